Source: an optimization exercise on an open RTL-to-GDS flow (aim: small area and a short achievable clock period). Production flows keep margins and buffers that such runs may drop. Where RTL was checked, it was by simulation tests only, not by an equivalence proof against the original. The runs stand in the order in which they began. Some may have run side by side, so a run need not build on the results above it, and the first need not be the original design. The series may have gaps, and a smaller design here may also do less where the tests do not look. For runs 2 to 4, only the layout was checked, not whether the RTL still works.

<file path="flow/config.mk">
export PLATFORM = sky130hd
export DESIGN_NAME = pq_top
export DESIGN_NICKNAME = pq_top
export VERILOG_FILES = /design/flow/design.v
export SDC_FILE = /design/flow/constraint.sdc
export NUM_CORES = 4
export LEC_CHECK = 0
export CAP_MARGIN = 20
export CORE_MARGIN = 2
export CORE_UTILIZATION = 40
export SLEW_MARGIN = 20
</file>
<file path="flow/constraint.sdc">
create_clock -name core_clock -period 8.0 [get_ports {clk}]
set_input_delay 1.6000 -clock core_clock [delete_from_list [all_inputs] [get_ports {clk}]]
set_output_delay 1.6000 -clock core_clock [all_outputs]
set_load 0.01 [all_outputs]
</file>
<file path="flow/design.v">
`default_nettype none
module pkt_fifo #(
    parameter int fifo_depth = 32,
    parameter int data_w     = 32
) (
    input  wire                            clk,
    input  wire                            rst,
    input  wire                            wr_sop,
    input  wire                            wr_eop,
    input  wire                            wr_vld,
    input  wire  [data_w-1:0]              wr_data,
    output logic                           rd_sop,
    output logic                           rd_eop,
    output logic                           rd_vld,
    output logic [data_w-1:0]              rd_data,
    input  wire                            rd_next,
    output logic [$clog2(fifo_depth):0]    free_words,
    output logic                           pkt_avail
);
    localparam int aw = $clog2(fifo_depth);
    logic [data_w+2:0] mem [fifo_depth];
    logic [aw:0] wptr;
    logic [aw:0] rptr;
    logic [aw:0] used;
    logic [aw:0] pkt_cnt;
    logic empty;
    logic head_vld;
    logic wr_eop_ev;
    logic rd_eop_ev;
    assign used  = wptr - rptr;
    assign empty = (wptr == rptr);
    assign free_words = (aw+1)'(fifo_depth) - used;
    assign {rd_sop, rd_eop, head_vld, rd_data} = mem[rptr[aw-1:0]];
    assign rd_vld = head_vld && !empty;
    assign wr_eop_ev = wr_vld && wr_eop;
    assign rd_eop_ev = rd_next && rd_eop;
    assign pkt_avail = (pkt_cnt != '0);
    always_ff @(posedge clk) begin
        if (wr_vld) begin
            mem[wptr[aw-1:0]] <= {wr_sop, wr_eop, wr_vld, wr_data};
        end
    end
    always_ff @(posedge clk) begin
        if (rst) begin
            wptr <= '0;
            rptr <= '0;
        end else begin
            if (wr_vld) begin
                wptr <= wptr + 1'b1;
            end
            if (rd_next) begin
                rptr <= rptr + 1'b1;
            end
        end
    end
    always_ff @(posedge clk) begin
        if (rst) begin
            pkt_cnt <= '0;
        end else begin
            case ({wr_eop_ev, rd_eop_ev})
                2'b10:   pkt_cnt <= pkt_cnt + 1'b1;
                2'b01:   pkt_cnt <= pkt_cnt - 1'b1;
                default: pkt_cnt <= pkt_cnt;
            endcase
        end
    end
endmodule
`default_nettype wire
`default_nettype none
module pkt_classifier #(
    parameter int num_prio = 4,
    parameter int data_w   = 32,
    parameter int len_w    = 8
) (
    input  wire                        clk,
    input  wire                        rst,
    input  wire                        in_sop,
    input  wire                        in_eop,
    input  wire                        in_vld,
    input  wire  [data_w-1:0]          in_data,
    input  wire  [num_prio-1:0]        prio_en,
    input  wire  [num_prio*len_w-1:0]  free_words,
    output logic [num_prio-1:0]        q_vld,
    output logic                       drop
);
    logic [2:0]       hdr_prio;
    logic [len_w-1:0] hdr_len;
    logic keep_now;
    logic keep_cur;
    logic [2:0] sel_cur;
    logic             in_pkt;
    logic             keep_q;
    logic [2:0]       sel_q;
    logic [len_w-1:0] len_q;
    logic [len_w-1:0] word_cnt;
    assign hdr_prio = in_data[data_w-1 -: 3];
    assign hdr_len  = in_data[data_w-4 -: len_w];
    always_comb begin
        keep_now = 1'b0;
        for (int i = 0; i < num_prio; i++) begin
            if (hdr_prio == 3'(i)) begin
                keep_now = prio_en[i] && (free_words[i*len_w +: len_w] >= hdr_len);
            end
        end
    end
    assign keep_cur = in_sop ? keep_now : (in_pkt && keep_q);
    assign sel_cur  = in_sop ? hdr_prio : sel_q;
    for (genvar g = 0; g < num_prio; g++) begin : g_steer
        assign q_vld[g] = in_vld && keep_cur && (sel_cur == 3'(g));
    end
    always_ff @(posedge clk) begin
        if (rst) begin
            in_pkt   <= 1'b0;
            keep_q   <= 1'b0;
            sel_q    <= '0;
            len_q    <= '0;
            word_cnt <= '0;
            drop     <= 1'b0;
        end else begin
            drop <= in_vld && in_sop && !keep_now;
            if (in_vld) begin
                if (in_sop) begin
                    keep_q   <= keep_now;
                    sel_q    <= hdr_prio;
                    len_q    <= hdr_len;
                    word_cnt <= len_w'(1);
                end else begin
                    word_cnt <= word_cnt + 1'b1;
                end
                in_pkt <= in_sop ? !in_eop : (in_pkt && !in_eop);
            end
        end
    end
endmodule
`default_nettype wire
`default_nettype none
module strict_sched #(
    parameter int num_prio = 4,
    parameter int data_w   = 32
) (
    input  wire                        clk,
    input  wire                        rst,
    input  wire  [num_prio-1:0]        pkt_avail,
    input  wire  [num_prio-1:0]        head_sop,
    input  wire  [num_prio-1:0]        head_eop,
    input  wire  [num_prio-1:0]        head_vld,
    input  wire  [num_prio*data_w-1:0] head_data,
    output logic [num_prio-1:0]        q_next,
    input  wire                        out_ready,
    output logic                       out_sop,
    output logic                       out_eop,
    output logic                       out_vld,
    output logic [data_w-1:0]          out_data,
    output logic                       fwd
);
    localparam int sel_w = $clog2(num_prio);
    logic             busy;
    logic [sel_w-1:0] grant;
    logic [sel_w-1:0] hi_idx;
    logic             take;
    always_comb begin
        hi_idx = '0;
        for (int i = 0; i < num_prio; i++) begin
            if (pkt_avail[i]) begin
                hi_idx = sel_w'(i);
            end
        end
    end
    for (genvar g = 0; g < num_prio; g++) begin : g_head
        assign q_next[g] = take && (grant == sel_w'(g));
    end
    assign out_vld  = busy && head_vld[grant];
    assign out_sop  = head_sop[grant];
    assign out_eop  = head_eop[grant];
    assign out_data = head_data[grant*data_w +: data_w];
    assign take = out_vld && out_ready;
    always_ff @(posedge clk) begin
        if (rst) begin
            busy  <= 1'b0;
            grant <= '0;
            fwd   <= 1'b0;
        end else begin
            fwd <= take && out_eop;
            if (!busy) begin
                if (|pkt_avail) begin
                    busy  <= 1'b1;
                    grant <= hi_idx;
                end
            end else if (take && out_eop) begin
                busy <= 1'b0;
            end
        end
    end
endmodule
`default_nettype wire
`default_nettype none
module pq_regs #(
    parameter int num_prio = 4,
    parameter int data_w   = 32,
    parameter int addr_w   = 4,
    parameter int cnt_w    = 16
) (
    input  wire                 clk,
    input  wire                 rst,
    input  wire                 psel,
    input  wire                 penable,
    input  wire                 pwrite,
    input  wire  [addr_w-1:0]   paddr,
    input  wire  [data_w-1:0]   pwdata,
    output logic [data_w-1:0]   prdata,
    output logic                pready,
    output logic                pslverr,
    input  wire                 drop,
    input  wire                 fwd,
    input  wire  [num_prio-1:0] pkt_avail,
    output logic [num_prio-1:0] prio_en
);
    localparam logic [addr_w-1:0] reg_ctrl     = 4'h0;
    localparam logic [addr_w-1:0] reg_status   = 4'h4;
    localparam logic [addr_w-1:0] reg_drop_cnt = 4'h8;
    localparam logic [addr_w-1:0] reg_fwd_cnt  = 4'hc;
    logic [cnt_w-1:0] drop_cnt;
    logic [cnt_w-1:0] fwd_cnt;
    logic access;
    logic mapped;
    logic wr_ctrl;
    logic wr_drop;
    logic wr_fwd;
    assign access = psel && penable;
    assign pready = 1'b1;
    assign mapped = (paddr == reg_ctrl) || (paddr == reg_status) ||
                    (paddr == reg_drop_cnt) || (paddr == reg_fwd_cnt);
    assign pslverr = access && !mapped;
    assign wr_ctrl = access && pwrite && (paddr == reg_ctrl);
    assign wr_drop = access && pwrite && (paddr == reg_drop_cnt);
    assign wr_fwd  = access && pwrite && (paddr == reg_fwd_cnt);
    always_comb begin
        case (paddr)
            reg_ctrl:     prdata = data_w'(prio_en);
            reg_status:   prdata = data_w'(pkt_avail);
            reg_drop_cnt: prdata = data_w'(drop_cnt);
            reg_fwd_cnt:  prdata = data_w'(fwd_cnt);
            default:      prdata = '0;
        endcase
    end
    always_ff @(posedge clk) begin
        if (rst) begin
            prio_en <= '1;
        end else if (wr_ctrl) begin
            prio_en <= pwdata[num_prio-1:0];
        end
    end
    always_ff @(posedge clk) begin
        if (rst) begin
            drop_cnt <= '0;
        end else if (wr_drop) begin
            drop_cnt <= cnt_w'(drop);
        end else if (drop && (drop_cnt != '1)) begin
            drop_cnt <= drop_cnt + 1'b1;
        end
    end
    always_ff @(posedge clk) begin
        if (rst) begin
            fwd_cnt <= '0;
        end else if (wr_fwd) begin
            fwd_cnt <= cnt_w'(fwd);
        end else if (fwd && (fwd_cnt != '1)) begin
            fwd_cnt <= fwd_cnt + 1'b1;
        end
    end
endmodule
`default_nettype wire
`default_nettype none
module pq_top #(
    parameter int num_prio   = 4,
    parameter int fifo_depth = 32
) (
    input  wire           clk,
    input  wire           rst,
    input  wire           in_sop,
    input  wire           in_eop,
    input  wire           in_vld,
    input  wire  [31:0]   in_data,
    output logic          out_sop,
    output logic          out_eop,
    output logic          out_vld,
    output logic [31:0]   out_data,
    input  wire           out_ready,
    input  wire           psel,
    input  wire           penable,
    input  wire           pwrite,
    input  wire  [3:0]    paddr,
    input  wire  [31:0]   pwdata,
    output logic [31:0]   prdata,
    output logic          pready,
    output logic          pslverr
);
    localparam int data_w = 32;
    localparam int len_w  = 8;
    localparam int fw_w   = $clog2(fifo_depth) + 1;
    logic [num_prio-1:0]        wr_vld;
    logic [num_prio-1:0]        rd_sop;
    logic [num_prio-1:0]        rd_eop;
    logic [num_prio-1:0]        rd_vld;
    logic [num_prio*data_w-1:0] rd_data;
    logic [num_prio-1:0]        rd_next;
    logic [num_prio-1:0]        prio_en;
    logic [num_prio-1:0]        pkt_avail;
    logic [fw_w-1:0]            fifo_free [num_prio];
    logic [num_prio*len_w-1:0]  cls_free;
    logic                       drop;
    logic                       fwd;
    pq_regs #(.num_prio(num_prio)) i_regs (
        .clk(clk), .rst(rst),
        .psel(psel), .penable(penable), .pwrite(pwrite),
        .paddr(paddr), .pwdata(pwdata),
        .prdata(prdata), .pready(pready), .pslverr(pslverr),
        .drop(drop), .fwd(fwd), .pkt_avail(pkt_avail), .prio_en(prio_en)
    );
    pkt_classifier #(.num_prio(num_prio)) i_cls (
        .clk(clk), .rst(rst),
        .in_sop(in_sop), .in_eop(in_eop), .in_vld(in_vld), .in_data(in_data),
        .prio_en(prio_en), .free_words(cls_free), .q_vld(wr_vld), .drop(drop)
    );
    for (genvar g = 0; g < num_prio; g++) begin : g_fifo
        pkt_fifo #(.fifo_depth(fifo_depth)) i_fifo (
            .clk(clk), .rst(rst),
            .wr_sop(in_sop), .wr_eop(in_eop), .wr_vld(wr_vld[g]), .wr_data(in_data),
            .rd_sop(rd_sop[g]), .rd_eop(rd_eop[g]), .rd_vld(rd_vld[g]),
            .rd_data(rd_data[g*data_w +: data_w]), .rd_next(rd_next[g]),
            .free_words(fifo_free[g]), .pkt_avail(pkt_avail[g])
        );
        assign cls_free[g*len_w +: len_w] = (fifo_free[g] >= fw_w'(2**len_w - 1)) ? '1
                                                                              : len_w'(fifo_free[g]);
    end
    strict_sched #(.num_prio(num_prio)) i_sched (
        .clk(clk), .rst(rst),
        .pkt_avail(pkt_avail),
        .head_sop(rd_sop), .head_eop(rd_eop), .head_vld(rd_vld), .head_data(rd_data),
        .q_next(rd_next), .out_ready(out_ready),
        .out_sop(out_sop), .out_eop(out_eop), .out_vld(out_vld),
        .out_data(out_data), .fwd(fwd)
    );
endmodule
`default_nettype wire
</file>
<file path="flow/run.sh">
#!/bin/bash
# synth_recipe.tcl (not shown) runs the flow's synth.tcl, then flattens the netlist and writes it again
# the make line also repeats each setting of config.mk as NAME=value (left out here)
make -C /OpenROAD-flow-scripts/flow DESIGN_CONFIG=/design/flow/config.mk WORK_HOME=/design/flow/orfs CLKGATE_MAP_FILE= SYNTH_SCRIPT=/design/flow/synth_recipe.tcl finish
</file>
==> results of run 1 <==
==> final timing paths <==
| check | startpoint | to | depth (start not counted) |
|---|---|---|---|
| worst max register to register | g_fifo[2].i_fifo.wptr[1] | g_fifo[1].i_fifo.mem[21][5] | 19 |
| worst min register to register | i_cls.sel_q[2] | i_cls.sel_q[2] | 2 |
| worst max-delay path | flip-flop | out_data[2] | 8 |
| worst min-delay path | i_cls.sel_q[2] | i_cls.sel_q[2] | 2 |
==> state kept, by name (all words and copies together), names as in the netlist, named ones only <==
name and cells:
g_fifo.i_fifo.mem 4352, g_fifo.i_fifo.pkt_cnt 24, g_fifo.i_fifo.rptr 24, g_fifo.i_fifo.wptr 24, i_regs.drop_cnt 16, i_regs.fwd_cnt 16
i_regs.prio_en 4, i_cls.sel_q 3, i_sched.grant 2, i_cls.drop 1, i_cls.in_pkt 1, i_cls.keep_q 1
i_sched.busy 1, i_sched.fwd 1
==> critical path, stage by stage, from the launching register on <==
cell and delay (ps):
dfxtp_4 940, buf_4 590, buf_12 540, mux4_2 590
mux4_2 490, mux2i_1 150, o22a_1 330, o221ai_1 340
clkdlybuf4s50_1 600
==> area by class of cell <==
cell class / instances / area, sq um
Antenna cell: 26 / 65.06
Clock buffer: 562 / 11620
Clock inverter: 246 / 2281
Fill cell: 35370 / 235900
Inverter: 69 / 259.0
Multi-Input combinational cell: 2636 / 40090
Sequential cell: 4490 / 133500
Tap cell: 5734 / 7174
Timing Repair Buffer: 405 / 3593
==> Yosys cell counts, types with 10 or more instances <==
master / n
a22o_1: 12
nand2b_1: 13
xor2_1: 47
nand3_2: 12
a21o_1: 18
nand4_1: 20
o221ai_1: 34
xnor2_1: 34
a21oi_1: 105
nor2_1: 261
edfxtp_1: 4352
nand3_1: 84
buf_4: 28
a22oi_1: 16
or3_1: 13
nor3_1: 21
nand2_1: 81
mux2i_1: 201
ha_1: 110
buf_1: 37
or4_1: 13
o21ai_0: 29
mux4_2: 1321
nor2b_1: 13
clkbuf_1: 209
nand4b_1: 11
dfxtp_1: 138
inv_1: 69
o22a_1: 33
buf_2: 128
a211oi_1: 10
==> cell families (layout without fill, tap and decap cells) <==
kind of cell	Yosys count	in the layout	share of synthesized area (%)
multiplexers	1526	1526	18.23
XOR/XNOR	81	81	0.4065
AO/OA/AOI/OAI	305	305	1.202
adder cells (fa/ha/maj)	118	118	0.8804
flip-flops	4490	4490	76.46
other	2	43	0.004303
buffers and inverters	474	1282	1.184
AND/OR/NAND/NOR	589	589	1.636
==> layer usage <==
metal  track usage, %  wire length, um
met4            6.150            13980
met2            33.27           222200
met5                0               15
met3            2.702            28230
met1            26.65           177500
==> stage by stage <==
stage | utilization, % | hold WS, ps | cell area (sq um) | worst slack [ps] | cells
detailed placement | 42.49 | 455.4 | 184600 | 857.3 | 13330
global route | 45.70 | 496.8 | 198600 | 384.6 | 14150
floorplan | - | 435.7 | 174600 | 2359 | 7600
global placement | 42.48 | 443.3 | 184600 | 923.0 | 13330
CTS | 45.69 | 463.2 | 198500 | 525.9 | 14140
finish | 45.71 | 465.0 | 198600 | 687.8 | 14170
==> impl_metrics.json, run 1 <==
{
  "slew_headroom_pct": 15.81,
  "cts_resized": 0,
  "die_w_um": 664.5,
  "crit_type": "reg -> out",
  "postCtsHoldBufs": 0,
  "drc": 0,
  "fin_crit_ps": 7312,
  "finalSetupTns_ps": 0,
  "start_kind": "flip-flop",
  "postCtsSetupBuffers": 0,
  "htreeDepth": 5,
  "syn_area_sq_um": 174500,
  "setup_viol": 0,
  "ant_nets": 0,
  "antenna_found_initial": 23,
  "final_layout_size_suffix_gt1_share_pct": 29.20,
  "slew_viol_final": 0,
  "drt-pass1-iter-count": 7,
  "hold_class": "reg -> reg",
  "dp_hpwl_um": 254500,
  "outcome": "complete, no violations",
  "cts_tree": "built",
  "yosys_warnings": 6,
  "die_y_um": 664.5,
  "cap_violations": 0,
  "cts.sinks": 4490,
  "final_common_cell": "edfxtp_1",
  "syn_to_final_growth_pct": 13.79,
  "ios": 146,
  "worst-r2r-setup-slack_ps": 1120,
  "mostFrequentLayoutCells": "edfxtp_1 (4,352), mux4_2 (1,321), clkbuf_16 (445), buf_4 (308), mux2i_1 (197)",
  "ys_seq_area_share_pct": 76.46,
  "place_congestion": 0.8227,
  "worstSkewPairLatency_ps": 1000,
  "grt_max_degree": 110,
  "wl_per_cell_um": 31.20,
  "synth-edff-count": 4352,
  "fmax_ghz": 0.1368,
  "synth.area.top_cells": "edfxtp_1 (75%), mux4_2 (17%), dfxtp_1 (1.6%), mux2i_1 (1.2%), ha_1 (0.79%)",
  "dr_total_vias": 81220,
  "overflow": 0,
  "clock_skew_ps": 60.87,
  "die_area_sq_um": 441600,
  "ys.flop_type": "edfxtp_1",
  "row_count": 242,
  "syn_area_per_cell_sq_um": 23.01,
  "start_util_pct": 40.17,
  "cp_max_fo": 79,
  "synth_cells": 7585,
  "grt_pass1_vias": 83050,
  "drt-initial-drc-count": 9335,
  "numCtsBuffers": 439,
  "yosysUniqueCellTypes": 66,
  "fin_crit_sh_pct": 91.40,
  "cp-end-kind": "primary output",
  "root_buffer": "clkbuf_16",
  "synth_area_leader_cell": "edfxtp_1",
  "hold_viol_final": 0,
  "worstPathArrival_ps": 5710,
  "portBuffers": 100,
  "yosysTopAreaCellShare_pct": 74.88,
  "clkTransAtPathRegs_ps": 60,
  "critical_path_required_ps": 6400,
  "async_flop_share_pct": 0,
  "track_usage_pct": 19.71,
  "coreArea_sq_um": 434500,
  "worst_pin_slew_ps": 1251,
  "grt_pass1_wl_um": 621400,
  "final_nets": 8236,
  "ctsLongestPathBuffers": 4,
  "totalWireLength_um": 442000,
  "via_per_inst": 5.733,
  "rsz0062_at_grt": "no",
  "synth-seq-cells": 4490
}
Power of run 1 is not shown: the default activity estimate is doubtful for this run.
==> run 2: changes to the inputs <==
==> flow/design.v (replaced) <==
`default_nettype none
module pkt_fifo #(
    parameter int fifo_depth = 32,
    parameter int word_w     = 33
) (
    input  wire                            clk,
    input  wire                            wr_en,
    input  wire  [$clog2(fifo_depth)-1:0]  wr_addr,
    input  wire  [word_w-1:0]              wr_word,
    input  wire  [$clog2(fifo_depth)-1:0]  rd_addr,
    output logic [word_w-1:0]              rd_word
);
    logic [word_w-1:0] mem [fifo_depth];
    always_ff @(posedge clk) begin
        if (wr_en) begin
            mem[wr_addr] <= wr_word;
        end
    end
    assign rd_word = mem[rd_addr];
endmodule
`default_nettype wire
`default_nettype none
module pkt_classifier #(
    parameter int num_prio = 4,
    parameter int data_w   = 32,
    parameter int len_w    = 8,
    parameter int fw_w     = 6
) (
    input  wire                        clk,
    input  wire                        rst,
    input  wire                        in_sop,
    input  wire                        in_eop,
    input  wire                        in_vld,
    input  wire  [data_w-1:0]          in_data,
    input  wire  [num_prio-1:0]        prio_en,
    input  wire  [num_prio*fw_w-1:0]   free_words,
    output logic [num_prio-1:0]        q_vld,
    output logic [1:0]                 q_sel,
    output logic                       drop
);
    logic [2:0]       hdr_prio;
    logic [len_w-1:0] hdr_len;
    logic keep_now;
    logic keep_cur;
    logic       in_pkt;
    logic       keep_q;
    logic [1:0] sel_q;
    assign hdr_prio = in_data[data_w-1 -: 3];
    assign hdr_len  = in_data[data_w-4 -: len_w];
    always_comb begin
        keep_now = 1'b0;
        for (int i = 0; i < num_prio; i++) begin
            if (hdr_prio == 3'(i)) begin
                keep_now = prio_en[i] && (len_w'(free_words[i*fw_w +: fw_w]) >= hdr_len);
            end
        end
    end
    assign keep_cur = in_sop ? keep_now : (in_pkt && keep_q);
    assign q_sel    = in_sop ? hdr_prio[1:0] : sel_q;
    for (genvar g = 0; g < num_prio; g++) begin : g_steer
        assign q_vld[g] = in_vld && keep_cur && (q_sel == 2'(g));
    end
    always_ff @(posedge clk) begin
        if (rst) begin
            in_pkt <= 1'b0;
            drop   <= 1'b0;
        end else begin
            drop <= in_vld && in_sop && !keep_now;
            if (in_vld) begin
                in_pkt <= in_sop ? !in_eop : (in_pkt && !in_eop);
            end
        end
    end
    always_ff @(posedge clk) begin
        if (in_vld && in_sop) begin
            keep_q <= keep_now;
            sel_q  <= hdr_prio[1:0];
        end
    end
endmodule
`default_nettype wire
`default_nettype none
module strict_sched #(
    parameter int num_prio = 4,
    parameter int word_w   = 33,
    parameter int aw       = 5
) (
    input  wire                        clk,
    input  wire                        rst,
    input  wire  [num_prio-1:0]        avail,
    input  wire  [num_prio-1:0]        avail_next,
    input  wire  [num_prio*aw-1:0]     rptr,
    output logic [1:0]                 ra_q,
    output logic [aw-1:0]              ra_i,
    input  wire  [word_w-1:0]          ra_word,
    output logic                       take,
    output logic [1:0]                 grant,
    input  wire                        out_ready,
    output logic                       out_sop,
    output logic                       out_eop,
    output logic                       out_vld,
    output logic [word_w-2:0]          out_data,
    output logic                       fwd
);
    logic       busy;
    logic       lock;
    logic       last;
    logic [1:0] hi_n;
    logic [aw-1:0] idx_n;
    assign out_vld = busy;
    assign take    = busy && out_ready;
    assign lock    = !busy && (|avail);
    assign last    = take && out_eop;
    always_comb begin
        hi_n = '0;
        for (int i = 0; i < num_prio; i++) begin
            if (avail_next[i]) begin
                hi_n = 2'(i);
            end
        end
    end
    assign idx_n = (take && (hi_n == grant)) ? ra_i : rptr[hi_n*aw +: aw];
    always_ff @(posedge clk) begin
        if (busy ? last : !lock) begin
            ra_q <= hi_n;
            ra_i <= idx_n;
        end else if (lock || take) begin
            ra_i <= ra_i + 1'b1;
        end
    end
    always_ff @(posedge clk) begin
        if (lock || take) begin
            {out_eop, out_data} <= ra_word;
        end
        if (lock) begin
            grant   <= ra_q;
            out_sop <= 1'b1;
        end else if (take) begin
            out_sop <= 1'b0;
        end
    end
    always_ff @(posedge clk) begin
        if (rst) begin
            busy <= 1'b0;
            fwd  <= 1'b0;
        end else begin
            fwd <= last;
            if (lock) begin
                busy <= 1'b1;
            end else if (last) begin
                busy <= 1'b0;
            end
        end
    end
endmodule
`default_nettype wire
`default_nettype none
module pq_regs #(
    parameter int num_prio = 4,
    parameter int data_w   = 32,
    parameter int addr_w   = 4,
    parameter int cnt_w    = 16
) (
    input  wire                 clk,
    input  wire                 rst,
    input  wire                 psel,
    input  wire                 penable,
    input  wire                 pwrite,
    input  wire  [addr_w-1:0]   paddr,
    input  wire  [data_w-1:0]   pwdata,
    output logic [data_w-1:0]   prdata,
    output logic                pready,
    output logic                pslverr,
    input  wire                 drop,
    input  wire                 fwd,
    input  wire  [num_prio-1:0] pkt_avail,
    output logic [num_prio-1:0] prio_en
);
    logic [cnt_w-1:0] drop_cnt;
    logic [cnt_w-1:0] fwd_cnt;
    logic access;
    logic wr_ctrl;
    logic wr_drop;
    logic wr_fwd;
    logic sel_ctrl, sel_status, sel_drop, sel_fwd;
    assign access = psel && penable;
    assign pready = 1'b1;
    always_ff @(posedge clk) begin
        sel_ctrl   <= (paddr == 4'h0);
        sel_status <= (paddr == 4'h4);
        sel_drop   <= (paddr == 4'h8);
        sel_fwd    <= (paddr == 4'hc);
        pslverr    <= (paddr[1:0] != 2'b00);
    end
    assign wr_ctrl = access && pwrite && (paddr == 4'h0);
    assign wr_drop = access && pwrite && (paddr == 4'h8);
    assign wr_fwd  = access && pwrite && (paddr == 4'hc);
    assign prdata[data_w-1:cnt_w] = '0;
    assign prdata[cnt_w-1:num_prio] = ({(cnt_w-num_prio){sel_drop}} & drop_cnt[cnt_w-1:num_prio]) |
                                      ({(cnt_w-num_prio){sel_fwd}}  & fwd_cnt[cnt_w-1:num_prio]);
    assign prdata[num_prio-1:0] = ({num_prio{sel_ctrl}}   & prio_en) |
                                  ({num_prio{sel_status}} & pkt_avail) |
                                  ({num_prio{sel_drop}}   & drop_cnt[num_prio-1:0]) |
                                  ({num_prio{sel_fwd}}    & fwd_cnt[num_prio-1:0]);
    always_ff @(posedge clk) begin
        if (rst) begin
            prio_en <= '1;
        end else if (wr_ctrl) begin
            prio_en <= pwdata[num_prio-1:0];
        end
    end
    always_ff @(posedge clk) begin
        if (rst) begin
            drop_cnt <= '0;
        end else if (wr_drop) begin
            drop_cnt <= cnt_w'(drop);
        end else if (drop && (drop_cnt != '1)) begin
            drop_cnt <= drop_cnt + 1'b1;
        end
    end
    always_ff @(posedge clk) begin
        if (rst) begin
            fwd_cnt <= '0;
        end else if (wr_fwd) begin
            fwd_cnt <= cnt_w'(fwd);
        end else if (fwd && (fwd_cnt != '1)) begin
            fwd_cnt <= fwd_cnt + 1'b1;
        end
    end
endmodule
`default_nettype wire
`default_nettype none
module pq_top #(
    parameter int num_prio   = 4,
    parameter int fifo_depth = 32
) (
    input  wire           clk,
    input  wire           rst,
    input  wire           in_sop,
    input  wire           in_eop,
    input  wire           in_vld,
    input  wire  [31:0]   in_data,
    output logic          out_sop,
    output logic          out_eop,
    output logic          out_vld,
    output logic [31:0]   out_data,
    input  wire           out_ready,
    input  wire           psel,
    input  wire           penable,
    input  wire           pwrite,
    input  wire  [3:0]    paddr,
    input  wire  [31:0]   pwdata,
    output logic [31:0]   prdata,
    output logic          pready,
    output logic          pslverr
);
    localparam int data_w = 32;
    localparam int word_w = data_w + 1;
    localparam int aw     = $clog2(fifo_depth);
    localparam int fw_w   = aw + 1;
    logic [num_prio-1:0]       wr;
    logic [1:0]                wr_sel;
    logic                      drop;
    logic                      fwd;
    logic [num_prio-1:0]       prio_en;
    logic [fw_w-1:0]           wptr [num_prio];
    logic [fw_w-1:0]           rptr [num_prio];
    logic [fw_w-1:0]           pkt_cnt [num_prio];
    logic [num_prio-1:0]       avail;
    logic [num_prio-1:0]       avail_next;
    logic [num_prio*fw_w-1:0]  free_words;
    logic [num_prio*aw-1:0]    rptr_flat;
    logic [num_prio-1:0]       s_we;
    logic [aw-1:0]             s_addr;
    logic [word_w-1:0]         s_word;
    logic [word_w-1:0]         q_word [num_prio];
    logic [1:0]                ra_q;
    logic [aw-1:0]             ra_i;
    logic [word_w-1:0]         ra_word;
    logic                      take;
    logic [1:0]                grant;
    pq_regs #(.num_prio(num_prio)) i_regs (
        .clk(clk), .rst(rst),
        .psel(psel), .penable(penable), .pwrite(pwrite),
        .paddr(paddr), .pwdata(pwdata),
        .prdata(prdata), .pready(pready), .pslverr(pslverr),
        .drop(drop), .fwd(fwd), .pkt_avail(avail), .prio_en(prio_en)
    );
    pkt_classifier #(.num_prio(num_prio), .fw_w(fw_w)) i_cls (
        .clk(clk), .rst(rst),
        .in_sop(in_sop), .in_eop(in_eop), .in_vld(in_vld), .in_data(in_data),
        .prio_en(prio_en), .free_words(free_words),
        .q_vld(wr), .q_sel(wr_sel), .drop(drop)
    );
    always_ff @(posedge clk) begin
        if (rst) begin
            s_we <= '0;
        end else begin
            s_we <= wr;
        end
        s_addr <= wptr[wr_sel][aw-1:0];
        s_word <= {in_eop, in_data};
    end
    for (genvar g = 0; g < num_prio; g++) begin : g_q
        logic inc;
        logic dec;
        pkt_fifo #(.fifo_depth(fifo_depth), .word_w(word_w)) i_fifo (
            .clk(clk),
            .wr_en(s_we[g]), .wr_addr(s_addr), .wr_word(s_word),
            .rd_addr(ra_i), .rd_word(q_word[g])
        );
        assign free_words[g*fw_w +: fw_w] = fw_w'(fifo_depth) - (wptr[g] - rptr[g]);
        assign rptr_flat[g*aw +: aw]      = rptr[g][aw-1:0];
        assign inc = wr[g] && in_eop;
        assign dec = take && (grant == 2'(g)) && out_eop;
        assign avail_next[g] = inc || (pkt_cnt[g] > fw_w'(1)) ||
                               ((pkt_cnt[g] == fw_w'(1)) && !dec);
        always_ff @(posedge clk) begin
            if (rst) begin
                wptr[g]    <= '0;
                rptr[g]    <= '0;
                pkt_cnt[g] <= '0;
                avail[g]   <= 1'b0;
            end else begin
                if (wr[g]) begin
                    wptr[g] <= wptr[g] + 1'b1;
                end
                if (take && (grant == 2'(g))) begin
                    rptr[g] <= rptr[g] + 1'b1;
                end
                if (inc && !dec) begin
                    pkt_cnt[g] <= pkt_cnt[g] + 1'b1;
                end else if (dec && !inc) begin
                    pkt_cnt[g] <= pkt_cnt[g] - 1'b1;
                end
                avail[g] <= avail_next[g];
            end
        end
    end
    assign ra_word = (s_we[ra_q] && (s_addr == ra_i)) ? s_word : q_word[ra_q];
    strict_sched #(.num_prio(num_prio), .word_w(word_w), .aw(aw)) i_sched (
        .clk(clk), .rst(rst),
        .avail(avail), .avail_next(avail_next), .rptr(rptr_flat),
        .ra_q(ra_q), .ra_i(ra_i), .ra_word(ra_word),
        .take(take), .grant(grant), .out_ready(out_ready),
        .out_sop(out_sop), .out_eop(out_eop), .out_vld(out_vld),
        .out_data(out_data), .fwd(fwd)
    );
endmodule
`default_nettype wire
==> impl_metrics.json, run 2 <==
{
  "slowest_delay_ps": 460,
  "final_common_cell": "edfxtp_1",
  "yosysUniqueCellTypes": 60,
  "ctsLongestPathBuffers": 4,
  "worst_pin_slew_ps": 1154,
  "syn_to_final_growth_pct": 13.23,
  "fin_crit_sh_pct": 67.53,
  "crit_top_cell": "ha_1",
  "crit_type": "reg -> reg",
  "critical_path_required_ps": 8820,
  "cp_slowest_cell": "fa_1",
  "drt-pass1-iter-count": 6,
  "clkTransAtPathRegs_ps": 60,
  "slew_headroom_pct": 22.80,
  "slew_viol_final": 0,
  "place_congestion": 0.8104,
  "cts.sinks": 4438,
  "crit_chain": "inv_1 > ha_1 > ha_1 > fa_1 > a21o_1 > a21oi_1 > xnor2_1 > ha_1 > a211oi_1 > a31oi_1 > o22a_1 > a211oi_2 > buf_4 > nor2_1 > and2_1 > nand2_1 > inv_1 > ha_1 > or4_1 > a21oi_1 > o21ai_0 > xor2_1 > nor2_1",
  "synth-seq-cells": 4438,
  "postCtsSetupBuffers": 0,
  "largest_reg_flops": 4224,
  "postCtsHoldBufs": 0,
  "row_count": 240,
  "ff2ff_path_depth": 23,
  "ant_nets": 0,
  "r2r-end": "pkt_cnt[0][5]",
  "yosysTopAreaCellShare_pct": 74.81,
  "holdPathStages": 2,
  "fin_crit_ps": 5403,
  "fmax_ghz": 0.1851,
  "via_per_inst": 5.735,
  "cp-end-kind": "flip-flop",
  "dp_hpwl_um": 233400,
  "wl_per_cell_um": 31.07,
  "htreeDepth": 5,
  "finalSetupTns_ps": 0,
  "start_kind": "flip-flop",
  "final_layout_size_suffix_gt1_share_pct": 30.04,
  "root_buffer": "clkbuf_16",
  "cts_tree": "built",
  "die_area_sq_um": 433700,
  "grt_pass1_vias": 80770,
  "drt-initial-drc-count": 8900,
  "cp_max_fo": 12,
  "ys.flop_type": "edfxtp_1",
  "numCtsBuffers": 431,
  "cap_violations": 0,
  "die_y_um": 658.5,
  "r2r_start": "wptr[0][1]",
  "hold_class": "reg -> reg",
  "synth.area.top_cells": "edfxtp_1 (75%), mux4_2 (18%), dfxtp_1 (2.0%), ha_1 (0.64%), clkbuf_1 (0.54%)",
  "rsz0062_at_grt": "no",
  "min_delay_worst_endpoint": "i_sched.out_sop",
  "overflow": 0,
  "outcome": "complete, no violations",
  "synth_area_leader_cell": "edfxtp_1",
  "clock_skew_ps": 46.27,
  "worstPathArrival_ps": 6230,
  "dr_total_vias": 78770,
  "worst-r2r-setup-slack_ps": 2600,
  "grt_pass1_wl_um": 601900,
  "fin_util_pct": 45.44,
  "coreArea_sq_um": 427000,
  "portBuffers": 100,
  "grt_max_degree": 134,
  "antenna_found_initial": 39,
  "async_flop_share_pct": 0,
  "mostFrequentLayoutCells": "edfxtp_1 (4,269), mux4_2 (1,381), clkbuf_16 (444), buf_4 (212), nor2_1 (160)",
  "yosys_warnings": 12,
  "synth-edff-count": 4269,
  "die_w_um": 658.5,
  "synth_cells": 7279,
  "setup_viol": 0,
  "syn_area_per_cell_sq_um": 23.54,
  "final_nets": 7842,
  "ys_top_cells_by_count": "edfxtp_1 (4,269), mux4_2 (1,381), clkbuf_1 (245)",
  "ios": 146,
  "track_usage_pct": 19.41,
  "drc": 0,
  "hold_start": "i_sched.out_sop",
  "worstSkewPairLatency_ps": 970,
  "totalWireLength_um": 426700,
  "yosysMostFrequentCell": "edfxtp_1",
  "cts_resized": 0,
  "hold_viol_final": 0,
  "start_util_pct": 40.13,
  "syn_area_sq_um": 171400,
  "ys_seq_area_share_pct": 76.78
}
[run 2: cell types whose count changed in the layout (fill, tap and decap cells not counted), moves of 28 or more]
cell	change
buf_4	-96
o22a_1	-32
o21ai_0	+34
o221ai_1	-33
and2_2	+128
edfxtp_1	-83
a21oi_1	-61
mux2i_1	-148
mux4_2	+60
nor2_4	-128
clkdlybuf4s50_1	+34
nand3_1	-43
nor2_1	+28
[run 2: worst max path at each step]
stage	start	endpoint	slack (ps)	cells past startpoint
2_1_floorplan	in_data[21]	pkt_cnt[0][5]	3030	19
3_3_place_gp	in_data[21]	pkt_cnt[0][5]	2130	18
3_5_place_dp	in_data[21]	pkt_cnt[0][5]	2110	18
4_1_cts	wptr[0][1]	pkt_cnt[0][5]	2650	23
5_1_grt	wptr[0][1]	pkt_cnt[0][5]	2300	23
6_report	wptr[0][1]	pkt_cnt[0][5]	2600	23
[run 2: logic make-up (layout without fill, tap and decap cells)]
logic type | count (synthesis) | in the layout | share of synthesized area (%)
muxes | 1438 | 1438 | 18.49
AOI/OAI and AO/OA | 200 | 200 | 0.7549
other | 2 | 30 | 0.004382
DFF | 4438 | 4438 | 76.78
buffers and inverters | 450 | 1192 | 1.092
adders and majority gates | 91 | 91 | 0.6819
and+or+nand+nor | 548 | 548 | 1.625
xor gates and xnor gates | 112 | 112 | 0.5724
[run 2: routing by layer]
layer  part of all wire (%)  vias up  GRT usage [%]
li1                       -    31780              -
met1                     41    43380          26.94
met2                     49     3073          31.93
met3                    7.8      530          3.524
met4                    2.6        6          4.863
met5                 0.0091        -              0
[run 2: worst max-delay path, delay by kind of cell, from the launching register on]
family	cells	cell delay (ps)
xor+xnor	2	330
buf+inv	3	430
fa+ha+maj	5	1550
flops	1	380
compound gates	8	1610
simple gates	5	950
[run 2: final cells by class]
class	count	area, sq um
diodes	13	32.53
clock inverters	252	2181
multi-input cells	2406	38180
repair buffers	335	3054
well taps	5687	7116
flip-flops and latches	4438	131700
inverters	62	232.7
clock buffers	543	11520
fillers	35010	233000
[run 2: through the flow]
stage	std cells	hold slack (ps)	instance area, sq um	worst slack, ps
floorplan	7294	424.4	171400	3033
global route	13720	514.8	194000	2299
global placement	12930	463.4	180300	2132
CTS	13720	482.4	194000	2652
detailed placement	12930	470.1	180300	2110
finish	13740	475.1	194000	2597
Power of run 2 is not shown: the default activity estimate is doubtful for this run.
==> run 3: changes to the inputs <==
--- a/flow/design.v
+++ b/flow/design.v
@@ -16,7 +16,12 @@
             mem[wr_addr] <= wr_word;
         end
     end
-    assign rd_word = mem[rd_addr];
+    always_comb begin
+        rd_word = '0;
+        for (int i = 0; i < fifo_depth; i++) begin
+            rd_word = rd_word | ({word_w{rd_addr == i}} & mem[i]);
+        end
+    end
 endmodule
 `default_nettype wire
 `default_nettype none
@@ -119,7 +124,11 @@
             end
         end
     end
-    assign idx_n = (take && (hi_n == grant)) ? ra_i : rptr[hi_n*aw +: aw];
+    logic [aw-1:0] head_n [num_prio];
+    for (genvar g = 0; g < num_prio; g++) begin : g_head
+        assign head_n[g] = (busy && (grant == 2'(g))) ? ra_i : rptr[g*aw +: aw];
+    end
+    assign idx_n = head_n[hi_n];
     always_ff @(posedge clk) begin
         if (busy ? last : !lock) begin
             ra_q <= hi_n;
@@ -266,6 +275,7 @@
     logic [fw_w-1:0]           wptr [num_prio];
     logic [fw_w-1:0]           rptr [num_prio];
     logic [fw_w-1:0]           pkt_cnt [num_prio];
+    logic [fw_w-1:0]           free [num_prio];
     logic [num_prio-1:0]       avail;
     logic [num_prio-1:0]       avail_next;
     logic [num_prio*fw_w-1:0]  free_words;
@@ -309,7 +319,9 @@
             .wr_en(s_we[g]), .wr_addr(s_addr), .wr_word(s_word),
             .rd_addr(ra_i), .rd_word(q_word[g])
         );
-        assign free_words[g*fw_w +: fw_w] = fw_w'(fifo_depth) - (wptr[g] - rptr[g]);
+        logic rd;
+        assign rd = take && (grant == 2'(g));
+        assign free_words[g*fw_w +: fw_w] = free[g];
         assign rptr_flat[g*aw +: aw]      = rptr[g][aw-1:0];
         assign inc = wr[g] && in_eop;
         assign dec = take && (grant == 2'(g)) && out_eop;
@@ -320,14 +332,20 @@
                 wptr[g]    <= '0;
                 rptr[g]    <= '0;
                 pkt_cnt[g] <= '0;
+                free[g]    <= fw_w'(fifo_depth);
                 avail[g]   <= 1'b0;
             end else begin
                 if (wr[g]) begin
                     wptr[g] <= wptr[g] + 1'b1;
                 end
-                if (take && (grant == 2'(g))) begin
+                if (rd) begin
                     rptr[g] <= rptr[g] + 1'b1;
                 end
+                if (wr[g] && !rd) begin
+                    free[g] <= free[g] - 1'b1;
+                end else if (rd && !wr[g]) begin
+                    free[g] <= free[g] + 1'b1;
+                end
                 if (inc && !dec) begin
                     pkt_cnt[g] <= pkt_cnt[g] + 1'b1;
                 end else if (dec && !inc) begin
@@ -337,7 +355,15 @@
             end
         end
     end
-    assign ra_word = (s_we[ra_q] && (s_addr == ra_i)) ? s_word : q_word[ra_q];
+    always_comb begin
+        ra_word = '0;
+        for (int g = 0; g < num_prio; g++) begin
+            ra_word = ra_word | ({word_w{ra_q == 2'(g)}} & q_word[g]);
+        end
+        if (s_we[ra_q] && (s_addr == ra_i)) begin
+            ra_word = s_word;
+        end
+    end
     strict_sched #(.num_prio(num_prio), .word_w(word_w), .aw(aw)) i_sched (
         .clk(clk), .rst(rst),
         .avail(avail), .avail_next(avail_next), .rptr(rptr_flat),
==> impl_metrics.json, run 3 <==
{
  "largest_reg_flops": 4224,
  "worstSkewPairLatency_ps": 1020,
  "row_count": 233,
  "yosysUniqueCellTypes": 80,
  "fin_crit_sh_pct": 73.26,
  "via_per_inst": 6.642,
  "crit_family": "compound AO/OA/AOI/OAI gates",
  "place_congestion": 0.8855,
  "dp_hpwl_um": 300500,
  "yosysTopAreaCellShare_pct": 79.00,
  "clock_skew_ps": 47.71,
  "synth_cells": 8944,
  "cp_slowest_cell": "a2111oi_1",
  "worst-r2r-setup-slack_ps": 2140,
  "clkTransAtPathRegs_ps": 60,
  "hold_viol_final": 0,
  "fin_util_pct": 46.09,
  "fin_ws_ps": 2139,
  "ios": 146,
  "die_y_um": 640.9,
  "worstPathArrival_ps": 6540,
  "crit_type": "reg -> reg",
  "slew_headroom_pct": 15.60,
  "crit_chain": "buf_4 > inv_1 > ha_4 > buf_12 > a222oi_1 > nand2_1 > a2111oi_1 > a21oi_1 > a21oi_1 > a31oi_1",
  "dr_total_vias": 100200,
  "track_usage_pct": 28.24,
  "final_nets": 9470,
  "die_area_sq_um": 410800,
  "ctsLongestPathBuffers": 4,
  "portBuffers": 100,
  "syn_area_sq_um": 162300,
  "syn_to_final_growth_pct": 14.53,
  "yosysMostFrequentCell": "edfxtp_1",
  "setup_viol": 0,
  "cts_tree": "built",
  "ys_seq_area_share_pct": 81.23,
  "dp_cells": 14270,
  "synth.area.top_cells": "edfxtp_1 (79%), a22oi_1 (4.4%), dfxtp_1 (2.2%), a221oi_1 (2.0%), a22o_1 (1.9%)",
  "cp-end-kind": "flip-flop",
  "cap_violations": 0,
  "cts.sinks": 4449,
  "ys_top_cells_by_count": "edfxtp_1 (4,269), a22oi_1 (950), a221oi_1 (374)",
  "root_buffer": "clkbuf_16",
  "htreeDepth": 5,
  "crit_top_cell": "a21oi_1",
  "grt_pass1_wl_um": 796900,
  "antenna_found_initial": 42,
  "cp_max_fo": 53,
  "worst_pin_slew_ps": 1266,
  "drc": 0,
  "totalWireLength_um": 595300,
  "outcome": "complete, no violations",
  "final_common_cell": "edfxtp_1",
  "hold_class": "reg -> reg",
  "fmax_ghz": 0.1706,
  "pre_cts_slack_ps": 1408,
  "cts_resized": 0,
  "synth-seq-cells": 4449,
  "async_flop_share_pct": 0,
  "slew_viol_final": 0,
  "ys.flop_type": "edfxtp_1",
  "fin_crit_ps": 5861,
  "drt-pass1-iter-count": 10,
  "ant_nets": 0,
  "critPathLaunch": "i_sched.ra_i[4]",
  "slowest_delay_ps": 970,
  "start_kind": "flip-flop",
  "synth-edff-count": 4269,
  "mostFrequentLayoutCells": "edfxtp_1 (4,269), a22oi_1 (950), clkbuf_16 (442), a221oi_1 (374), a22o_1 (350)",
  "yosys_warnings": 15,
  "cp.buffers_inverters": 3,
  "start_util_pct": 40.24,
  "syn_area_per_cell_sq_um": 18.14,
  "grt_pass1_vias": 93720,
  "hold_start": "i_cls.in_pkt",
  "rsz0062_at_grt": "no",
  "postCtsHoldBufs": 0,
  "wl_per_cell_um": 39.46,
  "numCtsBuffers": 439,
  "die_w_um": 640.9,
  "critical_path_required_ps": 8680,
  "finalNonFillerCells": 15090,
  "r2r_start": "i_sched.ra_i[4]",
  "finalSetupTns_ps": 0,
  "drt-initial-drc-count": 19560,
  "grt_max_degree": 106,
  "synth_area_leader_cell": "edfxtp_1",
  "final_layout_size_suffix_gt1_share_pct": 12.79,
  "overflow": 0,
  "postCtsSetupBuffers": 0,
  "coreArea_sq_um": 403200
}
==> run 3: cell types whose count changed in the layout (fill, tap and decap cells not counted), sizes merged, moves of 98 or more <==
cell,delta
a221oi,+374
nand4,+298
a21oi,+116
a222oi,+213
a22o,+338
buf,+148
a22oi,+942
mux4,-1380
nand3,+98
nand2,+201
==> run 3: final timing paths <==
kind / endpoint / cells after the start
max: i_sched.out_data[16] / 10
min: i_cls.in_pkt / 1
max reg2reg: i_sched.out_data[16] / 10
min reg2reg: i_cls.in_pkt / 1
==> run 3: stage by stage <==
step | area [sq um] | hold WS [ps]
floorplan | 162300 | 424.4
global placement | 171600 | 453.5
detailed placement | 171600 | 444.4
CTS | 185700 | 459.4
global route | 185800 | 470.5
finish | 185800 | 469.0
==> run 3: routing by layer <==
layer	part of all wire (%)	track usage [%]	vias up
met1	35	37.65	51750
met2	45	43.63	8596
li1	-	-	38250
met4	5.2	11.88	24
met3	15	7.731	1592
met5	0.044	0	-
==> run 3: layout make-up <==
type                            count  area [sq um]
Fill cell                       33550        217400
Sequential cell                  4449        131900
Multi-Input combinational cell   3885         28290
Clock buffer                      540         11460
Tap cell                         5405          6763
Timing Repair Buffer              483          4544
Clock inverter                    256          2610
Inverter                           55         206.4
Antenna cell                       15         37.54
==> run 3: kinds of logic (layout without fill, tap and decap cells) <==
| group | count (synthesis) | in the layout | synth area share [%] |
|---|---|---|---|
| other | 2 | 32 | 0.004628 |
| DFF | 4449 | 4449 | 81.23 |
| and+or+nand+nor | 1369 | 1369 | 4.455 |
| muxes | 41 | 41 | 0.2699 |
| adders and majority gates | 80 | 80 | 0.6354 |
| xor gates and xnor gates | 100 | 100 | 0.5398 |
| buffers and inverters | 625 | 1334 | 1.672 |
| AOI/OAI and AO/OA | 2278 | 2278 | 11.20 |
Power of run 3 is not shown: the default activity estimate is doubtful for this run.
==> run 4: changes to the inputs <==
--- a/flow/config.mk
+++ b/flow/config.mk
@@ -5,7 +5,9 @@
 export SDC_FILE = /design/flow/constraint.sdc
 export NUM_CORES = 4
 export LEC_CHECK = 0
+export ABC_CLOCK_PERIOD_IN_PS = 3000
 export CAP_MARGIN = 20
 export CORE_MARGIN = 2
 export CORE_UTILIZATION = 40
+export SETUP_SLACK_MARGIN = 4.8
 export SLEW_MARGIN = 20
==> impl_metrics.json, run 4 <==
{
  "yosysUniqueCellTypes": 80,
  "dp_hpwl_um": 295400,
  "antenna_found_initial": 59,
  "clock_skew_ps": 57.81,
  "synth_cells": 8944,
  "ys_top_cells_by_count": "edfxtp_1 (4,269), a22oi_1 (950), a221oi_1 (374)",
  "place_congestion": 0.9029,
  "start_util_pct": 40.24,
  "cts.sinks": 4449,
  "worst-r2r-setup-slack_ps": 3930,
  "largest_reg_flops": 4224,
  "yosysMostFrequentCell": "edfxtp_1",
  "critPathLaunch": "i_sched.ra_i[4]",
  "fin_crit_ps": 4070,
  "drc": 0,
  "synth_area_leader_cell": "edfxtp_1",
  "hold_start": "i_cls.in_pkt",
  "outcome": "complete, no violations",
  "slew_viol_final": 0,
  "mostFrequentLayoutCells": "edfxtp_1 (4,269), a22oi_1 (911), buf_4 (485), clkbuf_16 (451), a22o_1 (350)",
  "cts_tree": "built",
  "coreArea_sq_um": 403200,
  "via_per_inst": 6.883,
  "fin_crit_sh_pct": 50.88,
  "critical_path_required_ps": 8750,
  "async_flop_share_pct": 0,
  "syn_area_per_cell_sq_um": 18.14,
  "wl_per_cell_um": 43.54,
  "start_kind": "flip-flop",
  "crit_type": "reg -> reg",
  "cp-end-kind": "flip-flop",
  "hold_class": "reg -> reg",
  "yosys_warnings": 15,
  "synth-edff-count": 4269,
  "track_usage_pct": 32.17,
  "die_area_sq_um": 410800,
  "die_w_um": 640.9,
  "fmax_ghz": 0.2457,
  "final_common_cell": "edfxtp_1",
  "totalWireLength_um": 678700,
  "ys_seq_area_share_pct": 81.23,
  "ant_nets": 0,
  "worstSkewPairLatency_ps": 1070,
  "final_nets": 9947,
  "crit_chain": "buf_12 > bufbuf_16 > and4b_4 > buf_6 > buf_4 > a22o_1 > a221oi_2 > nand3_2 > nor4_4 > a21oi_4 > nor4_4 > a21oi_4",
  "final_layout_size_suffix_gt1_share_pct": 22.34,
  "r2r_start": "i_sched.ra_i[4]",
  "dr_total_vias": 107300,
  "syn_area_sq_um": 162300,
  "drt-initial-drc-count": 22480,
  "numCtsBuffers": 437,
  "grt_pass1_wl_um": 886400,
  "drt-pass1-iter-count": 11,
  "row_count": 233,
  "yosysTopAreaCellShare_pct": 79.00,
  "finalSetupTns_ps": 0,
  "setup_viol": 0,
  "cap_violations": 0,
  "clkTransAtPathRegs_ps": 60,
  "overflow": 0,
  "synth.area.top_cells": "edfxtp_1 (79%), a22oi_1 (4.4%), dfxtp_1 (2.2%), a221oi_1 (2.0%), a22o_1 (1.9%)",
  "portBuffers": 100,
  "htreeDepth": 5,
  "fillers": 32370,
  "grt_pass1_vias": 98270,
  "ctsLongestPathBuffers": 4,
  "worst_pin_slew_ps": 1283,
  "root_buffer": "clkbuf_16",
  "ios": 146,
  "slowest_delay_ps": 820,
  "ys.flop_type": "edfxtp_1",
  "worstPathArrival_ps": 4820,
  "syn_to_final_growth_pct": 21.52,
  "rsz0062_at_grt": "yes",
  "cp_slowest_cell": "nor4_4",
  "grt_max_degree": 111,
  "die_y_um": 640.9,
  "hold_viol_final": 0,
  "slew_headroom_pct": 13.53,
  "cp_max_fo": 15,
  "synth-seq-cells": 4449
}
-- run 4: repair_timing --
item,4_1_cts,5_1_grt
endpoints found under the setup margin,173,181
setup buffers,348,82
pin swaps,320,232
hold buffers,0,0
gates cloned,83,4
resized for setup,1072,224
-- run 4: worst paths after layout --
kind / endpoint / depth (start not counted)
worst max-delay path: i_sched.out_data[30] / 12
worst min-delay path: i_cls.in_pkt / 1
worst max register to register: i_sched.out_data[30] / 12
worst min register to register: i_cls.in_pkt / 1
-- run 4: cell type report --
class	count	area, sq um	share of cell area (%)
Antenna cell	38	95.09	0.04822
Clock buffer	544	11570	5.868
Clock inverter	252	2240	1.136
Inverter	55	256.5	0.1301
Multi-Input combinational cell	3891	32420	16.44
Sequential cell	4449	131900	66.91
Tap cell	5405	6763	3.430
Timing Repair Buffer	956	11900	6.033
-- run 4: per-layer routing --
layer | track usage (%) | up-vias | part of all wire, % | routed length [um]
li1 | - | 39320 | - | -
met1 | 40.03 | 54650 | 32 | 220200
met2 | 46.51 | 10850 | 42 | 286400
met3 | 13.19 | 2465 | 18 | 119000
met4 | 20.23 | 36 | 7.8 | 52660
met5 | 0 | - | 0.067 | 456
-- run 4: kinds of logic after synthesis --
kind of cell             after synthesis  share of synthesized area (%)
adder cells (fa/ha/maj)               80                         0.6354
buffers and inverters                625                          1.672
other                                  2                       0.004628
flip-flops                          4449                          81.23
XOR/XNOR                             100                         0.5398
multiplexers                          41                         0.2699
AO/OA/AOI/OAI                       2278                          11.20
AND/OR/NAND/NOR                     1369                          4.455
-- run 4: through the flow --
| stage | instance area [sq um] | cells | hold slack, ps | setup slack, ps | util [%] |
|---|---|---|---|---|---|
| floorplan | 162900 | 8959 | 424.4 | 3020 | - |
| global placement | 171800 | 14240 | 448.2 | 1691 | 42.60 |
| detailed placement | 171800 | 14240 | 473.7 | 1704 | 42.61 |
| CTS | 194900 | 15460 | 487.6 | 3939 | 48.35 |
| global route | 197100 | 15560 | 515.9 | 3752 | 48.89 |
| finish | 197200 | 15590 | 481.9 | 3930 | 48.91 |
-- run 4: worst max-delay path: cells and delay by family, from the launching register on --
kind                   cells  cell delay (ps)
AND/OR/NAND/NOR            4             1530
buffers and inverters      4              910
flip-flops                 1              430
AO/OA/AOI/OAI              4              880
Power of run 4 is not shown: the default activity estimate is doubtful for this run.
==> run 5: changes to the inputs <==
==> flow/design.v (replaced) <==
`default_nettype none
module pkt_fifo #(
    parameter int fifo_depth = 32,
    parameter int word_w     = 33
) (
    input  wire                            clk,
    input  wire                            wr_en,
    input  wire  [$clog2(fifo_depth)-1:0]  wr_addr,
    input  wire  [word_w-1:0]              wr_word,
    input  wire  [$clog2(fifo_depth)-1:0]  rd_addr,
    output logic [word_w-1:0]              rd_word
);
    logic [word_w-1:0] mem [fifo_depth];
    always_ff @(posedge clk) begin
        if (wr_en) begin
            mem[wr_addr] <= wr_word;
        end
    end
    assign rd_word = mem[rd_addr];
endmodule
`default_nettype wire
`default_nettype none
module pkt_classifier #(
    parameter int num_prio = 4,
    parameter int data_w   = 32,
    parameter int len_w    = 8,
    parameter int fw_w     = 6
) (
    input  wire                        clk,
    input  wire                        rst,
    input  wire                        in_sop,
    input  wire                        in_eop,
    input  wire                        in_vld,
    input  wire  [data_w-1:0]          in_data,
    input  wire  [num_prio-1:0]        prio_en,
    input  wire  [num_prio*fw_w-1:0]   free_words,
    output logic [num_prio-1:0]        q_vld,
    output logic [1:0]                 q_sel,
    output logic                       q_eop,
    output logic                       drop
);
    logic [2:0]       hdr_prio;
    logic [len_w-1:0] hdr_len;
    logic [num_prio-1:0] fit;
    logic keep_now;
    logic keep_cur;
    logic       in_pkt;
    logic       keep_q;
    logic [1:0] sel_q;
    assign hdr_prio = in_data[data_w-1 -: 3];
    assign hdr_len  = in_data[data_w-4 -: len_w];
    for (genvar g = 0; g < num_prio; g++) begin : g_fit
        assign fit[g] = prio_en[g] && (len_w'(free_words[g*fw_w +: fw_w]) >= hdr_len);
    end
    assign keep_now = !hdr_prio[2] && fit[hdr_prio[1:0]];
    assign keep_cur = in_sop ? keep_now : (in_pkt && keep_q);
    assign q_sel    = in_sop ? hdr_prio[1:0] : sel_q;
    assign q_eop    = in_vld && keep_cur && in_eop;
    for (genvar g = 0; g < num_prio; g++) begin : g_steer
        assign q_vld[g] = in_vld && keep_cur && (q_sel == 2'(g));
    end
    always_ff @(posedge clk) begin
        if (rst) begin
            in_pkt <= 1'b0;
            drop   <= 1'b0;
        end else begin
            drop <= in_vld && in_sop && !keep_now;
            if (in_vld) begin
                in_pkt <= in_sop ? !in_eop : (in_pkt && !in_eop);
            end
        end
    end
    always_ff @(posedge clk) begin
        if (in_vld && in_sop) begin
            keep_q <= keep_now;
            sel_q  <= hdr_prio[1:0];
        end
    end
endmodule
`default_nettype wire
`default_nettype none
module strict_sched #(
    parameter int num_prio = 4,
    parameter int word_w   = 33,
    parameter int aw       = 5
) (
    input  wire                        clk,
    input  wire                        rst,
    input  wire  [num_prio-1:0]        ge1,
    input  wire  [num_prio-1:0]        ge2,
    input  wire                        in_inc,
    input  wire  [1:0]                 in_q,
    input  wire  [num_prio*aw-1:0]     rptr,
    output logic [1:0]                 ra_q,
    output logic [aw-1:0]              ra_i,
    input  wire  [word_w-1:0]          ra_word,
    output logic                       take,
    output logic                       busy,
    output logic [1:0]                 grant,
    input  wire                        out_ready,
    output logic                       out_sop,
    output logic                       out_eop,
    output logic                       out_vld,
    output logic [word_w-2:0]          out_data,
    output logic                       fwd
);
    logic          lock;
    logic          last;
    logic          reload;
    logic          step;
    logic [num_prio-1:0] base;
    logic [1:0]          hi_b;
    logic                any_b;
    logic [aw-1:0]       head_n [num_prio];
    logic [1:0]          cq_n;
    logic [aw-1:0]       ci_n;
    logic [1:0]          cq_i [num_prio];
    logic [aw-1:0]       ci_i [num_prio];
    logic [1:0]          lq;
    logic [aw-1:0]       li;
    logic [aw-1:0]       ra_i1;
    logic [word_w-1:0] word_a;
    logic [word_w-1:0] word_b;
    assign out_vld = busy;
    assign {out_eop, out_data} = word_a;
    assign take    = busy && out_ready;
    assign lock    = !busy && (|ge1);
    assign last    = take && out_eop;
    assign reload  = busy ? last : !lock;
    assign step    = (lock || take) && !reload;
    for (genvar g = 0; g < num_prio; g++) begin : g_base
        assign base[g]   = (busy && (grant == 2'(g))) ? ge2[g] : ge1[g];
        assign head_n[g] = (busy && (grant == 2'(g))) ? ra_i : rptr[g*aw +: aw];
    end
    always_comb begin
        hi_b = '0;
        for (int i = 0; i < num_prio; i++) begin
            if (base[i]) begin
                hi_b = 2'(i);
            end
        end
    end
    assign any_b = |base;
    assign cq_n  = hi_b;
    assign ci_n  = head_n[hi_b];
    for (genvar g = 0; g < num_prio; g++) begin : g_cand
        assign cq_i[g] = (!any_b || (2'(g) >= hi_b)) ? 2'(g) : cq_n;
        assign ci_i[g] = (!any_b || (2'(g) >= hi_b)) ? head_n[g] : ci_n;
    end
    assign lq = in_inc ? cq_i[in_q] : cq_n;
    assign li = in_inc ? ci_i[in_q] : ci_n;
    assign ra_i1 = ra_i + 1'b1;
    always_ff @(posedge clk) begin
        if (reload) begin
            ra_q <= lq;
        end
        ra_i <= ({aw{reload}} & li) | ({aw{step}} & ra_i1) |
                ({aw{!reload && !step}} & ra_i);
    end
    always_ff @(posedge clk) begin
        word_a <= (lock || take) ? ra_word : word_b;
        word_b <= (lock || take) ? ra_word : word_a;
        if (lock) begin
            grant   <= ra_q;
            out_sop <= 1'b1;
        end else if (take) begin
            out_sop <= 1'b0;
        end
    end
    always_ff @(posedge clk) begin
        if (rst) begin
            busy <= 1'b0;
            fwd  <= 1'b0;
        end else begin
            fwd <= last;
            if (lock) begin
                busy <= 1'b1;
            end else if (last) begin
                busy <= 1'b0;
            end
        end
    end
endmodule
`default_nettype wire
`default_nettype none
module pq_regs #(
    parameter int num_prio = 4,
    parameter int data_w   = 32,
    parameter int addr_w   = 4,
    parameter int cnt_w    = 16
) (
    input  wire                 clk,
    input  wire                 rst,
    input  wire                 psel,
    input  wire                 penable,
    input  wire                 pwrite,
    input  wire  [addr_w-1:0]   paddr,
    input  wire  [data_w-1:0]   pwdata,
    output logic [data_w-1:0]   prdata,
    output logic                pready,
    output logic                pslverr,
    input  wire                 drop,
    input  wire                 fwd,
    input  wire  [num_prio-1:0] pkt_avail_next,
    output logic [num_prio-1:0] prio_en
);
    logic [cnt_w-1:0] drop_cnt;
    logic [cnt_w-1:0] fwd_cnt;
    logic [cnt_w-1:0] drop_cnt_d;
    logic [cnt_w-1:0] fwd_cnt_d;
    logic [cnt_w-1:0] drop_cnt_1;
    logic [cnt_w-1:0] fwd_cnt_1;
    logic [num_prio-1:0] prio_en_d;
    logic [cnt_w-1:0] rd_d;
    logic access;
    logic wr_ctrl;
    logic wr_drop;
    logic wr_fwd;
    logic drop_up;
    logic fwd_up;
    assign access = psel && penable;
    assign pready = 1'b1;
    assign wr_ctrl = access && pwrite && (paddr == 4'h0);
    assign wr_drop = access && pwrite && (paddr == 4'h8);
    assign wr_fwd  = access && pwrite && (paddr == 4'hc);
    assign drop_cnt_1 = drop_cnt + 1'b1;
    assign fwd_cnt_1  = fwd_cnt + 1'b1;
    assign drop_up    = drop && (drop_cnt != '1);
    assign fwd_up     = fwd && (fwd_cnt != '1);
    assign prio_en_d  = rst ? '1 : wr_ctrl ? pwdata[num_prio-1:0] : prio_en;
    assign drop_cnt_d = rst ? '0 : wr_drop ? cnt_w'(drop) :
                        (({cnt_w{drop_up}} & drop_cnt_1) | ({cnt_w{!drop_up}} & drop_cnt));
    assign fwd_cnt_d  = rst ? '0 : wr_fwd ? cnt_w'(fwd) :
                        (({cnt_w{fwd_up}} & fwd_cnt_1) | ({cnt_w{!fwd_up}} & fwd_cnt));
    always_ff @(posedge clk) begin
        prio_en  <= prio_en_d;
        drop_cnt <= drop_cnt_d;
        fwd_cnt  <= fwd_cnt_d;
    end
    always_comb begin
        case (paddr)
            4'h0:    rd_d = cnt_w'(prio_en_d);
            4'h4:    rd_d = cnt_w'(pkt_avail_next);
            4'h8:    rd_d = drop_cnt_d;
            4'hc:    rd_d = fwd_cnt_d;
            default: rd_d = '0;
        endcase
    end
    always_ff @(posedge clk) begin
        prdata[cnt_w-1:0] <= rd_d;
        pslverr           <= (paddr[1:0] != 2'b00);
    end
    assign prdata[data_w-1:cnt_w] = '0;
endmodule
`default_nettype wire
`default_nettype none
module pq_top #(
    parameter int num_prio   = 4,
    parameter int fifo_depth = 32
) (
    input  wire           clk,
    input  wire           rst,
    input  wire           in_sop,
    input  wire           in_eop,
    input  wire           in_vld,
    input  wire  [31:0]   in_data,
    output logic          out_sop,
    output logic          out_eop,
    output logic          out_vld,
    output logic [31:0]   out_data,
    input  wire           out_ready,
    input  wire           psel,
    input  wire           penable,
    input  wire           pwrite,
    input  wire  [3:0]    paddr,
    input  wire  [31:0]   pwdata,
    output logic [31:0]   prdata,
    output logic          pready,
    output logic          pslverr
);
    localparam int data_w = 32;
    localparam int word_w = data_w + 1;
    localparam int aw     = $clog2(fifo_depth);
    localparam int fw_w   = aw + 1;
    logic [num_prio-1:0]       wr;
    logic [1:0]                wr_sel;
    logic                      wr_eop;
    logic                      drop;
    logic                      fwd;
    logic [num_prio-1:0]       prio_en;
    logic [fw_w-1:0]           wptr [num_prio];
    logic [fw_w-1:0]           rptr [num_prio];
    logic [fw_w-1:0]           pkt_cnt [num_prio];
    logic [fw_w-1:0]           free [num_prio];
    logic [num_prio-1:0]       avail;
    logic [num_prio-1:0]       avail_next;
    logic [num_prio-1:0]       ge2;
    logic [num_prio*fw_w-1:0]  free_words;
    logic [num_prio*aw-1:0]    rptr_flat;
    logic [num_prio-1:0]       s_we;
    logic [aw-1:0]             s_addr;
    logic [word_w-1:0]         s_word;
    logic [word_w-1:0]         q_word [num_prio];
    logic [1:0]                ra_q;
    logic [aw-1:0]             ra_i;
    logic [word_w-1:0]         ra_word;
    logic                      take;
    logic                      busy;
    logic [1:0]                grant;
    pq_regs #(.num_prio(num_prio)) i_regs (
        .clk(clk), .rst(rst),
        .psel(psel), .penable(penable), .pwrite(pwrite),
        .paddr(paddr), .pwdata(pwdata),
        .prdata(prdata), .pready(pready), .pslverr(pslverr),
        .drop(drop), .fwd(fwd), .pkt_avail_next(avail_next), .prio_en(prio_en)
    );
    pkt_classifier #(.num_prio(num_prio), .fw_w(fw_w)) i_cls (
        .clk(clk), .rst(rst),
        .in_sop(in_sop), .in_eop(in_eop), .in_vld(in_vld), .in_data(in_data),
        .prio_en(prio_en), .free_words(free_words),
        .q_vld(wr), .q_sel(wr_sel), .q_eop(wr_eop), .drop(drop)
    );
    always_ff @(posedge clk) begin
        if (rst) begin
            s_we <= '0;
        end else begin
            s_we <= wr;
        end
        s_addr <= wptr[wr_sel][aw-1:0];
        s_word <= {in_eop, in_data};
    end
    for (genvar g = 0; g < num_prio; g++) begin : g_q
        logic inc;
        logic dec;
        logic rd;
        logic [fw_w-1:0] wptr_1;
        logic [fw_w-1:0] rptr_1;
        logic [fw_w-1:0] cnt_p1;
        logic [fw_w-1:0] cnt_m1;
        logic [fw_w-1:0] free_p1;
        logic [fw_w-1:0] free_m1;
        logic            cnt_up;
        logic            cnt_dn;
        logic            free_up;
        logic            free_dn;
        pkt_fifo #(.fifo_depth(fifo_depth), .word_w(word_w)) i_fifo (
            .clk(clk),
            .wr_en(s_we[g]), .wr_addr(s_addr), .wr_word(s_word),
            .rd_addr(ra_i), .rd_word(q_word[g])
        );
        assign free_words[g*fw_w +: fw_w] = free[g];
        assign rptr_flat[g*aw +: aw]      = rptr[g][aw-1:0];
        assign ge2[g] = (pkt_cnt[g] > fw_w'(1));
        assign avail_next[g] = inc || ge2[g] || (avail[g] && !dec);
        assign rd  = take && (grant == 2'(g));
        assign inc = wr[g] && in_eop;
        assign dec = rd && out_eop;
        assign wptr_1  = wptr[g] + 1'b1;
        assign rptr_1  = rptr[g] + 1'b1;
        assign cnt_p1  = pkt_cnt[g] + 1'b1;
        assign cnt_m1  = pkt_cnt[g] - 1'b1;
        assign free_p1 = free[g] + 1'b1;
        assign free_m1 = free[g] - 1'b1;
        assign cnt_up  = inc && !dec;
        assign cnt_dn  = dec && !inc;
        assign free_up = rd && !wr[g];
        assign free_dn = wr[g] && !rd;
        always_ff @(posedge clk) begin
            if (rst) begin
                wptr[g]    <= '0;
                rptr[g]    <= '0;
                pkt_cnt[g] <= '0;
                free[g]    <= fw_w'(fifo_depth);
                avail[g]   <= 1'b0;
            end else begin
                wptr[g]    <= ({fw_w{wr[g]}} & wptr_1) | ({fw_w{!wr[g]}} & wptr[g]);
                rptr[g]    <= ({fw_w{rd}} & rptr_1) | ({fw_w{!rd}} & rptr[g]);
                pkt_cnt[g] <= ({fw_w{cnt_up}} & cnt_p1) | ({fw_w{cnt_dn}} & cnt_m1) |
                              ({fw_w{!cnt_up && !cnt_dn}} & pkt_cnt[g]);
                free[g]    <= ({fw_w{free_up}} & free_p1) | ({fw_w{free_dn}} & free_m1) |
                              ({fw_w{!free_up && !free_dn}} & free[g]);
                avail[g]   <= avail_next[g];
            end
        end
    end
    assign ra_word = (s_we[ra_q] && (s_addr == ra_i)) ? s_word : q_word[ra_q];
    strict_sched #(.num_prio(num_prio), .word_w(word_w), .aw(aw)) i_sched (
        .clk(clk), .rst(rst),
        .ge1(avail), .ge2(ge2), .in_inc(wr_eop), .in_q(wr_sel), .rptr(rptr_flat),
        .ra_q(ra_q), .ra_i(ra_i), .ra_word(ra_word),
        .take(take), .busy(busy), .grant(grant), .out_ready(out_ready),
        .out_sop(out_sop), .out_eop(out_eop), .out_vld(out_vld),
        .out_data(out_data), .fwd(fwd)
    );
endmodule
`default_nettype wire
==> flow/config.mk (replaced) <==
export PLATFORM = sky130hd
export DESIGN_NAME = pq_top
export DESIGN_NICKNAME = pq_top
export VERILOG_FILES = /design/flow/design.v
export SDC_FILE = /design/flow/constraint.sdc
export NUM_CORES = 4
export LEC_CHECK = 0
export CAP_MARGIN = 20
export CORE_MARGIN = 2
export CORE_UTILIZATION = 55
export SETUP_SLACK_MARGIN = 4.8
export SLEW_MARGIN = 20
==> impl_metrics.json, run 5 <==
{
  "outcome": "complete, no violations",
  "final_nets": 8972,
  "ys_seq_area_share_pct": 75.93,
  "ios": 146,
  "topRoutingLayerUsed": "met5",
  "rsz0062_at_grt": "yes",
  "final_layout_size_suffix_gt1_share_pct": 32.34,
  "crit_type": "reg -> reg",
  "htreeDepth": 5,
  "drt-met1-wl_um": 191400,
  "grt_max_degree": 90,
  "setup_viol": 0,
  "die_w_um": 566.9,
  "die_area_sq_um": 321400,
  "synth.area.top_cells": "edfxtp_1 (73%), mux4_2 (15%), dfxtp_1 (3.0%), mux2i_1 (1.9%), nand2_1 (0.51%)",
  "grt_pass1_wl_um": 676400,
  "drc": 0,
  "totalWireLength_um": 488900,
  "worstSkewPairLatency_ps": 990,
  "final_cell_area_sq_um": 203300,
  "cp_max_fo": 6,
  "syn_area_sq_um": 174300,
  "final_common_cell": "edfxtp_1",
  "start_kind": "flip-flop",
  "crit_family": "multiplexers",
  "largest_reg_flops": 4224,
  "synth_cells": 8166,
  "cp.buffers_inverters": 5,
  "die_y_um": 566.9,
  "syn_to_final_growth_pct": 16.66,
  "track_usage_pct": 30.18,
  "finalSetupTns_ps": 0,
  "worst_pin_slew_ps": 1122,
  "drt-initial-drc-count": 11690,
  "antenna_found_initial": 23,
  "ctsLongestPathBuffers": 4,
  "via_per_inst": 6.623,
  "grt_pass1_vias": 87580,
  "cts_tree": "built",
  "clock_skew_ps": 62.58,
  "slew_headroom_pct": 25.23,
  "crit_chain": "buf_12 > buf_16 > buf_12 > buf_16 > buf_6 > mux4_2 > mux4_2 > a311o_2 > nor4_4 > a211o_1 > nand2_1",
  "root_buffer": "clkbuf_16",
  "worstPathArrival_ps": 4400,
  "placed_area_sq_um": 181500,
  "numCtsBuffers": 451,
  "async_flop_share_pct": 0,
  "cap_violations": 0,
  "fin_crit_ps": 3531,
  "critical_path_required_ps": 8870,
  "mostFrequentLayoutCells": "edfxtp_1 (4,231), mux4_2 (1,156), clkbuf_16 (467), buf_4 (321), mux2i_1 (273)",
  "fin_crit_sh_pct": 44.13,
  "fin_util_pct": 64.49,
  "yosys_warnings": 18,
  "synth_area_leader_cell": "edfxtp_1",
  "hold_class": "reg -> reg",
  "ant_nets": 0,
  "wl_met2_um": 235200,
  "cts.sinks": 4494,
  "synth-edff-count": 4231,
  "cp_slowest_cell": "mux4_2",
  "yosysTopAreaCellShare_pct": 72.91,
  "clkTransAtPathRegs_ps": 60,
  "yosysMostFrequentCell": "edfxtp_1",
  "place_congestion": 0.8438,
  "coreArea_sq_um": 315200,
  "ys_top_cells_by_count": "edfxtp_1 (4,231), mux4_2 (1,156), mux2i_1 (334)",
  "drt-pass1-iter-count": 5,
  "ys.flop_type": "edfxtp_1",
  "synth-seq-cells": 4494,
  "syn_area_per_cell_sq_um": 21.34,
  "row_count": 206,
  "fmax_ghz": 0.2832,
  "wl_per_cell_um": 36.50,
  "overflow": 0,
  "start_util_pct": 55.28,
  "dp_hpwl_um": 255900,
  "dr_total_vias": 88700,
  "slowest_delay_ps": 600,
  "slew_viol_final": 0,
  "cp-end-kind": "flip-flop",
  "yosysUniqueCellTypes": 74,
  "portBuffers": 100,
  "hold_viol_final": 0,
  "postCtsHoldBufs": 0,
  "route.met3.wl_um": 42720
}
-- run 5: cell type report --
cell class	instances	area [sq um]
flip-flops and latches	4494	132500
fillers	20980	111900
multi-input cells	3162	42330
clock buffers	555	11820
repair buffers	653	8229
well taps	4160	5205
clock inverters	291	2860
inverters	62	285.3
diodes	16	40.04
-- run 5: per-layer routing --
| metal | track usage [%] | vias up |
|---|---|---|
| met3 | 4.914 | 729 |
| met5 | 0 | - |
| met4 | 10.47 | 2 |
| met1 | 42.88 | 48270 |
| li1 | - | 35530 |
| met2 | 48.15 | 4167 |
-- run 5: final timing paths --
check / from / to / slack, ps / depth (start not counted)
worst min-delay path: i_sched.word_b[11] / i_sched.word_a[11] / 420 / 2
worst min register to register: i_sched.word_b[11] / i_sched.word_a[11] / 420 / 2
worst max-delay path: i_sched.ra_i[0] / i_sched.word_a[13] / 4470 / 11
worst max register to register: i_sched.ra_i[0] / i_sched.word_a[13] / 4470 / 11
-- run 5: stage by stage --
step | std cells | worst slack (ps) | hold WS [ps]
after CTS | 13280 | 4504 | 419.0
after detailed placement | 12250 | 2411 | 412.8
final | 13390 | 4469 | 417.0
after global placement | 12250 | 2326 | 407.8
after global routing | 13380 | 4469 | 430.9
after floorplan | 8181 | 3774 | 399.3
-- run 5: kinds of logic (layout without fill, tap and decap cells) --
logic type,count (synthesis),after routing,share of synthesized area (%)
AOI/OAI and AO/OA,564,564,2.206
other,2,33,0.004310
and+or+nand+nor,934,934,2.652
adders and majority gates,71,71,0.5098
muxes,1500,1500,16.92
buffers and inverters,525,1561,1.394
DFF,4494,4494,75.93
xor gates and xnor gates,76,76,0.3820
-- run 5: repair_timing --
action                     4_1_cts  5_1_grt
resized for setup              671      214
pin swaps                       88      113
setup endpoints to repair      619      296
cloned                          51       13
setup buffers                  132       77
-- run 5: worst min-delay path, delay by kind of cell, from the launching register on --
kind	cells	cell delay, ps
DFF	1	290
and+or+nand+nor	2	90
Power of run 5 is not shown: the default activity estimate is doubtful for this run.
==> run 6: changes to the inputs <==
--- a/flow/design.v
+++ b/flow/design.v
@@ -326,45 +326,31 @@
         end else begin
             s_we <= wr;
         end
-        s_addr <= wptr[wr_sel][aw-1:0];
+        s_addr <= wptr_t[wr_sel][aw-1:0];
         s_word <= {in_eop, in_data};
     end
+    logic [fw_w-1:0]           wptr_t [num_prio];
     for (genvar g = 0; g < num_prio; g++) begin : g_q
-        logic inc;
         logic dec;
         logic rd;
-        logic [fw_w-1:0] wptr_1;
-        logic [fw_w-1:0] rptr_1;
-        logic [fw_w-1:0] cnt_p1;
-        logic [fw_w-1:0] cnt_m1;
-        logic [fw_w-1:0] free_p1;
-        logic [fw_w-1:0] free_m1;
-        logic            cnt_up;
-        logic            cnt_dn;
-        logic            free_up;
-        logic            free_dn;
+        logic s_inc;
+        logic [fw_w-1:0] free_t;
+        logic [fw_w-1:0] cnt_t;
         pkt_fifo #(.fifo_depth(fifo_depth), .word_w(word_w)) i_fifo (
             .clk(clk),
             .wr_en(s_we[g]), .wr_addr(s_addr), .wr_word(s_word),
             .rd_addr(ra_i), .rd_word(q_word[g])
         );
-        assign free_words[g*fw_w +: fw_w] = free[g];
+        assign s_inc     = s_we[g] && s_word[word_w-1];
+        assign wptr_t[g] = wptr[g] + fw_w'(s_we[g]);
+        assign free_t    = free[g] - fw_w'(s_we[g]);
+        assign cnt_t     = pkt_cnt[g] + fw_w'(s_inc);
+        assign free_words[g*fw_w +: fw_w] = free_t;
         assign rptr_flat[g*aw +: aw]      = rptr[g][aw-1:0];
-        assign ge2[g] = (pkt_cnt[g] > fw_w'(1));
-        assign avail_next[g] = inc || ge2[g] || (avail[g] && !dec);
+        assign ge2[g] = (cnt_t > fw_w'(1));
         assign rd  = take && (grant == 2'(g));
-        assign inc = wr[g] && in_eop;
         assign dec = rd && out_eop;
-        assign wptr_1  = wptr[g] + 1'b1;
-        assign rptr_1  = rptr[g] + 1'b1;
-        assign cnt_p1  = pkt_cnt[g] + 1'b1;
-        assign cnt_m1  = pkt_cnt[g] - 1'b1;
-        assign free_p1 = free[g] + 1'b1;
-        assign free_m1 = free[g] - 1'b1;
-        assign cnt_up  = inc && !dec;
-        assign cnt_dn  = dec && !inc;
-        assign free_up = rd && !wr[g];
-        assign free_dn = wr[g] && !rd;
+        assign avail_next[g] = (wr[g] && in_eop) || ge2[g] || (avail[g] && !dec);
         always_ff @(posedge clk) begin
             if (rst) begin
                 wptr[g]    <= '0;
@@ -373,12 +359,10 @@
                 free[g]    <= fw_w'(fifo_depth);
                 avail[g]   <= 1'b0;
             end else begin
-                wptr[g]    <= ({fw_w{wr[g]}} & wptr_1) | ({fw_w{!wr[g]}} & wptr[g]);
-                rptr[g]    <= ({fw_w{rd}} & rptr_1) | ({fw_w{!rd}} & rptr[g]);
-                pkt_cnt[g] <= ({fw_w{cnt_up}} & cnt_p1) | ({fw_w{cnt_dn}} & cnt_m1) |
-                              ({fw_w{!cnt_up && !cnt_dn}} & pkt_cnt[g]);
-                free[g]    <= ({fw_w{free_up}} & free_p1) | ({fw_w{free_dn}} & free_m1) |
-                              ({fw_w{!free_up && !free_dn}} & free[g]);
+                wptr[g]    <= wptr_t[g];
+                rptr[g]    <= rptr[g] + fw_w'(rd);
+                pkt_cnt[g] <= cnt_t - fw_w'(dec);
+                free[g]    <= free_t + fw_w'(rd);
                 avail[g]   <= avail_next[g];
             end
         end
==> impl_metrics.json, run 6 <==
{
  "yosysUniqueCellTypes": 69,
  "final_common_cell": "edfxtp_1",
  "slew_viol_final": 0,
  "ios": 146,
  "syn_area_per_cell_sq_um": 22.48,
  "critPathLaunch": "i_sched.ra_i[0]",
  "slew_headroom_pct": 10.93,
  "layout.area.seq_sq_um": 132500,
  "async_flop_share_pct": 0,
  "drt-initial-drc-count": 11920,
  "worstSkewPairLatency_ps": 980,
  "r2r-end": "i_sched.word_b[22]",
  "dp_hpwl_um": 250200,
  "numCtsBuffers": 456,
  "synth-edff-count": 4231,
  "coreArea_sq_um": 314500,
  "yosysTopAreaCellShare_pct": 73.19,
  "outcome": "complete, no violations",
  "worstPathArrival_ps": 4400,
  "cts_tree": "built",
  "overflow": 0,
  "postCtsHoldBufs": 0,
  "fin_crit_sh_pct": 44.48,
  "setup_viol": 0,
  "worst-r2r-setup-slack_ps": 4440,
  "r2r_start": "i_sched.ra_i[0]",
  "totalWireLength_um": 491100,
  "fmax_ghz": 0.2811,
  "hold_viol_final": 0,
  "drc": 0,
  "crit_chain": "buf_16 > buf_12 > buf_16 > buf_16 > buf_4 > mux4_2 > mux4_2 > mux4_2 > a21oi_4 > a221o_1 > nand2_1",
  "cp-end-kind": "flip-flop",
  "finalSetupTns_ps": 0,
  "synth_cells": 7722,
  "dr_total_vias": 86120,
  "fin_crit_ps": 3558,
  "hold_class": "reg -> reg",
  "fillers": 20840,
  "drt-pass1-iter-count": 6,
  "grt_pass1_vias": 85680,
  "rsz0062_at_grt": "yes",
  "synth.area.top_cells": "edfxtp_1 (73%), mux4_2 (17%), dfxtp_1 (3.0%), ha_1 (0.54%), and2_1 (0.52%)",
  "wl_per_cell_um": 37.82,
  "ys.flop_type": "edfxtp_1",
  "die_area_sq_um": 320100,
  "grt_pass1_wl_um": 674600,
  "htreeDepth": 5,
  "cap_violations": 0,
  "grt_max_degree": 104,
  "ant_nets": 0,
  "worst_pin_slew_ps": 1331,
  "yosysMostFrequentCell": "edfxtp_1",
  "multiInputGateArea_sq_um": 41480,
  "track_usage_pct": 30.80,
  "die_y_um": 565.8,
  "start_kind": "flip-flop",
  "cts.sinks": 4494,
  "ff2ff_path_depth": 11,
  "final_nets": 8580,
  "crit_type": "reg -> reg",
  "clock_skew_ps": 54.05,
  "row_count": 206,
  "largest_reg_flops": 4224,
  "die_w_um": 565.8,
  "antenna_found_initial": 32,
  "cp_max_fo": 8,
  "root_buffer": "clkbuf_16",
  "final_layout_size_suffix_gt1_share_pct": 35.19,
  "synth_area_leader_cell": "edfxtp_1",
  "clkTransAtPathRegs_ps": 60,
  "critical_path_required_ps": 8840,
  "syn_area_sq_um": 173600,
  "cp_slowest_cell": "mux4_2",
  "mostFrequentLayoutCells": "edfxtp_1 (4,231), mux4_2 (1,327), clkbuf_16 (471), buf_4 (319), dfxtp_1 (197)",
  "ys_top_cells_by_count": "edfxtp_1 (4,231), mux4_2 (1,327), dfxtp_1 (263)",
  "yosys_warnings": 20,
  "place_congestion": 0.8577,
  "portBuffers": 100,
  "synth-seq-cells": 4494,
  "slowest_delay_ps": 560,
  "via_per_inst": 6.632,
  "endpoint": "i_sched.word_b[22]",
  "ctsLongestPathBuffers": 4,
  "ys_seq_area_share_pct": 76.23,
  "start_util_pct": 55.20,
  "syn_to_final_growth_pct": 16.78
}
[run 6: layer usage]
metal | part of all wire, % | vias up | global-route usage, % | routed length, um
li1 | - | 33970 | - | -
met1 | 39 | 47020 | 44.29 | 191300
met2 | 48 | 4373 | 48.91 | 237100
met3 | 9.0 | 753 | 4.739 | 44270
met4 | 3.8 | 6 | 10.64 | 18500
met5 | 0.0092 | - | 0 | 45
[run 6: how the worst min path moves through the flow]
| stage | slack (ps) | end | start | cells past startpoint |
|---|---|---|---|---|
| 2_1_floorplan | 390 | i_sched.word_a[12] | i_sched.word_b[12] | 2 |
| 3_3_place_gp | 410 | i_sched.word_a[20] | i_sched.word_b[20] | 2 |
| 5_1_grt | 430 | i_sched.word_a[15] | i_sched.word_b[15] | 2 |
| 3_5_place_dp | 410 | i_sched.word_a[20] | i_sched.word_b[20] | 2 |
| 6_report | 420 | i_sched.word_a[20] | i_sched.word_b[20] | 2 |
| 4_1_cts | 420 | i_sched.word_a[20] | i_sched.word_b[20] | 2 |
[run 6: cell families (layout without fill, tap and decap cells)]
group / count (synthesis) / after routing / share of synthesized area, %
AOI/OAI and AO/OA: 341 / 342 / 1.304
xor gates and xnor gates: 111 / 111 / 0.5601
adders and majority gates: 75 / 75 / 0.5406
buffers and inverters: 477 / 1550 / 1.277
DFF: 4494 / 4494 / 76.23
muxes: 1437 / 1437 / 17.87
other: 2 / 31 / 0.004326
and+or+nand+nor: 785 / 785 / 2.219
[run 6: final cells by class]
cell class | count | area share [%]
well taps | 4160 | 2.568
multi-input cells | 2767 | 20.46
clock inverters | 272 | 1.307
repair buffers | 656 | 4.205
inverters | 53 | 0.1068
clock buffers | 569 | 5.950
diodes | 14 | 0.01728
flip-flops and latches | 4494 | 65.38
[run 6: repair_timing]
item | in CTS | in global routing
pin swaps | 81 | 72
setup buffers | 166 | 53
cloned | 65 | 13
setup endpoints to repair | 364 | 107
resized for setup | 731 | 152
[run 6: critical path, delay by kind of cell (launching register included)]
family	cells	cell delay (ps)
multiplexers	3	1540
AO/OA/AOI/OAI	2	540
flip-flops	1	430
buffers and inverters	5	790
AND/OR/NAND/NOR	1	80
[run 6: metrics by stage]
stage               hold WS (ps)  utilization, %  cell area (sq um)  setup slack (ps)  cells
finish                     420.1           64.47             202700              4442  12990
global placement           405.2           57.44             180600              2623  11830
detailed placement         406.1           57.44             180600              2609  11830
global route               432.3           64.46             202700              4438  12970
floorplan                  391.8               -             173800              4384   7737
CTS                        416.4           64.00             201200              4448  12900
Power of run 6 is not shown: the default activity estimate is doubtful for this run.
==> run 7: changes to the inputs <==
--- a/flow/config.mk
+++ b/flow/config.mk
@@ -8,5 +8,7 @@
 export CAP_MARGIN = 20
 export CORE_MARGIN = 2
 export CORE_UTILIZATION = 55
+export CTS_BUF_LIST = sky130_fd_sc_hd__clkbuf_8
+export CTS_CLUSTER_SIZE = 30
 export SETUP_SLACK_MARGIN = 4.8
 export SLEW_MARGIN = 20
==> impl_metrics.json, run 7 <==
{
  "drt-initial-drc-count": 11030,
  "hold_class": "reg -> reg",
  "yosysMostFrequentCell": "edfxtp_1",
  "fin_crit_sh_pct": 44.64,
  "final_nets": 8827,
  "grt_max_degree": 104,
  "dr_total_vias": 87200,
  "ys_seq_area_share_pct": 76.23,
  "rsz0062_at_grt": "yes",
  "synth-edff-count": 4231,
  "grt_pass1_wl_um": 670500,
  "ff2ff_path_depth": 12,
  "cp.buffers_inverters": 5,
  "cp_slowest_cell": "mux4_2",
  "worstPathArrival_ps": 4700,
  "syn_to_final_growth_pct": 15.36,
  "row_count": 206,
  "htreeDepth": 6,
  "synth_cells": 7722,
  "track_usage_pct": 30.55,
  "fillers": 21400,
  "hold_start": "i_sched.word_b[20]",
  "numCtsBuffers": 718,
  "cp_max_fo": 6,
  "synth_area_leader_cell": "edfxtp_1",
  "synth_compound_area_share_pct": 1.304,
  "fmax_ghz": 0.2800,
  "antenna_found_initial": 34,
  "critical_path_required_ps": 9130,
  "finalSetupTns_ps": 0,
  "syn_area_per_cell_sq_um": 22.48,
  "dp_hpwl_um": 250200,
  "synthXorXnorAreaFrac_pct": 0.5601,
  "clock_skew_ps": 58.63,
  "die_y_um": 565.8,
  "final_cell_area_sq_um": 200200,
  "totalWireLength_um": 492900,
  "setup_viol": 0,
  "ios": 146,
  "slew_viol_final": 0,
  "die_area_sq_um": 320100,
  "coreArea_sq_um": 314500,
  "yosys_warnings": 20,
  "hold-worst-slack_ps": 419.3,
  "holdPathStages": 2,
  "start_kind": "flip-flop",
  "postCtsHoldBufs": 0,
  "synth-seq-cells": 4494,
  "fin_crit_ps": 3572,
  "synthAdderAreaFrac_pct": 0.5406,
  "placed_area_sq_um": 180600,
  "cp-end-kind": "flip-flop",
  "worst-r2r-setup-slack_ps": 4430,
  "overflow": 0,
  "ctsLongestPathBuffers": 4,
  "hold_viol_final": 0,
  "crit_type": "reg -> reg",
  "wl_per_cell_um": 36.70,
  "syn_area_sq_um": 173600,
  "mostFrequentLayoutCells": "edfxtp_1 (4,231), mux4_2 (1,327), clkbuf_8 (750), inv_1 (338), buf_4 (337)",
  "portBuffers": 100,
  "worstSkewPairLatency_ps": 1260,
  "yosysUniqueCellTypes": 69,
  "grt_pass1_vias": 87170,
  "synthSimpleGateAreaFrac_pct": 2.219,
  "ys.flop_type": "edfxtp_1",
  "place_congestion": 0.8577,
  "slew_headroom_pct": 12.38,
  "crit_chain": "buf_12 > clkbuf_16 > buf_6 > buf_16 > buf_6 > mux4_2 > mux4_2 > a22o_4 > nand2_4 > a32o_2 > a21oi_4 > a21o_1",
  "final_layout_size_suffix_gt1_share_pct": 35.48,
  "start_util_pct": 55.20,
  "ant_nets": 0,
  "outcome": "complete, no violations",
  "min_delay_worst_endpoint": "i_sched.word_a[20]",
  "largest_reg_flops": 4224,
  "async_flop_share_pct": 0,
  "cap_violations": 0,
  "worst_pin_slew_ps": 1310,
  "slowest_delay_ps": 570,
  "finalNonFillerCells": 13430,
  "crit_family": "multiplexers",
  "root_buffer": "clkbuf_8",
  "drc": 0,
  "yosysTopAreaCellShare_pct": 73.19,
  "synth_comb_area_leader": "multiplexers",
  "cts.sinks": 4494,
  "drt-pass1-iter-count": 8,
  "via_per_inst": 6.492,
  "ys_top_cells_by_count": "edfxtp_1 (4,231), mux4_2 (1,327), dfxtp_1 (263)",
  "final_common_cell": "edfxtp_1",
  "synth.area.top_cells": "edfxtp_1 (73%), mux4_2 (17%), dfxtp_1 (3.0%), ha_1 (0.54%), and2_1 (0.52%)",
  "synthMuxAreaShare_pct": 17.87,
  "clkTransAtPathRegs_ps": 70,
  "r2r_start": "i_sched.ra_i[0]",
  "r2r-end": "i_sched.word_a[25]",
  "cts_tree": "built",
  "dp_cells": 11830,
  "die_w_um": 565.8
}
==> run 7: cell counts after synthesis <==
No cell type changed its count.
==> run 7: layout make-up <==
cell class                 instances  area [sq um]  area share [%]
clock buffer                     750         10320           5.155
inverter                          53         214.0          0.1068
tap                             4160          5205           2.599
sequential                      4494        132600           66.21
timing repair buffer             642          8128           4.059
multi-input combinational       2766         41150           20.55
clock inverter                   546          2596           1.297
antenna                           21         52.55         0.02624
==> run 7: through the flow <==
step           setup WS (ps)  util, %
2_1_floorplan           4384        -
3_3_place_gp            2623    57.44
3_5_place_dp            2609    57.44
4_1_cts                 4457    62.85
5_1_grt                 4422    63.67
6_report                4428    63.68
==> run 7: timing repair <==
item / CTS / global route
resized for setup: 679 / 217
cloned: 46 / 25
setup buffers: 98 / 113
endpoints found under the hold margin: 0 / 0
endpoints found under the setup margin: 543 / 134
pin swaps: 48 / 64
==> run 7: cell families after synthesis <==
group	after synthesis
buffers and inverters	477
other	2
xor gates and xnor gates	111
DFF	4494
and+or+nand+nor	785
adders and majority gates	75
AOI/OAI and AO/OA	341
muxes	1437
==> run 7: worst max path at each step <==
stage                         start                  to  slack [ps]  cells after the start
floorplan               in_data[21]    i_regs.prdata[0]        4380                      9
global placement        in_data[21]    i_regs.prdata[0]        2620                     10
detailed placement      in_data[21]    i_regs.prdata[0]        2610                     10
CTS                 i_sched.ra_i[0]   i_sched.word_a[9]        4460                     11
global route        i_sched.ra_i[0]  i_sched.word_a[21]        4420                     14
finish              i_sched.ra_i[0]  i_sched.word_a[25]        4430                     12
==> run 7: worst min-delay path: cells and delay by family, from the launching register on <==
| family | cells | cell delay (ps) |
|---|---|---|
| flip-flops | 1 | 300 |
| AND/OR/NAND/NOR | 2 | 90 |
==> run 7: per-layer routing <==
| layer | GRT usage, % | share of wire [%] | up-vias |
|---|---|---|---|
| li1 | - | - | 34590 |
| met1 | 43.36 | 39 | 47240 |
| met2 | 48.66 | 48 | 4636 |
| met3 | 5.855 | 9.8 | 733 |
| met4 | 9.618 | 3.1 | 4 |
| met5 | 0 | 0.0043 | - |
Power of run 7 is not shown: the default activity estimate is doubtful for this run.
==> run 8: changes to the inputs <==
--- a/flow/design.v
+++ b/flow/design.v
@@ -81,21 +81,16 @@
 `default_nettype none
 module strict_sched #(
     parameter int num_prio = 4,
-    parameter int word_w   = 33,
-    parameter int aw       = 5
+    parameter int word_w   = 33
 ) (
     input  wire                        clk,
     input  wire                        rst,
-    input  wire  [num_prio-1:0]        ge1,
-    input  wire  [num_prio-1:0]        ge2,
-    input  wire                        in_inc,
-    input  wire  [1:0]                 in_q,
-    input  wire  [num_prio*aw-1:0]     rptr,
-    output logic [1:0]                 ra_q,
-    output logic [aw-1:0]              ra_i,
-    input  wire  [word_w-1:0]          ra_word,
+    input  wire  [num_prio-1:0]        pkt_avail,
+    input  wire  [num_prio*word_w-1:0] nxt_word,
+    input  wire  [num_prio-1:0]        nxt_byp,
+    input  wire  [word_w-1:0]          s_word,
+    output logic [num_prio-1:0]        q_load,
     output logic                       take,
-    output logic                       busy,
     output logic [1:0]                 grant,
     input  wire                        out_ready,
     output logic                       out_sop,
@@ -104,68 +99,39 @@
     output logic [word_w-2:0]          out_data,
     output logic                       fwd
 );
-    logic          lock;
-    logic          last;
-    logic          reload;
-    logic          step;
-    logic [num_prio-1:0] base;
-    logic [1:0]          hi_b;
-    logic                any_b;
-    logic [aw-1:0]       head_n [num_prio];
-    logic [1:0]          cq_n;
-    logic [aw-1:0]       ci_n;
-    logic [1:0]          cq_i [num_prio];
-    logic [aw-1:0]       ci_i [num_prio];
-    logic [1:0]          lq;
-    logic [aw-1:0]       li;
-    logic [aw-1:0]       ra_i1;
+    logic             busy;
+    logic             lock;
+    logic             last;
+    logic [1:0]       hi_idx;
+    logic [1:0]       sel;
+    logic [word_w-1:0] word_n;
     logic [word_w-1:0] word_a;
     logic [word_w-1:0] word_b;
     assign out_vld = busy;
     assign {out_eop, out_data} = word_a;
     assign take    = busy && out_ready;
-    assign lock    = !busy && (|ge1);
+    assign lock    = !busy && (|pkt_avail);
     assign last    = take && out_eop;
-    assign reload  = busy ? last : !lock;
-    assign step    = (lock || take) && !reload;
-    for (genvar g = 0; g < num_prio; g++) begin : g_base
-        assign base[g]   = (busy && (grant == 2'(g))) ? ge2[g] : ge1[g];
-        assign head_n[g] = (busy && (grant == 2'(g))) ? ra_i : rptr[g*aw +: aw];
-    end
     always_comb begin
-        hi_b = '0;
+        hi_idx = '0;
         for (int i = 0; i < num_prio; i++) begin
-            if (base[i]) begin
-                hi_b = 2'(i);
+            if (pkt_avail[i]) begin
+                hi_idx = 2'(i);
             end
         end
     end
-    assign any_b = |base;
-    assign cq_n  = hi_b;
-    assign ci_n  = head_n[hi_b];
-    for (genvar g = 0; g < num_prio; g++) begin : g_cand
-        assign cq_i[g] = (!any_b || (2'(g) >= hi_b)) ? 2'(g) : cq_n;
-        assign ci_i[g] = (!any_b || (2'(g) >= hi_b)) ? head_n[g] : ci_n;
+    assign sel    = busy ? grant : hi_idx;
+    assign word_n = nxt_byp[sel] ? s_word : nxt_word[sel*word_w +: word_w];
+    for (genvar g = 0; g < num_prio; g++) begin : g_load
+        assign q_load[g] = (lock || (take && !out_eop)) && (sel == 2'(g));
     end
-    assign lq = in_inc ? cq_i[in_q] : cq_n;
-    assign li = in_inc ? ci_i[in_q] : ci_n;
-    assign ra_i1 = ra_i + 1'b1;
     always_ff @(posedge clk) begin
-        if (reload) begin
-            ra_q <= lq;
-        end
-        ra_i <= ({aw{reload}} & li) | ({aw{step}} & ra_i1) |
-                ({aw{!reload && !step}} & ra_i);
-    end
-    always_ff @(posedge clk) begin
-        word_a <= (lock || take) ? ra_word : word_b;
-        word_b <= (lock || take) ? ra_word : word_a;
+        word_a <= (lock || take) ? word_n : word_b;
+        word_b <= (lock || take) ? word_n : word_a;
         if (lock) begin
-            grant   <= ra_q;
-            out_sop <= 1'b1;
-        end else if (take) begin
-            out_sop <= 1'b0;
+            grant <= hi_idx;
         end
+        out_sop <= lock || (out_sop && !take);
     end
     always_ff @(posedge clk) begin
         if (rst) begin
@@ -289,23 +255,20 @@
     logic                      fwd;
     logic [num_prio-1:0]       prio_en;
     logic [fw_w-1:0]           wptr [num_prio];
-    logic [fw_w-1:0]           rptr [num_prio];
+    logic [fw_w-1:0]           wptr_t [num_prio];
     logic [fw_w-1:0]           pkt_cnt [num_prio];
     logic [fw_w-1:0]           free [num_prio];
     logic [num_prio-1:0]       avail;
     logic [num_prio-1:0]       avail_next;
-    logic [num_prio-1:0]       ge2;
     logic [num_prio*fw_w-1:0]  free_words;
-    logic [num_prio*aw-1:0]    rptr_flat;
     logic [num_prio-1:0]       s_we;
     logic [aw-1:0]             s_addr;
+    logic [aw-1:0]             s_addr1;
     logic [word_w-1:0]         s_word;
-    logic [word_w-1:0]         q_word [num_prio];
-    logic [1:0]                ra_q;
-    logic [aw-1:0]             ra_i;
-    logic [word_w-1:0]         ra_word;
+    logic [num_prio*word_w-1:0] nxt_flat;
+    logic [num_prio-1:0]       nxt_byp;
+    logic [num_prio-1:0]       q_load;
     logic                      take;
-    logic                      busy;
     logic [1:0]                grant;
     pq_regs #(.num_prio(num_prio)) i_regs (
         .clk(clk), .rst(rst),
@@ -326,53 +289,61 @@
         end else begin
             s_we <= wr;
         end
-        s_addr <= wptr_t[wr_sel][aw-1:0];
-        s_word <= {in_eop, in_data};
+        s_addr  <= wptr_t[wr_sel][aw-1:0];
+        s_addr1 <= wptr_t[wr_sel][aw-1:0] + 1'b1;
+        s_word  <= {in_eop, in_data};
     end
-    logic [fw_w-1:0]           wptr_t [num_prio];
     for (genvar g = 0; g < num_prio; g++) begin : g_q
         logic dec;
         logic rd;
         logic s_inc;
-        logic [fw_w-1:0] free_t;
-        logic [fw_w-1:0] cnt_t;
+        logic [fw_w-1:0]   free_t;
+        logic [fw_w-1:0]   cnt_t;
+        logic [aw-1:0]     ra;
+        logic [word_w-1:0] rd_word;
+        logic [word_w-1:0] nxt;
         pkt_fifo #(.fifo_depth(fifo_depth), .word_w(word_w)) i_fifo (
             .clk(clk),
             .wr_en(s_we[g]), .wr_addr(s_addr), .wr_word(s_word),
-            .rd_addr(ra_i), .rd_word(q_word[g])
+            .rd_addr(ra), .rd_word(rd_word)
         );
         assign s_inc     = s_we[g] && s_word[word_w-1];
         assign wptr_t[g] = wptr[g] + fw_w'(s_we[g]);
         assign free_t    = free[g] - fw_w'(s_we[g]);
         assign cnt_t     = pkt_cnt[g] + fw_w'(s_inc);
         assign free_words[g*fw_w +: fw_w] = free_t;
-        assign rptr_flat[g*aw +: aw]      = rptr[g][aw-1:0];
-        assign ge2[g] = (cnt_t > fw_w'(1));
         assign rd  = take && (grant == 2'(g));
         assign dec = rd && out_eop;
-        assign avail_next[g] = (wr[g] && in_eop) || ge2[g] || (avail[g] && !dec);
+        assign avail_next[g] = (wr[g] && in_eop) || (cnt_t > fw_w'(1)) || (avail[g] && !dec);
+        assign nxt_byp[g] = s_we[g] && (s_addr1 == ra);
+        assign nxt_flat[g*word_w +: word_w] = nxt;
         always_ff @(posedge clk) begin
             if (rst) begin
                 wptr[g]    <= '0;
-                rptr[g]    <= '0;
                 pkt_cnt[g] <= '0;
                 free[g]    <= fw_w'(fifo_depth);
                 avail[g]   <= 1'b0;
+                ra         <= aw'(1);
             end else begin
                 wptr[g]    <= wptr_t[g];
-                rptr[g]    <= rptr[g] + fw_w'(rd);
                 pkt_cnt[g] <= cnt_t - fw_w'(dec);
                 free[g]    <= free_t + fw_w'(rd);
                 avail[g]   <= avail_next[g];
+                ra         <= ra + aw'(q_load[g]);
+            end
+        end
+        always_ff @(posedge clk) begin
+            if (q_load[g]) begin
+                nxt <= (s_we[g] && (s_addr == ra)) ? s_word : rd_word;
+            end else if (nxt_byp[g]) begin
+                nxt <= s_word;
             end
         end
     end
-    assign ra_word = (s_we[ra_q] && (s_addr == ra_i)) ? s_word : q_word[ra_q];
-    strict_sched #(.num_prio(num_prio), .word_w(word_w), .aw(aw)) i_sched (
+    strict_sched #(.num_prio(num_prio), .word_w(word_w)) i_sched (
         .clk(clk), .rst(rst),
-        .ge1(avail), .ge2(ge2), .in_inc(wr_eop), .in_q(wr_sel), .rptr(rptr_flat),
-        .ra_q(ra_q), .ra_i(ra_i), .ra_word(ra_word),
-        .take(take), .busy(busy), .grant(grant), .out_ready(out_ready),
+        .pkt_avail(avail), .nxt_word(nxt_flat), .nxt_byp(nxt_byp), .s_word(s_word),
+        .q_load(q_load), .take(take), .grant(grant), .out_ready(out_ready),
         .out_sop(out_sop), .out_eop(out_eop), .out_vld(out_vld),
         .out_data(out_data), .fwd(fwd)
     );
--- a/flow/config.mk
+++ b/flow/config.mk
@@ -8,7 +8,5 @@
 export CAP_MARGIN = 20
 export CORE_MARGIN = 2
 export CORE_UTILIZATION = 55
-export CTS_BUF_LIST = sky130_fd_sc_hd__clkbuf_8
-export CTS_CLUSTER_SIZE = 30
 export SETUP_SLACK_MARGIN = 4.8
 export SLEW_MARGIN = 20
==> impl_metrics.json, run 8 <==
{
  "cp_slowest_cell": "and2_4",
  "dr_total_vias": 85360,
  "die_y_um": 573.6,
  "dp_hpwl_um": 234800,
  "cts_tree": "built",
  "yosysTopAreaCellShare_pct": 73.38,
  "via_per_inst": 6.494,
  "root_buffer": "clkbuf_16",
  "hold_class": "reg -> reg",
  "worstPathArrival_ps": 3890,
  "setup_viol": 0,
  "row_count": 209,
  "syn_area_per_cell_sq_um": 22.33,
  "mostFrequentLayoutCells": "edfxtp_1 (4,361), mux4_2 (1,324), clkbuf_16 (476), nor2_1 (332), buf_4 (194)",
  "yosysUniqueCellTypes": 66,
  "rsz0062_at_grt": "yes",
  "outcome": "complete, but fails checks",
  "largest_reg_flops": 4224,
  "grt_pass1_wl_um": 645100,
  "final_common_cell": "edfxtp_1",
  "portBuffers": 100,
  "fmax_ghz": 0.3025,
  "start_util_pct": 55.17,
  "cap_violations": 0,
  "clock_skew_ps": 40.53,
  "synth.area.top_cells": "edfxtp_1 (73%), mux4_2 (17%), dfxtp_1 (3.0%), nor2_1 (0.73%), mux2i_1 (0.63%)",
  "critical_path_required_ps": 8580,
  "cp-end-kind": "flip-flop",
  "syn_area_sq_um": 178500,
  "async_flop_share_pct": 0,
  "ys.flop_type": "edfxtp_1",
  "so.violations": "antenna violations",
  "yosysMostFrequentCell": "edfxtp_1",
  "hold-worst-slack_ps": 433.8,
  "synth-edff-count": 4361,
  "hold_viol_final": 0,
  "grt_max_degree": 141,
  "synth_cells": 7991,
  "slew_headroom_pct": 18.88,
  "clkTransAtPathRegs_ps": 60,
  "crit_chain": "or3b_2 > nor2_2 > and2_4",
  "antenna_found_initial": 35,
  "drt-initial-drc-count": 11330,
  "drc": 0,
  "cts.sinks": 4624,
  "drt-pass1-iter-count": 6,
  "wl_per_cell_um": 35.21,
  "worst_pin_slew_ps": 1217,
  "ctsLongestPathBuffers": 4,
  "final_layout_size_suffix_gt1_share_pct": 30.87,
  "htreeDepth": 5,
  "numCtsBuffers": 466,
  "fin_crit_ps": 3306,
  "ys_seq_area_share_pct": 76.33,
  "finalSetupTns_ps": 0,
  "overflow": 0,
  "slew_viol_final": 0,
  "grt_pass1_vias": 86170,
  "slowest_delay_ps": 840,
  "worstSkewPairLatency_ps": 980,
  "start_kind": "flip-flop",
  "cp_max_fo": 33,
  "track_usage_pct": 27.93,
  "synth_area_leader_cell": "edfxtp_1",
  "fin_util_pct": 62.54,
  "die_area_sq_um": 329100,
  "coreArea_sq_um": 323500,
  "ios": 146,
  "ant_nets": 1,
  "final_nets": 8551,
  "fin_crit_sh_pct": 41.33,
  "ys_top_cells_by_count": "edfxtp_1 (4,361), mux4_2 (1,323), nor2_1 (349)",
  "place_congestion": 0.8676,
  "syn_to_final_growth_pct": 13.36,
  "synth-seq-cells": 4624,
  "postCtsHoldBufs": 0,
  "yosys_warnings": 10,
  "totalWireLength_um": 462700,
  "crit_type": "reg -> reg",
  "die_w_um": 573.6
}
-- run 8: cell types whose count changed after synthesis, moves of 19 or more --
cell | previous run | this run
a21o_1 | 48 | 8
a221oi_1 | 1 | 67
a2bb2oi_1 | 0 | 32
buf_2 | 139 | 114
buf_4 | 41 | 22
clkbuf_1 | 191 | 270
edfxtp_1 | 4231 | 4361
mux2_2 | 24 | 66
mux2i_1 | 86 | 113
nand2_1 | 204 | 111
nand3_1 | 90 | 50
nor2_1 | 188 | 349
xor2_1 | 53 | 84
-- run 8: area by class of cell --
type / count / area (sq um)
inverter: 57 / 214.0
clock buffer: 586 / 12420
fill: 22000 / 121200
sequential: 4624 / 136500
multi-input combinational: 2889 / 41200
clock inverter: 280 / 2686
tap: 4325 / 5411
antenna: 21 / 52.55
timing repair buffer: 361 / 3780
-- run 8: logic make-up (layout without fill, tap and decap cells) --
logic type	after synthesis	after routing	synth area share (%)
buf+inv	496	1284	1.186
simple gates	814	815	2.201
mux	1502	1503	17.75
flops	4624	4624	76.33
other cells	2	38	0.004208
xor+xnor	151	151	0.7411
fa+ha+maj	75	75	0.5258
compound gates	327	328	1.266
-- run 8: layer usage --
layer / share of wire, % / GRT usage, %
met1: 41 / 41.74
met2: 47 / 43.08
met3: 8.4 / 4.744
met4: 3.1 / 7.997
met5: 0.0056 / 0
-- run 8: worst max-delay path, delay by kind of cell, from the launching register on --
family	cells	cell delay (ps)
and+or+nand+nor	3	2100
DFF	1	720
-- run 8: final timing paths --
path	cells after the start	endpoint	from	slack (ps)
worst max-delay path	3	g_q[0].i_fifo.mem[5][30]	s_addr[2]	4690
worst min-delay path	2	i_sched.word_a[18]	i_sched.word_b[18]	430
worst max register to register	3	g_q[0].i_fifo.mem[5][30]	s_addr[2]	4690
worst min register to register	2	i_sched.word_a[18]	i_sched.word_b[18]	430
-- run 8: metrics by stage --
step | std cells | area [sq um] | worst slack (ps)
2_1_floorplan | 8006 | 178600 | 4696
3_3_place_gp | 12210 | 185300 | 3061
3_5_place_dp | 12210 | 185300 | 3036
4_1_cts | 13100 | 201700 | 4564
5_1_grt | 13130 | 202300 | 4673
6_report | 13140 | 202300 | 4694
-- run 8: what timing repair did --
action	4_1_cts	5_1_grt
gates resized for setup	401	63
endpoints found under the setup margin	1350	854
setup buffers	22	12
hold endpoints to repair	0	0
pin swaps	1	6
gates cloned	7	6
Power of run 8 is not shown: the default activity estimate is doubtful for this run.
==> run 9: changes to the inputs <==
--- a/flow/design.v
+++ b/flow/design.v
@@ -5,15 +5,17 @@
 ) (
     input  wire                            clk,
     input  wire                            wr_en,
-    input  wire  [$clog2(fifo_depth)-1:0]  wr_addr,
+    input  wire  [fifo_depth-1:0]          wr_sel,
     input  wire  [word_w-1:0]              wr_word,
     input  wire  [$clog2(fifo_depth)-1:0]  rd_addr,
     output logic [word_w-1:0]              rd_word
 );
     logic [word_w-1:0] mem [fifo_depth];
     always_ff @(posedge clk) begin
-        if (wr_en) begin
-            mem[wr_addr] <= wr_word;
+        for (int i = 0; i < fifo_depth; i++) begin
+            if (wr_en && wr_sel[i]) begin
+                mem[i] <= wr_word;
+            end
         end
     end
     assign rd_word = mem[rd_addr];
@@ -264,6 +266,7 @@
     logic [num_prio-1:0]       s_we;
     logic [aw-1:0]             s_addr;
     logic [aw-1:0]             s_addr1;
+    logic [fifo_depth-1:0]     s_oh;
     logic [word_w-1:0]         s_word;
     logic [num_prio*word_w-1:0] nxt_flat;
     logic [num_prio-1:0]       nxt_byp;
@@ -291,12 +294,16 @@
         end
         s_addr  <= wptr_t[wr_sel][aw-1:0];
         s_addr1 <= wptr_t[wr_sel][aw-1:0] + 1'b1;
+        for (int i = 0; i < fifo_depth; i++) begin
+            s_oh[i] <= (wptr_t[wr_sel][aw-1:0] == aw'(i));
+        end
         s_word  <= {in_eop, in_data};
     end
     for (genvar g = 0; g < num_prio; g++) begin : g_q
         logic dec;
         logic rd;
         logic s_inc;
+        logic ge2;
         logic [fw_w-1:0]   free_t;
         logic [fw_w-1:0]   cnt_t;
         logic [aw-1:0]     ra;
@@ -304,7 +311,7 @@
         logic [word_w-1:0] nxt;
         pkt_fifo #(.fifo_depth(fifo_depth), .word_w(word_w)) i_fifo (
             .clk(clk),
-            .wr_en(s_we[g]), .wr_addr(s_addr), .wr_word(s_word),
+            .wr_en(s_we[g]), .wr_sel(s_oh), .wr_word(s_word),
             .rd_addr(ra), .rd_word(rd_word)
         );
         assign s_inc     = s_we[g] && s_word[word_w-1];
@@ -314,7 +321,8 @@
         assign free_words[g*fw_w +: fw_w] = free_t;
         assign rd  = take && (grant == 2'(g));
         assign dec = rd && out_eop;
-        assign avail_next[g] = (wr[g] && in_eop) || (cnt_t > fw_w'(1)) || (avail[g] && !dec);
+        assign ge2 = (pkt_cnt[g] > fw_w'(1)) || ((pkt_cnt[g] == fw_w'(1)) && s_inc);
+        assign avail_next[g] = (wr[g] && in_eop) || ge2 || (avail[g] && !dec);
         assign nxt_byp[g] = s_we[g] && (s_addr1 == ra);
         assign nxt_flat[g*word_w +: word_w] = nxt;
         always_ff @(posedge clk) begin
==> impl_metrics.json, run 9 <==
{
  "outcome": "complete, no violations",
  "slew_headroom_pct": 18.28,
  "yosysMostFrequentCell": "edfxtp_1",
  "synth-edff-count": 4361,
  "hold_class": "reg -> reg",
  "syn_area_per_cell_sq_um": 16.69,
  "totalWireLength_um": 611100,
  "fillers": 21920,
  "drt-pass1-iter-count": 9,
  "cp_slowest_cell": "a221oi_2",
  "yosysUniqueCellTypes": 83,
  "track_usage_pct": 38.03,
  "fin_util_pct": 63.78,
  "synth_cells": 10340,
  "syn_area_sq_um": 172500,
  "dr_total_vias": 108000,
  "endpoint": "i_sched.word_a[16]",
  "crit_chain": "buf_4 > xnor2_1 > and4_1 > a21oi_2 > buf_4 > a221oi_2 > nor2_1 > a211oi_4 > nor2_1",
  "ctsLongestPathBuffers": 4,
  "worst_pin_slew_ps": 1226,
  "syn_to_final_growth_pct": 15.30,
  "ant_nets": 0,
  "die_y_um": 564.1,
  "die_w_um": 564.1,
  "drt-initial-drc-count": 19040,
  "ys_seq_area_share_pct": 79.33,
  "async_flop_share_pct": 0,
  "crit_type": "reg -> reg",
  "multiInputGateArea_sq_um": 35570,
  "fin_crit_sh_pct": 42.84,
  "ys.flop_type": "edfxtp_1",
  "rsz0062_at_grt": "yes",
  "ys_top_cells_by_count": "edfxtp_1 (4,361), a22oi_1 (1,816), nand2_1 (630)",
  "yosysTopAreaCellShare_pct": 75.90,
  "synth.area.top_cells": "edfxtp_1 (76%), a22oi_1 (7.9%), dfxtp_1 (3.4%), nand2_1 (1.4%), nor2_1 (1.2%)",
  "placed_area_sq_um": 180300,
  "wl_per_cell_um": 39.58,
  "clock_skew_ps": 66.82,
  "portBuffers": 100,
  "critical_path_required_ps": 8830,
  "dp_cells": 14380,
  "fin_crit_ps": 3427,
  "numCtsBuffers": 464,
  "coreArea_sq_um": 311900,
  "finalSetupTns_ps": 0,
  "grt_pass1_vias": 101500,
  "start_kind": "flip-flop",
  "htreeDepth": 5,
  "final_nets": 11080,
  "cts_tree": "built",
  "start_util_pct": 55.32,
  "setup_viol": 0,
  "antenna_found_initial": 27,
  "worstPathArrival_ps": 4250,
  "cp.depth": 9,
  "r2r_start": "g_q[3].ra[4]",
  "final_layout_size_suffix_gt1_share_pct": 16.39,
  "r2r-end": "i_sched.word_a[16]",
  "worst-r2r-setup-slack_ps": 4570,
  "slowest_delay_ps": 710,
  "mostFrequentLayoutCells": "edfxtp_1 (4,361), a22oi_1 (1,815), nand2_1 (620), nor2_1 (496), clkbuf_16 (473)",
  "finalNonFillerCells": 15440,
  "cts.sinks": 4656,
  "place_congestion": 0.9763,
  "largest_reg_flops": 4224,
  "synth_area_leader_cell": "edfxtp_1",
  "drc": 0,
  "dp_hpwl_um": 314700,
  "grt_pass1_wl_um": 827800,
  "root_buffer": "clkbuf_16",
  "via_per_inst": 6.995,
  "final_common_cell": "edfxtp_1",
  "overflow": 0,
  "hold_viol_final": 0,
  "cp_max_fo": 32,
  "ff2ff_path_depth": 9,
  "cp-end-kind": "flip-flop",
  "yosys_warnings": 11,
  "synth-seq-cells": 4656,
  "crit_family": "compound AO/OA/AOI/OAI gates",
  "cp.buffers_inverters": 2,
  "cap_violations": 0,
  "final_cell_area_sq_um": 198900,
  "grt_max_degree": 103,
  "ios": 146,
  "critPathLaunch": "g_q[3].ra[4]",
  "layout.area.seq_sq_um": 137000,
  "fmax_ghz": 0.2918,
  "die_area_sq_um": 318200,
  "worstSkewPairLatency_ps": 1020,
  "postCtsHoldBufs": 0,
  "slew_viol_final": 0,
  "clkTransAtPathRegs_ps": 60,
  "row_count": 205
}
run 9: changes by cell type in the layout (fill, tap and decap cells not counted), moves of 61 or more:
cell,before,now
nand4_1,12,239
a21oi_1,50,124
mux4_2,1324,2
a22oi_1,1,1815
buf_4,194,466
nor2_1,332,496
nand3_1,50,128
dfxtp_1,176,237
mux2i_1,76,4
nor2_4,2,94
nor3_1,16,78
o31ai_1,1,92
nand2_1,110,620
run 9: worst min-delay path by stage:
stage / from / endpoint / slack (ps) / depth (start not counted)
after floorplan: i_sched.word_b[31] / i_sched.word_a[31] / 400 / 1
after global placement: i_sched.word_b[31] / i_sched.word_a[31] / 410 / 1
after detailed placement: i_sched.word_b[31] / i_sched.word_a[31] / 420 / 1
after CTS: i_sched.word_b[20] / i_sched.word_a[20] / 430 / 2
after global routing: i_sched.word_b[21] / i_sched.word_a[21] / 460 / 2
final: i_sched.word_b[17] / i_sched.word_a[17] / 440 / 2
run 9: metal layers:
| layer | GRT usage, % | share of wire [%] |
|---|---|---|
| met5 | 0 | 0.0098 |
| met4 | 18.21 | 5.7 |
| met3 | 7.890 | 13 |
| met2 | 58.01 | 45 |
| met1 | 52.79 | 36 |
run 9: layout make-up:
class	instances	share of cell area, %
tap	4140	2.604
antenna	11	0.01384
timing repair buffer	655	2.951
sequential	4656	68.90
clock buffer	602	6.293
inverter	91	0.1736
clock inverter	258	1.183
multi-input combinational	5029	17.88
run 9: what timing repair did:
action                     CTS  global route
setup endpoints to repair  432           189
gates resized for setup    442           110
setup buffers              142            37
pin swaps                   83            17
gates cloned                 6             2
run 9: tightest hold or removal path, stage by stage (launching register included):
cell and delay (ps):
dfxtp_1 300, nor2_1 40, nor2_1 80
run 9: cells by family after synthesis:
kind of cell,share of synthesized area (%)
adder cells (fa/ha/maj),0.7934
flip-flops,79.33
multiplexers,0.2074
XOR/XNOR,0.7056
other,0.004353
AND/OR/NAND/NOR,6.435
AO/OA/AOI/OAI,10.73
buffers and inverters,1.799
run 9: metrics by stage:
stage,setup slack [ps],hold slack [ps]
global placement,3184,409.3
floorplan,4574,403.0
CTS,4707,432.6
detailed placement,3144,424.5
global route,4673,461.1
finish,4573,437.4
Power of run 9 is not shown: the default activity estimate is doubtful for this run.
==> run 10: changes to the inputs <==
--- a/flow/config.mk
+++ b/flow/config.mk
@@ -7,6 +7,6 @@
 export LEC_CHECK = 0
 export CAP_MARGIN = 20
 export CORE_MARGIN = 2
-export CORE_UTILIZATION = 55
-export SETUP_SLACK_MARGIN = 4.8
+export CORE_UTILIZATION = 62
+export SETUP_SLACK_MARGIN = 4.6
 export SLEW_MARGIN = 20
==> impl_metrics.json, run 10 <==
{
  "async_flop_share_pct": 0,
  "ant_nets": 0,
  "setup_viol": 0,
  "portBuffers": 100,
  "worst-r2r-setup-slack_ps": 4390,
  "slew_viol_final": 0,
  "die_y_um": 531.5,
  "endpoint": "i_sched.word_a[3]",
  "htreeDepth": 5,
  "yosys_warnings": 11,
  "hold-worst-slack_ps": 426.4,
  "start_util_pct": 62.34,
  "final_common_cell": "edfxtp_1",
  "ys.flop_type": "edfxtp_1",
  "final_cell_area_sq_um": 196500,
  "coreArea_sq_um": 276700,
  "crit_chain": "buf_4 > xnor2_1 > and4_1 > a21oi_2 > buf_4 > a221oi_1 > nor2_1 > a211oi_1 > buf_4 > nor2_1",
  "numCtsBuffers": 453,
  "syn_area_sq_um": 172500,
  "ff2ff_path_depth": 10,
  "dp_hpwl_um": 309300,
  "worstPathArrival_ps": 4470,
  "yosysUniqueCellTypes": 83,
  "fin_crit_sh_pct": 45.09,
  "outcome": "complete, no violations",
  "dp_cells": 13940,
  "synth_cells": 10340,
  "mostFrequentLayoutCells": "edfxtp_1 (4,361), a22oi_1 (1,816), nand2_1 (623), nor2_1 (496), clkbuf_16 (470)",
  "cp_slowest_cell": "a221oi_1",
  "finalSetupTns_ps": 0,
  "ios": 146,
  "overflow": 0,
  "slew_headroom_pct": 16.51,
  "yosysTopAreaCellShare_pct": 75.90,
  "place_congestion": 0.9454,
  "cp-end-kind": "flip-flop",
  "slowest_delay_ps": 1080,
  "critPathLaunch": "g_q[3].ra[3]",
  "placed_area_sq_um": 179600,
  "crit_type": "reg -> reg",
  "via_per_inst": 7.317,
  "finalNonFillerCells": 14890,
  "clock_skew_ps": 46.64,
  "synth-edff-count": 4361,
  "grt_pass1_wl_um": 811500,
  "drt-initial-drc-count": 20940,
  "final_layout_size_suffix_gt1_share_pct": 14.77,
  "r2r-end": "i_sched.word_a[3]",
  "synth-seq-cells": 4656,
  "cap_violations": 0,
  "fin_crit_ps": 3607,
  "clkTransAtPathRegs_ps": 60,
  "r2r_start": "g_q[3].ra[3]",
  "grt_pass1_vias": 101100,
  "drc": 0,
  "antenna_found_initial": 26,
  "row_count": 193,
  "die_area_sq_um": 282500,
  "grt_max_degree": 101,
  "crit_top_cell": "buf_4",
  "worstSkewPairLatency_ps": 1000,
  "drt-pass1-iter-count": 9,
  "syn_area_per_cell_sq_um": 16.69,
  "start_kind": "flip-flop",
  "track_usage_pct": 41.62,
  "dr_total_vias": 108900,
  "totalWireLength_um": 597700,
  "cp_max_fo": 32,
  "final_nets": 10960,
  "fmax_ghz": 0.2772,
  "critical_path_required_ps": 8870,
  "synth_area_leader_cell": "edfxtp_1",
  "cts_tree": "built",
  "ys_seq_area_share_pct": 79.33,
  "die_w_um": 531.5,
  "hold_class": "reg -> reg",
  "syn_to_final_growth_pct": 13.91,
  "ctsLongestPathBuffers": 4,
  "root_buffer": "clkbuf_16",
  "worst_pin_slew_ps": 1252,
  "rsz0062_at_grt": "yes",
  "largest_reg_flops": 4224,
  "hold_viol_final": 0,
  "cts.sinks": 4656,
  "yosysMostFrequentCell": "edfxtp_1",
  "ys_top_cells_by_count": "edfxtp_1 (4,361), a22oi_1 (1,816), nand2_1 (630)",
  "wl_per_cell_um": 40.15,
  "synth.area.top_cells": "edfxtp_1 (76%), a22oi_1 (7.9%), dfxtp_1 (3.4%), nand2_1 (1.4%), nor2_1 (1.2%)"
}
## run 10: cell counts after synthesis
No cell type changed its count.
## run 10: worst min path at each step
stage | from | endpoint | slack, ps | cells past startpoint
after floorplan | i_sched.word_b[31] | i_sched.word_a[31] | 400 | 1
after global placement | i_sched.word_b[31] | i_sched.word_a[31] | 410 | 1
after detailed placement | i_sched.word_b[31] | i_sched.word_a[31] | 420 | 1
after CTS | i_sched.word_b[31] | i_sched.word_a[31] | 440 | 1
after global routing | i_sched.word_b[31] | i_sched.word_a[31] | 440 | 1
final | i_sched.word_b[31] | i_sched.word_a[31] | 430 | 1
## run 10: logic make-up after synthesis
| kind of cell | after synthesis | synth area share, % |
|---|---|---|
| other | 2 | 0.004353 |
| muxes | 30 | 0.2074 |
| buffers and inverters | 673 | 1.799 |
| AOI/OAI and AO/OA | 2490 | 10.73 |
| and+or+nand+nor | 2240 | 6.435 |
| adders and majority gates | 107 | 0.7934 |
| xor gates and xnor gates | 139 | 0.7056 |
| DFF | 4656 | 79.33 |
## run 10: layout make-up
| cell class | instances | area [sq um] |
|---|---|---|
| multi-input cells | 5026 | 35060 |
| flip-flops and latches | 4656 | 137000 |
| repair buffers | 550 | 4730 |
| clock inverters | 264 | 2336 |
| inverters | 91 | 341.6 |
| well taps | 3705 | 4636 |
| fillers | 17730 | 80210 |
| clock buffers | 585 | 12360 |
| diodes | 9 | 22.52 |
## run 10: layer usage
layer  share of wire (%)  global-route usage, %
met5               0.039                 0.4386
met4                 6.4                  20.75
met1                  34                  57.95
met3                  15                  9.766
met2                  44                  62.34
## run 10: critical path: cells and delay by family (launching register included)
family	cells	cell delay, ps
buffers and inverters	3	910
DFF	1	540
and+or+nand+nor	3	410
AOI/OAI and AO/OA	3	1430
xor gates and xnor gates	1	150
## run 10: what timing repair did
item,in CTS,in global routing
hold buffers,0,0
setup buffers,71,11
cloned,2,1
pin swaps,43,13
gates resized for setup,280,68
endpoints found under the setup margin,281,159
## run 10: metrics by stage
| step | utilization (%) | setup slack [ps] |
|---|---|---|
| after floorplan | - | 4601 |
| after global placement | 64.88 | 3028 |
| after detailed placement | 64.89 | 2971 |
| after CTS | 70.77 | 4601 |
| after global routing | 71.01 | 4525 |
| final | 71.02 | 4393 |
Power of run 10 is not shown: the default activity estimate is doubtful for this run.
==> run 11: changes to the inputs <==
--- a/flow/design.v
+++ b/flow/design.v
@@ -207,10 +207,10 @@
     end
     always_comb begin
         case (paddr)
-            4'h0:    rd_d = cnt_w'(prio_en_d);
+            4'h0:    rd_d = cnt_w'(prio_en);
             4'h4:    rd_d = cnt_w'(pkt_avail_next);
-            4'h8:    rd_d = drop_cnt_d;
-            4'hc:    rd_d = fwd_cnt_d;
+            4'h8:    rd_d = ({cnt_w{drop_up}} & drop_cnt_1) | ({cnt_w{!drop_up}} & drop_cnt);
+            4'hc:    rd_d = ({cnt_w{fwd_up}} & fwd_cnt_1) | ({cnt_w{!fwd_up}} & fwd_cnt);
             default: rd_d = '0;
         endcase
     end
@@ -264,8 +264,6 @@
     logic [num_prio-1:0]       avail_next;
     logic [num_prio*fw_w-1:0]  free_words;
     logic [num_prio-1:0]       s_we;
-    logic [aw-1:0]             s_addr;
-    logic [aw-1:0]             s_addr1;
     logic [fifo_depth-1:0]     s_oh;
     logic [word_w-1:0]         s_word;
     logic [num_prio*word_w-1:0] nxt_flat;
@@ -292,8 +290,6 @@
         end else begin
             s_we <= wr;
         end
-        s_addr  <= wptr_t[wr_sel][aw-1:0];
-        s_addr1 <= wptr_t[wr_sel][aw-1:0] + 1'b1;
         for (int i = 0; i < fifo_depth; i++) begin
             s_oh[i] <= (wptr_t[wr_sel][aw-1:0] == aw'(i));
         end
@@ -323,7 +319,11 @@
         assign dec = rd && out_eop;
         assign ge2 = (pkt_cnt[g] > fw_w'(1)) || ((pkt_cnt[g] == fw_w'(1)) && s_inc);
         assign avail_next[g] = (wr[g] && in_eop) || ge2 || (avail[g] && !dec);
-        assign nxt_byp[g] = s_we[g] && (s_addr1 == ra);
+        logic byp_h;
+        logic byp_l;
+        logic [aw-1:0] wa;
+        assign wa = wptr_t[g][aw-1:0];
+        assign nxt_byp[g] = byp_h;
         assign nxt_flat[g*word_w +: word_w] = nxt;
         always_ff @(posedge clk) begin
             if (rst) begin
@@ -341,8 +341,17 @@
             end
         end
         always_ff @(posedge clk) begin
+            if (rst) begin
+                byp_h <= 1'b0;
+                byp_l <= 1'b0;
+            end else begin
+                byp_h <= wr[g] && (q_load[g] ? (wa == ra) : (wa == ra - 1'b1));
+                byp_l <= wr[g] && (q_load[g] ? (wa == ra + 1'b1) : (wa == ra));
+            end
+        end
+        always_ff @(posedge clk) begin
             if (q_load[g]) begin
-                nxt <= (s_we[g] && (s_addr == ra)) ? s_word : rd_word;
+                nxt <= byp_l ? s_word : rd_word;
             end else if (nxt_byp[g]) begin
                 nxt <= s_word;
             end
--- a/flow/config.mk
+++ b/flow/config.mk
@@ -7,6 +7,6 @@
 export LEC_CHECK = 0
 export CAP_MARGIN = 20
 export CORE_MARGIN = 2
-export CORE_UTILIZATION = 62
-export SETUP_SLACK_MARGIN = 4.6
+export CORE_UTILIZATION = 55
+export SETUP_SLACK_MARGIN = 4.8
 export SLEW_MARGIN = 20
==> impl_metrics.json, run 11 <==
{
  "grt_pass1_wl_um": 934800,
  "drt-initial-drc-count": 22700,
  "track_usage_pct": 41.87,
  "htreeDepth": 5,
  "ios": 146,
  "die_area_sq_um": 330000,
  "crit_type": "reg -> reg",
  "numCtsBuffers": 465,
  "final_layout_size_suffix_gt1_share_pct": 19.20,
  "critical_path_required_ps": 8740,
  "place_congestion": 0.9213,
  "yosysMostFrequentCell": "edfxtp_1",
  "grt_max_degree": 80,
  "synthSimpleGateAreaFrac_pct": 5.262,
  "yosysUniqueCellTypes": 95,
  "dp_hpwl_um": 385200,
  "die_y_um": 574.4,
  "coreArea_sq_um": 324000,
  "holdPathStages": 1,
  "synthXorXnorAreaFrac_pct": 0.7173,
  "drc": 0,
  "hold-worst-slack_ps": 437.8,
  "synth-edff-count": 4361,
  "row_count": 209,
  "largest_reg_flops": 4224,
  "via_per_inst": 7.340,
  "ant_nets": 0,
  "synth_comb_area_leader": "compound AO/OA/AOI/OAI gates",
  "grt_pass1_vias": 107800,
  "die_w_um": 574.4,
  "slew_headroom_pct": 17.45,
  "cts_tree": "built",
  "fmax_ghz": 0.2993,
  "ys_seq_area_share_pct": 76.45,
  "clock_skew_ps": 51.99,
  "outcome": "complete, no violations",
  "synth_cells": 10620,
  "fin_crit_sh_pct": 41.76,
  "cp_max_fo": 37,
  "synth-seq-cells": 4654,
  "overflow": 0,
  "yosysTopAreaCellShare_pct": 73.17,
  "mostFrequentLayoutCells": "edfxtp_1 (4,361), a22oi_1 (707), buf_4 (539), mux2i_1 (518), clkbuf_16 (478)",
  "antenna_found_initial": 67,
  "rsz0062_at_grt": "yes",
  "synth_area_leader_cell": "edfxtp_1",
  "ctsLongestPathBuffers": 4,
  "worstPathArrival_ps": 4080,
  "drt-pass1-iter-count": 8,
  "async_flop_share_pct": 0,
  "synth_compound_area_share_pct": 10.26,
  "yosys_warnings": 11,
  "setup_viol": 0,
  "fin_crit_ps": 3341,
  "cap_violations": 0,
  "portBuffers": 100,
  "worstSkewPairLatency_ps": 1030,
  "final_nets": 11470,
  "synth.area.top_cells": "edfxtp_1 (73%), dfxtp_1 (3.3%), a22oi_1 (3.0%), mux2i_1 (2.9%), nand2_1 (1.1%)",
  "clkTransAtPathRegs_ps": 70,
  "syn_area_sq_um": 179000,
  "start_kind": "flip-flop",
  "synthAdderAreaFrac_pct": 0.9187,
  "syn_area_per_cell_sq_um": 16.85,
  "synthMuxAreaShare_pct": 4.555,
  "ys_top_cells_by_count": "edfxtp_1 (4,361), a22oi_1 (712), mux2i_1 (519)",
  "syn_to_final_growth_pct": 16.24,
  "start_util_pct": 55.24,
  "root_buffer": "clkbuf_16",
  "totalWireLength_um": 706500,
  "cts.sinks": 4654,
  "hold_viol_final": 0,
  "wl_per_cell_um": 44.08,
  "finalSetupTns_ps": 0,
  "ys.flop_type": "edfxtp_1",
  "slew_viol_final": 0,
  "dr_total_vias": 117600,
  "worst_pin_slew_ps": 1238,
  "ff2ff_path_depth": 8,
  "final_common_cell": "edfxtp_1",
  "hold_class": "reg -> reg",
  "cp-end-kind": "flip-flop"
}
run 11: final timing paths:
kind / startpoint / to / slack (ps)
min: i_sched.word_b[11] / i_sched.word_a[11] / 440
max reg2reg: g_q[1].ra[3] / g_q[1].nxt[27] / 4660
max: g_q[1].ra[3] / g_q[1].nxt[27] / 4660
min reg2reg: i_sched.word_b[11] / i_sched.word_a[11] / 440
run 11: final cells by class:
cell class | count | area [sq um]
clock buffers | 598 | 12480
clock inverters | 265 | 2371
well taps | 4325 | 5411
inverters | 115 | 451.7
diodes | 38 | 95.09
repair buffers | 787 | 7859
multi-input cells | 5244 | 42330
fillers | 22740 | 116000
flip-flops and latches | 4654 | 137000
run 11: metal layers:
metal	GRT usage, %	vias to the layer above	wire (um)
li1	-	44670	-
met3	12.69	2205	110600
met1	56.88	59840	244800
met4	23.99	40	49410
met5	0	-	276
met2	60.31	10870	301400
run 11: cell families (layout without fill, tap and decap cells):
kind of cell | after synthesis | after routing
muxes | 708 | 710
buffers and inverters | 748 | 1765
AOI/OAI and AO/OA | 2389 | 2391
adders and majority gates | 129 | 129
other | 2 | 55
and+or+nand+nor | 1849 | 1852
DFF | 4654 | 4654
xor gates and xnor gates | 145 | 145
run 11: timing repair:
| action | in CTS | in global routing |
|---|---|---|
| hold buffers | 0 | 0 |
| resized for setup | 709 | 181 |
| setup buffers | 163 | 66 |
| setup endpoints to repair | 399 | 216 |
| cloned | 24 | 5 |
| pin swaps | 67 | 84 |
run 11: stage by stage:
step / instance area (sq um) / std cells / util, % / worst slack (ps)
2_1_floorplan: 179200 / 10640 / - / 4745
3_3_place_gp: 187200 / 14870 / 57.77 / 2828
3_5_place_dp: 187200 / 14870 / 57.77 / 2795
4_1_cts: 206300 / 15920 / 63.69 / 4752
5_1_grt: 208000 / 15990 / 64.18 / 4632
6_report: 208000 / 16030 / 64.21 / 4659
run 11: worst max-delay path, cell delays in order (launching register included):
cell and delay, ps:
dfxtp_4 410, clkbuf_8 310, and2_4 320, buf_4 290
a22oi_1 260, o22ai_1 130, nor2_1 600, and4_1 460
a41oi_1 150
Power of run 11 is not shown: the default activity estimate is doubtful for this run.
==> run 12: changes to the inputs <==
--- a/flow/config.mk
+++ b/flow/config.mk
@@ -8,5 +8,7 @@
 export CAP_MARGIN = 20
 export CORE_MARGIN = 2
 export CORE_UTILIZATION = 55
+export CTS_CLUSTER_DIAMETER = 80
+export CTS_CLUSTER_SIZE = 30
 export SETUP_SLACK_MARGIN = 4.8
 export SLEW_MARGIN = 20
==> impl_metrics.json, run 12 <==
{
  "fin_crit_sh_pct": 41.67,
  "cts_tree": "built",
  "totalWireLength_um": 696800,
  "grt_pass1_wl_um": 920600,
  "hold_start": "i_sched.word_b[11]",
  "synth.area.top_cells": "edfxtp_1 (73%), dfxtp_1 (3.3%), a22oi_1 (3.0%), mux2i_1 (2.9%), nand2_1 (1.1%)",
  "so.violations": "antenna violations",
  "antenna_found_initial": 52,
  "ant_nets": 1,
  "grt_max_degree": 80,
  "overflow": 0,
  "final_common_cell": "edfxtp_1",
  "slew_headroom_pct": 17.39,
  "clkTransAtPathRegs_ps": 120,
  "slew_viol_final": 0,
  "finalNonFillerCells": 15500,
  "critPathLaunch": "g_q[0].ra[1]",
  "fin_crit_ps": 3333,
  "yosys_warnings": 11,
  "cap_violations": 0,
  "fmax_ghz": 0.3000,
  "synth_cells": 10620,
  "yosysTopAreaCellShare_pct": 73.17,
  "setup_viol": 0,
  "fillers": 23450,
  "outcome": "complete, but fails checks",
  "yosysMostFrequentCell": "edfxtp_1",
  "coreArea_sq_um": 324000,
  "async_flop_share_pct": 0,
  "worst_pin_slew_ps": 1239,
  "layout.area.seq_sq_um": 137000,
  "multiInputGateArea_sq_um": 42220,
  "track_usage_pct": 41.28,
  "start_kind": "flip-flop",
  "drt-initial-drc-count": 22580,
  "crit_type": "reg -> reg",
  "wl_per_cell_um": 44.95,
  "portBuffers": 100,
  "root_buffer": "clkbuf_16",
  "via_per_inst": 7.429,
  "cp-end-kind": "flip-flop",
  "die_area_sq_um": 330000,
  "r2r_start": "g_q[0].ra[1]",
  "row_count": 209,
  "start_util_pct": 55.24,
  "worstSkewPairLatency_ps": 1000,
  "cts.sinks": 4654,
  "syn_area_sq_um": 179000,
  "critical_path_required_ps": 8730,
  "grt_pass1_vias": 104900,
  "ctsLongestPathBuffers": 4,
  "worstPathArrival_ps": 4070,
  "yosysUniqueCellTypes": 95,
  "mostFrequentLayoutCells": "edfxtp_1 (4,361), a22oi_1 (710), buf_4 (541), mux2i_1 (518), nand2_1 (476)",
  "final_nets": 11210,
  "hold_class": "reg -> reg",
  "ys_top_cells_by_count": "edfxtp_1 (4,361), a22oi_1 (712), mux2i_1 (519)",
  "finalSetupTns_ps": 0,
  "htreeDepth": 4,
  "drt-pass1-iter-count": 9,
  "r2r-end": "g_q[0].nxt[29]",
  "postCtsHoldBufs": 0,
  "ys_seq_area_share_pct": 76.45,
  "dp_cells": 14870,
  "syn_to_final_growth_pct": 11.48,
  "die_w_um": 574.4,
  "dr_total_vias": 115200,
  "hold_viol_final": 0,
  "numCtsBuffers": 200,
  "clock_skew_ps": 68.22,
  "synth_area_leader_cell": "edfxtp_1",
  "crit_chain": "inv_1 > ha_1 > buf_12 > nor4bb_2 > buf_4 > a221oi_2 > o211ai_1 > nor4_2 > a31oi_1",
  "worst-r2r-setup-slack_ps": 4670,
  "ios": 146,
  "synth-edff-count": 4361,
  "min_delay_worst_endpoint": "i_sched.word_a[11]",
  "ys.flop_type": "edfxtp_1",
  "die_y_um": 574.4,
  "cp_max_fo": 29,
  "holdPathStages": 1,
  "cp_slowest_cell": "nor4_2",
  "place_congestion": 0.9213,
  "hold-worst-slack_ps": 437.4,
  "syn_area_per_cell_sq_um": 16.85,
  "largest_reg_flops": 4224,
  "synth-seq-cells": 4654,
  "rsz0062_at_grt": "yes",
  "ff2ff_path_depth": 9,
  "drc": 0,
  "final_layout_size_suffix_gt1_share_pct": 16.57,
  "slowest_delay_ps": 570,
  "dp_hpwl_um": 385200
}
-- run 12: cell types whose count changed in the layout (fill, tap and decap cells not counted), moves of 7 or more --
cell             before  now
clkbuf_16           478  214
clkinv_1            102   14
clkbuf_1            104   32
clkinv_2             91   19
bufinv_16            35    5
buf_2                28    9
dlygate4sd2_1         0   15
clkdlybuf4s15_2       3   16
inv_8                 0   13
clkbuf_8             15    4
a221oi_2             17   10
clkinv_8              6   13
-- run 12: cell type report --
cell class	instances	share of cell area (%)
multi-input combinational	5244	21.16
sequential	4654	68.69
timing repair buffer	788	3.958
tap	4325	2.712
clock inverter	99	0.5268
inverter	115	0.2264
clock buffer	244	2.688
antenna	34	0.04264
-- run 12: how the worst max path moves through the flow --
stage | to | slack (ps) | cells after the start
floorplan | pkt_cnt[0][4] | 4740 | 13
global placement | g_q[3].nxt[15] | 2830 | 8
detailed placement | g_q[3].nxt[15] | 2800 | 8
CTS | g_q[3].nxt[4] | 4700 | 8
global route | g_q[3].nxt[17] | 4730 | 10
finish | g_q[0].nxt[29] | 4670 | 9
-- run 12: worst max-delay path: cells and delay by family (launching register included) --
family | cells | cell delay, ps
AOI/OAI and AO/OA | 3 | 1060
adders and majority gates | 1 | 210
DFF | 1 | 390
and+or+nand+nor | 2 | 820
buffers and inverters | 3 | 520
-- run 12: what timing repair did --
| item | in CTS | in global routing |
|---|---|---|
| setup endpoints to repair | 455 | 147 |
| pin swaps | 59 | 63 |
| setup buffers | 169 | 62 |
| gates resized for setup | 642 | 163 |
| cloned | 21 | 7 |
| hold endpoints to repair | 0 | 0 |
-- run 12: per-stage QoR --
stage / area (sq um) / util (%) / worst slack [ps]
global route: 199400 / 61.56 / 4728
floorplan: 179200 / - / 4745
global placement: 187200 / 57.77 / 2828
CTS: 197900 / 61.07 / 4701
finish: 199500 / 61.58 / 4667
detailed placement: 187200 / 57.77 / 2795
-- run 12: per-layer routing --
metal	vias to the layer above	wire (um)	track usage, %
li1	43810	-	-
met1	58980	241100	56.22
met2	10410	299900	60.18
met3	1932	109200	12.15
met4	36	46420	22.34
met5	-	239	0
-- run 12: cells by family after synthesis --
| logic type | synth area share (%) |
|---|---|
| xor gates and xnor gates | 0.7173 |
| buffers and inverters | 1.834 |
| muxes | 4.555 |
| AOI/OAI and AO/OA | 10.26 |
| and+or+nand+nor | 5.262 |
| DFF | 76.45 |
| other | 0.004196 |
| adders and majority gates | 0.9187 |
Power of run 12 is not shown: the default activity estimate is doubtful for this run.
==> run 13: changes to the inputs <==
--- a/flow/design.v
+++ b/flow/design.v
@@ -207,10 +207,10 @@
     end
     always_comb begin
         case (paddr)
-            4'h0:    rd_d = cnt_w'(prio_en);
+            4'h0:    rd_d = cnt_w'(prio_en_d);
             4'h4:    rd_d = cnt_w'(pkt_avail_next);
-            4'h8:    rd_d = ({cnt_w{drop_up}} & drop_cnt_1) | ({cnt_w{!drop_up}} & drop_cnt);
-            4'hc:    rd_d = ({cnt_w{fwd_up}} & fwd_cnt_1) | ({cnt_w{!fwd_up}} & fwd_cnt);
+            4'h8:    rd_d = drop_cnt_d;
+            4'hc:    rd_d = fwd_cnt_d;
             default: rd_d = '0;
         endcase
     end
@@ -264,6 +264,8 @@
     logic [num_prio-1:0]       avail_next;
     logic [num_prio*fw_w-1:0]  free_words;
     logic [num_prio-1:0]       s_we;
+    logic [aw-1:0]             s_addr;
+    logic [aw-1:0]             s_addr1;
     logic [fifo_depth-1:0]     s_oh;
     logic [word_w-1:0]         s_word;
     logic [num_prio*word_w-1:0] nxt_flat;
@@ -290,6 +292,8 @@
         end else begin
             s_we <= wr;
         end
+        s_addr  <= wptr_t[wr_sel][aw-1:0];
+        s_addr1 <= wptr_t[wr_sel][aw-1:0] + 1'b1;
         for (int i = 0; i < fifo_depth; i++) begin
             s_oh[i] <= (wptr_t[wr_sel][aw-1:0] == aw'(i));
         end
@@ -319,11 +323,7 @@
         assign dec = rd && out_eop;
         assign ge2 = (pkt_cnt[g] > fw_w'(1)) || ((pkt_cnt[g] == fw_w'(1)) && s_inc);
         assign avail_next[g] = (wr[g] && in_eop) || ge2 || (avail[g] && !dec);
-        logic byp_h;
-        logic byp_l;
-        logic [aw-1:0] wa;
-        assign wa = wptr_t[g][aw-1:0];
-        assign nxt_byp[g] = byp_h;
+        assign nxt_byp[g] = s_we[g] && (s_addr1 == ra);
         assign nxt_flat[g*word_w +: word_w] = nxt;
         always_ff @(posedge clk) begin
             if (rst) begin
@@ -341,17 +341,8 @@
             end
         end
         always_ff @(posedge clk) begin
-            if (rst) begin
-                byp_h <= 1'b0;
-                byp_l <= 1'b0;
-            end else begin
-                byp_h <= wr[g] && (q_load[g] ? (wa == ra) : (wa == ra - 1'b1));
-                byp_l <= wr[g] && (q_load[g] ? (wa == ra + 1'b1) : (wa == ra));
-            end
-        end
-        always_ff @(posedge clk) begin
             if (q_load[g]) begin
-                nxt <= byp_l ? s_word : rd_word;
+                nxt <= (s_we[g] && (s_addr == ra)) ? s_word : rd_word;
             end else if (nxt_byp[g]) begin
                 nxt <= s_word;
             end
==> impl_metrics.json, run 13 <==
{
  "dr_total_vias": 106300,
  "via_per_inst": 7.114,
  "synth-edff-count": 4361,
  "crit_type": "reg -> reg",
  "synth_area_leader_cell": "edfxtp_1",
  "slew_headroom_pct": 18.57,
  "yosysMostFrequentCell": "edfxtp_1",
  "cp_slowest_cell": "nor4_4",
  "die_area_sq_um": 318200,
  "start_kind": "flip-flop",
  "clock_skew_ps": 55.58,
  "synth_cells": 10340,
  "cp-end-kind": "flip-flop",
  "coreArea_sq_um": 311900,
  "outcome": "complete, no violations",
  "grt_pass1_vias": 98740,
  "start_util_pct": 55.32,
  "fin_crit_ps": 3247,
  "mostFrequentLayoutCells": "edfxtp_1 (4,361), a22oi_1 (1,814), nand2_1 (621), nor2_1 (498), buf_4 (478)",
  "worstPathArrival_ps": 3950,
  "yosysTopAreaCellShare_pct": 75.90,
  "cap_violations": 0,
  "totalWireLength_um": 605100,
  "drt-pass1-iter-count": 8,
  "antenna_found_initial": 27,
  "drc": 0,
  "async_flop_share_pct": 0,
  "grt_pass1_wl_um": 816400,
  "hold_class": "reg -> reg",
  "die_w_um": 564.1,
  "overflow": 0,
  "portBuffers": 100,
  "cts.sinks": 4656,
  "worst_pin_slew_ps": 1221,
  "place_congestion": 0.9763,
  "fillers": 22720,
  "crit_chain": "nand2b_4 > nor2_4 > buf_6 > a22oi_1 > and4_1 > nand4_1 > nor4_4 > o31ai_1",
  "yosys_warnings": 11,
  "rsz0062_at_grt": "yes",
  "ctsLongestPathBuffers": 4,
  "track_usage_pct": 37.59,
  "wl_per_cell_um": 40.49,
  "finalSetupTns_ps": 0,
  "largest_reg_flops": 4224,
  "syn_area_per_cell_sq_um": 16.69,
  "ys.flop_type": "edfxtp_1",
  "ys_top_cells_by_count": "edfxtp_1 (4,361), a22oi_1 (1,816), nand2_1 (630)",
  "final_nets": 10830,
  "setup_viol": 0,
  "ys_seq_area_share_pct": 79.33,
  "final_common_cell": "edfxtp_1",
  "final_layout_size_suffix_gt1_share_pct": 13.94,
  "ios": 146,
  "root_buffer": "clkbuf_16",
  "yosysUniqueCellTypes": 83,
  "synth-seq-cells": 4656,
  "cts_tree": "built",
  "numCtsBuffers": 199,
  "dp_hpwl_um": 314700,
  "grt_max_degree": 103,
  "cp_max_fo": 21,
  "slew_viol_final": 0,
  "drt-initial-drc-count": 19940,
  "fmax_ghz": 0.3080,
  "die_y_um": 564.1,
  "critical_path_required_ps": 8700,
  "ant_nets": 0,
  "slowest_delay_ps": 690,
  "worstSkewPairLatency_ps": 980,
  "hold_viol_final": 0,
  "syn_to_final_growth_pct": 10.60,
  "row_count": 205,
  "htreeDepth": 4,
  "clkTransAtPathRegs_ps": 110,
  "syn_area_sq_um": 172500,
  "fin_crit_sh_pct": 40.58,
  "synth.area.top_cells": "edfxtp_1 (76%), a22oi_1 (7.9%), dfxtp_1 (3.4%), nand2_1 (1.4%), nor2_1 (1.2%)"
}
-- run 13: metal layers --
layer	up-vias	wire (um)	share of wire (%)	track usage, %
li1	42080	-	-	-
met1	54900	218000	36	52.47
met2	8040	273200	45	57.84
met3	1302	79210	13	7.061
met4	6	34640	5.7	17.43
met5	-	46	0.0076	0
-- run 13: path summary, 6_finish.rpt --
check                                         from                  to  slack [ps]  depth (start not counted)
worst min-delay path            i_sched.word_b[27]  i_sched.word_a[27]         450                          2
worst max-delay path                  g_q[3].ra[3]      g_q[3].nxt[25]        4750                          8
worst min register to register  i_sched.word_b[27]  i_sched.word_a[27]         450                          2
worst max register to register        g_q[3].ra[3]      g_q[3].nxt[25]        4750                          8
-- run 13: kinds of logic (layout without fill, tap and decap cells) --
group | Yosys count | in the layout | synth area share [%]
flip-flops | 4656 | 4656 | 79.33
AO/OA/AOI/OAI | 2490 | 2492 | 10.73
AND/OR/NAND/NOR | 2240 | 2241 | 6.435
buffers and inverters | 673 | 1108 | 1.799
XOR/XNOR | 139 | 139 | 0.7056
adder cells (fa/ha/maj) | 107 | 107 | 0.7934
multiplexers | 30 | 31 | 0.2074
other | 2 | 30 | 0.004353
-- run 13: final cells by class --
class	count	area [sq um]	area share (%)
timing repair buffer	675	6126	3.210
tap	4140	5180	2.715
inverter	91	345.3	0.1810
clock buffer	256	5341	2.799
multi-input combinational	5027	35750	18.73
antenna	13	32.53	0.01705
sequential	4656	137100	71.83
clock inverter	86	984.7	0.5160
-- run 13: critical path: cells and delay by family (launching register included) --
| family | cells | cell delay [ps] |
|---|---|---|
| AND/OR/NAND/NOR | 5 | 1710 |
| flip-flops | 1 | 550 |
| AO/OA/AOI/OAI | 2 | 410 |
| buffers and inverters | 1 | 270 |
-- run 13: what timing repair did --
action | 4_1_cts | 5_1_grt
endpoints found under the setup margin | 437 | 176
setup buffers | 159 | 34
pin swaps | 89 | 23
hold buffers | 0 | 0
gates resized for setup | 409 | 136
gates cloned | 4 | 2
-- run 13: stage by stage --
| step | utilization (%) | setup WS [ps] | cells | instance area, sq um | hold slack [ps] |
|---|---|---|---|---|---|
| 3_5_place_dp | 57.82 | 3144 | 14380 | 180300 | 424.5 |
| 5_1_grt | 61.17 | 4759 | 14940 | 190800 | 473.9 |
| 6_report | 61.18 | 4753 | 14940 | 190800 | 449.6 |
| 4_1_cts | 60.73 | 4541 | 14890 | 189400 | 447.3 |
| 3_3_place_gp | 57.80 | 3184 | 14380 | 180300 | 409.3 |
| 2_1_floorplan | - | 4574 | 10350 | 172800 | 403.0 |
Power of run 13 is not shown: the default activity estimate is doubtful for this run.
==> run 14: changes to the inputs <==
--- a/flow/design.v
+++ b/flow/design.v
@@ -207,10 +207,10 @@
     end
     always_comb begin
         case (paddr)
-            4'h0:    rd_d = cnt_w'(prio_en_d);
+            4'h0:    rd_d = cnt_w'(prio_en);
             4'h4:    rd_d = cnt_w'(pkt_avail_next);
-            4'h8:    rd_d = drop_cnt_d;
-            4'hc:    rd_d = fwd_cnt_d;
+            4'h8:    rd_d = ({cnt_w{drop_up}} & drop_cnt_1) | ({cnt_w{!drop_up}} & drop_cnt);
+            4'hc:    rd_d = ({cnt_w{fwd_up}} & fwd_cnt_1) | ({cnt_w{!fwd_up}} & fwd_cnt);
             default: rd_d = '0;
         endcase
     end
@@ -264,8 +264,6 @@
     logic [num_prio-1:0]       avail_next;
     logic [num_prio*fw_w-1:0]  free_words;
     logic [num_prio-1:0]       s_we;
-    logic [aw-1:0]             s_addr;
-    logic [aw-1:0]             s_addr1;
     logic [fifo_depth-1:0]     s_oh;
     logic [word_w-1:0]         s_word;
     logic [num_prio*word_w-1:0] nxt_flat;
@@ -292,8 +290,6 @@
         end else begin
             s_we <= wr;
         end
-        s_addr  <= wptr_t[wr_sel][aw-1:0];
-        s_addr1 <= wptr_t[wr_sel][aw-1:0] + 1'b1;
         for (int i = 0; i < fifo_depth; i++) begin
             s_oh[i] <= (wptr_t[wr_sel][aw-1:0] == aw'(i));
         end
@@ -323,7 +319,11 @@
         assign dec = rd && out_eop;
         assign ge2 = (pkt_cnt[g] > fw_w'(1)) || ((pkt_cnt[g] == fw_w'(1)) && s_inc);
         assign avail_next[g] = (wr[g] && in_eop) || ge2 || (avail[g] && !dec);
-        assign nxt_byp[g] = s_we[g] && (s_addr1 == ra);
+        logic byp_h;
+        logic byp_l;
+        logic [aw-1:0] wa;
+        assign wa = wptr_t[g][aw-1:0];
+        assign nxt_byp[g] = byp_h;
         assign nxt_flat[g*word_w +: word_w] = nxt;
         always_ff @(posedge clk) begin
             if (rst) begin
@@ -341,8 +341,17 @@
             end
         end
         always_ff @(posedge clk) begin
+            if (rst) begin
+                byp_h <= 1'b0;
+                byp_l <= 1'b0;
+            end else begin
+                byp_h <= wr[g] && (q_load[g] ? (wa == ra) : (wa == ra - 1'b1));
+                byp_l <= wr[g] && (q_load[g] ? (wa == ra + 1'b1) : (wa == ra));
+            end
+        end
+        always_ff @(posedge clk) begin
             if (q_load[g]) begin
-                nxt <= (s_we[g] && (s_addr == ra)) ? s_word : rd_word;
+                nxt <= byp_l ? s_word : rd_word;
             end else if (nxt_byp[g]) begin
                 nxt <= s_word;
             end
--- a/flow/config.mk
+++ b/flow/config.mk
@@ -7,7 +7,7 @@
 export LEC_CHECK = 0
 export CAP_MARGIN = 20
 export CORE_MARGIN = 2
-export CORE_UTILIZATION = 55
+export CORE_UTILIZATION = 52
 export CTS_CLUSTER_DIAMETER = 80
 export CTS_CLUSTER_SIZE = 30
 export SETUP_SLACK_MARGIN = 4.8
==> impl_metrics.json, run 14 <==
{
  "topRoutingLayerUsed": "met5",
  "grt_pass1_wl_um": 925600,
  "ys.flop_type": "edfxtp_1",
  "ios": 146,
  "synthAdderAreaFrac_pct": 0.9187,
  "outcome": "complete, no violations",
  "cp_max_fo": 19,
  "endpoint": "g_q[3].nxt[5]",
  "r2r-end": "g_q[3].nxt[5]",
  "yosys_warnings": 11,
  "final_common_cell": "edfxtp_1",
  "async_flop_share_pct": 0,
  "placed_area_sq_um": 187400,
  "fin_ws_ps": 4618,
  "synth.area.top_cells": "edfxtp_1 (73%), dfxtp_1 (3.3%), a22oi_1 (3.0%), mux2i_1 (2.9%), nand2_1 (1.1%)",
  "synth-seq-cells": 4654,
  "numCtsBuffers": 199,
  "antenna_found_initial": 55,
  "ctsLongestPathBuffers": 4,
  "place_congestion": 0.9198,
  "synth_cells": 10620,
  "setup_viol": 0,
  "start_kind": "flip-flop",
  "route.met3.wl_um": 112600,
  "cp-end-kind": "flip-flop",
  "critPathLaunch": "g_q[3].ra[4]",
  "dr_total_vias": 115400,
  "pre_cts_slack_ps": 2728,
  "final_nets": 11230,
  "synth-edff-count": 4361,
  "synthXorXnorAreaFrac_pct": 0.7173,
  "die_y_um": 590.7,
  "ff2ff_path_depth": 8,
  "cts.sinks": 4654,
  "hold_viol_final": 0,
  "cts_tree": "built",
  "grt_pass1_vias": 105000,
  "hold_class": "reg -> reg",
  "critical_path_required_ps": 8770,
  "yosysMostFrequentCell": "edfxtp_1",
  "worst_pin_slew_ps": 1226,
  "wl_per_cell_um": 44.65,
  "postCtsHoldBufs": 0,
  "portBuffers": 100,
  "ys_top_cells_by_count": "edfxtp_1 (4,361), a22oi_1 (712), mux2i_1 (519)",
  "crit_type": "reg -> reg",
  "synth_area_leader_cell": "edfxtp_1",
  "fin_crit_sh_pct": 42.27,
  "largest_reg_flops": 4224,
  "coreArea_sq_um": 342700,
  "track_usage_pct": 39.33,
  "overflow": 0,
  "drc": 0,
  "die_w_um": 590.7,
  "syn_area_per_cell_sq_um": 16.85,
  "r2r_start": "g_q[3].ra[4]",
  "drt-initial-drc-count": 23150,
  "fmax_ghz": 0.2957,
  "cap_violations": 0,
  "via_per_inst": 7.333,
  "rsz0062_at_grt": "yes",
  "die_area_sq_um": 348900,
  "slew_viol_final": 0,
  "worst-r2r-setup-slack_ps": 4620,
  "slew_headroom_pct": 18.30,
  "synthSimpleGateAreaFrac_pct": 5.262,
  "root_buffer": "clkbuf_16",
  "drt-met1-wl_um": 240600,
  "ys_seq_area_share_pct": 76.45,
  "worstSkewPairLatency_ps": 1040,
  "finalSetupTns_ps": 0,
  "synth_compound_area_share_pct": 10.26,
  "synth_comb_area_leader": "compound AO/OA/AOI/OAI gates",
  "wl_met2_um": 300800,
  "row_count": 215,
  "final_layout_size_suffix_gt1_share_pct": 17.05,
  "synthMuxAreaShare_pct": 4.555,
  "drt-pass1-iter-count": 9,
  "syn_to_final_growth_pct": 12.14,
  "syn_area_sq_um": 179000,
  "yosysUniqueCellTypes": 95,
  "totalWireLength_um": 702800,
  "clkTransAtPathRegs_ps": 110,
  "final_cell_area_sq_um": 200700,
  "mostFrequentLayoutCells": "edfxtp_1 (4,361), a22oi_1 (705), buf_4 (519), mux2i_1 (518), nand2_1 (468)",
  "fin_crit_ps": 3382,
  "hold-worst-slack_ps": 451.1,
  "yosysTopAreaCellShare_pct": 73.17,
  "htreeDepth": 4,
  "start_util_pct": 52.22,
  "ant_nets": 0,
  "clock_skew_ps": 78.32,
  "grt_max_degree": 86,
  "dp_hpwl_um": 383500,
  "worstPathArrival_ps": 4150
}
==> run 14: worst min path at each step <==
stage / cells after the start / from / endpoint
global placement: 1 / i_sched.word_b[19] / i_sched.word_a[19]
finish: 1 / i_sched.word_b[23] / i_sched.word_a[23]
CTS: 1 / i_sched.word_b[23] / i_sched.word_a[23]
global route: 1 / i_sched.word_b[10] / i_sched.word_a[10]
floorplan: 1 / i_sched.word_b[0] / i_sched.word_a[0]
detailed placement: 1 / i_sched.word_b[3] / i_sched.word_a[3]
==> run 14: kinds of logic (layout without fill, tap and decap cells) <==
family | count (synthesis) | after routing
and+or+nand+nor | 1849 | 1852
DFF | 4654 | 4654
muxes | 708 | 710
AOI/OAI and AO/OA | 2389 | 2391
adders and majority gates | 129 | 129
buffers and inverters | 748 | 1259
other | 2 | 43
xor gates and xnor gates | 145 | 145
==> run 14: critical path, cell delays in order (launching register included) <==
cell and delay, ps:
dfxtp_4 420, buf_4 220, nor2b_2 320, buf_4 500, nand2_1 500, o21ai_0 310
a221oi_1 100, o211a_1 310, a31oi_1 440
==> run 14: per-stage QoR <==
| step | instances | util (%) |
|---|---|---|
| after floorplan | 10640 | - |
| after global placement | 15070 | 54.65 |
| after detailed placement | 15070 | 54.67 |
| after CTS | 15640 | 58.06 |
| after global routing | 15720 | 58.54 |
| final | 15740 | 58.56 |
==> run 14: layer usage <==
layer / vias to the layer above / global-route usage [%]
li1: 43800 / -
met4: 32 / 21.16
met2: 10810 / 57.64
met1: 58700 / 53.08
met5: - / 0
met3: 2088 / 11.72
==> run 14: cell type report <==
class | instances | area, sq um
multi-input combinational | 5244 | 42190
sequential | 4654 | 137100
clock buffer | 243 | 5323
fill | 25730 | 142000
tap | 4557 | 5702
timing repair buffer | 805 | 8706
clock inverter | 96 | 1165
inverter | 115 | 475.5
antenna | 26 | 65.06
==> run 14: timing repair <==
action | 4_1_cts | 5_1_grt
resized for setup | 744 | 172
cloned | 32 | 12
setup buffers | 193 | 63
pin swaps | 72 | 74
endpoints found under the setup margin | 438 | 159
Power of run 14 is not shown: the default activity estimate is doubtful for this run.
==> run 15: changes to the inputs <==
--- a/flow/design.v
+++ b/flow/design.v
@@ -207,10 +207,10 @@
     end
     always_comb begin
         case (paddr)
-            4'h0:    rd_d = cnt_w'(prio_en);
+            4'h0:    rd_d = cnt_w'(prio_en_d);
             4'h4:    rd_d = cnt_w'(pkt_avail_next);
-            4'h8:    rd_d = ({cnt_w{drop_up}} & drop_cnt_1) | ({cnt_w{!drop_up}} & drop_cnt);
-            4'hc:    rd_d = ({cnt_w{fwd_up}} & fwd_cnt_1) | ({cnt_w{!fwd_up}} & fwd_cnt);
+            4'h8:    rd_d = drop_cnt_d;
+            4'hc:    rd_d = fwd_cnt_d;
             default: rd_d = '0;
         endcase
     end
@@ -264,6 +264,8 @@
     logic [num_prio-1:0]       avail_next;
     logic [num_prio*fw_w-1:0]  free_words;
     logic [num_prio-1:0]       s_we;
+    logic [aw-1:0]             s_addr;
+    logic [aw-1:0]             s_addr1;
     logic [fifo_depth-1:0]     s_oh;
     logic [word_w-1:0]         s_word;
     logic [num_prio*word_w-1:0] nxt_flat;
@@ -290,6 +292,8 @@
         end else begin
             s_we <= wr;
         end
+        s_addr  <= wptr_t[wr_sel][aw-1:0];
+        s_addr1 <= wptr_t[wr_sel][aw-1:0] + 1'b1;
         for (int i = 0; i < fifo_depth; i++) begin
             s_oh[i] <= (wptr_t[wr_sel][aw-1:0] == aw'(i));
         end
@@ -319,11 +323,7 @@
         assign dec = rd && out_eop;
         assign ge2 = (pkt_cnt[g] > fw_w'(1)) || ((pkt_cnt[g] == fw_w'(1)) && s_inc);
         assign avail_next[g] = (wr[g] && in_eop) || ge2 || (avail[g] && !dec);
-        logic byp_h;
-        logic byp_l;
-        logic [aw-1:0] wa;
-        assign wa = wptr_t[g][aw-1:0];
-        assign nxt_byp[g] = byp_h;
+        assign nxt_byp[g] = s_we[g] && (s_addr1 == ra);
         assign nxt_flat[g*word_w +: word_w] = nxt;
         always_ff @(posedge clk) begin
             if (rst) begin
@@ -341,17 +341,8 @@
             end
         end
         always_ff @(posedge clk) begin
-            if (rst) begin
-                byp_h <= 1'b0;
-                byp_l <= 1'b0;
-            end else begin
-                byp_h <= wr[g] && (q_load[g] ? (wa == ra) : (wa == ra - 1'b1));
-                byp_l <= wr[g] && (q_load[g] ? (wa == ra + 1'b1) : (wa == ra));
-            end
-        end
-        always_ff @(posedge clk) begin
             if (q_load[g]) begin
-                nxt <= byp_l ? s_word : rd_word;
+                nxt <= (s_we[g] && (s_addr == ra)) ? s_word : rd_word;
             end else if (nxt_byp[g]) begin
                 nxt <= s_word;
             end
--- a/flow/config.mk
+++ b/flow/config.mk
@@ -7,8 +7,8 @@
 export LEC_CHECK = 0
 export CAP_MARGIN = 20
 export CORE_MARGIN = 2
-export CORE_UTILIZATION = 52
+export CORE_UTILIZATION = 55
 export CTS_CLUSTER_DIAMETER = 80
 export CTS_CLUSTER_SIZE = 30
-export SETUP_SLACK_MARGIN = 4.8
+export SETUP_SLACK_MARGIN = 5.0
 export SLEW_MARGIN = 20
==> impl_metrics.json, run 15 <==
{
  "final_layout_size_suffix_gt1_share_pct": 15.89,
  "overflow": 0,
  "final_nets": 10980,
  "yosysTopAreaCellShare_pct": 75.90,
  "start_kind": "flip-flop",
  "yosysUniqueCellTypes": 83,
  "multiInputGateArea_sq_um": 35780,
  "cts.sinks": 4656,
  "crit_type": "reg -> out",
  "finalNonFillerCells": 15060,
  "die_area_sq_um": 318200,
  "ant_nets": 0,
  "r2r_start": "g_q[2].ra[1]",
  "root_buffer": "clkbuf_16",
  "synth-edff-count": 4361,
  "drc": 0,
  "worstSkewPairLatency_ps": 980,
  "ys_top_cells_by_count": "edfxtp_1 (4,361), a22oi_1 (1,816), nand2_1 (630)",
  "fmax_ghz": 0.3172,
  "critPathLaunch": "i_sched.word_a[21]",
  "coreArea_sq_um": 311900,
  "outcome": "complete, no violations",
  "yosysMostFrequentCell": "edfxtp_1",
  "syn_area_per_cell_sq_um": 16.69,
  "finalSetupTns_ps": 0,
  "crit_chain": "buf_6",
  "slew_headroom_pct": 20.74,
  "die_y_um": 564.1,
  "drt-met1-wl_um": 221400,
  "rsz0062_at_grt": "yes",
  "synth_cells": 10340,
  "wl_per_cell_um": 40.83,
  "fillers": 22440,
  "ctsLongestPathBuffers": 4,
  "synth-seq-cells": 4656,
  "slew_viol_final": 0,
  "antenna_found_initial": 39,
  "drt-initial-drc-count": 20370,
  "synth_area_leader_cell": "edfxtp_1",
  "syn_area_sq_um": 172500,
  "fin_crit_ps": 3152,
  "wl_met2_um": 273700,
  "cp.buffers_inverters": 1,
  "largest_reg_flops": 4224,
  "dp_cells": 14350,
  "synth.area.top_cells": "edfxtp_1 (76%), a22oi_1 (7.9%), dfxtp_1 (3.4%), nand2_1 (1.4%), nor2_1 (1.2%)",
  "ff2ff_path_depth": 9,
  "hold-worst-slack_ps": 430.3,
  "dp_hpwl_um": 317900,
  "totalWireLength_um": 615000,
  "fin_crit_sh_pct": 39.40,
  "setup_viol": 0,
  "start_util_pct": 55.32,
  "grt_pass1_vias": 98750,
  "syn_to_final_growth_pct": 11.82,
  "htreeDepth": 4,
  "clock_skew_ps": 63.70,
  "final_common_cell": "edfxtp_1",
  "track_usage_pct": 37.77,
  "cp_max_fo": 2,
  "clkTransAtPathRegs_ps": 120,
  "row_count": 205,
  "grt_max_degree": 101,
  "worstPathArrival_ps": 1550,
  "cap_violations": 0,
  "critical_path_required_ps": 6400,
  "portBuffers": 100,
  "die_w_um": 564.1,
  "cp-end-kind": "primary output",
  "slowest_delay_ps": 460,
  "cts_tree": "built",
  "yosys_warnings": 11,
  "hold_viol_final": 0,
  "topRoutingLayerUsed": "met5",
  "drt-pass1-iter-count": 8,
  "holdPathStages": 2,
  "cp_slowest_cell": "dfxtp_4",
  "hold_class": "reg -> reg",
  "worst-r2r-setup-slack_ps": 4940,
  "crit_family": "flip-flops",
  "numCtsBuffers": 197,
  "ios": 146,
  "layout.area.seq_sq_um": 137200,
  "r2r-end": "g_q[2].nxt[32]",
  "ys.flop_type": "edfxtp_1",
  "async_flop_share_pct": 0,
  "grt_pass1_wl_um": 821300,
  "min_delay_worst_endpoint": "i_sched.word_a[32]",
  "via_per_inst": 7.167,
  "mostFrequentLayoutCells": "edfxtp_1 (4,361), a22oi_1 (1,797), nand2_1 (617), buf_4 (544), nor2_1 (489)",
  "hold_start": "i_sched.word_b[32]",
  "worst_pin_slew_ps": 1189,
  "dr_total_vias": 107900,
  "place_congestion": 0.9525,
  "ys_seq_area_share_pct": 79.33,
  "route.met3.wl_um": 86170
}
[run 15: area by class of cell]
cell class	instances	area share, %
timing repair buffer	820	4.240
inverter	91	0.1790
clock inverter	82	0.5150
tap	4140	2.685
clock buffer	241	2.729
multi-input combinational	5028	18.55
antenna	5	0.006486
sequential	4656	71.10
[run 15: tightest hold or removal path, cell delays in order, from the launching register on]
cell	delay, ps
dfxtp_1	320
nor2_1	40
nor2_1	70
[run 15: logic make-up (layout without fill, tap and decap cells)]
family          count (synthesis)  in the layout  share of synthesized area [%]
compound gates               2490           2491                          10.73
xor+xnor                      139            139                         0.7056
fa+ha+maj                     107            107                         0.7934
buf+inv                       673           1234                          1.799
flops                        4656           4656                          79.33
mux                            30             31                         0.2074
other cells                     2             22                       0.004353
simple gates                 2240           2243                          6.435
[run 15: worst max-delay path by stage]
| stage | depth (start not counted) | endpoint | slack (ps) |
|---|---|---|---|
| 3_3_place_gp | 6 | g_q[3].nxt[7] | 3160 |
| 5_1_grt | 1 | out_data[29] | 4840 |
| 3_5_place_dp | 6 | g_q[3].nxt[7] | 3090 |
| 4_1_cts | 1 | out_data[29] | 4800 |
| 6_report | 1 | out_data[21] | 4850 |
| 2_1_floorplan | 7 | s_addr1[4] | 4640 |
[run 15: repair_timing]
| item | CTS | global route |
|---|---|---|
| setup endpoints to repair | 464 | 210 |
| hold buffers | 0 | 0 |
| cloned | 14 | 14 |
| setup buffers | 205 | 145 |
| gates resized for setup | 697 | 198 |
| pin swaps | 113 | 81 |
[run 15: routing by layer]
metal | vias to the layer above | track usage (%)
li1 | 42300 | -
met1 | 55450 | 53.30
met2 | 8772 | 57.17
met3 | 1404 | 8.003
met4 | 24 | 16.65
met5 | - | 0
[run 15: stage by stage]
step | area, sq um | worst slack, ps | utilization, %
floorplan | 173000 | 4642 | -
global placement | 180200 | 3160 | 57.78
detailed placement | 180200 | 3091 | 57.79
CTS | 190500 | 4805 | 61.07
global route | 192900 | 4835 | 61.85
finish | 192900 | 4848 | 61.85
Power of run 15 is not shown: the default activity estimate is doubtful for this run.

## port drivers added, routing unchanged
No port has a modelled driver above. Below, the same layouts with a new extraction and two added sets of constraints.
Step 1 sets driving cells, clkbuf_16 on the clock port and buf_2 on the other inputs (assumed; they add their load-dependent delay and slew).
Step 2 adds t to the input delays and takes it off the output delays; t is the mean of the earliest and latest rising clock arrival at the registers after step 1. Input paths then give back, and output paths get back, about the clock's delay inside the block.
a / b / c = ideal / step 1 / step 2; a / b = the first two.
run	shift t [ns]	setup WS [ns]	worst setup path after step 2	clock arrival spread, ns	cell pins on the clock port's net
run 1	1.089	0.688 / 0.568 / 0.825	input to register	0.064 / 0.064	1
run 2	1.057	2.597 / 2.597 / 2.086	input to register	0.053 / 0.054	1
run 3	1.125	2.139 / 2.139 / 1.406	input to register	0.061 / 0.061	1
run 4	1.142	3.930 / 3.930 / 2.830	input to register	0.062 / 0.062	1
run 5	1.062	4.469 / 4.469 / 3.522	input to register	0.066 / 0.066	1
run 6	1.061	4.442 / 4.442 / 3.768	input to register	0.063 / 0.062	1
run 7	1.342	4.428 / 4.428 / 3.288	input to register	0.067 / 0.067	1
run 8	1.079	4.694 / 4.694 / 3.833	input to register	0.043 / 0.043	1
run 9	1.089	4.573 / 4.573 / 3.897	input to register	0.075 / 0.074	1
run 10	1.075	4.393 / 4.393 / 3.710	input to register	0.050 / 0.050	1
run 11	1.118	4.659 / 4.659 / 3.855	input to register	0.063 / 0.063	1
run 12	1.072	4.667 / 4.667 / 3.852	input to register	0.070 / 0.070	1
run 13	1.052	4.753 / 4.727 / 3.918	input to register	0.065 / 0.065	1
run 14	1.103	4.618 / 4.618 / 3.893	input to register	0.083 / 0.083	1
run 15	1.058	4.848 / 4.735 / 4.069	input to register	0.066 / 0.067	1
The setup slack of run 7, which loses most, moves by 0.000 ns with the drivers and by -1.140 ns with both steps.
